This is an optimization exercise on Yosys and OpenROAD, whose aim is small area and a short achievable clock period, not a production implementation. RTL that was checked went through simulation tests only; none was proved equivalent to the original. Runs are listed by start time; runs that overlapped did not see each other's results, and the first one shown may already differ from the original design. The series may have gaps, and a smaller design here may also do less where the tests do not look. The RTL of runs 2, 3, 6, 9, 11, 21 and 22 was laid out without a check of its function.

File: constraint.sdc
create_clock -name core_clock -period 5.3 [get_ports {pclk}]
set_input_delay 1.0600 -clock core_clock [delete_from_list [all_inputs] [get_ports {pclk}]]
set_output_delay 1.0600 -clock core_clock [all_outputs]
set_load 0.01 [all_outputs]
File: run.sh
#!/bin/bash
# synth_recipe.tcl (not shown) runs the flow's synth.tcl, then flattens the netlist and writes it again
# the make line also repeats each setting of config.mk as NAME=value (left out here)
make -C /OpenROAD-flow-scripts/flow DESIGN_CONFIG=/design/flow/config.mk WORK_HOME=/design/flow/orfs CLKGATE_MAP_FILE= SYNTH_SCRIPT=/design/flow/synth_recipe.tcl finish
File: design.v
module pool2x2_stream #(
    parameter int DATA_W   = 16,
    parameter int MAX_COLS = 256,
    parameter int DIM_W    = 9
) (
    input  logic                     pclk,
    input  logic                     rst,
    input  logic [DIM_W-1:0]         cfg_cols,
    input  logic [DIM_W-1:0]         cfg_rows,
    input  logic                     cfg_avg,
    input  logic                     in_valid,
    input  logic                     in_sof,
    input  logic signed [DATA_W-1:0] in_data,
    output logic                     out_valid,
    output logic signed [DATA_W-1:0] out_data,
    output logic                     out_eol,
    output logic                     out_eof,
    output logic                     cfg_err
);
    localparam int DEPTH  = MAX_COLS / 2;
    localparam int ADDR_W = (DEPTH > 1) ? $clog2(DEPTH) : 1;
    localparam logic [DIM_W:0] MAX_COLS_W = (DIM_W+1)'(MAX_COLS);
    logic [DIM_W-1:0]         col_q, col_d, row_q, row_d;
    logic [DIM_W-1:0]         cols_q, cols_d, rows_q, rows_d;
    logic                     avg_q, avg_d, ok_q, ok_d, err_q, err_d;
    logic signed [DATA_W-1:0] p0_q, p0_d;
    logic                     out_vld_q, out_vld_d, out_eol_q, out_eol_d, out_eof_q, out_eof_d;
    logic signed [DATA_W-1:0] out_dat_q, out_dat_d;
    logic signed [DATA_W:0]   mem [DEPTH];
    logic signed [DATA_W:0]   buf_rd_q;
    logic                     sof, cfg_legal, avg_e, ok_e;
    logic [DIM_W-1:0]         cols_e, rows_e, pos_c, pos_r;
    logic                     odd_c, odd_r, last_c, last_r, fire;
    logic signed [DATA_W:0]   p0x, inx, h;
    logic signed [DATA_W+1:0] bx, hx, vsum, vmax;
    logic signed [DATA_W-1:0] res, res_f;
    logic                     buf_we, buf_re;
    logic [ADDR_W-1:0]        buf_addr;
    assign cfg_legal = (cfg_cols >= DIM_W'(2)) && (cfg_rows >= DIM_W'(2)) &&
                       ({1'b0, cfg_cols} <= MAX_COLS_W);
    always_comb begin
        sof    = in_valid && in_sof;
        cols_e = sof ? cfg_cols : cols_q;
        rows_e = sof ? cfg_rows : rows_q;
        avg_e  = sof ? cfg_avg : avg_q;
        ok_e   = sof ? cfg_legal : ok_q;
        pos_c  = sof ? '0 : col_q;
        pos_r  = sof ? '0 : row_q;
        odd_c  = pos_c[0];
        odd_r  = pos_r[0];
        last_c = (pos_c == cols_e - DIM_W'(1));
        last_r = (pos_r == rows_e - DIM_W'(1));
        p0x  = {p0_q[DATA_W-1], p0_q};
        inx  = {in_data[DATA_W-1], in_data};
        h    = avg_e ? (p0x + inx) : ((p0_q > in_data) ? p0x : inx);
        bx   = {buf_rd_q[DATA_W], buf_rd_q};
        hx   = {h[DATA_W], h};
        vsum = bx + hx;
        vmax = (bx > hx) ? bx : hx;
        res  = avg_e ? DATA_W'(vsum >>> 2) : DATA_W'(vmax);
        res_f = res;
        fire     = in_valid && ok_e && odd_c && odd_r;
        buf_we   = in_valid && ok_e && odd_c && !odd_r && !last_r;
        buf_re   = in_valid && ok_e && !odd_c && odd_r;
        buf_addr = ADDR_W'(pos_c >> 1);
    end
    always_comb begin
        col_d     = col_q;
        row_d     = row_q;
        cols_d    = cols_q;
        rows_d    = rows_q;
        avg_d     = avg_q;
        ok_d      = ok_q;
        err_d     = err_q;
        p0_d      = p0_q;
        out_vld_d = 1'b0;
        out_eol_d = 1'b0;
        out_eof_d = 1'b0;
        out_dat_d = out_dat_q;
        if (in_valid) begin
            cols_d = cols_e;
            rows_d = rows_e;
            avg_d  = avg_e;
            ok_d   = ok_e;
            if (sof) begin
                err_d = !cfg_legal;
            end
            if (!odd_c) begin
                p0_d = in_data;
            end
            if (last_c) begin
                col_d = '0;
                row_d = last_r ? '0 : pos_r + DIM_W'(1);
            end else begin
                col_d = pos_c + DIM_W'(1);
                row_d = pos_r;
            end
            if (fire) begin
                out_vld_d = 1'b1;
                out_dat_d = res_f;
                out_eol_d = ((pos_c >> 1) == (cols_e >> 1) - DIM_W'(1));
                out_eof_d = ((pos_c >> 1) == (cols_e >> 1) - DIM_W'(1)) &&
                            ((pos_r >> 1) == (rows_e >> 1) - DIM_W'(1));
            end
        end
    end
    always_ff @(posedge pclk or posedge rst) begin
        if (rst) begin
            col_q     <= '0;
            row_q     <= '0;
            cols_q    <= '0;
            rows_q    <= '0;
            avg_q     <= 1'b0;
            ok_q      <= 1'b0;
            err_q     <= 1'b0;
            p0_q      <= '0;
            out_vld_q <= 1'b0;
            out_eol_q <= 1'b0;
            out_eof_q <= 1'b0;
            out_dat_q <= '0;
        end else begin
            col_q     <= col_d;
            row_q     <= row_d;
            cols_q    <= cols_d;
            rows_q    <= rows_d;
            avg_q     <= avg_d;
            ok_q      <= ok_d;
            err_q     <= err_d;
            p0_q      <= p0_d;
            out_vld_q <= out_vld_d;
            out_eol_q <= out_eol_d;
            out_eof_q <= out_eof_d;
            out_dat_q <= out_dat_d;
        end
    end
    always_ff @(posedge pclk) begin
        if (buf_we) begin
            mem[buf_addr] <= h;
        end else if (buf_re) begin
            buf_rd_q <= mem[buf_addr];
        end
    end
    assign out_valid = out_vld_q;
    assign out_data  = out_dat_q;
    assign out_eol   = out_eol_q;
    assign out_eof   = out_eof_q;
    assign cfg_err   = err_q;
endmodule
File: config.mk
export PLATFORM = sky130hd
export DESIGN_NAME = pool2x2_stream
export DESIGN_NICKNAME = pool2x2_stream
export VERILOG_FILES = /design/flow/design.v
export SDC_FILE = /design/flow/constraint.sdc
export NUM_CORES = 4
export LEC_CHECK = 0
export CAP_MARGIN = 20
export CORE_MARGIN = 2
export CORE_UTILIZATION = 40
export SLEW_MARGIN = 20
==> results by group, run 1 <==
Worst setup path
  – Buf/Inv on CP: 9
  – Critical Path RT: 6.03 ns
  – CP Max Fanout: 8
  – Crit. End Element: flop
  – Crit path kind: in2reg
  – Cell mode on critical path: buf_4
  – CP startpoint: in_data[9]
  – Slowest cell on the critical path: clkdlybuf4s50_1
  – Critical path arrival: 5.88 ns
  – Reg-to-reg startpoint: p0_q[0]
  – Startpoint types: input port
  – CP top delay family: compound AO/OA/AOI/OAI gates
  – Slowest stage delay, CP: 0.48 ns

Synthesis
  – FFs w/ async S/R, synth: 0.0326
  – Post-synthesis average cell area: 15.8 sq um
  – Predominant post-synthesis flop cell: edfxtp_1
  – Synth warn: 1
  – Netlist cell types: 86
  – Synth area leader: edfxtp_1
  – #FFs+latches synth: 2267
  – Sequential area share after synthesis: 0.747
  – Syn Std Cell Area: 0.0907 sq mm
  – Mapped Cells: 5745
  – Synth area leaders: edfxtp_1 (73%), mux2i_1 (5.9%), dfrtp_1 (2.0%)
  – Number of synthesized flops with an enable pin: 2193
  – Top-area cell type share of the netlist area: 0.726

Min path
  – Worst hold path type: reg2reg
  – HP Start: err_q

Global routing
  – Gr ovfl total: 0
  – Vias in the first global route: 55000
  – Largest net degree at the start of global routing: 129
  – First-pass GRT wire length: 421000 um
  – Overall routing resource usage: 0.255
  – Initial antenna violation count: 16

Floorplan
  – Die ar.: 0.231 sq mm
  – Die Height: 480 um
  – Starting density of the core: 0.403
  – Core area: 0.225 sq mm
  – Ports: 59
  – Die width: 480 um
  – Rows: 174

CTS
  – Clock Tree Buf Depth: 3
  – Clock sink count: 2267
  – Clock latency on the worst-skew pair: 0.88 ns
  – CTS tree: built
  – CTS H-tree lvls: 4
  – Clk root buf: clkbuf_16
  – Post-cts hold buffer count: 0
  – Total CTS buffers: 219
  – Clk slew on worst S/H paths: 0.06 ns

Cells and area
  – Most frequent cells in the layout: edfxtp_1 (2193), mux2i_1 (533), buf_4 (508), a21oi_1 (352), nand2_1 (334)
  – Core Util, Final: 0.478
  – Nets: 6428
  – Share of post-route cells with drive strength above 1: 0.191
  – P&R area growth vs syn: 18.7%
  – Commonest non-fill, non-tap cell in the layout: edfxtp_1

Place
  – I/O Buffers: 58
  – Dpl ws: -1.17 ns
  – Placer Congestion: 0.928
  – Dpl hpwl: 181000 um

Timing
  – Final hold violation count: 0
  – Slew Viols, Final: 0
  – Worst Skew: 0.0379 ns
  – Setup violations, final: 0
  – Tmin final: 5.15 ns
  – Final Cycle Share: 0.972
  – Final WS setup: 0.147 ns
  – Max Fclk: 0.194 GHz
  – Rel. slew slack: 0.123
  – Worst-Margin Slew: 1.31 ns

Route
  – WL per Instance: 31.5 um
  – DR iter-0 viols: 8096
  – Vias after detailed routing: 57500
  – Routed wire length: 299000 um
  – Post-route ant nets: 0
  – Drt via density: 6.06
  – DRC viols: 0
  – DR pass1 iterations: 8

Outcome
  – Status: complete, no violations

Flow run
  – Max-cap violations: 0
-- Yosys cell counts (all sizes together), types with 57 or more instances --
library cell and n:
edfxtp 2193, mux2i 536, a21oi 361, nor2 355, nand2 340, o21ai 234, clkbuf 186, o22ai 162
buf 155, a221oi 120, mux2 87, nor3 78, ha 76, inv 75, dfrtp 74, a222oi 59
a22oi 57
-- worst paths after layout --
kind / slack (ns) / to / cells after the start
min in group asynchronous: 0.64 / rows_q[1] / 2
setup / recovery: 0.15 / out_dat_q[10] / 25
max in group asynchronous: 3.68 / out_dat_q[5] / 3
hold reg to reg: 0.49 / err_q / 1
setup reg to reg: 0.35 / out_dat_q[10] / 26
hold / removal: 0.49 / err_q / 1
-- what timing repair did --
action / in CTS / in global routing
cloned: 0 / 0
setup buffers: 3 / 6
pin swaps: 4 / 22
resized for setup: 15 / 54
setup endpoints to repair: 16 / 16
-- layout make-up --
cell class	count	area, sq um
clock inverter	142	1110
antenna	2	5.00
timing repair buffer	687	6800
sequential	2267	67700
clock buffer	264	5690
tap	2992	3740
inverter	76	294
fill	19100	118000
multi-input combinational	3061	22200
-- registers in the layout, indices dropped and copies added (netlist names) --
| signal | cells |
|---|---|
| mem | 2176 |
| buf_rd_q | 17 |
| out_dat_q | 16 |
| p0_q | 16 |
| col_q | 9 |
| cols_q | 9 |
| row_q | 9 |
| rows_q | 9 |
| avg_q | 1 |
| err_q | 1 |
| ok_q | 1 |
| out_eof_q | 1 |
| out_eol_q | 1 |
| out_vld_q | 1 |
-- metrics by stage --
step	cell area, sq um	TNS (ns)	hold WS (ns)	instances
floorplan	90900	-373.55	0.480	5745
global placement	100000	-187.08	0.484	9074
detailed placement	100000	-247.32	0.479	9074
CTS	107000	0	0.493	9483
global route	108000	-0.158	0.527	9489
finish	108000	0	0.485	9491
-- metal layers --
metal	share of wire	GRT usage	vias to the layer above
met1	0.39	0.350	29600
met3	0.10	0.0519	605
li1	-	-	24000
met2	0.46	0.397	3311
met5	0.00032	0	-
met4	0.044	0.101	14
-- cells by family (layout without fill, tap and decap cells) --
logic type | count (synthesis) | in the layout | share of synthesized area
compound gates | 1356 | 1356 | 0.101
xor+xnor | 55 | 55 | 0.00531
fa+ha+maj | 77 | 77 | 0.0107
buf+inv | 417 | 1169 | 0.0184
flops | 2267 | 2267 | 0.747
mux | 637 | 637 | 0.0735
other cells | 0 | 2 | 0
simple gates | 936 | 936 | 0.0447
Power of run 1 is not shown: the default activity estimate is doubtful for this run.
==> run 2: changes to the inputs <==
==> design.v (replaced) <==
module pool2x2_stream #(
    parameter int DATA_W   = 16,
    parameter int MAX_COLS = 256,
    parameter int DIM_W    = 9
) (
    input  logic                     pclk,
    input  logic                     rst,
    input  logic [DIM_W-1:0]         cfg_cols,
    input  logic [DIM_W-1:0]         cfg_rows,
    input  logic                     cfg_avg,
    input  logic                     in_valid,
    input  logic                     in_sof,
    input  logic signed [DATA_W-1:0] in_data,
    output logic                     out_valid,
    output logic signed [DATA_W-1:0] out_data,
    output logic                     out_eol,
    output logic                     out_eof,
    output logic                     cfg_err
);
    localparam int DEPTH  = MAX_COLS / 2;
    localparam int ADDR_W = (DEPTH > 1) ? $clog2(DEPTH) : 1;
    localparam logic [DIM_W:0] MAX_COLS_W = (DIM_W+1)'(MAX_COLS);
    logic                     ok_q, avg_q, err_q, small_q;
    logic [DIM_W-1:0]         cm1_q, rm1_q;       
    logic [DIM_W-1:0]         crem_q, rrem_q;     
    logic                     c_odd_q, c_last_q, c_eol_q;
    logic                     r_odd_q, r_last_q, r_eof_q;
    logic [ADDR_W-1:0]        wa_q, ra_q, wa_w_q;
    logic                     we_q;
    logic                     out_vld_q, out_eol_q, out_eof_q;
    logic signed [DATA_W-1:0] out_dat_q;
    logic signed [DATA_W+1:0] t_q;                
    logic signed [DATA_W:0]   h_q;                
    logic signed [DATA_W:0]   b_q;                
    logic signed [DATA_W:0]   mem [DEPTH];
    logic                     sof, acc, cfg_legal;
    logic signed [DATA_W:0]   b_e;
    logic signed [DATA_W+1:0] inx, bx, r_sum, r_max, r, t_sum, t_max;
    assign cfg_legal = (cfg_cols >= DIM_W'(2)) && (cfg_rows >= DIM_W'(2)) &&
                       ({1'b0, cfg_cols} <= MAX_COLS_W);
    always_comb begin
        sof   = in_valid && in_sof;
        acc   = in_valid && !in_sof;
        inx   = (DATA_W+2)'(in_data);
        b_e   = small_q ? h_q : b_q;
        bx    = (DATA_W+2)'(b_e);
        r_sum = t_q + inx;
        r_max = ($signed(t_q[DATA_W-1:0]) > in_data) ? (DATA_W+2)'($signed(t_q[DATA_W-1:0])) : inx;
        r     = avg_q ? r_sum : r_max;
        t_sum = inx + bx;
        t_max = ($signed(b_e[DATA_W-1:0]) > in_data) ? (DATA_W+2)'($signed(b_e[DATA_W-1:0])) : inx;
    end
    always_ff @(posedge pclk or posedge rst) begin
        if (rst) begin
            ok_q      <= 1'b0;
            err_q     <= 1'b0;
            out_vld_q <= 1'b0;
        end else begin
            out_vld_q <= acc && ok_q && c_odd_q && r_odd_q;
            if (sof) begin
                ok_q  <= cfg_legal;
                err_q <= !cfg_legal;
            end
        end
    end
    always_ff @(posedge pclk) begin
        if (sof) begin
            avg_q    <= cfg_avg;
            small_q  <= cfg_cols < DIM_W'(4);
            cm1_q    <= cfg_cols - DIM_W'(1);
            rm1_q    <= cfg_rows - DIM_W'(1);
            crem_q   <= cfg_cols - DIM_W'(2);
            c_odd_q  <= 1'b1;
            c_last_q <= cfg_cols == DIM_W'(2);
            c_eol_q  <= cfg_cols < DIM_W'(4);
            rrem_q   <= cfg_rows - DIM_W'(1);
            r_odd_q  <= 1'b0;
            r_last_q <= cfg_rows == DIM_W'(1);
            r_eof_q  <= cfg_rows < DIM_W'(3);
            wa_q     <= '0;
            ra_q     <= '0;
        end else if (acc) begin
            if (c_last_q) begin
                crem_q   <= cm1_q;
                c_odd_q  <= 1'b0;
                c_last_q <= cm1_q == '0;
                c_eol_q  <= cm1_q < DIM_W'(2);
                wa_q     <= '0;
                ra_q     <= '0;
                if (r_last_q) begin
                    rrem_q   <= rm1_q;
                    r_odd_q  <= 1'b0;
                    r_last_q <= rm1_q == '0;
                    r_eof_q  <= rm1_q < DIM_W'(2);
                end else begin
                    rrem_q   <= rrem_q - DIM_W'(1);
                    r_odd_q  <= !r_odd_q;
                    r_last_q <= rrem_q == DIM_W'(1);
                    r_eof_q  <= rrem_q < DIM_W'(3);
                end
            end else begin
                crem_q   <= crem_q - DIM_W'(1);
                c_odd_q  <= !c_odd_q;
                c_last_q <= crem_q == DIM_W'(1);
                c_eol_q  <= crem_q < DIM_W'(3);
                if (c_odd_q) wa_q <= wa_q + ADDR_W'(1);
                if (r_odd_q && !c_odd_q) ra_q <= ra_q + ADDR_W'(1);
            end
        end
    end
    always_ff @(posedge pclk) begin
        out_dat_q <= avg_q ? DATA_W'(r >>> 2) : DATA_W'(r);
        out_eol_q <= c_eol_q;
        out_eof_q <= c_eol_q && r_eof_q;
        if (sof || (in_valid && !c_odd_q)) begin
            t_q <= (sof || !r_odd_q) ? inx : (avg_q ? t_sum : t_max);
        end
        if (acc && c_odd_q && !r_odd_q) begin
            h_q <= (DATA_W+1)'(r);
        end
        we_q   <= acc && c_odd_q && !r_odd_q;
        wa_w_q <= wa_q;
        b_q    <= mem[ra_q];
    end
    always_ff @(posedge pclk) begin
        if (we_q) begin
            mem[wa_w_q] <= h_q;
        end
    end
    assign out_valid = out_vld_q;
    assign out_data  = out_dat_q;
    assign out_eol   = out_eol_q;
    assign out_eof   = out_eof_q;
    assign cfg_err   = err_q;
endmodule
==> run 2 against run 1 <==
Count of clock-buffer cells in the layout rose by 12. Register-to-register slack improved by 0.69 ns. Still clean on timing, DRC and antenna. Sequential cell count rose by 48. Hold slack got worse by 0.12 ns. Global-route usage fell by 6.0 points. Final cell count fell by 17%. Design area fell by 2.3%. Area after synthesis rose by 1.7%. Critical path type is now reg2reg.
==> results by group, run 2 <==
Timing
  – Rel. slew slack: 0.224
  – Worst-Margin Slew: 1.16 ns
  – Final Cycle Share: 0.803
  – RSZ-0062 raised after global routing: false
  – Max Fclk: 0.235 GHz
  – Final WS setup: 1.04 ns
  – Post-Route Setup TNS: 0 ns
  – Final hold violation count: 0
  – Tmin final: 4.26 ns
  – Setup violations, final: 0
  – Slew Viols, Final: 0
  – Worst Skew: 0.0436 ns

Floorplan
  – Die ar.: 0.234 sq mm
  – Ports: 59
  – Starting density of the core: 0.402
  – Rows: 176
  – Die width: 484 um
  – Core area: 0.230 sq mm
  – Die Height: 484 um

Worst setup path
  – Critical path arrival: 4.85 ns
  – Crit. End Element: flop
  – CP Max Fanout: 15
  – R2R Setup Slk: 1.04 ns
  – Critical Path RT: 5.90 ns
  – Startpoint types: flop
  – Crit path kind: reg2reg

Cells and area
  – Top flop regs: mem: 2176 flops, t_q: 18 flops
  – Most flops, register: mem
  – Share of post-route cells with drive strength above 1: 0.280
  – Core Util, Final: 0.458
  – Fill cell count: 19000
  – Reg area: 0.0689 sq mm
  – Most frequent cells in the layout: edfxtp_1 (2253), mux4_2 (626), clkbuf_16 (225), buf_4 (212), nor2_1 (141)
  – Nets: 4814
  – Largest register FFs: 2176
  – P&R area growth vs syn: 14.0%
  – Finished Cell Area: 0.105 sq mm
  – Commonest non-fill, non-tap cell in the layout: edfxtp_1
  – Area of the multi-input gates: 0.0223 sq mm

Flow run
  – Max-cap violations: 0

Place
  – Placer Congestion: 0.878
  – Area after DPL: 0.0979 sq mm
  – Dpl hpwl: 138000 um
  – I/O Buffers: 58
  – Dpl ws: 0.672 ns

Synthesis
  – Most common cell in the netlist: edfxtp_1
  – Top post-synthesis cells by count: edfxtp_1 (2253), mux4_2 (626), nor2_1 (253)
  – Synth area leader: edfxtp_1
  – Predominant post-synthesis flop cell: edfxtp_1
  – Netlist cell types: 75
  – Synth area leaders: edfxtp_1 (73%), mux4_2 (15%), dfxtp_1 (1.3%)
  – #FFs+latches synth: 2315
  – Syn Std Cell Area: 0.0922 sq mm
  – Mapped Cells: 4401
  – Synth warn: 1
  – Post-synthesis average cell area: 21.0 sq um
  – Number of synthesized flops with an enable pin: 2253
  – Sequential area share after synthesis: 0.747
  – FFs w/ async S/R, synth: 0.00130
  – Top-area cell type share of the netlist area: 0.734

Outcome
  – Status: complete, no violations

CTS
  – Clock Tree Buf Depth: 3
  – Clock sink count: 2315
  – Postcts setup bufs: 0
  – Total CTS buffers: 222
  – Clock latency on the worst-skew pair: 0.88 ns
  – CTS H-tree lvls: 4
  – CTS resizes: 0
  – Clk root buf: clkbuf_16
  – Post-cts hold buffer count: 0
  – CTS tree: built
  – Clk slew on worst S/H paths: 0.06 ns

Global routing
  – Initial antenna violation count: 14
  – First-pass GRT wire length: 332000 um
  – Gr ovfl total: 0
  – Overall routing resource usage: 0.195
  – Largest net degree at the start of global routing: 105
  – Vias in the first global route: 45300

Route
  – WL per Instance: 29.1 um
  – Drt via density: 5.72
  – Vias after detailed routing: 45300
  – DR iter-0 viols: 5506
  – Post-route ant nets: 0
  – DRC viols: 0
  – DR pass1 iterations: 6
  – Routed wire length: 230000 um

Min path
  – Worst hold path type: in2async
run 2: cell count changes after synthesis, moves of 71 or more:
cell,before,now
mux2i_1,536,108
a21oi_1,360,96
o21ai_0,232,55
clkbuf_1,186,88
o22ai_1,162,24
nor2_1,355,253
nand2_1,339,103
mux4_2,14,626
a221oi_1,120,12
dfrtp_1,74,3
run 2: cell type report:
class,instances,area share
repair buffers,293,0.0249
multi-input cells,1797,0.213
diodes,2,0.0000476
clock buffers,276,0.0558
well taps,3026,0.0360
flip-flops and latches,2315,0.656
inverters,65,0.00232
clock inverters,141,0.0125
run 2: per-layer routing:
metal  global-route usage  vias up  share of wire
met5                    0        -        0.00023
met2                0.308     1649           0.47
met3               0.0310      336          0.067
li1                     -    18900              -
met1                0.279    24400           0.43
met4               0.0611        8          0.030
run 2: worst paths after layout:
path / startpoint / end / cells after the start
setup / recovery: small_q / t_q[16] / 10
hold / removal: rst / ok_q / 2
setup reg to reg: small_q / t_q[16] / 10
hold reg to reg: wa_q[5] / wa_w_q[5] / 0
max in group asynchronous: rst / out_vld_q / 2
min in group core_clock: wa_q[5] / wa_w_q[5] / 0
run 2: cell families (layout without fill, tap and decap cells):
kind of cell | count (synthesis) | after routing | share of synthesized area
xor gates and xnor gates | 66 | 66 | 0.00627
buffers and inverters | 289 | 775 | 0.0155
AOI/OAI and AO/OA | 331 | 331 | 0.0234
muxes | 774 | 774 | 0.170
and+or+nand+nor | 545 | 545 | 0.0268
adders and majority gates | 81 | 81 | 0.0112
other | 0 | 2 | 0
DFF | 2315 | 2315 | 0.747
run 2: through the flow:
stage | instances | hold slack [ns]
after CTS | 7912 | 0.305
after global placement | 7494 | 0.351
after global routing | 7913 | 0.370
final | 7915 | 0.367
after floorplan | 4401 | 0.340
after detailed placement | 7495 | 0.358
run 2: critical path: stages, from the launching register on:
cell and delay [ns]:
edfxtp_1 0.91, buf_4 0.26, mux2_2 0.38, ha_1 0.40
o211ai_1 0.17, a2111oi_0 0.40, or4_1 0.22, mux2i_2 0.38
o21ai_1 0.32, a22oi_1 0.39, o211ai_1 0.13
Power of run 2 is not shown: the default activity estimate is doubtful for this run.
==> run 3: changes to the inputs <==
--- a/config.mk
+++ b/config.mk
@@ -7,5 +7,7 @@
 export LEC_CHECK = 0
+export ABC_CLOCK_PERIOD_IN_PS = 2500
 export CAP_MARGIN = 20
 export CORE_MARGIN = 2
-export CORE_UTILIZATION = 40
+export CORE_UTILIZATION = 55
+export SETUP_SLACK_MARGIN = 2.6
 export SLEW_MARGIN = 20
==> run 3 against run 2 <==
Still clean. Sequential cell count unchanged. Register-to-register slack better by 0.87 ns. Non-clock buffer count up 235. Worst setup slack better by 0.87 ns. Synthesized cell count unchanged. Via count up 4.1%. Final cell count down 7.3%. Sequential share of layout area down 2.5 points. Core utilization up 20 points. First-iteration DRC count up 13%. Critical path depth up 2.
==> results by group, run 3 <==
Outcome
  – Status: complete, no violations

Floorplan
  – Core area: 0.167 sq mm
  – Ports: 59
  – Rows: 150
  – Die ar.: 0.171 sq mm
  – Die width: 413 um
  – Starting density of the core: 0.553
  – Die Height: 413 um

Synthesis
  – Syn Std Cell Area: 0.0922 sq mm
  – Mux share of post-synthesis cell area: 0.170
  – Largest family of logic cells by synthesized area: multiplexers
  – Number of synthesized flops with an enable pin: 2253
  – Most common cell in the netlist: edfxtp_1
  – Top-area cell type share of the netlist area: 0.734
  – Synth area leader: edfxtp_1
  – Sequential area share after synthesis: 0.747
  – Compound-Gate Fraction of Synth Area: 0.0234
  – Simple logic cell fraction of the synthesized area: 0.0268
  – Post-synthesis average cell area: 21.0 sq um
  – Xor-xnor portion of the synthesized cell area: 0.00627
  – Synth area leaders: edfxtp_1 (73%), mux4_2 (15%), dfxtp_1 (1.3%)
  – FFs w/ async S/R, synth: 0.00130
  – #FFs+latches synth: 2315
  – Top post-synthesis cells by count: edfxtp_1 (2253), mux4_2 (626), nor2_1 (253)
  – Netlist cell types: 75
  – Post-synthesis adder-cell area fraction: 0.0112
  – Predominant post-synthesis flop cell: edfxtp_1
  – Synth warn: 1
  – Mapped Cells: 4401

Route
  – DR pass1 iterations: 5
  – Drt via density: 6.42
  – DR iter-0 viols: 6242
  – WL per Instance: 33.6 um
  – Post-route ant nets: 0
  – Routed wire length: 246000 um
  – Vias after detailed routing: 47100
  – DRC viols: 0

Worst setup path
  – CP startpoint: small_q
  – Critical Path RT: 5.89 ns
  – Slowest stage delay, CP: 0.46 ns
  – Crit path kind: reg2reg
  – Worst path cell trace: buf_12 -> mux2_4 -> ha_4 -> nor2b_1 -> o211ai_1 -> a2111oi_4 -> or4_4 -> mux2i_4 -> o21ai_4 -> buf_6 -> a22oi_2 -> o21ai_1
  – CP top delay family: compound AO/OA/AOI/OAI gates
  – Crit. End Element: flop
  – Buf/Inv on CP: 2
  – Slowest cell on the critical path: or4_4
  – Reg-to-reg startpoint: small_q
  – CP Max Fanout: 8
  – Critical path arrival: 3.98 ns
  – Startpoint types: flop

CTS
  – Clock sink count: 2315
  – Clk slew on worst S/H paths: 0.07 ns
  – Clock latency on the worst-skew pair: 0.88 ns
  – Clk root buf: clkbuf_16
  – Clock Tree Buf Depth: 3
  – Post-cts hold buffer count: 0
  – Total CTS buffers: 230
  – CTS tree: built
  – CTS H-tree lvls: 4

Cells and area
  – Antenna Cells: 0
  – Share of post-route cells with drive strength above 1: 0.357
  – Fill cell count: 11000
  – Most flops, register: mem
  – Nets: 5057
  – Most frequent cells in the layout: edfxtp_1 (2253), mux4_2 (626), buf_4 (328), clkbuf_16 (241), nor2_1 (114)
  – Top flop regs: mem: 2176 flops, t_q: 18 flops
  – Layout Cells excl Fill: 7339
  – Commonest non-fill, non-tap cell in the layout: edfxtp_1
  – Largest register FFs: 2176
  – P&R area growth vs syn: 18.5%

Place
  – Dpl hpwl: 141000 um
  – Placer Congestion: 0.873
  – Placed cells: 6677
  – I/O Buffers: 58
  – Dpl ws: 0.660 ns

Global routing
  – Gr ovfl total: 0
  – First-pass GRT wire length: 346000 um
  – Largest net degree at the start of global routing: 113
  – Initial antenna violation count: 5
  – Vias in the first global route: 46100
  – Overall routing resource usage: 0.290

Timing
  – Post-Route Setup TNS: 0 ns
  – Worst Skew: 0.0281 ns
  – Slew Viols, Final: 0
  – Tmin final: 3.38 ns
  – Rel. slew slack: 0.257
  – Final hold violation count: 0
  – Hold slack: 0.359 ns
  – Max Fclk: 0.296 GHz
  – Final Cycle Share: 0.638
  – Final WS setup: 1.92 ns
  – Setup violations, final: 0
  – Worst-Margin Slew: 1.11 ns
  – RSZ-0062 raised after global routing: true

Flow run
  – Max-cap violations: 0

Min path
  – Worst hold path type: in2async
-- run 3: final timing paths --
kind | depth (start not counted) | endpoint | slack, ns
worst max-delay path | 12 | t_q[15] | 1.92
min in group core_clock | 0 | out_eol_q | 0.36
worst max register to register | 12 | t_q[15] | 1.92
max in group asynchronous | 2 | out_vld_q | 4.82
worst min register to register | 0 | out_eol_q | 0.36
worst min-delay path | 2 | ok_q | 0.36
-- run 3: kinds of logic (layout without fill, tap and decap cells) --
logic type	count (synthesis)	count (layout)
flops	2315	2315
fa+ha+maj	81	81
xor+xnor	66	66
compound gates	331	331
buf+inv	289	1023
mux	774	774
simple gates	545	545
-- run 3: metal layers --
layer / up-vias / GRT usage / share of wire
li1: 19400 / - / -
met1: 25300 / 0.440 / 0.42
met2: 2116 / 0.440 / 0.47
met3: 341 / 0.0483 / 0.084
met4: 2 / 0.0876 / 0.030
met5: - / 0 / 0.000053
-- run 3: final cells by class --
cell class / count / area (sq um) / area share
clock buffers: 298 / 6130 / 0.0561
inverters: 65 / 264 / 0.00242
flip-flops and latches: 2315 / 68900 / 0.631
multi-input cells: 1797 / 24100 / 0.221
clock inverters: 132 / 1150 / 0.0105
well taps: 2204 / 2760 / 0.0252
repair buffers: 528 / 5900 / 0.0540
-- run 3: per-stage QoR --
stage,cell area [sq um],utilization
2_1_floorplan,92600,-
3_3_place_gp,97100,0.582
3_5_place_dp,97200,0.582
4_1_cts,108000,0.645
5_1_grt,109000,0.655
6_report,109000,0.655
-- run 3: repair_timing --
item | CTS | global route
endpoints found under the hold margin | 0 | 0
pin swaps | 56 | 60
cloned | 26 | 8
resized for setup | 341 | 153
setup endpoints to repair | 775 | 285
setup buffers | 102 | 96
Power of run 3 is not shown: the default activity estimate is doubtful for this run.
==> run 4: changes to the inputs <==
==> design.v (replaced) <==
module pool2x2_stream #(
    parameter int DATA_W   = 16,
    parameter int MAX_COLS = 256,
    parameter int DIM_W    = 9
) (
    input  logic                     pclk,
    input  logic                     rst,
    input  logic [DIM_W-1:0]         cfg_cols,
    input  logic [DIM_W-1:0]         cfg_rows,
    input  logic                     cfg_avg,
    input  logic                     in_valid,
    input  logic                     in_sof,
    input  logic signed [DATA_W-1:0] in_data,
    output logic                     out_valid,
    output logic signed [DATA_W-1:0] out_data,
    output logic                     out_eol,
    output logic                     out_eof,
    output logic                     cfg_err
);
    localparam int DEPTH = 128;                   
    localparam logic [DIM_W:0] MAX_COLS_W = (DIM_W+1)'(MAX_COLS);
    logic                     ok_q, avg_q, err_q;
    logic [DIM_W-1:0]         cols_q, rows_q;
    logic [DIM_W-1:0]         crem_q, rrem_q;     
    logic                     c_odd_q, c_last_q, c_eol_q, c0_q, c1_q;
    logic                     r_odd_q, r_last_q, r_eof_q;
    logic [3:0]               dg0_q, dg1_q, dg2_q;  
    logic                     dg3_q;
    logic                     out_vld_q, out_eol_q, out_eof_q;
    logic signed [DATA_W-1:0] out_dat_q;
    logic signed [DATA_W+1:0] t_q;                
    logic signed [DATA_W:0]   b_q;                
    logic signed [DATA_W:0]   sr [DEPTH];
    logic signed [DATA_W:0]   so [5];             
    localparam logic [76:0] TAP = {7'd127, 7'd63, 7'd47, 7'd31, 7'd15, 7'd11, 7'd7,
                                   7'd3, 7'd2, 7'd1, 7'd0};
    logic [3:0]               sel1;
    logic [6:0]               sel2;
    logic [9:0]               sel3;
    logic [10:0]              sel4;
    logic                     sof, acc, cfg_legal, shift;
    logic [6:0]               len;
    logic signed [DATA_W+1:0] inx, r, t_new;
    logic signed [DATA_W-1:0] t16, b16;
    function automatic logic gt(input logic [DATA_W-1:0] a, input logic [DATA_W-1:0] b);
        logic [DATA_W-1:0] g, l;
        g = a & ~b;
        l = ~a & b;
        g[DATA_W-1] = ~a[DATA_W-1] & b[DATA_W-1];
        l[DATA_W-1] = a[DATA_W-1] & ~b[DATA_W-1];
        for (int w = 1; w < DATA_W; w = w * 2) begin
            for (int i = DATA_W - 1; i >= 0; i--) begin
                if (i % (2 * w) == 2 * w - 1) begin
                    g[i] = g[i] | (~l[i] & g[i-w]);
                    l[i] = l[i] | (~g[i] & l[i-w]);
                end
            end
        end
        gt = g[DATA_W-1];
    endfunction
    function automatic logic [DATA_W+1:0] add(input logic [DATA_W+1:0] a, input logic [DATA_W+1:0] b);
        logic [DATA_W+1:0] p, g, gg, pp;
        p  = a ^ b;
        g  = a & b;
        gg = g;
        pp = p;
        for (int w = 1; w < DATA_W + 2; w = w * 2) begin
            for (int i = DATA_W + 1; i >= w; i--) begin
                gg[i] = gg[i] | (pp[i] & gg[i-w]);
                pp[i] = pp[i] & pp[i-w];
            end
        end
        add = p ^ {gg[DATA_W:0], 1'b0};
    endfunction
    assign cfg_legal = (|cfg_cols[DIM_W-1:1]) && (|cfg_rows[DIM_W-1:1]) &&
                       ({1'b0, cfg_cols} <= MAX_COLS_W);
    always_comb begin
        sof   = in_valid && in_sof;
        len   = 7'((cfg_cols >> 1) - DIM_W'(1));
        acc   = in_valid && !in_sof;
        shift = acc && (r_odd_q ? (!c_odd_q && !c_last_q) : c_odd_q);
        inx   = (DATA_W+2)'(in_data);
        t16   = DATA_W'(t_q);
        b16   = DATA_W'(b_q);
        r     = avg_q ? add(t_q, inx) : (gt(t16, in_data) ? (DATA_W+2)'(t16) : inx);
        t_new = avg_q ? add((DATA_W+2)'(b_q), inx) : (gt(b16, in_data) ? (DATA_W+2)'(b16) : inx);
        sel1 = dg0_q;
        sel2 = {dg1_q[3:1], sel1 & {4{dg1_q[0]}}};
        sel3 = {dg2_q[3:1], sel2 & {7{dg2_q[0]}}};
        sel4 = {dg3_q, sel3 & {10{!dg3_q}}};
        so[0] = sr[0];
        so[1] = '0;
        so[2] = '0;
        so[3] = '0;
        so[4] = '0;
        for (int c = 0; c < 11; c++) begin
            if (c < 4)  so[1] = so[1] | (sr[TAP[7*c +: 7]] & {(DATA_W+1){sel1[c]}});
            if (c < 7)  so[2] = so[2] | (sr[TAP[7*c +: 7]] & {(DATA_W+1){sel2[c]}});
            if (c < 10) so[3] = so[3] | (sr[TAP[7*c +: 7]] & {(DATA_W+1){sel3[c]}});
            so[4] = so[4] | (sr[TAP[7*c +: 7]] & {(DATA_W+1){sel4[c]}});
        end
    end
    always_ff @(posedge pclk or posedge rst) begin
        if (rst) begin
            ok_q      <= 1'b0;
            err_q     <= 1'b0;
            out_vld_q <= 1'b0;
        end else begin
            out_vld_q <= acc && ok_q && c_odd_q && r_odd_q;
            if (sof) begin
                ok_q  <= cfg_legal;
                err_q <= !cfg_legal;
            end
        end
    end
    always_ff @(posedge pclk) begin
        if (sof) begin
            avg_q    <= cfg_avg;
            dg0_q    <= 4'b1 << len[1:0];
            dg1_q    <= 4'b1 << len[3:2];
            dg2_q    <= 4'b1 << len[5:4];
            dg3_q    <= len[6];
            cols_q   <= cfg_cols;
            rows_q   <= cfg_rows;
            crem_q   <= cfg_cols - DIM_W'(1);
            c_odd_q  <= 1'b1;
            c_last_q <= cfg_cols == DIM_W'(2);
            c_eol_q  <= cfg_cols[DIM_W-1:2] == '0;
            c0_q     <= 1'b0;
            c1_q     <= 1'b1;
            rrem_q   <= cfg_rows;
            r_odd_q  <= 1'b0;
            r_last_q <= 1'b0;
        end else if (acc) begin
            c1_q <= c0_q;
            if (c_last_q) begin
                crem_q   <= cols_q;
                c_odd_q  <= 1'b0;
                c_last_q <= 1'b0;
                c0_q     <= 1'b1;
                if (r_last_q) begin
                    rrem_q   <= rows_q;
                    r_odd_q  <= 1'b0;
                    r_last_q <= 1'b0;
                end else begin
                    rrem_q   <= rrem_q - DIM_W'(1);
                    r_odd_q  <= !r_odd_q;
                    r_last_q <= rrem_q == DIM_W'(2);
                    r_eof_q  <= rrem_q[DIM_W-1:2] == '0;
                end
            end else begin
                crem_q   <= crem_q - DIM_W'(1);
                c_odd_q  <= !c_odd_q;
                c_last_q <= crem_q == DIM_W'(2);
                c_eol_q  <= crem_q[DIM_W-1:2] == '0;
                c0_q     <= 1'b0;
            end
        end
    end
    always_ff @(posedge pclk) begin
        out_dat_q <= avg_q ? DATA_W'(r >>> 2) : DATA_W'(r);
        out_eol_q <= c_eol_q;
        out_eof_q <= c_eol_q && r_eof_q;
        if (sof || (in_valid && !c_odd_q)) begin
            t_q <= (sof || !r_odd_q) ? inx : t_new;
        end
        if (acc && c_odd_q) begin
            if (!r_odd_q && c1_q) begin
                b_q <= (DATA_W+1)'(r);
            end else if (r_odd_q) begin
                b_q <= so[4];
            end
        end
    end
    always_ff @(posedge pclk) begin
        if (shift) begin
            sr[0] <= (DATA_W+1)'(r);
            for (int k = 1; k < DEPTH; k++) begin
                sr[k] <= (k == 1 || k == 4 || k == 16 || k == 64) ? so[k == 1 ? 0 : k == 4 ? 1 : k == 16 ? 2 : 3]
                                                                  : sr[k-1];
            end
        end
    end
    assign out_valid = out_vld_q;
    assign out_data  = out_dat_q;
    assign out_eol   = out_eol_q;
    assign out_eof   = out_eof_q;
    assign cfg_err   = err_q;
endmodule
--- a/config.mk
+++ b/config.mk
@@ -7,3 +7,2 @@
 export LEC_CHECK = 0
-export ABC_CLOCK_PERIOD_IN_PS = 2500
 export CAP_MARGIN = 20
@@ -11,3 +10,5 @@
 export CORE_UTILIZATION = 55
-export SETUP_SLACK_MARGIN = 2.6
+export CTS_CLUSTER_DIAMETER = 150
+export CTS_CLUSTER_SIZE = 25
+export SETUP_SLACK_MARGIN = 2.8
 export SLEW_MARGIN = 20
==> run 4 against run 3 <==
Final cell count down 27%. Register-to-register slack better by 0.41 ns. Worst setup slack better by 0.38 ns. Sequential share of layout area up 19 points. First-iteration DRC count down 54%. Highest routed layer is now met4. Critical path depth unchanged. Design area down 24%. Largest cell class unchanged. Critical endpoint is now t_q[16].
==> results by group, run 4 <==
Timing
  – Worst Skew: 0.0657 ns
  – Final hold violation count: 0
  – Worst-Margin Slew: 1.05 ns
  – Post-Route Setup TNS: 0 ns
  – Max Fclk: 0.333 GHz
  – Tmin final: 3.01 ns
  – Setup violations, final: 0
  – Rel. slew slack: 0.302
  – Final Cycle Share: 0.567
  – RSZ-0062 raised after global routing: true
  – Slew Viols, Final: 0

Cells and area
  – Top flop regs: sr: 2176 flops, t_q: 18 flops, b_q: 17 flops
  – Largest register FFs: 2176
  – P&R area growth vs syn: 10.7%
  – Fill cell count: 9353
  – Share of post-route cells with drive strength above 1: 0.122
  – Most flops, register: sr
  – Most frequent cells in the layout: edfxtp_1 (2264), nand2_1 (139), clkbuf_16 (110), nor2_1 (91), ha_1 (89)
  – Finished Cell Area: 0.0830 sq mm
  – Nets: 3666
  – Commonest non-fill, non-tap cell in the layout: edfxtp_1

CTS
  – CTS H-tree lvls: 3
  – CTS tree: built
  – Total CTS buffers: 101
  – Clock sink count: 2290
  – Clock latency on the worst-skew pair: 0.75 ns
  – Clk slew on worst S/H paths: 0.11 ns
  – Clk root buf: clkbuf_16
  – Clock Tree Buf Depth: 3

Global routing
  – First-pass GRT wire length: 178000 um
  – Largest net degree at the start of global routing: 122
  – Vias in the first global route: 28500
  – Overall routing resource usage: 0.169
  – Gr ovfl total: 0
  – Initial antenna violation count: 1

Worst setup path
  – Startpoint types: input port
  – CP Max Fanout: 3
  – Critical path arrival: 3.52 ns
  – Crit. End Element: flop
  – Critical Path RT: 5.81 ns
  – Crit path kind: in2reg
  – Worst r2r path cells: 11

Route
  – DR pass1 iterations: 6
  – DRC viols: 0
  – Drt via density: 5.51
  – Post-route ant nets: 0
  – Routed wire length: 120000 um
  – DR iter-0 viols: 2873
  – Vias after detailed routing: 29400
  – WL per Instance: 22.5 um

Synthesis
  – Syn Std Cell Area: 0.0750 sq mm
  – Predominant post-synthesis flop cell: edfxtp_1
  – Number of synthesized flops with an enable pin: 2264
  – Netlist cell types: 83
  – Post-synthesis average cell area: 22.9 sq um
  – Top post-synthesis cells by count: edfxtp_1 (2264), nand2_1 (142), ha_1 (105)
  – FFs w/ async S/R, synth: 0.00131
  – #FFs+latches synth: 2290
  – Top-area cell type share of the netlist area: 0.906
  – Synth warn: 3
  – Synth area leaders: edfxtp_1 (91%), ha_1 (1.8%), nand2_1 (0.71%)
  – Mapped Cells: 3280
  – Most common cell in the netlist: edfxtp_1
  – Sequential area share after synthesis: 0.913
  – Synth area leader: edfxtp_1

Floorplan
  – Core area: 0.135 sq mm
  – Die Height: 373 um
  – Rows: 135
  – Die width: 373 um
  – Starting density of the core: 0.554
  – Die ar.: 0.139 sq mm
  – Ports: 59

Place
  – Placer Congestion: 0.840
  – Area after DPL: 0.0782 sq mm
  – Dpl hpwl: 66700 um
  – I/O Buffers: 58

Min path
  – Worst hold path type: reg2reg
  – Hold-critical path depth: 0

Outcome
  – Status: complete, no violations

Flow run
  – Max-cap violations: 0
-- run 4: cell count changes after synthesis, moves of 26 or more --
cell | previous run | this run
mux4_2 | 626 | 0
nor2_1 | 253 | 100
mux2i_1 | 108 | 31
buf_2 | 70 | 0
nand2_1 | 103 | 142
dfxtp_1 | 59 | 23
buf_4 | 34 | 0
clkbuf_1 | 88 | 54
nor3_1 | 46 | 12
a222oi_1 | 0 | 33
mux2_2 | 38 | 6
o21ai_0 | 55 | 23
ha_1 | 79 | 105
-- run 4: final cells by class --
cell class | count | area, sq um | area share
inverter | 93 | 349 | 0.00420
clock buffer | 129 | 2680 | 0.0322
antenna | 2 | 5.00 | 0.0000603
sequential | 2290 | 68600 | 0.826
multi-input combinational | 841 | 6750 | 0.0814
clock inverter | 5 | 97.6 | 0.00118
timing repair buffer | 193 | 2360 | 0.0284
tap | 1781 | 2230 | 0.0268
-- run 4: cells by family (layout without fill, tap and decap cells) --
| family | after synthesis | after routing | share of synthesized area |
|---|---|---|---|
| flip-flops | 2290 | 2290 | 0.913 |
| AND/OR/NAND/NOR | 355 | 355 | 0.0217 |
| AO/OA/AOI/OAI | 290 | 290 | 0.0281 |
| buffers and inverters | 149 | 420 | 0.00766 |
| adder cells (fa/ha/maj) | 107 | 107 | 0.0180 |
| XOR/XNOR | 51 | 51 | 0.00595 |
| multiplexers | 38 | 38 | 0.00519 |
| other | 0 | 2 | 0 |
-- run 4: what timing repair did --
item,in CTS,in global routing
pin swaps,43,53
endpoints found under the setup margin,1995,1470
gates cloned,10,8
setup buffers,34,39
resized for setup,271,124
hold buffers,0,0
-- run 4: worst paths after layout --
kind | start | endpoint | slack (ns)
max | in_data[0] | t_q[16] | 2.29
max reg2reg | b_q[0] | t_q[16] | 2.33
min reg2reg | sr[14][13] | sr[15][13] | 0.38
min | sr[14][13] | sr[15][13] | 0.38
max in group asynchronous | rst | ok_q | 4.68
min in group asynchronous | rst | out_vld_q | 0.47
-- run 4: routing by layer --
layer,track usage,wire (um),part of all wire,up-vias
li1,-,-,-,13300
met1,0.266,58400,0.49,15400
met2,0.251,54400,0.45,536
met3,0.0253,4650,0.039,161
met4,0.0437,2570,0.021,0
met5,0,0,0,-
-- run 4: worst max-delay path, stage by stage --
cell and delay (ns):
buf_2 0.15, ha_4 0.16, inv_2 0.04, fa_2 0.36, o21ba_4 0.22, or3_4 0.34
a211o_4 0.34, o21ba_4 0.22, o211ai_1 0.24, a21oi_1 0.11, xor2_1 0.17, a21oi_1 0.09
-- run 4: per-stage QoR --
| step | cells | hold slack, ns | setup WS, ns | utilization |
|---|---|---|---|---|
| 4_1_cts | 5285 | 0.363 | 2.27 | 0.606 |
| 3_5_place_dp | 5107 | 0.389 | 0.466 | 0.577 |
| 2_1_floorplan | 3280 | 0.340 | -28.89 | - |
| 6_report | 5334 | 0.379 | 2.29 | 0.613 |
| 5_1_grt | 5333 | 0.379 | 2.19 | 0.613 |
| 3_3_place_gp | 5107 | 0.372 | 0.597 | 0.577 |
Power of run 4 is not shown: the default activity estimate is doubtful for this run.
==> run 5: changes to the inputs <==
--- a/config.mk
+++ b/config.mk
@@ -10,4 +10,5 @@
 export CORE_UTILIZATION = 55
-export CTS_CLUSTER_DIAMETER = 150
-export CTS_CLUSTER_SIZE = 25
+export CTS_CLUSTER_DIAMETER = 100
+export CTS_CLUSTER_SIZE = 30
+export PLACE_DENSITY_LB_ADDON = 0.2
 export SETUP_SLACK_MARGIN = 2.8
==> run 5 against run 4 <==
Clock skew decreased by 0.0092 ns. Register-to-register slack gained 0.03 ns. Count of clock-buffer cells in the layout shrank 27. Final cell count about the same. Routed wire length fell by 5.7%. Non-clock buffer count increased by 20. Hold slack better by 0.0049 ns. Largest cell class unchanged.
==> results by group, run 5 <==
Synthesis
  – #FFs+latches synth: 2290
  – Synth area leaders: edfxtp_1 (91%), ha_1 (1.8%), nand2_1 (0.71%)
  – Synth warn: 3
  – Top-area cell type share of the netlist area: 0.906
  – Syn Std Cell Area: 0.0750 sq mm
  – Mapped Cells: 3280
  – FFs w/ async S/R, synth: 0.00131
  – Top post-synthesis cells by count: edfxtp_1 (2264), nand2_1 (142), ha_1 (105)
  – Synth area leader: edfxtp_1
  – Most common cell in the netlist: edfxtp_1
  – Predominant post-synthesis flop cell: edfxtp_1
  – Netlist cell types: 83
  – Post-synthesis average cell area: 22.9 sq um
  – Sequential area share after synthesis: 0.913
  – Number of synthesized flops with an enable pin: 2264

Place
  – Placer Congestion: 0.829
  – Placed cells: 5138
  – Dpl hpwl: 64400 um
  – I/O Buffers: 58

Timing
  – Worst-Margin Slew: 1.01 ns
  – Worst Skew: 0.0565 ns
  – Setup violations, final: 0
  – Post-Route Setup TNS: 0 ns
  – Final hold violation count: 0
  – Rel. slew slack: 0.329
  – Slew Viols, Final: 0
  – Max Fclk: 0.337 GHz
  – RSZ-0062 raised after global routing: true
  – Final Cycle Share: 0.559
  – Tmin final: 2.96 ns

Global routing
  – First-pass GRT wire length: 172000 um
  – Initial antenna violation count: 3
  – Gr ovfl total: 0
  – Vias in the first global route: 28600
  – Largest net degree at the start of global routing: 119
  – Overall routing resource usage: 0.160

Cells and area
  – Largest register FFs: 2176
  – Nets: 3673
  – Share of post-route cells with drive strength above 1: 0.128
  – P&R area growth vs syn: 10.5%
  – Commonest non-fill, non-tap cell in the layout: edfxtp_1
  – Most frequent cells in the layout: edfxtp_1 (2264), nand2_1 (136), nor2_1 (93), clkbuf_16 (93), buf_4 (87)
  – Core Util, Final: 0.612
  – Layout Cells excl Fill: 5333
  – Most flops, register: sr
  – Top flop regs: sr: 2176 flops, t_q: 18 flops, b_q: 17 flops

Route
  – DRC viols: 0
  – Routed wire length: 113000 um
  – DR iter-0 viols: 2641
  – Drt via density: 5.44
  – WL per Instance: 21.2 um
  – Post-route ant nets: 0
  – DR pass1 iterations: 6
  – Vias after detailed routing: 29000

Floorplan
  – Starting density of the core: 0.554
  – Ports: 59
  – Die Height: 373 um
  – Die width: 373 um
  – Rows: 135
  – Die ar.: 0.139 sq mm
  – Core area: 0.135 sq mm

CTS
  – Post-cts hold buffer count: 0
  – Clock latency on the worst-skew pair: 0.74 ns
  – Clk slew on worst S/H paths: 0.11 ns
  – CTS H-tree lvls: 3
  – Total CTS buffers: 88
  – Clock Tree Buf Depth: 3
  – Clk root buf: clkbuf_16
  – Clock sink count: 2290
  – CTS tree: built

Worst setup path
  – CP Max Fanout: 3
  – Buf/Inv on CP: 4
  – Critical path arrival: 3.58 ns
  – Startpoint types: input port
  – Worst path cell trace: buf_4 -> ha_4 -> inv_2 -> fa_2 -> or2_1 -> a221o_1 -> o21ai_4 -> o31ai_4 -> a31oi_1 -> buf_4 -> buf_6 -> o21ai_4 -> a31oi_2 -> mux2_4
  – Slowest stage delay, CP: 0.37 ns
  – Crit path kind: in2reg
  – Crit. End Element: flop
  – CP top delay family: compound AO/OA/AOI/OAI gates
  – Slowest cell on the critical path: a221o_1
  – Critical Path RT: 5.92 ns

Min path
  – Worst hold path type: reg2reg

Outcome
  – Status: complete, no violations

Flow run
  – Max-cap violations: 0
[run 5: changes by cell type in the layout (fill, tap and decap cells not counted), moves of 8 or more]
| cell | before | now |
|---|---|---|
| buf_12 | 9 | 33 |
| clkbuf_16 | 110 | 93 |
| clkdlybuf4s15_1 | 2 | 10 |
| buf_16 | 20 | 6 |
| clkbuf_1 | 26 | 12 |
| buf_4 | 70 | 87 |
[run 5: logic make-up after synthesis]
kind of cell	after synthesis	synth area share
and+or+nand+nor	355	0.0217
muxes	38	0.00519
adders and majority gates	107	0.0180
buffers and inverters	149	0.00766
DFF	2290	0.913
xor gates and xnor gates	51	0.00595
AOI/OAI and AO/OA	290	0.0281
[run 5: worst paths after layout]
path                            start         to  slack (ns)  depth (start not counted)
max                        in_data[0]    b_q[14]        2.34                         14
min                           c_eol_q  out_eol_q        0.38                          0
max reg2reg                    t_q[0]    b_q[14]        2.36                         13
min reg2reg                   c_eol_q  out_eol_q        0.38                          0
max in group asynchronous         rst       ok_q        4.68                          2
min in group asynchronous         rst      err_q        0.49                          2
[run 5: timing repair]
| action | 4_1_cts | 5_1_grt |
|---|---|---|
| setup endpoints to repair | 2296 | 776 |
| gates resized for setup | 266 | 112 |
| gates cloned | 2 | 3 |
| setup buffers | 53 | 22 |
| pin swaps | 49 | 53 |
[run 5: per-layer routing]
| layer | part of all wire | vias up | wire, um | GRT usage |
|---|---|---|---|---|
| met1 | 0.49 | 15100 | 55600 | 0.252 |
| met3 | 0.036 | 136 | 4080 | 0.0205 |
| met5 | 0 | - | 0 | 0 |
| li1 | - | 13300 | - | - |
| met4 | 0.022 | 0 | 2530 | 0.0440 |
| met2 | 0.45 | 493 | 50900 | 0.239 |
[run 5: area by class of cell]
class | count | area (sq um)
Clock inverter | 12 | 168
Timing Repair Buffer | 213 | 2430
Tap cell | 1781 | 2230
Antenna cell | 1 | 2.50
Fill cell | 9243 | 52500
Multi-Input combinational cell | 841 | 6880
Inverter | 93 | 362
Clock buffer | 102 | 2300
Sequential cell | 2290 | 68500
[run 5: stage by stage]
stage	hold WS, ns	worst slack [ns]	instance area (sq um)
6_report	0.383	2.34	82900
5_1_grt	0.389	2.29	82900
4_1_cts	0.384	2.34	82100
3_5_place_dp	0.357	0.695	78600
3_3_place_gp	0.374	0.812	78600
2_1_floorplan	0.340	-28.89	75000
Power of run 5 is not shown: the default activity estimate is doubtful for this run.
==> run 6: changes to the inputs <==
--- a/design.v
+++ b/design.v
@@ -42,34 +42,17 @@
     logic [6:0]               len;
-    logic signed [DATA_W+1:0] inx, r, t_new;
+    logic signed [DATA_W+1:0] inx, t_new;
+    logic signed [DATA_W:0]   h, b_new;
+    logic signed [DATA_W-1:0] o;
     logic signed [DATA_W-1:0] t16, b16;
-    function automatic logic gt(input logic [DATA_W-1:0] a, input logic [DATA_W-1:0] b);
-        logic [DATA_W-1:0] g, l;
-        g = a & ~b;
-        l = ~a & b;
-        g[DATA_W-1] = ~a[DATA_W-1] & b[DATA_W-1];
-        l[DATA_W-1] = a[DATA_W-1] & ~b[DATA_W-1];
-        for (int w = 1; w < DATA_W; w = w * 2) begin
-            for (int i = DATA_W - 1; i >= 0; i--) begin
-                if (i % (2 * w) == 2 * w - 1) begin
-                    g[i] = g[i] | (~l[i] & g[i-w]);
-                    l[i] = l[i] | (~g[i] & l[i-w]);
-                end
-            end
-        end
-        gt = g[DATA_W-1];
-    endfunction
-    function automatic logic [DATA_W+1:0] add(input logic [DATA_W+1:0] a, input logic [DATA_W+1:0] b);
-        logic [DATA_W+1:0] p, g, gg, pp;
-        p  = a ^ b;
-        g  = a & b;
-        gg = g;
-        pp = p;
-        for (int w = 1; w < DATA_W + 2; w = w * 2) begin
-            for (int i = DATA_W + 1; i >= w; i--) begin
-                gg[i] = gg[i] | (pp[i] & gg[i-w]);
-                pp[i] = pp[i] & pp[i-w];
-            end
-        end
-        add = p ^ {gg[DATA_W:0], 1'b0};
-    endfunction
+    logic signed [DATA_W+1:0] r_sum, t_sum;
+    logic                     r_gt, t_gt;
+    pool2x2_stream_add #(.W(DATA_W+2)) add_r (.a(t_q), .b((DATA_W+2)'(in_data)), .s(r_sum));
+    pool2x2_stream_add #(.W(DATA_W+2)) add_t (.a((DATA_W+2)'(b_q)), .b((DATA_W+2)'(in_data)), .s(t_sum));
+    pool2x2_stream_gt  #(.W(DATA_W))   gt_r  (.a(DATA_W'(t_q)), .b(in_data), .gt(r_gt));
+    pool2x2_stream_gt  #(.W(DATA_W))   gt_t  (.a(DATA_W'(b_q)), .b(in_data), .gt(t_gt));
+    pool2x2_stream_selr #(.W(DATA_W))  sel_r (.avg(avg_q), .w0(!r_odd_q), .sum(r_sum), .gt(r_gt),
+                                              .a(DATA_W'(t_q)), .x(in_data), .so(so[4]), .h(h),
+                                              .o(o), .bn(b_new));
+    pool2x2_stream_selt #(.W(DATA_W))  sel_t (.avg(avg_q), .use_x(in_sof || !r_odd_q), .sum(t_sum),
+                                              .gt(t_gt), .a(DATA_W'(b_q)), .x(in_data), .y(t_new));
     assign cfg_legal = (|cfg_cols[DIM_W-1:1]) && (|cfg_rows[DIM_W-1:1]) &&
@@ -84,4 +67,2 @@
         b16   = DATA_W'(b_q);
-        r     = avg_q ? add(t_q, inx) : (gt(t16, in_data) ? (DATA_W+2)'(t16) : inx);
-        t_new = avg_q ? add((DATA_W+2)'(b_q), inx) : (gt(b16, in_data) ? (DATA_W+2)'(b16) : inx);
         sel1 = dg0_q;
@@ -160,3 +141,3 @@
     always_ff @(posedge pclk) begin
-        out_dat_q <= avg_q ? DATA_W'(r >>> 2) : DATA_W'(r);
+        out_dat_q <= o;
         out_eol_q <= c_eol_q;
@@ -164,10 +145,6 @@
         if (sof || (in_valid && !c_odd_q)) begin
-            t_q <= (sof || !r_odd_q) ? inx : t_new;
-        end
-        if (acc && c_odd_q) begin
-            if (!r_odd_q && c1_q) begin
-                b_q <= (DATA_W+1)'(r);
-            end else if (r_odd_q) begin
-                b_q <= so[4];
-            end
+            t_q <= t_new;
+        end
+        if (acc && c_odd_q && (r_odd_q || c1_q)) begin
+            b_q <= b_new;
         end
@@ -176,3 +153,3 @@
         if (shift) begin
-            sr[0] <= (DATA_W+1)'(r);
+            sr[0] <= h;
             for (int k = 1; k < DEPTH; k++) begin
@@ -189 +166,52 @@
 endmodule
+module pool2x2_stream_add #(
+    parameter int W = 18
+) (
+    input  logic [W-1:0] a,
+    input  logic [W-1:0] b,
+    output logic [W-1:0] s
+);
+    assign s = a + b;
+endmodule
+module pool2x2_stream_gt #(
+    parameter int W = 16
+) (
+    input  logic signed [W-1:0] a,
+    input  logic signed [W-1:0] b,
+    output logic                gt
+);
+    assign gt = a > b;
+endmodule
+module pool2x2_stream_selt #(
+    parameter int W = 16
+) (
+    input  logic                avg,
+    input  logic                use_x,
+    input  logic signed [W+1:0] sum,
+    input  logic                gt,
+    input  logic signed [W-1:0] a,
+    input  logic signed [W-1:0] x,
+    output logic signed [W+1:0] y
+);
+    assign y = use_x ? (W+2)'(x) : (avg ? sum : (gt ? (W+2)'(a) : (W+2)'(x)));
+endmodule
+module pool2x2_stream_selr #(
+    parameter int W = 16
+) (
+    input  logic                avg,
+    input  logic                w0,
+    input  logic signed [W+1:0] sum,
+    input  logic                gt,
+    input  logic signed [W-1:0] a,
+    input  logic signed [W-1:0] x,
+    input  logic signed [W:0]   so,
+    output logic signed [W:0]   h,
+    output logic signed [W-1:0] o,
+    output logic signed [W:0]   bn
+);
+    logic signed [W-1:0] m;
+    assign m  = gt ? a : x;
+    assign h  = avg ? sum[W:0] : (W+1)'(m);
+    assign o  = avg ? sum[W+1:2] : m;
+    assign bn = w0 ? h : so;
+endmodule
--- a/config.mk
+++ b/config.mk
@@ -15 +15,3 @@
 export SLEW_MARGIN = 20
+export SYNTH_HIERARCHICAL = 1
+export SYNTH_MINIMUM_KEEP_SIZE = 0
==> run 6 against run 5 <==
Still clean on timing, DRC and antenna. Via count increased by 3.3%. Routed wire length increased by 8.4%. Clock skew decreased by 0.0066 ns. Critical path type unchanged. Critical endpoint is now b_q[15].
==> results by group, run 6 <==
Synthesis
  – FFs w/ async S/R, synth: 0.00131
  – Sequential area share after synthesis: 0.911
  – Most common cell in the netlist: edfxtp_1
  – Number of synthesized flops with an enable pin: 2264
  – Predominant post-synthesis flop cell: edfxtp_1
  – Synth area leaders: edfxtp_1 (90%), ha_1 (1.2%), dfxtp_1 (0.61%)
  – Top post-synthesis cells by count: edfxtp_1 (2264), inv_1 (99), nor2_1 (99)
  – Netlist cell types: 78
  – #FFs+latches synth: 2290
  – Post-synthesis average cell area: 23.0 sq um
  – Synth warn: 11
  – Synth area leader: edfxtp_1
  – Mapped Cells: 3278
  – Top-area cell type share of the netlist area: 0.903
  – Syn Std Cell Area: 0.0753 sq mm

Timing
  – Final Cycle Share: 0.520
  – Worst-Margin Slew: 1.13 ns
  – Rel. slew slack: 0.245
  – Worst Skew: 0.0499 ns
  – RSZ-0062 raised after global routing: true
  – Slew Viols, Final: 0
  – Final hold violation count: 0
  – Post-Route Setup TNS: 0 ns
  – Setup violations, final: 0
  – Max Fclk: 0.363 GHz
  – Tmin final: 2.76 ns

Worst setup path
  – Crit. End Element: flop
  – CP Max Fanout: 8
  – Critical Path RT: 5.76 ns
  – CP top delay family: compound AO/OA/AOI/OAI gates
  – Buf/Inv on CP: 3
  – Crit path kind: in2reg
  – Slowest stage delay, CP: 0.42 ns
  – Slowest cell on the critical path: a2111o_1
  – Startpoint types: input port
  – Critical path arrival: 3.22 ns
  – Worst path cell trace: buf_8 -> inv_1 -> ha_1 -> nor2b_1 -> o211ai_1 -> a2111o_1 -> a31oi_4 -> clkbuf_16 -> mux2i_4 -> a211oi_2

Route
  – DR iter-0 viols: 2689
  – DR pass1 iterations: 7
  – Post-route ant nets: 0
  – Routed wire length: 123000 um
  – DRC viols: 0
  – WL per Instance: 23.0 um
  – Drt via density: 5.63
  – Vias after detailed routing: 30000

Cells and area
  – Antenna Cells: 0
  – Share of post-route cells with drive strength above 1: 0.131
  – Fill cell count: 9145
  – Area of the multi-input gates: 0.00695 sq mm
  – P&R area growth vs syn: 10.9%
  – Largest register FFs: 2176
  – Top flop regs: sr: 2176 flops, t_q: 18 flops, b_q: 17 flops
  – Nets: 3631
  – Most flops, register: sr
  – Reg area: 0.0685 sq mm
  – Most frequent cells in the layout: edfxtp_1 (2264), clkbuf_16 (106), nor2_1 (98), inv_1 (95), buf_4 (82)
  – Commonest non-fill, non-tap cell in the layout: edfxtp_1

CTS
  – CTS tree: built
  – Post-cts hold buffer count: 0
  – Total CTS buffers: 89
  – Clock sink count: 2290
  – Clock Tree Buf Depth: 3
  – Clock latency on the worst-skew pair: 0.75 ns
  – Clk slew on worst S/H paths: 0.12 ns
  – Clk root buf: clkbuf_16
  – CTS H-tree lvls: 3

Place
  – Dpl hpwl: 67100 um
  – I/O Buffers: 58
  – Placer Congestion: 0.914

Floorplan
  – Die width: 374 um
  – Rows: 135
  – Die ar.: 0.140 sq mm
  – Die Height: 374 um
  – Starting density of the core: 0.555
  – Core area: 0.136 sq mm
  – Ports: 59

Global routing
  – Gr ovfl total: 0
  – First-pass GRT wire length: 182000 um
  – Vias in the first global route: 29600
  – Initial antenna violation count: 0
  – Overall routing resource usage: 0.171
  – Largest net degree at the start of global routing: 148

Flow run
  – Max-cap violations: 0

Min path
  – Worst hold path type: reg2reg

Outcome
  – Status: complete, no violations
[run 6: changes by cell type after synthesis, moves of 16 or more]
cell | previous run | this run
o22ai_1 | 22 | 5
a221o_1 | 2 | 34
ha_1 | 105 | 75
o21ai_0 | 23 | 40
a22o_1 | 2 | 18
nand2_1 | 142 | 58
[run 6: cells by family (layout without fill, tap and decap cells)]
kind of cell | after synthesis | count (layout) | share of synthesized area
and+or+nand+nor | 297 | 297 | 0.0204
DFF | 2290 | 2290 | 0.911
muxes | 28 | 28 | 0.00372
AOI/OAI and AO/OA | 373 | 373 | 0.0377
buffers and inverters | 168 | 435 | 0.00936
adders and majority gates | 77 | 77 | 0.0130
xor gates and xnor gates | 45 | 45 | 0.00524
[run 6: cell type report]
type                       instances  area share
sequential                      2290       0.821
multi-input combinational        820      0.0833
timing repair buffer             214      0.0336
clock buffer                     109      0.0280
tap                             1781      0.0267
inverter                         100     0.00450
clock inverter                    12     0.00292
[run 6: worst reg2reg max path: cells and delay by family (launching register included)]
family          cells  cell delay, ns
compound gates      4            0.92
fa+ha+maj           1            0.34
buf+inv             1            0.26
flops               1            0.47
mux                 1            0.35
simple gates        1            0.13
[run 6: per-layer routing]
metal  vias to the layer above  routed length (um)  global-route usage  share of wire
li1                      13500                   -                   -              -
met1                     15800               57000               0.255           0.46
met4                         0                2240              0.0445          0.018
met3                       141                4910              0.0233          0.040
met2                       594               58400               0.270           0.48
met5                         -                   0                   0              0
[run 6: path summary, 6_finish.rpt]
| check | startpoint | endpoint | slack (ns) | cells past startpoint |
|---|---|---|---|---|
| worst max-delay path | in_data[1] | b_q[15] | 2.54 | 10 |
| worst min-delay path | c_eol_q | out_eol_q | 0.39 | 0 |
| worst max register to register | t_q[1] | b_q[15] | 2.56 | 8 |
| worst min register to register | c_eol_q | out_eol_q | 0.39 | 0 |
| max in group asynchronous | rst | err_q | 4.71 | 2 |
| min in group asynchronous | rst | ok_q | 0.47 | 2 |
[run 6: through the flow]
step	instance area (sq um)	std cells	worst slack, ns	hold WS [ns]	util
floorplan	75300	3278	-28.44	0.340	-
global placement	78400	5093	0.789	0.364	0.578
detailed placement	78400	5094	0.745	0.367	0.578
CTS	82600	5284	2.54	0.396	0.609
global route	83500	5326	2.46	0.411	0.615
finish	83500	5326	2.54	0.394	0.615
[run 6: repair_timing]
item                                    in CTS  in global routing
cloned                                      15                 15
endpoints found under the setup margin    2228               1302
endpoints found under the hold margin        0                  0
pin swaps                                   70                 33
resized for setup                          329                 70
setup buffers                               54                 27
Power of run 6 is not shown: the default activity estimate is doubtful for this run.
==> run 7: changes to the inputs <==
--- a/design.v
+++ b/design.v
@@ -48,6 +48,6 @@
     logic                     r_gt, t_gt;
-    pool2x2_stream_add #(.W(DATA_W+2)) add_r (.a(t_q), .b((DATA_W+2)'(in_data)), .s(r_sum));
-    pool2x2_stream_add #(.W(DATA_W+2)) add_t (.a((DATA_W+2)'(b_q)), .b((DATA_W+2)'(in_data)), .s(t_sum));
-    pool2x2_stream_gt  #(.W(DATA_W))   gt_r  (.a(DATA_W'(t_q)), .b(in_data), .gt(r_gt));
-    pool2x2_stream_gt  #(.W(DATA_W))   gt_t  (.a(DATA_W'(b_q)), .b(in_data), .gt(t_gt));
+    pool2x2_stream_addr #(.W(DATA_W+2)) add_r (.a(t_q), .b(inx), .s(r_sum));
+    pool2x2_stream_addr #(.W(DATA_W+2)) add_t (.a((DATA_W+2)'(b_q)), .b(inx), .s(t_sum));
+    pool2x2_stream_gtr  #(.W(DATA_W))   gt_r  (.a(DATA_W'(t_q)), .b(in_data), .gt(r_gt));
+    pool2x2_stream_gtr  #(.W(DATA_W))   gt_t  (.a(DATA_W'(b_q)), .b(in_data), .gt(t_gt));
     pool2x2_stream_selr #(.W(DATA_W))  sel_r (.avg(avg_q), .w0(!r_odd_q), .sum(r_sum), .gt(r_gt),
@@ -166,20 +166,2 @@
 endmodule
-module pool2x2_stream_add #(
-    parameter int W = 18
-) (
-    input  logic [W-1:0] a,
-    input  logic [W-1:0] b,
-    output logic [W-1:0] s
-);
-    assign s = a + b;
-endmodule
-module pool2x2_stream_gt #(
-    parameter int W = 16
-) (
-    input  logic signed [W-1:0] a,
-    input  logic signed [W-1:0] b,
-    output logic                gt
-);
-    assign gt = a > b;
-endmodule
 module pool2x2_stream_selt #(
@@ -217 +199,81 @@
 endmodule
+module pool2x2_stream_and #(
+    parameter int W = 18
+) (
+    input  logic [W-1:0] a,
+    input  logic [W-1:0] b,
+    output logic [W-1:0] y
+);
+    assign y = a & b;
+endmodule
+module pool2x2_stream_xor #(
+    parameter int W = 18
+) (
+    input  logic [W-1:0] a,
+    input  logic [W-1:0] b,
+    output logic [W-1:0] y
+);
+    assign y = a ^ b;
+endmodule
+module pool2x2_stream_pfx1 #(
+    parameter int W = 16
+) (
+    input  logic [W-1:0] p,
+    input  logic [W-1:0] g,
+    output logic         c
+);
+    logic [W-1:0] cc;
+    pool2x2_stream_pfx #(.W(W)) pfx (.p(p), .g(g), .c(cc));
+    assign c = cc[W-1];
+endmodule
+module pool2x2_stream_addr #(
+    parameter int W = 18
+) (
+    input  logic [W-1:0] a,
+    input  logic [W-1:0] b,
+    output logic [W-1:0] s
+);
+    logic [W-1:0] p, g, c;
+    pool2x2_stream_xor #(.W(W)) px (.a(a), .b(b), .y(p));
+    pool2x2_stream_and #(.W(W)) gx (.a(a), .b(b), .y(g));
+    pool2x2_stream_pfx #(.W(W)) cx (.p(p), .g(g), .c(c));
+    assign s = p ^ {c[W-2:0], 1'b0};
+endmodule
+module pool2x2_stream_gtr #(
+    parameter int W = 16
+) (
+    input  logic [W-1:0] a,
+    input  logic [W-1:0] b,
+    output logic         gt
+);
+    logic [W-1:0] ua, nb, p, g;
+    assign ua = {~a[W-1], a[W-2:0]};
+    assign nb = {b[W-1], ~b[W-2:0]};
+    pool2x2_stream_xor  #(.W(W)) px (.a(ua), .b(nb), .y(p));
+    pool2x2_stream_and  #(.W(W)) gx (.a(ua), .b(nb), .y(g));
+    pool2x2_stream_pfx1 #(.W(W)) cx (.p(p), .g(g), .c(gt));
+endmodule
+module pool2x2_stream_pfx #(
+    parameter int W = 18
+) (
+    input  logic [W-1:0] p,
+    input  logic [W-1:0] g,
+    output logic [W-1:0] c
+);
+    always_comb begin
+        logic [W-1:0] gg, pp, gn, pn;
+        gg = g;
+        pp = p;
+        for (int w = 1; w < W; w = w * 2) begin
+            gn = gg;
+            pn = pp;
+            for (int i = w; i < W; i++) begin
+                gn[i] = gg[i] | (pp[i] & gg[i-w]);
+                pn[i] = pp[i] & pp[i-w];
+            end
+            gg = gn;
+            pp = pn;
+        end
+        c = gg;
+    end
+endmodule
==> run 7 against run 6 <==
Still clean on timing, DRC and antenna. Critical path depth increased by 1. Design area decreased by 1.0%. Sequential cell count unchanged. Count of clock-buffer cells in the layout decreased by 16. Hold slack got worse by 0.0061 ns.
==> results by group, run 7 <==
CTS
  – Clk slew on worst S/H paths: 0.11 ns
  – Clk root buf: clkbuf_16
  – Clock sink count: 2290
  – Clock Tree Buf Depth: 3
  – Clock latency on the worst-skew pair: 0.75 ns
  – CTS H-tree lvls: 3
  – CTS tree: built
  – Post-cts hold buffer count: 0
  – Total CTS buffers: 89

Place
  – Dpl hpwl: 65900 um
  – Placer Congestion: 0.824
  – I/O Buffers: 58

Timing
  – Worst-Margin Slew: 1.07 ns
  – Setup violations, final: 0
  – Rel. slew slack: 0.284
  – Worst Skew: 0.0499 ns
  – Tmin final: 2.68 ns
  – RSZ-0062 raised after global routing: true
  – Slew Viols, Final: 0
  – Post-Route Setup TNS: 0 ns
  – Final Cycle Share: 0.507
  – Final hold violation count: 0
  – Max Fclk: 0.372 GHz

Synthesis
  – Syn Std Cell Area: 0.0752 sq mm
  – Synth warn: 13
  – Mapped Cells: 3273
  – Post-synthesis average cell area: 23.0 sq um

Floorplan
  – Rows: 135
  – Ports: 59
  – Die width: 374 um
  – Core area: 0.136 sq mm
  – Die ar.: 0.140 sq mm
  – Die Height: 374 um
  – Starting density of the core: 0.554

Cells and area
  – Most frequent cells in the layout: edfxtp_1 (2264), clkbuf_16 (96), buf_4 (96), xor2_1 (95), nor2_1 (82)
  – Antenna Cells: 0
  – Top flop regs: sr: 2176 flops, t_q: 18 flops, b_q: 17 flops
  – Core Util, Final: 0.609
  – P&R area growth vs syn: 9.90%
  – Most flops, register: sr
  – Nets: 3564
  – Largest register FFs: 2176
  – Commonest non-fill, non-tap cell in the layout: edfxtp_1
  – Share of post-route cells with drive strength above 1: 0.130

Min path
  – Worst hold path type: reg2reg

Route
  – DRC viols: 0
  – Routed wire length: 117000 um
  – Drt via density: 5.52
  – DR iter-0 viols: 3060
  – DR pass1 iterations: 8
  – WL per Instance: 21.9 um
  – Post-route ant nets: 0
  – Vias after detailed routing: 29300

Global routing
  – Initial antenna violation count: 2
  – Gr ovfl total: 0
  – First-pass GRT wire length: 174000 um
  – Largest net degree at the start of global routing: 187
  – Vias in the first global route: 28700
  – Overall routing resource usage: 0.163

Worst setup path
  – Crit path kind: in2reg
  – Critical path arrival: 3.23 ns
  – Critical Path RT: 5.84 ns
  – Crit. End Element: flop
  – Startpoint types: input port
  – R2R Setup Slk: 2.66 ns
  – CP Max Fanout: 8

Flow run
  – Max-cap violations: 0

Outcome
  – Status: complete, no violations
==> run 7: changes by cell type in the layout (fill, tap and decap cells not counted), sizes merged, moves of 18 or more <==
cell,before,now
buf,154,172
a21o,11,30
xor2,22,111
and2,3,73
ha,75,9
clkbuf,130,104
==> run 7: final cells by class <==
| class | instances | area (sq um) |
|---|---|---|
| multi-input cells | 833 | 6560 |
| inverters | 85 | 323 |
| clock inverters | 13 | 250 |
| repair buffers | 217 | 2450 |
| flip-flops and latches | 2290 | 68500 |
| clock buffers | 93 | 2260 |
| fillers | 9195 | 53000 |
| well taps | 1781 | 2230 |
==> run 7: layer usage <==
layer | track usage | routed length [um]
met5 | 0 | 0
met4 | 0.0431 | 2720
met3 | 0.0242 | 4960
met2 | 0.249 | 53900
met1 | 0.249 | 55000
==> run 7: worst max-delay path, cell delays in order <==
cell and delay [ns]:
buf_2 0.24, inv_1 0.10, and2_1 0.16, a21o_1 0.19, a21oi_2 0.19, o21ai_4 0.12, a21o_1 0.25, a31o_4 0.28
nor2b_4 0.14, buf_8 0.17, a222oi_1 0.32
==> run 7: worst paths after layout <==
| check | cells after the start | from | to |
|---|---|---|---|
| worst max-delay path | 11 | in_data[2] | t_q[4] |
| worst min-delay path | 0 | sr[24][8] | sr[25][8] |
| worst max register to register | 9 | b_q[3] | t_q[4] |
| worst min register to register | 0 | sr[24][8] | sr[25][8] |
| max in group asynchronous | 2 | rst | out_vld_q |
| min in group asynchronous | 2 | rst | ok_q |
==> run 7: metrics by stage <==
| stage | cells | instance area [sq um] | hold slack [ns] | setup slack, ns |
|---|---|---|---|---|
| 2_1_floorplan | 3273 | 75200 | 0.340 | -28.44 |
| 4_1_cts | 5286 | 81900 | 0.385 | 2.64 |
| 5_1_grt | 5312 | 82600 | 0.400 | 2.55 |
| 6_report | 5312 | 82600 | 0.388 | 2.62 |
| 3_5_place_dp | 5122 | 78500 | 0.365 | 0.841 |
| 3_3_place_gp | 5121 | 78500 | 0.361 | 0.923 |
==> run 7: repair_timing <==
item	4_1_cts	5_1_grt
cloned	1	6
setup buffers	57	20
endpoints found under the hold margin	0	0
gates resized for setup	208	105
setup endpoints to repair	2331	601
pin swaps	48	43
Power of run 7 is not shown: the default activity estimate is doubtful for this run.
==> run 8: changes to the inputs <==
--- a/design.v
+++ b/design.v
@@ -47,7 +47,7 @@
     logic signed [DATA_W+1:0] r_sum, t_sum;
-    logic                     r_gt, t_gt;
+    logic [1:0]               r_gt, t_gt;            
     pool2x2_stream_addr #(.W(DATA_W+2)) add_r (.a(t_q), .b(inx), .s(r_sum));
     pool2x2_stream_addr #(.W(DATA_W+2)) add_t (.a((DATA_W+2)'(b_q)), .b(inx), .s(t_sum));
-    pool2x2_stream_gtr  #(.W(DATA_W))   gt_r  (.a(DATA_W'(t_q)), .b(in_data), .gt(r_gt));
-    pool2x2_stream_gtr  #(.W(DATA_W))   gt_t  (.a(DATA_W'(b_q)), .b(in_data), .gt(t_gt));
+    pool2x2_stream_gtr  #(.W(DATA_W), .N(2)) gt_r (.a(DATA_W'(t_q)), .b(in_data), .gt(r_gt));
+    pool2x2_stream_gtr  #(.W(DATA_W), .N(2)) gt_t (.a(DATA_W'(b_q)), .b(in_data), .gt(t_gt));
     pool2x2_stream_selr #(.W(DATA_W))  sel_r (.avg(avg_q), .w0(!r_odd_q), .sum(r_sum), .gt(r_gt),
@@ -172,3 +172,3 @@
     input  logic signed [W+1:0] sum,
-    input  logic                gt,
+    input  logic [1:0]          gt,
     input  logic signed [W-1:0] a,
@@ -177,3 +177,9 @@
 );
-    assign y = use_x ? (W+2)'(x) : (avg ? sum : (gt ? (W+2)'(a) : (W+2)'(x)));
+    logic [W+1:0] ge;
+    assign ge = {{(W+2-9){gt[1]}}, {9{gt[0]}}};
+    for (genvar i = 0; i < W + 2; i++) begin : bit_
+        assign y[i] = use_x ? ((i < W) ? x[i < W ? i : W-1] : x[W-1])
+                            : (avg ? sum[i] : (ge[i] ? ((i < W) ? a[i < W ? i : W-1] : a[W-1])
+                                                     : ((i < W) ? x[i < W ? i : W-1] : x[W-1])));
+    end
 endmodule
@@ -185,3 +191,3 @@
     input  logic signed [W+1:0] sum,
-    input  logic                gt,
+    input  logic [1:0]          gt,
     input  logic signed [W-1:0] a,
@@ -194,3 +200,5 @@
     logic signed [W-1:0] m;
-    assign m  = gt ? a : x;
+    logic        [W-1:0] ge;
+    assign ge = {{(W-8){gt[1]}}, {8{gt[0]}}};
+    assign m  = (ge & a) | (~ge & x);
     assign h  = avg ? sum[W:0] : (W+1)'(m);
@@ -242,7 +250,8 @@
 module pool2x2_stream_gtr #(
-    parameter int W = 16
-) (
-    input  logic [W-1:0] a,
-    input  logic [W-1:0] b,
-    output logic         gt
+    parameter int W = 16,
+    parameter int N = 1
+) (
+    input  logic [W-1:0] a,
+    input  logic [W-1:0] b,
+    output logic [N-1:0] gt
 );
@@ -253,3 +262,5 @@
     pool2x2_stream_and  #(.W(W)) gx (.a(ua), .b(nb), .y(g));
-    pool2x2_stream_pfx1 #(.W(W)) cx (.p(p), .g(g), .c(gt));
+    for (genvar i = 0; i < N; i++) begin : cx
+        pool2x2_stream_pfx1 #(.W(W)) t (.p(p), .g(g), .c(gt[i]));
+    end
 endmodule
--- a/config.mk
+++ b/config.mk
@@ -10,4 +10,4 @@
 export CORE_UTILIZATION = 55
-export CTS_CLUSTER_DIAMETER = 100
-export CTS_CLUSTER_SIZE = 30
+export CTS_CLUSTER_DIAMETER = 150
+export CTS_CLUSTER_SIZE = 25
 export PLACE_DENSITY_LB_ADDON = 0.2
==> run 8 against run 7 <==
Still clean on timing, DRC and antenna. Core utilization grew 0.44 points. Final cell count rose by 1.3%. Area after synthesis is 0.35% higher. Count of clock-buffer cells in the layout is 37 higher. Worst setup slack got worse by 0.024 ns. Largest cell class unchanged.
==> results by group, run 8 <==
Outcome
  – Status: complete, no violations

Place
  – Dpl hpwl: 65700 um
  – Placer Congestion: 0.806
  – I/O Buffers: 58

Worst setup path
  – Reg-to-reg startpoint: t_q[1]
  – Worst r2r path cells: 9
  – Slowest cell on the critical path: a31oi_4
  – Critical Path RT: 5.76 ns
  – CP Max Fanout: 8
  – Crit path kind: in2reg
  – Worst path cell trace: clkdlybuf4s15_2 -> and2_1 -> a21o_1 -> a31oi_4 -> a211oi_4 -> or2_4 -> a311o_1 -> xor2_1 -> and3b_1 -> a211oi_2
  – RR Endpoint: b_q[11]
  – Crit. End Element: flop
  – Critical path arrival: 3.17 ns
  – Startpoint types: input port
  – R2R Setup Slk: 2.63 ns
  – Slowest stage delay, CP: 0.29 ns

Floorplan
  – Die Height: 374 um
  – Starting density of the core: 0.555
  – Die ar.: 0.140 sq mm
  – Ports: 59
  – Rows: 135
  – Core area: 0.136 sq mm
  – Die width: 374 um

CTS
  – Clk slew on worst S/H paths: 0.10 ns
  – Clock latency on the worst-skew pair: 0.75 ns
  – Post-cts hold buffer count: 0
  – CTS H-tree lvls: 3
  – Clock sink count: 2290
  – Clock Tree Buf Depth: 3
  – CTS tree: built
  – Total CTS buffers: 101
  – Clk root buf: clkbuf_16

Cells and area
  – Most frequent cells in the layout: edfxtp_1 (2264), buf_4 (112), clkbuf_16 (103), xor2_1 (79), nor2_1 (74)
  – P&R area growth vs syn: 10.4%
  – Antenna Cells: 0
  – Reg area: 0.0685 sq mm
  – Area of the multi-input gates: 0.00711 sq mm
  – Most flops, register: sr
  – Share of post-route cells with drive strength above 1: 0.137
  – Fill cell count: 9224
  – Commonest non-fill, non-tap cell in the layout: edfxtp_1
  – Largest register FFs: 2176
  – Nets: 3615
  – Top flop regs: sr: 2176 flops, t_q: 18 flops, b_q: 17 flops

Route
  – DR iter-0 viols: 2962
  – Vias after detailed routing: 30000
  – Drt via density: 5.57
  – DR pass1 iterations: 5
  – DRC viols: 0
  – WL per Instance: 21.6 um
  – Routed wire length: 116000 um
  – Post-route ant nets: 0

Timing
  – RSZ-0062 raised after global routing: true
  – Worst-Margin Slew: 1.17 ns
  – Final Cycle Share: 0.511
  – Worst Skew: 0.0558 ns
  – Rel. slew slack: 0.216
  – Post-Route Setup TNS: 0 ns
  – Setup violations, final: 0
  – Slew Viols, Final: 0
  – Max Fclk: 0.369 GHz
  – Final hold violation count: 0
  – Tmin final: 2.71 ns

Global routing
  – Largest net degree at the start of global routing: 90
  – Overall routing resource usage: 0.163
  – First-pass GRT wire length: 176000 um
  – Vias in the first global route: 29300
  – Gr ovfl total: 0
  – Initial antenna violation count: 0

Min path
  – Worst Hold Path EP: sr[108][0]
  – HP Start: sr[107][0]
  – Worst hold path type: reg2reg
  – Hold-critical path depth: 0

Flow run
  – Max-cap violations: 0

Synthesis
  – Syn Std Cell Area: 0.0754 sq mm
  – Synth warn: 13
  – Post-synthesis average cell area: 22.8 sq um
  – Mapped Cells: 3307
## run 8: stage by stage
| stage | hold WS [ns] | setup WS [ns] | cell area (sq um) | cells | util |
|---|---|---|---|---|---|
| after floorplan | 0.340 | -28.44 | 75400 | 3307 | - |
| after global placement | 0.370 | 1.07 | 78900 | 5157 | 0.581 |
| after detailed placement | 0.374 | 0.978 | 78900 | 5157 | 0.581 |
| after CTS | 0.386 | 2.66 | 82700 | 5350 | 0.609 |
| after global routing | 0.405 | 2.59 | 83300 | 5382 | 0.613 |
| final | 0.392 | 2.59 | 83300 | 5382 | 0.613 |
## run 8: worst max path at each step
stage,startpoint,endpoint
floorplan,in_sof,sr[0][0]
global placement,in_data[4],b_q[15]
detailed placement,in_data[4],b_q[16]
CTS,t_q[1],b_q[11]
global route,t_q[1],b_q[11]
finish,in_data[0],b_q[11]
## run 8: cell type report
type / count / area share
repair buffers: 223 / 0.0284
multi-input cells: 878 / 0.0854
well taps: 1781 / 0.0267
flip-flops and latches: 2290 / 0.822
clock buffers: 130 / 0.0319
inverters: 73 / 0.00339
clock inverters: 7 / 0.00176
## run 8: layer usage
layer	wire, um	track usage
met5	0	0
met4	2360	0.0403
met3	4600	0.0238
met2	55000	0.256
met1	54200	0.246
## run 8: what timing repair did
item                                     CTS  global route
gates resized for setup                  227            82
endpoints found under the hold margin      0             0
pin swaps                                 43            51
endpoints found under the setup margin  2336           269
setup buffers                             54            31
gates cloned                               2             1
## run 8: critical path, delay by kind of cell
kind	cells	cell delay (ns)
buffers and inverters	1	0.25
AOI/OAI and AO/OA	5	0.97
and+or+nand+nor	3	0.70
xor gates and xnor gates	1	0.18
Power of run 8 is not shown: the default activity estimate is doubtful for this run.
==> run 9: changes to the inputs <==
--- a/design.v
+++ b/design.v
@@ -177,8 +177,13 @@
 );
-    logic [W+1:0] ge;
-    assign ge = {{(W+2-9){gt[1]}}, {9{gt[0]}}};
-    for (genvar i = 0; i < W + 2; i++) begin : bit_
-        assign y[i] = use_x ? ((i < W) ? x[i < W ? i : W-1] : x[W-1])
-                            : (avg ? sum[i] : (ge[i] ? ((i < W) ? a[i < W ? i : W-1] : a[W-1])
-                                                     : ((i < W) ? x[i < W ? i : W-1] : x[W-1])));
+    logic [W+1:0] xe, ae;
+    assign xe = (W+2)'(x);
+    assign ae = (W+2)'(a);
+    for (genvar k = 0; k < 2; k++) begin : grp
+        logic s_sum, s_a, s_x;
+        pool2x2_stream_msel ms (.avg(avg), .force_x(use_x), .en(1'b1), .gt(gt[k]),
+                                .s_sum(s_sum), .s_a(s_a), .s_x(s_x));
+        for (genvar i = 9 * k; i < ((k == 1) ? W + 2 : 9 * k + 9); i++) begin : bit_
+            pool2x2_stream_ao3 ao (.a1(sum[i]), .b1(s_sum), .a2(ae[i]), .b2(s_a), .a3(xe[i]), .b3(s_x),
+                                   .y(y[i]));
+        end
     end
@@ -199,9 +204,51 @@
 );
-    logic signed [W-1:0] m;
-    logic        [W-1:0] ge;
-    assign ge = {{(W-8){gt[1]}}, {8{gt[0]}}};
-    assign m  = (ge & a) | (~ge & x);
-    assign h  = avg ? sum[W:0] : (W+1)'(m);
-    assign o  = avg ? sum[W+1:2] : m;
-    assign bn = w0 ? h : so;
+    logic [W:0] xe, ae;
+    assign xe = (W+1)'(x);
+    assign ae = (W+1)'(a);
+    for (genvar k = 0; k < 2; k++) begin : grp
+        localparam int LO = 8 * k;
+        localparam int HI = (k == 1) ? W + 1 : 8 * k + 8;
+        logic hs_sum, hs_a, hs_x, os_sum, os_a, os_x, bs_sum, bs_a, bs_x;
+        pool2x2_stream_msel mh (.avg(avg), .force_x(1'b0), .en(1'b1), .gt(gt[k]),
+                                .s_sum(hs_sum), .s_a(hs_a), .s_x(hs_x));
+        pool2x2_stream_msel mo (.avg(avg), .force_x(1'b0), .en(1'b1), .gt(gt[k]),
+                                .s_sum(os_sum), .s_a(os_a), .s_x(os_x));
+        pool2x2_stream_msel mb (.avg(avg), .force_x(1'b0), .en(w0), .gt(gt[k]),
+                                .s_sum(bs_sum), .s_a(bs_a), .s_x(bs_x));
+        for (genvar i = LO; i < HI; i++) begin : bit_
+            pool2x2_stream_ao3 ah (.a1(sum[i]), .b1(hs_sum), .a2(ae[i]), .b2(hs_a), .a3(xe[i]), .b3(hs_x),
+                                   .y(h[i]));
+            if (i < W) begin : o_
+                pool2x2_stream_ao3 ao (.a1(sum[i+2]), .b1(os_sum), .a2(ae[i]), .b2(os_a), .a3(xe[i]),
+                                       .b3(os_x), .y(o[i]));
+            end
+            pool2x2_stream_ao4 ab (.a1(sum[i]), .b1(bs_sum), .a2(ae[i]), .b2(bs_a), .a3(xe[i]), .b3(bs_x),
+                                   .a4(so[i]), .b4(!w0), .y(bn[i]));
+        end
+    end
+endmodule
+module pool2x2_stream_msel (
+    input  logic avg,
+    input  logic force_x,
+    input  logic en,
+    input  logic gt,
+    output logic s_sum,
+    output logic s_a,
+    output logic s_x
+);
+    assign s_sum = en & ~force_x & avg;
+    assign s_a   = en & ~force_x & ~avg & gt;
+    assign s_x   = en & (force_x | (~avg & ~gt));
+endmodule
+module pool2x2_stream_ao3 (
+    input  logic a1, b1, a2, b2, a3, b3,
+    output logic y
+);
+    assign y = (a1 & b1) | (a2 & b2) | (a3 & b3);
+endmodule
+module pool2x2_stream_ao4 (
+    input  logic a1, b1, a2, b2, a3, b3, a4, b4,
+    output logic y
+);
+    assign y = (a1 & b1) | (a2 & b2) | (a3 & b3) | (a4 & b4);
 endmodule
--- a/config.mk
+++ b/config.mk
@@ -10,6 +10,6 @@
 export CORE_UTILIZATION = 55
-export CTS_CLUSTER_DIAMETER = 150
-export CTS_CLUSTER_SIZE = 25
+export CTS_CLUSTER_DIAMETER = 100
+export CTS_CLUSTER_SIZE = 28
 export PLACE_DENSITY_LB_ADDON = 0.2
-export SETUP_SLACK_MARGIN = 2.8
+export SETUP_SLACK_MARGIN = 2.9
 export SLEW_MARGIN = 20
==> run 9 against run 8 <==
Global-route usage shrank 0.11 points. Sequential cell count is the same. Synthesized cell count shrank 0.30%. Largest cell class unchanged. Register-to-register slack lost 0.12 ns. Routed wire length is essentially flat. Design area grew 0.36%. Count of clock-buffer cells in the layout shrank 12. Area after synthesis is essentially flat. Final cell count grew 0.37%. Die area is essentially flat. Fmax shrank 3.0%. Critical endpoint is now sr[0][15]. Sequential share of layout area shrank 0.26 points.
==> results by group, run 9 <==
Floorplan
  – Ports: 59
  – Starting density of the core: 0.555
  – Die ar.: 0.140 sq mm
  – Rows: 135
  – Die width: 374 um
  – Core area: 0.136 sq mm
  – Die Height: 374 um

Worst setup path
  – CP Max Fanout: 5
  – Worst r2r path cells: 12
  – R2R Setup Slk: 2.51 ns
  – Crit path kind: reg2reg
  – CP top delay family: compound AO/OA/AOI/OAI gates
  – Worst path cell trace: xor2_2 -> and3_4 -> a31oi_4 -> buf_4 -> buf_6 -> a21oi_4 -> o21ai_2 -> buf_6 -> o21ai_1 -> xor2_1 -> a222oi_1 -> inv_1
  – Critical path arrival: 3.28 ns
  – Critical path depth in cells: 12
  – CP endpoint: sr[0][15]
  – Crit. End Element: flop
  – Slowest stage delay, CP: 0.56 ns
  – Reg-to-reg startpoint: t_q[3]
  – Startpoint types: flop
  – CP startpoint: t_q[3]
  – RR Endpoint: sr[0][15]
  – Buf/Inv on CP: 4
  – Cell mode on critical path: buf_6
  – Slowest cell on the critical path: edfxtp_1
  – Critical Path RT: 5.79 ns

Place
  – Dpl hpwl: 62100 um
  – Area after DPL: 0.0787 sq mm
  – Placer Congestion: 0.828
  – Dpl ws: 0.731 ns
  – I/O Buffers: 58

Global routing
  – Largest net degree at the start of global routing: 167
  – First-pass GRT wire length: 176000 um
  – Vias in the first global route: 29400
  – Gr ovfl total: 0
  – Initial antenna violation count: 0
  – Overall routing resource usage: 0.162

Synthesis
  – Post-synthesis average cell area: 22.9 sq um
  – Mapped Cells: 3297
  – Syn Std Cell Area: 0.0754 sq mm
  – Synth warn: 13

CTS
  – Clock sink count: 2290
  – CTS tree: built
  – Clock latency on the worst-skew pair: 0.76 ns
  – Clk root buf: clkbuf_16
  – Post-cts hold buffer count: 0
  – Total CTS buffers: 94
  – CTS H-tree lvls: 3
  – Clk slew on worst S/H paths: 0.11 ns
  – Clock Tree Buf Depth: 3

Min path
  – Worst hold path type: reg2reg
  – HP Start: sr[30][7]

Cells and area
  – Share of post-route cells with drive strength above 1: 0.133
  – Top flop regs: sr: 2176 flops, t_q: 18 flops, b_q: 17 flops
  – Largest register FFs: 2176
  – Most frequent cells in the layout: edfxtp_1 (2264), clkbuf_16 (102), inv_1 (101), buf_4 (86), xor2_1 (81)
  – P&R area growth vs syn: 10.9%
  – Nets: 3635
  – Commonest non-fill, non-tap cell in the layout: edfxtp_1
  – Antenna Cells: 0
  – Finished Cell Area: 0.0836 sq mm
  – Most flops, register: sr

Route
  – DRC viols: 0
  – DR pass1 iterations: 7
  – Vias after detailed routing: 30400
  – Routed wire length: 116000 um
  – DR iter-0 viols: 3065
  – Post-route ant nets: 0
  – WL per Instance: 21.5 um
  – Drt via density: 5.62

Timing
  – Final hold violation count: 0
  – Post-Route Setup TNS: 0 ns
  – Slew Viols, Final: 0
  – Worst-Margin Slew: 1.23 ns
  – Max Fclk: 0.358 GHz
  – Rel. slew slack: 0.182
  – Worst Skew: 0.0665 ns
  – Final Cycle Share: 0.527
  – Setup violations, final: 0
  – Tmin final: 2.79 ns
  – Hold slack: 0.411 ns
  – RSZ-0062 raised after global routing: true
  – Final WS setup: 2.51 ns

Flow run
  – Max-cap violations: 0

Outcome
  – Status: complete, no violations
[run 9: cell count changes in the layout (fill, tap and decap cells not counted), moves of 18 or more]
cell,change
a21oi_1,-29
a222oi_1,+43
a22oi_2,+25
buf_12,-31
buf_16,+24
buf_4,-26
conb_1,+36
inv_1,+40
nor2_1,-18
[run 9: worst min-delay path by stage]
stage                            end  cells after the start  slack (ns)
final                      sr[31][7]                      0        0.41
after global routing       sr[31][7]                      0        0.41
after CTS                  out_vld_q                      2        0.39
after detailed placement  sr[101][7]                      0        0.40
after global placement     sr[18][7]                      0        0.40
after floorplan            out_eol_q                      0        0.34
[run 9: routing by layer]
layer  up-vias  wire length, um  share of wire  global-route usage
li1      13600                -              -                   -
met1     15900            58000           0.50               0.265
met2       667            50600           0.44               0.233
met3       164             5270          0.045              0.0209
met4         0             2340          0.020              0.0442
met5         -                0              0                   0
[run 9: timing repair]
| action | in CTS | in global routing |
|---|---|---|
| endpoints found under the setup margin | 2099 | 741 |
| gates resized for setup | 340 | 75 |
| setup buffers | 60 | 21 |
| cloned | 17 | 8 |
| pin swaps | 81 | 61 |
[run 9: cell type report]
type,count,area [sq um]
Multi-Input combinational cell,893,7200
Sequential cell,2290,68600
Tap cell,1781,2230
Clock inverter,12,200
Timing Repair Buffer,202,2550
Fill cell,9241,52200
Clock buffer,118,2480
Inverter,106,398
[run 9: metrics by stage]
stage               instances   util
floorplan                3330      -
global placement         5166  0.579
detailed placement       5166  0.579
CTS                      5373  0.611
global route             5402  0.616
finish                   5402  0.616
Power of run 9 is not shown: the default activity estimate is doubtful for this run.
==> run 10: changes to the inputs <==
==> design.v: back to that of run 8 <==
==> run 10 against run 9 <==
Still clean on timing, DRC and antenna. Clock skew is 0.041 ns lower. Register-to-register slack better by 0.18 ns. Core utilization is 0.28 points lower. Area after synthesis hardly changed. Hold slack worse by 0.0014 ns. First-iteration DRC count is 0.59% higher. Synthesized cell count is 0.30% higher. Count of clock-buffer cells in the layout is 1 lower. Critical path type unchanged.
==> results by group, run 10 <==
Outcome
  – Status: complete, no violations

Synthesis
  – Post-synthesis average cell area: 22.8 sq um
  – Synth warn: 13
  – Mapped Cells: 3307
  – Syn Std Cell Area: 0.0754 sq mm

Worst setup path
  – Startpoint types: flop
  – Worst r2r path cells: 9
  – Slowest cell on the critical path: edfxtp_1
  – Crit path kind: reg2reg
  – Crit. End Element: flop
  – Worst path cell trace: xor2_4 -> and3_4 -> a31oi_4 -> a211oi_4 -> or2_4 -> a311o_1 -> xor2_1 -> and3b_1 -> a211oi_2
  – Critical path depth in cells: 9
  – Buf/Inv on CP: 0
  – Reg-to-reg startpoint: t_q[4]
  – Critical Path RT: 5.77 ns
  – CP startpoint: t_q[4]
  – Critical path arrival: 3.09 ns
  – Slowest stage delay, CP: 0.52 ns
  – CP top delay family: compound AO/OA/AOI/OAI gates
  – CP Max Fanout: 5

Cells and area
  – Top flop regs: sr: 2176 flops, t_q: 18 flops, b_q: 17 flops
  – Antenna Cells: 0
  – Reg area: 0.0685 sq mm
  – Largest register FFs: 2176
  – P&R area growth vs syn: 10.4%
  – Area of the multi-input gates: 0.00716 sq mm
  – Fill cell count: 9217
  – Commonest non-fill, non-tap cell in the layout: edfxtp_1
  – Most frequent cells in the layout: edfxtp_1 (2264), buf_4 (120), clkbuf_16 (99), xor2_1 (80), nor2_1 (75)
  – Share of post-route cells with drive strength above 1: 0.148
  – Core Util, Final: 0.613
  – Nets: 3612
  – Most flops, register: sr

Floorplan
  – Rows: 135
  – Core area: 0.136 sq mm
  – Die Height: 374 um
  – Die width: 374 um
  – Ports: 59
  – Starting density of the core: 0.555
  – Die ar.: 0.140 sq mm

CTS
  – CTS H-tree lvls: 3
  – Post-cts hold buffer count: 0
  – Total CTS buffers: 93
  – Clock latency on the worst-skew pair: 0.73 ns
  – CTS tree: built
  – Clock sink count: 2290
  – Clock Tree Buf Depth: 3
  – Clk root buf: clkbuf_16
  – Clk slew on worst S/H paths: 0.11 ns

Timing
  – Max Fclk: 0.382 GHz
  – Slew Viols, Final: 0
  – Final hold violation count: 0
  – Post-Route Setup TNS: 0 ns
  – Final WS setup: 2.68 ns
  – Rel. slew slack: 0.418
  – RSZ-0062 raised after global routing: true
  – Worst Skew: 0.0251 ns
  – Worst-Margin Slew: 0.872 ns
  – Tmin final: 2.62 ns
  – Final Cycle Share: 0.494
  – Setup violations, final: 0

Flow run
  – Max-cap violations: 0

Route
  – Routed wire length: 117000 um
  – DR iter-0 viols: 3083
  – Drt via density: 5.59
  – Max Used Layer: met4
  – DRC viols: 0
  – Vias after detailed routing: 30100
  – Post-route ant nets: 0
  – WL per Instance: 21.7 um
  – WL met2: 55400 um
  – DR pass1 iterations: 7
  – Met3 Wirelength: 4700 um
  – WL met1: 54600 um

Global routing
  – Initial antenna violation count: 0
  – Vias in the first global route: 29300
  – Largest net degree at the start of global routing: 90
  – Overall routing resource usage: 0.163
  – First-pass GRT wire length: 176000 um
  – Gr ovfl total: 0

Place
  – I/O Buffers: 58
  – Placer Congestion: 0.806
  – Dpl hpwl: 65700 um
  – Dpl ws: 0.978 ns

Min path
  – Hold-critical path depth: 0
  – Worst hold path type: reg2reg
  – HP Start: c_eol_q
-- run 10: worst reg2reg max path: stages, from the launching register on --
cell and delay [ns]:
edfxtp_1 0.52, xor2_4 0.25, and3_4 0.19, a31oi_4 0.27, a211oi_4 0.12, or2_4 0.25, a311o_1 0.28, xor2_1 0.18
and3b_1 0.26, a211oi_2 0.04
-- run 10: per-layer routing --
metal | vias to the layer above | track usage
li1 | 13500 | -
met1 | 15800 | 0.244
met2 | 642 | 0.257
met3 | 136 | 0.0248
met4 | 0 | 0.0379
met5 | - | 0
-- run 10: repair_timing --
item                                    in CTS  in global routing
cloned                                       0                  5
setup buffers                               68                 20
resized for setup                          295                 76
endpoints found under the setup margin    2346                659
endpoints found under the hold margin        0                  0
pin swaps                                   48                 55
-- run 10: final timing paths --
| check | endpoint | slack, ns |
|---|---|---|
| setup / recovery | b_q[11] | 2.68 |
| hold / removal | out_eol_q | 0.41 |
| setup reg to reg | b_q[11] | 2.68 |
| hold reg to reg | out_eol_q | 0.41 |
| max in group asynchronous | ok_q | 4.66 |
| min in group asynchronous | err_q | 0.51 |
-- run 10: final cells by class --
type | instances | share of cell area
clock inverters | 12 | 0.00221
inverters | 73 | 0.00341
clock buffers | 117 | 0.0293
well taps | 1781 | 0.0268
flip-flops and latches | 2290 | 0.823
repair buffers | 230 | 0.0290
multi-input cells | 876 | 0.0860
-- run 10: stage by stage --
step / cell area (sq um) / std cells / hold slack (ns)
floorplan: 75400 / 3307 / 0.340
global placement: 78900 / 5157 / 0.370
detailed placement: 78900 / 5157 / 0.374
CTS: 82600 / 5354 / 0.405
global route: 83200 / 5379 / 0.420
finish: 83200 / 5379 / 0.409
Power of run 10 is not shown: the default activity estimate is doubtful for this run.
==> run 11: changes to the inputs <==
--- a/design.v
+++ b/design.v
@@ -232,43 +232,2 @@
 );
-    logic [W-1:0] cc;
-    pool2x2_stream_pfx #(.W(W)) pfx (.p(p), .g(g), .c(cc));
-    assign c = cc[W-1];
-endmodule
-module pool2x2_stream_addr #(
-    parameter int W = 18
-) (
-    input  logic [W-1:0] a,
-    input  logic [W-1:0] b,
-    output logic [W-1:0] s
-);
-    logic [W-1:0] p, g, c;
-    pool2x2_stream_xor #(.W(W)) px (.a(a), .b(b), .y(p));
-    pool2x2_stream_and #(.W(W)) gx (.a(a), .b(b), .y(g));
-    pool2x2_stream_pfx #(.W(W)) cx (.p(p), .g(g), .c(c));
-    assign s = p ^ {c[W-2:0], 1'b0};
-endmodule
-module pool2x2_stream_gtr #(
-    parameter int W = 16,
-    parameter int N = 1
-) (
-    input  logic [W-1:0] a,
-    input  logic [W-1:0] b,
-    output logic [N-1:0] gt
-);
-    logic [W-1:0] ua, nb, p, g;
-    assign ua = {~a[W-1], a[W-2:0]};
-    assign nb = {b[W-1], ~b[W-2:0]};
-    pool2x2_stream_xor  #(.W(W)) px (.a(ua), .b(nb), .y(p));
-    pool2x2_stream_and  #(.W(W)) gx (.a(ua), .b(nb), .y(g));
-    for (genvar i = 0; i < N; i++) begin : cx
-        pool2x2_stream_pfx1 #(.W(W)) t (.p(p), .g(g), .c(gt[i]));
-    end
-endmodule
-module pool2x2_stream_pfx #(
-    parameter int W = 18
-) (
-    input  logic [W-1:0] p,
-    input  logic [W-1:0] g,
-    output logic [W-1:0] c
-);
     always_comb begin
@@ -287,2 +246,56 @@
         end
+        c = gg[W-1];
+    end
+endmodule
+module pool2x2_stream_addr #(
+    parameter int W = 18
+) (
+    input  logic [W-1:0] a,
+    input  logic [W-1:0] b,
+    output logic [W-1:0] s
+);
+    logic [W-1:0] p, g, c;
+    pool2x2_stream_xor #(.W(W)) px (.a(a), .b(b), .y(p));
+    pool2x2_stream_and #(.W(W)) gx (.a(a), .b(b), .y(g));
+    pool2x2_stream_pfx #(.W(W)) cx (.p(p), .g(g), .c(c));
+    assign s = p ^ {c[W-2:0], 1'b0};
+endmodule
+module pool2x2_stream_gtr #(
+    parameter int W = 16,
+    parameter int N = 1
+) (
+    input  logic [W-1:0] a,
+    input  logic [W-1:0] b,
+    output logic [N-1:0] gt
+);
+    logic [W-1:0] ua, nb, p, g;
+    assign ua = {~a[W-1], a[W-2:0]};
+    assign nb = {b[W-1], ~b[W-2:0]};
+    pool2x2_stream_xor  #(.W(W)) px (.a(ua), .b(nb), .y(p));
+    pool2x2_stream_and  #(.W(W)) gx (.a(ua), .b(nb), .y(g));
+    for (genvar i = 0; i < N; i++) begin : cx
+        pool2x2_stream_pfx1 #(.W(W)) t (.p(p), .g(g), .c(gt[i]));
+    end
+endmodule
+module pool2x2_stream_pfx #(
+    parameter int W = 18
+) (
+    input  logic [W-1:0] p,
+    input  logic [W-1:0] g,
+    output logic [W-1:0] c
+);
+    always_comb begin
+        logic [W-1:0] gg, pp, gn, pn;
+        gg = g;
+        pp = p;
+        for (int w = 1; w < W; w = w * 2) begin
+            gn = gg;
+            pn = pp;
+            for (int i = w; i < W; i++) begin
+                gn[i] = gg[i] | (pp[i] & gg[i-w]);
+                pn[i] = pp[i] & pp[i-w];
+            end
+            gg = gn;
+            pp = pn;
+        end
         c = gg;
==> run 11 against run 10 <==
Critical path depth grew 1. Non-clock buffer count grew 54. Clock skew increased by 0.011 ns. Synthesized cell count about the same. First-iteration DRC count decreased by 2.1%. Die area hardly changed. Still clean. Design area increased by 0.77%. Core utilization grew 0.47 points. Sequential share of layout area is 0.62 points lower.
==> results by group, run 11 <==
Place
  – Dpl hpwl: 66600 um
  – Placer Congestion: 0.806
  – I/O Buffers: 58
  – Dpl ws: 0.891 ns

Route
  – Drt via density: 5.58
  – Routed wire length: 117000 um
  – DRC viols: 0
  – WL per Instance: 21.6 um
  – Post-route ant nets: 0
  – DR iter-0 viols: 3017
  – Vias after detailed routing: 30200
  – DR pass1 iterations: 6

Worst setup path
  – Critical Path RT: 5.74 ns
  – Startpoint types: input port
  – Crit. End Element: flop
  – CP Max Fanout: 8
  – Crit path kind: in2reg
  – Critical path arrival: 3.04 ns

Global routing
  – GR peak layer: met2
  – Initial antenna violation count: 6
  – Grt met1 use: 0.246
  – Vias in the first global route: 29400
  – Met3 global-route usage: 0.0267
  – Met2 usage: 0.247
  – Gr ovfl total: 0
  – First-pass GRT wire length: 175000 um
  – Largest net degree at the start of global routing: 110
  – Overall routing resource usage: 0.163

Cells and area
  – P&R area growth vs syn: 11.1%
  – Commonest non-fill, non-tap cell in the layout: edfxtp_1
  – Most flops, register: sr
  – Largest register FFs: 2176
  – Nets: 3668
  – Most frequent cells in the layout: edfxtp_1 (2264), buf_4 (159), clkbuf_16 (96), a21oi_1 (85), xor2_1 (73)
  – Share of post-route cells with drive strength above 1: 0.152
  – Top flop regs: sr: 2176 flops, t_q: 18 flops, b_q: 17 flops

CTS
  – Clk root buf: clkbuf_16
  – Post-cts hold buffer count: 0
  – Clock sink count: 2290
  – Clock latency on the worst-skew pair: 0.74 ns
  – Clock Tree Buf Depth: 3
  – CTS tree: built
  – CTS H-tree lvls: 3
  – Total CTS buffers: 93
  – Clk slew on worst S/H paths: 0.11 ns

Outcome
  – Status: complete, no violations

Timing
  – Final hold violation count: 0
  – Post-Route Setup TNS: 0 ns
  – Worst-Margin Slew: 1.03 ns
  – Worst Skew: 0.0362 ns
  – Max Fclk: 0.384 GHz
  – Final Cycle Share: 0.491
  – Slew Viols, Final: 0
  – Rel. slew slack: 0.310
  – Tmin final: 2.60 ns
  – RSZ-0062 raised after global routing: true
  – Final WS setup: 2.70 ns
  – Setup violations, final: 0

Floorplan
  – Rows: 135
  – Core area: 0.136 sq mm
  – Ports: 59
  – Die ar.: 0.140 sq mm
  – Die width: 374 um
  – Starting density of the core: 0.556
  – Die Height: 374 um

Synthesis
  – Syn Std Cell Area: 0.0755 sq mm
  – Synth warn: 13
  – Post-synthesis average cell area: 22.8 sq um
  – Mapped Cells: 3306

Flow run
  – Max-cap violations: 0

Min path
  – Worst hold path type: reg2reg
## run 11: path summary, 6_finish.rpt
kind | start | endpoint | slack [ns] | cells after the start
min in group asynchronous | rst | err_q | 0.48 | 2
worst max register to register | t_q[5] | sr[0][11] | 2.71 | 9
max in group asynchronous | rst | ok_q | 4.69 | 2
worst max-delay path | in_data[4] | sr[0][11] | 2.70 | 10
worst min-delay path | c_eol_q | out_eol_q | 0.38 | 0
worst min register to register | c_eol_q | out_eol_q | 0.38 | 0
## run 11: critical path, cell delays in order
cell      delay, ns
clkbuf_4       0.20
xor2_4         0.22
and3_2         0.24
o21ai_4        0.21
a211oi_2       0.12
or2_4          0.26
a311o_1        0.28
xor2_1         0.17
nor2b_1        0.20
a21oi_1        0.07
## run 11: layout make-up
class / count / area (sq um)
sequential: 2290 / 68500
fill: 9143 / 51900
antenna: 3 / 7.51
timing repair buffer: 284 / 3200
inverter: 76 / 292
clock inverter: 12 / 224
clock buffer: 97 / 2340
tap: 1781 / 2230
multi-input combinational: 875 / 7050
## run 11: layer usage
layer  routed length [um]  vias up
met1                54300    15700
met2                53400      712
met3                 5620      182
li1                     -    13600
met5                   34        -
met4                 3480        6
## run 11: what timing repair did
action,CTS,global route
hold endpoints to repair,0,0
pin swaps,43,21
cloned,9,3
setup buffers,73,35
gates resized for setup,293,62
endpoints found under the setup margin,899,525
## run 11: per-stage QoR
stage	std cells	hold WS (ns)	instance area, sq um	util
floorplan	3306	0.340	75500	-
global placement	5182	0.358	79200	0.583
detailed placement	5186	0.357	79300	0.584
CTS	5377	0.384	83200	0.613
global route	5417	0.388	83900	0.618
finish	5418	0.385	83900	0.618
Power of run 11 is not shown: the default activity estimate is doubtful for this run.
==> run 12: changes to the inputs <==
==> design.v: back to that of run 8 <==
--- a/config.mk
+++ b/config.mk
@@ -17 +17,2 @@
 export SYNTH_MINIMUM_KEEP_SIZE = 0
+export TNS_END_PERCENT = 5
==> run 12 against run 11 <==
First-iteration DRC count increased by 1.9%. Critical path depth is the same. Routed wire length down 0.85%. Non-clock buffer count decreased by 85. Synthesized cell count barely moved. Global-route usage hardly changed. Worst setup slack worse by 0.058 ns. Register-to-register slack worse by 0.05 ns. Hold slack improved by 0.025 ns.
==> results by group, run 12 <==
Route
  – Routed wire length: 116000 um
  – Drt via density: 5.57
  – WL per Instance: 21.7 um
  – Vias after detailed routing: 29800
  – DR iter-0 viols: 3074
  – DRC viols: 0
  – Post-route ant nets: 0
  – DR pass1 iterations: 7

CTS
  – Clock Tree Buf Depth: 3
  – Total CTS buffers: 93
  – Clk root buf: clkbuf_16
  – Clock sink count: 2290
  – Clock latency on the worst-skew pair: 0.73 ns
  – Post-cts hold buffer count: 0
  – CTS H-tree lvls: 3
  – Clk slew on worst S/H paths: 0.11 ns
  – CTS tree: built

Floorplan
  – Die ar.: 0.140 sq mm
  – Die width: 374 um
  – Rows: 135
  – Die Height: 374 um
  – Ports: 59
  – Starting density of the core: 0.555
  – Core area: 0.136 sq mm

Worst setup path
  – Critical Path RT: 5.77 ns
  – Crit. End Element: flop
  – CP top delay family: compound AO/OA/AOI/OAI gates
  – Slowest stage delay, CP: 0.29 ns
  – Slowest cell on the critical path: a311o_1
  – Startpoint types: input port
  – Buf/Inv on CP: 1
  – Worst path cell trace: clkdlybuf4s15_2 -> and2_4 -> a21o_4 -> a31oi_4 -> a211oi_4 -> or2_4 -> a311o_1 -> xor2_1 -> and3b_1 -> a211oi_2
  – CP Max Fanout: 8
  – Critical path arrival: 3.13 ns
  – Crit path kind: in2reg

Synthesis
  – Mapped Cells: 3307
  – Post-synthesis average cell area: 22.8 sq um
  – Synth warn: 13
  – Syn Std Cell Area: 0.0754 sq mm

Cells and area
  – Commonest non-fill, non-tap cell in the layout: edfxtp_1
  – Share of post-route cells with drive strength above 1: 0.124
  – Core Util, Final: 0.609
  – P&R area growth vs syn: 9.70%
  – Most frequent cells in the layout: edfxtp_1 (2264), buf_4 (99), clkbuf_16 (95), xor2_1 (84), nor2_1 (75)
  – Fill cell count: 9266
  – Nets: 3581
  – Largest register FFs: 2176
  – Top flop regs: sr: 2176 flops, t_q: 18 flops, b_q: 17 flops
  – Most flops, register: sr
  – Antenna Cells: 0

Timing
  – Worst-Margin Slew: 1.20 ns
  – Final hold violation count: 0
  – Slew Viols, Final: 0
  – Worst Skew: 0.0270 ns
  – Setup violations, final: 0
  – Final Cycle Share: 0.502
  – Rel. slew slack: 0.197
  – Max Fclk: 0.376 GHz
  – Post-Route Setup TNS: 0 ns
  – RSZ-0062 raised after global routing: true
  – Tmin final: 2.66 ns

Global routing
  – Gr ovfl total: 0
  – Vias in the first global route: 29200
  – Largest net degree at the start of global routing: 90
  – Overall routing resource usage: 0.163
  – Initial antenna violation count: 0
  – First-pass GRT wire length: 176000 um

Min path
  – Worst hold path type: reg2reg

Flow run
  – Max-cap violations: 0

Place
  – I/O Buffers: 58
  – Placer Congestion: 0.806
  – Dpl hpwl: 65700 um

Outcome
  – Status: complete, no violations
==> run 12: metrics by stage <==
| stage | hold WS (ns) | instances | instance area [sq um] | worst slack, ns |
|---|---|---|---|---|
| CTS | 0.405 | 5339 | 82400 | 2.72 |
| global placement | 0.370 | 5157 | 78900 | 1.07 |
| floorplan | 0.340 | 3307 | 75400 | -28.44 |
| detailed placement | 0.374 | 5157 | 78900 | 0.978 |
| global route | 0.420 | 5348 | 82800 | 2.58 |
| finish | 0.409 | 5348 | 82800 | 2.64 |
==> run 12: cell type report <==
type,count,area [sq um],area share
flip-flops and latches,2290,68500,0.828
inverters,73,280,0.00339
multi-input cells,876,7010,0.0847
well taps,1781,2230,0.0269
clock buffers,117,2440,0.0295
clock inverters,12,184,0.00222
repair buffers,199,2090,0.0253
==> run 12: worst paths after layout <==
kind / from / endpoint / slack, ns / cells past startpoint
min: c_eol_q / out_eol_q / 0.41 / 0
min reg2reg: c_eol_q / out_eol_q / 0.41 / 0
max reg2reg: t_q[4] / b_q[11] / 2.66 / 9
max in group asynchronous: rst / ok_q / 4.66 / 2
max: in_data[0] / b_q[11] / 2.64 / 10
min in group asynchronous: rst / err_q / 0.51 / 2
==> run 12: worst register-to-register path, delay by kind of cell (launching register included) <==
| kind | cells | cell delay, ns |
|---|---|---|
| XOR/XNOR | 2 | 0.43 |
| AND/OR/NAND/NOR | 3 | 0.70 |
| AO/OA/AOI/OAI | 4 | 0.72 |
| flip-flops | 1 | 0.52 |
==> run 12: per-layer routing <==
metal,vias up,share of wire,track usage
met5,-,0,0
met4,0,0.019,0.0374
met3,145,0.039,0.0247
met2,571,0.47,0.256
met1,15700,0.47,0.245
li1,13400,-,-
==> run 12: what timing repair did <==
action                                   CTS  global route
resized for setup                        193            59
setup buffers                             53             8
pin swaps                                 35            39
endpoints found under the setup margin  2346           676
gates cloned                               0             1
Power of run 12 is not shown: the default activity estimate is doubtful for this run.
==> run 13: changes to the inputs <==
--- a/config.mk
+++ b/config.mk
@@ -13,3 +13,3 @@
 export PLACE_DENSITY_LB_ADDON = 0.2
-export SETUP_SLACK_MARGIN = 2.9
+export SETUP_SLACK_MARGIN = 2.6
 export SLEW_MARGIN = 20
@@ -17,2 +17 @@
 export SYNTH_MINIMUM_KEEP_SIZE = 0
-export TNS_END_PERCENT = 5
==> run 13 against run 12 <==
Hold slack better by 0.0046 ns. Largest cell class unchanged. Still clean. Sequential cell count did not move. Final cell count decreased by 0.34%.
==> results by group, run 13 <==
Timing
  – Post-Route Setup TNS: 0 ns
  – RSZ-0062 raised after global routing: true
  – Final hold violation count: 0
  – Final Cycle Share: 0.506
  – Tmin final: 2.68 ns
  – Worst-Margin Slew: 1.10 ns
  – Hold slack: 0.414 ns
  – Slew Viols, Final: 0
  – Worst Skew: 0.0291 ns
  – Max Fclk: 0.373 GHz
  – Rel. slew slack: 0.264
  – Setup violations, final: 0

Global routing
  – Overall routing resource usage: 0.162
  – Met2 usage: 0.253
  – Met3 global-route usage: 0.0251
  – Gr ovfl total: 0
  – GR peak layer: met2
  – Largest net degree at the start of global routing: 90
  – First-pass GRT wire length: 175000 um
  – Grt met1 use: 0.244
  – Initial antenna violation count: 0
  – Vias in the first global route: 29000

Cells and area
  – Fill cell count: 9316
  – Most frequent cells in the layout: edfxtp_1 (2264), clkbuf_16 (94), xor2_1 (93), buf_4 (87), nor2_1 (75)
  – Largest register FFs: 2176
  – Nets: 3563
  – Commonest non-fill, non-tap cell in the layout: edfxtp_1
  – Core Util, Final: 0.606
  – Antenna Cells: 0
  – Most flops, register: sr
  – Top flop regs: sr: 2176 flops, t_q: 18 flops, b_q: 17 flops
  – P&R area growth vs syn: 9.04%
  – Share of post-route cells with drive strength above 1: 0.110

Route
  – DR pass1 iterations: 6
  – DRC viols: 0
  – DR iter-0 viols: 2978
  – WL per Instance: 21.6 um
  – Post-route ant nets: 0
  – Vias after detailed routing: 29700
  – Drt via density: 5.57
  – Routed wire length: 115000 um

Worst setup path
  – Critical path depth in cells: 10
  – Slowest stage delay, CP: 0.27 ns
  – CP Max Fanout: 8
  – Worst r2r path cells: 9
  – CP top delay family: compound AO/OA/AOI/OAI gates
  – Buf/Inv on CP: 1
  – Critical path arrival: 3.24 ns
  – Startpoint types: input port
  – Worst path cell trace: buf_2 -> xor2_2 -> and3_4 -> a31oi_4 -> a21oi_1 -> o21ai_2 -> a31oi_1 -> xor2_1 -> and3b_1 -> a211oi_1
  – Slowest cell on the critical path: a21oi_1
  – Crit path kind: in2reg
  – Crit. End Element: flop
  – Critical Path RT: 5.86 ns

Min path
  – Hold-critical path depth: 0
  – Worst hold path type: reg2reg

Place
  – Dpl hpwl: 65700 um
  – I/O Buffers: 58
  – Placer Congestion: 0.806

Floorplan
  – Die width: 374 um
  – Die ar.: 0.140 sq mm
  – Die Height: 374 um
  – Rows: 135
  – Starting density of the core: 0.555
  – Ports: 59
  – Core area: 0.136 sq mm

CTS
  – Clk slew on worst S/H paths: 0.11 ns
  – Post-cts hold buffer count: 0
  – Clk root buf: clkbuf_16
  – Clock Tree Buf Depth: 3
  – Clock sink count: 2290
  – CTS tree: built
  – CTS H-tree lvls: 3
  – Clock latency on the worst-skew pair: 0.73 ns
  – Total CTS buffers: 93

Flow run
  – Max-cap violations: 0

Synthesis
  – Synth warn: 13
  – Post-synthesis average cell area: 22.8 sq um
  – Mapped Cells: 3307
  – Syn Std Cell Area: 0.0754 sq mm

Outcome
  – Status: complete, no violations
[run 13: per-stage QoR]
stage                     instance area [sq um]  setup WS (ns)  cells
after CTS                                 81900           2.60   5314
after detailed placement                  78900          0.978   5157
after floorplan                           75400         -28.44   3307
after global placement                    78900           1.07   5157
final                                     82300           2.62   5330
after global routing                      82300           2.54   5330
[run 13: timing repair]
action	4_1_cts	5_1_grt
setup endpoints to repair	2312	347
pin swaps	15	25
gates resized for setup	111	72
setup buffers	28	16
endpoints found under the hold margin	0	0
[run 13: final cells by class]
class	instances	area [sq um]	area share
clock buffer	117	2440	0.0296
sequential	2290	68500	0.833
timing repair buffer	181	1850	0.0225
clock inverter	12	184	0.00224
inverter	73	280	0.00341
tap	1781	2230	0.0271
multi-input combinational	876	6760	0.0821
[run 13: path summary, 6_finish.rpt]
| path | start | to | slack (ns) |
|---|---|---|---|
| hold / removal | c_eol_q | out_eol_q | 0.41 |
| setup / recovery | in_data[3] | b_q[16] | 2.62 |
| min in group asynchronous | rst | ok_q | 0.50 |
| hold reg to reg | c_eol_q | out_eol_q | 0.41 |
| setup reg to reg | t_q[4] | b_q[16] | 2.65 |
| max in group asynchronous | rst | err_q | 4.67 |
[run 13: routing by layer]
layer | up-vias | share of wire | wire length [um]
met4 | 0 | 0.019 | 2150
li1 | 13400 | - | -
met5 | - | 0 | 0
met2 | 559 | 0.47 | 54100
met1 | 15600 | 0.47 | 54200
met3 | 134 | 0.040 | 4620
Power of run 13 is not shown: the default activity estimate is doubtful for this run.
==> run 14: changes to the inputs <==
--- a/config.mk
+++ b/config.mk
@@ -9,3 +9,3 @@
 export CORE_MARGIN = 2
-export CORE_UTILIZATION = 55
+export CORE_UTILIZATION = 60
 export CTS_CLUSTER_DIAMETER = 100
@@ -13,3 +13,3 @@
 export PLACE_DENSITY_LB_ADDON = 0.2
-export SETUP_SLACK_MARGIN = 2.6
+export SETUP_SLACK_MARGIN = 2.7
 export SLEW_MARGIN = 20
==> run 14 against run 13 <==
Die area shrank 8.2%. Clock skew barely moved. Count of clock-buffer cells in the layout unchanged. Routed wire length shrank 2.3%. Synthesized cell count stayed put. Critical path depth fell by 1.
==> results by group, run 14 <==
Global routing
  – Vias in the first global route: 28200
  – Largest net degree at the start of global routing: 164
  – Initial antenna violation count: 3
  – Overall routing resource usage: 0.171
  – Gr ovfl total: 0
  – First-pass GRT wire length: 168000 um

Worst setup path
  – Critical Path RT: 5.76 ns
  – Startpoint types: input port
  – Crit path kind: in2reg
  – Critical path arrival: 3.11 ns
  – CP Max Fanout: 8
  – Crit. End Element: flop

Route
  – Drt via density: 5.69
  – Routed wire length: 112000 um
  – DR iter-0 viols: 2953
  – WL per Instance: 21.7 um
  – DR pass1 iterations: 5
  – Post-route ant nets: 0
  – Vias after detailed routing: 29500
  – DRC viols: 0

Place
  – I/O Buffers: 58
  – Placer Congestion: 0.823
  – Dpl hpwl: 62600 um
  – Area after DPL: 0.0783 sq mm

Timing
  – Final Cycle Share: 0.501
  – Rel. slew slack: 0.331
  – Worst Skew: 0.0291 ns
  – Post-Route Setup TNS: 0 ns
  – Max Fclk: 0.377 GHz
  – Final hold violation count: 0
  – Tmin final: 2.66 ns
  – Setup violations, final: 0
  – RSZ-0062 raised after global routing: true
  – Worst-Margin Slew: 1.00 ns
  – Slew Viols, Final: 0

Floorplan
  – Die width: 359 um
  – Ports: 59
  – Core area: 0.125 sq mm
  – Rows: 130
  – Die Height: 359 um
  – Die ar.: 0.129 sq mm
  – Starting density of the core: 0.602

Synthesis
  – Post-synthesis average cell area: 22.8 sq um
  – Mapped Cells: 3307
  – Synth warn: 13
  – Syn Std Cell Area: 0.0754 sq mm

Outcome
  – Status: complete, no violations

Min path
  – Worst hold path type: reg2reg

Cells and area
  – Most flops, register: sr
  – Commonest non-fill, non-tap cell in the layout: edfxtp_1
  – Top flop regs: sr: 2176 flops, t_q: 18 flops, b_q: 17 flops
  – Share of post-route cells with drive strength above 1: 0.113
  – Antenna Cells: 0
  – Core Util, Final: 0.658
  – Most frequent cells in the layout: edfxtp_1 (2264), clkbuf_16 (100), xor2_1 (85), nor2_1 (75)
  – Nets: 3551
  – P&R area growth vs syn: 9.28%
  – Largest register FFs: 2176
  – Fill cell count: 7967
  – Finished Cell Area: 0.0824 sq mm

CTS
  – CTS tree: built
  – Clock latency on the worst-skew pair: 0.72 ns
  – Clock sink count: 2290
  – CTS H-tree lvls: 3
  – Clk root buf: clkbuf_16
  – Clk slew on worst S/H paths: 0.11 ns
  – Total CTS buffers: 93
  – Clock Tree Buf Depth: 3

Flow run
  – Max-cap violations: 0
-- run 14: cell types whose count changed in the layout (fill, tap and decap cells not counted), sizes merged --
cell	previous run	this run
buf	134	113
bufbuf	0	2
bufinv	0	1
clkinv	10	4
clkdlybuf4s18	0	1
clkdlybuf4s15	1	3
inv	75	77
clkinvlp	0	1
clkbuf	122	126
-- run 14: worst paths after layout --
kind,startpoint,end,slack (ns),depth (start not counted)
worst max-delay path,in_data[8],t_q[17],2.64,9
worst min-delay path,c_eol_q,out_eol_q,0.39,0
worst max register to register,b_q[4],t_q[11],2.70,8
worst min register to register,c_eol_q,out_eol_q,0.39,0
max in group asynchronous,rst,ok_q,4.68,2
min in group asynchronous,rst,out_vld_q,0.49,2
-- run 14: worst max-delay path, cell delays in order --
cell	delay, ns
clkbuf_4	0.20
inv_1	0.10
xor2_2	0.32
and3_2	0.23
and4_1	0.19
a21o_1	0.15
a31o_4	0.20
or4b_4	0.51
o221a_2	0.14
-- run 14: stage by stage --
step | setup WS, ns | std cells | hold slack (ns)
6_report | 2.64 | 5185 | 0.392
5_1_grt | 2.58 | 5185 | 0.407
4_1_cts | 2.65 | 5165 | 0.402
3_5_place_dp | 1.09 | 4998 | 0.374
3_3_place_gp | 1.21 | 4997 | 0.371
2_1_floorplan | -28.44 | 3307 | 0.340
-- run 14: per-layer routing --
layer  GRT usage  vias up  part of all wire
met3      0.0223      115             0.045
met5           0        -                 0
met4      0.0391        0             0.017
li1            -    13300                 -
met2       0.267      667              0.47
met1       0.264    15400              0.47
-- run 14: what timing repair did --
action | 4_1_cts | 5_1_grt
resized for setup | 160 | 109
setup buffers | 34 | 15
endpoints found under the setup margin | 2224 | 945
gates cloned | 6 | 5
pin swaps | 18 | 33
hold buffers | 0 | 0
-- run 14: final cells by class --
| type | count | area [sq um] | area share |
|---|---|---|---|
| tap | 1650 | 2060 | 0.0250 |
| inverter | 73 | 278 | 0.00337 |
| clock inverter | 10 | 186 | 0.00226 |
| clock buffer | 117 | 2460 | 0.0298 |
| sequential | 2290 | 68500 | 0.831 |
| multi-input combinational | 876 | 6880 | 0.0834 |
| timing repair buffer | 169 | 2040 | 0.0248 |
Power of run 14 is not shown: the default activity estimate is doubtful for this run.
==> run 15: changes to the inputs <==
--- a/config.mk
+++ b/config.mk
@@ -9,3 +9,3 @@
 export CORE_MARGIN = 2
-export CORE_UTILIZATION = 60
+export CORE_UTILIZATION = 55
 export CTS_CLUSTER_DIAMETER = 100
==> run 15 against run 14 <==
Still clean on timing, DRC and antenna. Via count increased by 0.96%. Non-clock buffer count increased by 22. Core utilization decreased by 5.0 points. Worst setup slack improved by 0.018 ns. Global-route usage decreased by 0.88 points. Fmax increased by 0.68%. Routed wire length increased by 2.4%. Count of clock-buffer cells in the layout unchanged. First-iteration DRC count increased by 1.3%. Area after synthesis unchanged. Sequential cell count unchanged. Clock skew decreased by 0.0014 ns. Critical path type is now reg2reg.
==> results by group, run 15 <==
Global routing
  – Vias in the first global route: 29000
  – Overall routing resource usage: 0.162
  – First-pass GRT wire length: 175000 um
  – Largest net degree at the start of global routing: 90
  – Gr ovfl total: 0
  – Initial antenna violation count: 0

CTS
  – Post-cts hold buffer count: 0
  – CTS tree: built
  – Clk root buf: clkbuf_16
  – Clock sink count: 2290
  – Clk slew on worst S/H paths: 0.11 ns
  – Clock latency on the worst-skew pair: 0.73 ns
  – Total CTS buffers: 93
  – Clock Tree Buf Depth: 3
  – CTS H-tree lvls: 3

Worst setup path
  – Slowest stage delay, CP: 0.51 ns
  – Crit path kind: reg2reg
  – Slowest cell on the critical path: edfxtp_1
  – Startpoint types: flop
  – Worst path cell trace: xor2_2 -> a21o_4 -> a31oi_4 -> a211oi_4 -> or2_4 -> a311o_1 -> xor2_1 -> and3b_1 -> a211oi_2
  – CP Max Fanout: 5
  – Critical path arrival: 3.11 ns
  – CP top delay family: compound AO/OA/AOI/OAI gates
  – Crit. End Element: flop
  – Buf/Inv on CP: 0
  – Critical Path RT: 5.77 ns

Cells and area
  – Most frequent cells in the layout: edfxtp_1 (2264), clkbuf_16 (94), buf_4 (94), xor2_1 (82), nor2_1 (75)
  – Core Util, Final: 0.608
  – Commonest non-fill, non-tap cell in the layout: edfxtp_1
  – Nets: 3573
  – P&R area growth vs syn: 9.43%
  – Share of post-route cells with drive strength above 1: 0.119
  – Largest register FFs: 2176
  – Most flops, register: sr
  – Top flop regs: sr: 2176 flops, t_q: 18 flops, b_q: 17 flops
  – Antenna Cells: 0
  – Finished Cell Area: 0.0825 sq mm

Route
  – WL met1: 54000 um
  – Routed wire length: 115000 um
  – WL met2: 54400 um
  – Post-route ant nets: 0
  – Vias after detailed routing: 29800
  – WL per Instance: 21.6 um
  – Drt via density: 5.58
  – DR pass1 iterations: 6
  – DRC viols: 0
  – Met3 Wirelength: 4670 um
  – Max Used Layer: met4
  – DR iter-0 viols: 2992

Place
  – Placer Congestion: 0.806
  – Dpl hpwl: 65700 um
  – I/O Buffers: 58
  – Area after DPL: 0.0789 sq mm
  – Dpl ws: 0.978 ns

Timing
  – RSZ-0062 raised after global routing: true
  – Post-Route Setup TNS: 0 ns
  – Slew Viols, Final: 0
  – Final WS setup: 2.66 ns
  – Final hold violation count: 0
  – Worst Skew: 0.0277 ns
  – Setup violations, final: 0
  – Max Fclk: 0.379 GHz
  – Tmin final: 2.64 ns
  – Worst-Margin Slew: 1.10 ns
  – Rel. slew slack: 0.265
  – Final Cycle Share: 0.498

Synthesis
  – Synth warn: 13
  – Mapped Cells: 3307
  – Syn Std Cell Area: 0.0754 sq mm
  – Post-synthesis average cell area: 22.8 sq um

Floorplan
  – Die Height: 374 um
  – Ports: 59
  – Die ar.: 0.140 sq mm
  – Core area: 0.136 sq mm
  – Die width: 374 um
  – Starting density of the core: 0.555
  – Rows: 135

Flow run
  – Max-cap violations: 0

Outcome
  – Status: complete, no violations

Min path
  – Worst hold path type: reg2reg
==> run 15: cell type report <==
class                           instances  area [sq um]
Inverter                               73           278
Fill cell                            9280         53300
Clock buffer                          117          2440
Timing Repair Buffer                  191          1970
Sequential cell                      2290         68500
Multi-Input combinational cell        876          6920
Clock inverter                         12           184
Tap cell                             1781          2230
==> run 15: worst paths after layout <==
check / endpoint / slack [ns] / from / cells past startpoint
min in group asynchronous: ok_q / 0.50 / rst / 2
worst min-delay path: sr[70][16] / 0.41 / sr[69][16] / 0
worst min register to register: sr[70][16] / 0.41 / sr[69][16] / 0
worst max-delay path: b_q[11] / 2.66 / t_q[1] / 9
max in group asynchronous: err_q / 4.67 / rst / 2
worst max register to register: b_q[11] / 2.66 / t_q[1] / 9
==> run 15: worst reg2reg max path, delay by kind of cell (launching register included) <==
| kind | cells | cell delay, ns |
|---|---|---|
| AO/OA/AOI/OAI | 5 | 0.96 |
| AND/OR/NAND/NOR | 2 | 0.51 |
| flip-flops | 1 | 0.51 |
| XOR/XNOR | 2 | 0.40 |
==> run 15: repair_timing <==
item / in CTS / in global routing
setup buffers: 44 / 10
setup endpoints to repair: 2317 / 785
resized for setup: 153 / 71
pin swaps: 30 / 18
endpoints found under the hold margin: 0 / 0
==> run 15: per-stage QoR <==
stage | hold WS, ns | cells
after floorplan | 0.340 | 3307
after global routing | 0.420 | 5340
after global placement | 0.370 | 5157
after CTS | 0.405 | 5330
final | 0.413 | 5340
after detailed placement | 0.374 | 5157
==> run 15: per-layer routing <==
| layer | track usage | up-vias |
|---|---|---|
| li1 | - | 13400 |
| met1 | 0.245 | 15600 |
| met2 | 0.254 | 601 |
| met3 | 0.0249 | 139 |
| met4 | 0.0374 | 0 |
| met5 | 0 | - |
Power of run 15 is not shown: the default activity estimate is doubtful for this run.
==> run 16: changes to the inputs <==
--- a/design.v
+++ b/design.v
@@ -226,3 +226,3 @@
 module pool2x2_stream_pfx1 #(
-    parameter int W = 16
+    parameter int W = 16                          
 ) (
@@ -232,5 +232,30 @@
 );
-    logic [W-1:0] cc;
-    pool2x2_stream_pfx #(.W(W)) pfx (.p(p), .g(g), .c(cc));
-    assign c = cc[W-1];
+    localparam int L = $clog2(W);
+    logic [W-1:0] gg [L+1];
+    logic [W-1:0] pp [L+1];
+    assign gg[0] = g;
+    assign pp[0] = p;
+    for (genvar l = 0; l < L; l++) begin : lvl
+        localparam int N = W >> (l + 1);
+        pool2x2_stream_red #(.N(N)) u (.gi(gg[l][2*N-1:0]), .pi(pp[l][2*N-1:0]),
+                                       .go(gg[l+1][N-1:0]), .po(pp[l+1][N-1:0]));
+        if (N < W) begin : pad
+            assign gg[l+1][W-1:N] = '0;
+            assign pp[l+1][W-1:N] = '0;
+        end
+    end
+    assign c = gg[L][0];
+endmodule
+module pool2x2_stream_red #(
+    parameter int N = 8
+) (
+    input  logic [2*N-1:0] gi,
+    input  logic [2*N-1:0] pi,
+    output logic [N-1:0]   go,
+    output logic [N-1:0]   po
+);
+    for (genvar i = 0; i < N; i++) begin : grp
+        assign go[i] = gi[2*i+1] | (pi[2*i+1] & gi[2*i]);
+        assign po[i] = pi[2*i+1] & pi[2*i];
+    end
 endmodule
@@ -273,17 +298,29 @@
 );
-    always_comb begin
-        logic [W-1:0] gg, pp, gn, pn;
-        gg = g;
-        pp = p;
-        for (int w = 1; w < W; w = w * 2) begin
-            gn = gg;
-            pn = pp;
-            for (int i = w; i < W; i++) begin
-                gn[i] = gg[i] | (pp[i] & gg[i-w]);
-                pn[i] = pp[i] & pp[i-w];
-            end
-            gg = gn;
-            pp = pn;
+    localparam int L = $clog2(W);
+    logic [W-1:0] gg [L+1];
+    logic [W-1:0] pp [L+1];
+    assign gg[0] = g;
+    assign pp[0] = p;
+    for (genvar l = 0; l < L; l++) begin : lvl
+        pool2x2_stream_pfxl #(.W(W), .D(2**l)) u (.gi(gg[l]), .pi(pp[l]), .go(gg[l+1]), .po(pp[l+1]));
+    end
+    assign c = gg[L];
+endmodule
+module pool2x2_stream_pfxl #(
+    parameter int W = 18,
+    parameter int D = 1
+) (
+    input  logic [W-1:0] gi,
+    input  logic [W-1:0] pi,
+    output logic [W-1:0] go,
+    output logic [W-1:0] po
+);
+    for (genvar i = 0; i < W; i++) begin : bit_
+        if (i >= D) begin : comb
+            assign go[i] = gi[i] | (pi[i] & gi[i-D]);
+            assign po[i] = pi[i] & pi[i-D];
+        end else begin : pass
+            assign go[i] = gi[i];
+            assign po[i] = pi[i];
         end
-        c = gg;
     end
==> run 16 against run 15 <==
Hold slack worse by 0.022 ns. Via count up 0.52%. Core utilization shrank 0.88 points. Design area about the same. Still clean. Worst setup slack gained 0.046 ns. Critical path type is now in2reg. Critical path depth is the same.
==> results by group, run 16 <==
Worst setup path
  – Crit. End Element: flop
  – Critical path arrival: 3.11 ns
  – Worst r2r path cells: 7
  – Slowest stage delay, CP: 0.35 ns
  – Buf/Inv on CP: 2
  – Cell mode on critical path: a21o_1
  – RR Endpoint: t_q[16]
  – Critical path depth in cells: 9
  – Slowest cell on the critical path: clkdlybuf4s15_2
  – Startpoint types: input port
  – R2R Setup Slk: 2.84 ns
  – CP endpoint: t_q[5]
  – Worst path cell trace: clkdlybuf4s15_2 -> inv_1 -> xor2_2 -> a21o_1 -> a21o_1 -> a21o_1 -> a21o_1 -> nor2b_2 -> a222oi_1
  – Reg-to-reg startpoint: b_q[0]
  – CP Max Fanout: 8
  – Critical Path RT: 5.82 ns
  – CP startpoint: in_data[9]
  – Crit path kind: in2reg
  – CP top delay family: compound AO/OA/AOI/OAI gates

CTS
  – CTS tree: built
  – Clock Tree Buf Depth: 3
  – Clock latency on the worst-skew pair: 0.76 ns
  – Total CTS buffers: 92
  – Clock sink count: 2290
  – Clk root buf: clkbuf_16
  – Clk slew on worst S/H paths: 0.11 ns
  – Post-cts hold buffer count: 0
  – CTS H-tree lvls: 3

Floorplan
  – Die ar.: 0.142 sq mm
  – Die Height: 377 um
  – Die width: 377 um
  – Starting density of the core: 0.555
  – Rows: 136
  – Core area: 0.138 sq mm
  – Ports: 59

Timing
  – Post-Route Setup TNS: 0 ns
  – Worst Skew: 0.0467 ns
  – RSZ-0062 raised after global routing: true
  – Max Fclk: 0.386 GHz
  – Rel. slew slack: 0.396
  – Final Cycle Share: 0.489
  – Slew Viols, Final: 0
  – Setup violations, final: 0
  – Tmin final: 2.59 ns
  – Worst-Margin Slew: 0.906 ns
  – Final hold violation count: 0

Route
  – DR pass1 iterations: 6
  – Post-route ant nets: 0
  – DR iter-0 viols: 2748
  – WL per Instance: 21.5 um
  – Routed wire length: 116000 um
  – Vias after detailed routing: 29900
  – Drt via density: 5.55
  – DRC viols: 0

Place
  – Area after DPL: 0.0796 sq mm
  – Placer Congestion: 0.832
  – I/O Buffers: 58
  – Dpl hpwl: 68600 um
  – Placed cells: 5246

Cells and area
  – Reg area: 0.0685 sq mm
  – Antenna Cells: 0
  – Most flops, register: sr
  – Nets: 3627
  – Fill cell count: 9619
  – Commonest non-fill, non-tap cell in the layout: edfxtp_1
  – Most frequent cells in the layout: edfxtp_1 (2264), and2_1 (175), a21o_1 (167), xor2_1 (96), clkbuf_16 (92)
  – P&R area growth vs syn: 7.86%
  – Share of post-route cells with drive strength above 1: 0.0889
  – Largest register FFs: 2176
  – Area of the multi-input gates: 0.00714 sq mm
  – Layout Cells excl Fill: 5394
  – Top flop regs: sr: 2176 flops, t_q: 18 flops, b_q: 17 flops
  – Finished Cell Area: 0.0826 sq mm
  – Core Util, Final: 0.599

Global routing
  – Vias in the first global route: 28300
  – Largest net degree at the start of global routing: 136
  – Overall routing resource usage: 0.161
  – First-pass GRT wire length: 172000 um
  – Initial antenna violation count: 0
  – Gr ovfl total: 0

Flow run
  – Max-cap violations: 0

Outcome
  – Status: complete, no violations

Min path
  – Worst hold path type: reg2reg

Synthesis
  – Mapped Cells: 3446
  – Synth warn: 21
  – Syn Std Cell Area: 0.0765 sq mm
  – Post-synthesis average cell area: 22.2 sq um
[run 16: worst min path at each step]
stage,startpoint,end,slack (ns),cells after the start
floorplan,c_eol_q,out_eol_q,0.34,0
global placement,c_eol_q,out_eol_q,0.37,0
detailed placement,c_eol_q,out_eol_q,0.36,0
CTS,rst,out_vld_q,0.39,2
global route,sr[119][2],sr[120][2],0.40,0
finish,c_eol_q,out_eol_q,0.39,0
[run 16: per-stage QoR]
step	worst slack, ns	hold slack (ns)
final	2.71	0.391
after CTS	2.70	0.387
after floorplan	-28.44	0.340
after detailed placement	1.21	0.361
after global placement	1.30	0.366
after global routing	2.68	0.398
[run 16: per-layer routing]
layer | track usage | part of all wire | wire, um
met5 | 0 | 0 | 0
met4 | 0.0414 | 0.022 | 2600
met3 | 0.0250 | 0.044 | 5060
met2 | 0.240 | 0.45 | 52400
met1 | 0.251 | 0.48 | 56100
[run 16: what timing repair did]
item                                    4_1_cts  5_1_grt
gates resized for setup                      90       30
setup buffers                                29        4
pin swaps                                    12        1
endpoints found under the setup margin     2120       58
[run 16: area by class of cell]
type / count / share of cell area
inverter: 69 / 0.00321
clock buffer: 106 / 0.0285
clock inverter: 9 / 0.00215
sequential: 2290 / 0.830
multi-input combinational: 960 / 0.0864
timing repair buffer: 166 / 0.0225
tap: 1794 / 0.0272
[run 16: worst reg2reg max path, stage by stage (launching register included)]
cell	delay (ns)
edfxtp_1	0.51
and2_1	0.31
a21o_1	0.27
a21o_1	0.23
a21o_1	0.21
a21o_1	0.21
xor2_1	0.17
o221a_2	0.29
Power of run 16 is not shown: the default activity estimate is doubtful for this run.
==> run 17: changes to the inputs <==
--- a/config.mk
+++ b/config.mk
@@ -13,3 +13,3 @@
 export PLACE_DENSITY_LB_ADDON = 0.2
-export SETUP_SLACK_MARGIN = 2.7
+export SETUP_SLACK_MARGIN = 2.9
 export SLEW_MARGIN = 20
==> run 17 against run 16 <==
Sequential cell count did not move. Hold slack got worse by 0.0034 ns. First-iteration DRC count rose by 4.5%. Area after synthesis did not move. Final cell count rose by 1.0%. Design area rose by 1.4%. Fmax rose by 4.3%.
==> results by group, run 17 <==
CTS
  – Post-cts hold buffer count: 0
  – Clk root buf: clkbuf_16
  – Clock Tree Buf Depth: 3
  – Clk slew on worst S/H paths: 0.11 ns
  – Clock latency on the worst-skew pair: 0.75 ns
  – Clock sink count: 2290
  – Total CTS buffers: 92
  – CTS tree: built
  – CTS H-tree lvls: 3

Route
  – DR pass1 iterations: 5
  – DR iter-0 viols: 2872
  – DRC viols: 0
  – Drt via density: 5.53
  – Routed wire length: 118000 um
  – Post-route ant nets: 0
  – WL per Instance: 21.6 um
  – Vias after detailed routing: 30100

Synthesis
  – Mapped Cells: 3446
  – Post-synthesis average cell area: 22.2 sq um
  – Syn Std Cell Area: 0.0765 sq mm
  – Synth warn: 21

Timing
  – Slew Viols, Final: 0
  – Max Fclk: 0.403 GHz
  – RSZ-0062 raised after global routing: true
  – Post-Route Setup TNS: 0 ns
  – Final hold violation count: 0
  – Worst Skew: 0.0466 ns
  – Worst-Margin Slew: 0.683 ns
  – Rel. slew slack: 0.545
  – Setup violations, final: 0
  – Final Cycle Share: 0.469
  – Tmin final: 2.48 ns

Global routing
  – Initial antenna violation count: 1
  – Vias in the first global route: 28500
  – Gr ovfl total: 0
  – Largest net degree at the start of global routing: 136
  – First-pass GRT wire length: 173000 um
  – Overall routing resource usage: 0.162

Min path
  – Worst hold path type: reg2reg
  – HP Start: c_eol_q

Floorplan
  – Die ar.: 0.142 sq mm
  – Core area: 0.138 sq mm
  – Starting density of the core: 0.555
  – Die width: 377 um
  – Ports: 59
  – Die Height: 377 um
  – Rows: 136

Flow run
  – Max-cap violations: 0

Worst setup path
  – Crit path kind: in2reg
  – CP startpoint: in_valid
  – Reg-to-reg startpoint: b_q[6]
  – Critical Path RT: 5.72 ns
  – Crit. End Element: flop
  – Startpoint types: input port
  – Critical path arrival: 2.90 ns
  – CP Max Fanout: 62

Cells and area
  – Finished Cell Area: 0.0838 sq mm
  – Most flops, register: sr
  – Antenna Cells: 0
  – Nets: 3683
  – Share of post-route cells with drive strength above 1: 0.133
  – P&R area growth vs syn: 9.42%
  – Largest register FFs: 2176
  – Most frequent cells in the layout: edfxtp_1 (2264), a21o_1 (165), and2_1 (165), buf_4 (106), clkbuf_16 (101)
  – Top flop regs: sr: 2176 flops, t_q: 18 flops, b_q: 17 flops
  – Commonest non-fill, non-tap cell in the layout: edfxtp_1

Place
  – Area after DPL: 0.0796 sq mm
  – I/O Buffers: 58
  – Placer Congestion: 0.832
  – Dpl hpwl: 68600 um

Outcome
  – Status: complete, no violations
-- run 17: stage by stage --
| step | hold slack (ns) | std cells | util | worst slack [ns] |
|---|---|---|---|---|
| 6_report | 0.387 | 5450 | 0.608 | 2.82 |
| 5_1_grt | 0.398 | 5450 | 0.608 | 2.79 |
| 4_1_cts | 0.387 | 5412 | 0.601 | 2.86 |
| 3_5_place_dp | 0.361 | 5246 | 0.578 | 1.21 |
| 3_3_place_gp | 0.366 | 5245 | 0.578 | 1.30 |
| 2_1_floorplan | 0.340 | 3446 | - | -28.44 |
-- run 17: routing by layer --
| layer | wire [um] | part of all wire | GRT usage |
|---|---|---|---|
| met1 | 56700 | 0.48 | 0.252 |
| met2 | 53400 | 0.45 | 0.241 |
| met3 | 5260 | 0.045 | 0.0259 |
| met4 | 2660 | 0.023 | 0.0432 |
| met5 | 0 | 0 | 0 |
-- run 17: cell type report --
class | instances | area [sq um]
Fill cell | 9509 | 54100
Tap cell | 1794 | 2240
Inverter | 69 | 264
Clock buffer | 106 | 2350
Timing Repair Buffer | 220 | 2490
Clock inverter | 9 | 178
Sequential cell | 2290 | 68500
Multi-Input combinational cell | 962 | 7670
-- run 17: worst paths after layout --
| check | end | slack [ns] | cells after the start |
|---|---|---|---|
| worst min-delay path | out_eol_q | 0.39 | 0 |
| worst min register to register | out_eol_q | 0.39 | 0 |
| worst max-delay path | sr[57][12] | 2.82 | 7 |
| max in group asynchronous | ok_q | 4.71 | 2 |
| min in group asynchronous | out_vld_q | 0.46 | 2 |
| worst max register to register | t_q[17] | 2.90 | 8 |
-- run 17: timing repair --
item / in CTS / in global routing
gates resized for setup: 258 / 101
setup endpoints to repair: 2277 / 1280
gates cloned: 1 / 11
setup buffers: 50 / 26
pin swaps: 31 / 42
-- run 17: critical path, cell delays in order --
cell and delay, ns:
clkdlybuf4s50_1 0.46, buf_4 0.27, nand2b_4 0.10, nor2_4 0.13, buf_12 0.21, buf_12 0.26
buf_12 0.32
Power of run 17 is not shown: the default activity estimate is doubtful for this run.
==> run 18: changes to the inputs <==
--- a/design.v
+++ b/design.v
@@ -304,3 +304,9 @@
     for (genvar l = 0; l < L; l++) begin : lvl
-        pool2x2_stream_pfxl #(.W(W), .D(2**l)) u (.gi(gg[l]), .pi(pp[l]), .go(gg[l+1]), .po(pp[l+1]));
+        localparam int D = 2 ** l;
+        localparam int PL = (2 * D < W) ? 2 * D : W - 1;
+        logic [W-1:D]  go;
+        logic [W-1:PL] po;
+        pool2x2_stream_pfxl #(.W(W), .D(D), .PL(PL)) u (.gi(gg[l]), .pi(pp[l]), .go(go), .po(po));
+        assign gg[l+1] = {go, gg[l][D-1:0]};
+        assign pp[l+1] = {po, pp[l][PL-1:0]};
     end
@@ -309,18 +315,16 @@
 module pool2x2_stream_pfxl #(
-    parameter int W = 18,
-    parameter int D = 1
+    parameter int W  = 18,
+    parameter int D  = 1,
+    parameter int PL = 2
 ) (
-    input  logic [W-1:0] gi,
-    input  logic [W-1:0] pi,
-    output logic [W-1:0] go,
-    output logic [W-1:0] po
+    input  logic [W-1:0]  gi,
+    input  logic [W-1:0]  pi,
+    output logic [W-1:D]  go,
+    output logic [W-1:PL] po
 );
-    for (genvar i = 0; i < W; i++) begin : bit_
-        if (i >= D) begin : comb
-            assign go[i] = gi[i] | (pi[i] & gi[i-D]);
-            assign po[i] = pi[i] & pi[i-D];
-        end else begin : pass
-            assign go[i] = gi[i];
-            assign po[i] = pi[i];
-        end
+    for (genvar i = D; i < W; i++) begin : g_
+        assign go[i] = gi[i] | (pi[i] & gi[i-D]);
+    end
+    for (genvar i = PL; i < W; i++) begin : p_
+        assign po[i] = pi[i] & pi[i-D];
     end
--- a/config.mk
+++ b/config.mk
@@ -13,3 +13,3 @@
 export PLACE_DENSITY_LB_ADDON = 0.2
-export SETUP_SLACK_MARGIN = 2.9
+export SETUP_SLACK_MARGIN = 3.05
 export SLEW_MARGIN = 20
==> run 18 against run 17 <==
Clock skew is 0.0070 ns higher. Sequential share of layout area decreased by 1.6 points. Design area rose by 2.0%. Area after synthesis fell by 0.59%. Global-route usage rose by 0.85 points. Routed wire length grew 4.0%. Highest routed layer unchanged. Count of clock-buffer cells in the layout increased by 13.
==> results by group, run 18 <==
Outcome
  – Status: complete, no violations

Worst setup path
  – CP top delay family: compound AO/OA/AOI/OAI gates
  – Crit path kind: reg2reg
  – Critical Path RT: 5.78 ns
  – Crit. End Element: flop
  – Worst path cell trace: buf_6 -> xor2_4 -> a21o_1 -> a21o_1 -> a21o_1 -> a21o_1 -> a21o_1 -> xor2_1 -> o221a_2
  – Startpoint types: flop
  – Critical path arrival: 2.91 ns
  – Slowest cell on the critical path: edfxtp_1
  – CP Max Fanout: 4
  – Buf/Inv on CP: 1
  – Cell mode on critical path: a21o_1
  – Slowest stage delay, CP: 0.51 ns

Floorplan
  – Ports: 59
  – Die width: 376 um
  – Core area: 0.137 sq mm
  – Die Height: 376 um
  – Starting density of the core: 0.554
  – Rows: 136
  – Die ar.: 0.141 sq mm

Timing
  – Post-Route Setup TNS: 0 ns
  – Max Fclk: 0.410 GHz
  – Slew Viols, Final: 0
  – Setup violations, final: 0
  – RSZ-0062 raised after global routing: true
  – Tmin final: 2.44 ns
  – Rel. slew slack: 0.437
  – Final Cycle Share: 0.460
  – Worst Skew: 0.0535 ns
  – Worst-Margin Slew: 0.845 ns
  – Final hold violation count: 0

CTS
  – Clock sink count: 2290
  – Total CTS buffers: 93
  – CTS H-tree lvls: 3
  – CTS tree: built
  – Clk root buf: clkbuf_16
  – Clk slew on worst S/H paths: 0.12 ns
  – Clock latency on the worst-skew pair: 0.74 ns
  – Clock Tree Buf Depth: 3
  – Post-cts hold buffer count: 0

Global routing
  – Vias in the first global route: 30100
  – Overall routing resource usage: 0.170
  – Gr ovfl total: 0
  – Initial antenna violation count: 0
  – First-pass GRT wire length: 182000 um
  – Largest net degree at the start of global routing: 139

Cells and area
  – Share of post-route cells with drive strength above 1: 0.174
  – Reg area: 0.0686 sq mm
  – Most flops, register: sr
  – Area of the multi-input gates: 0.00831 sq mm
  – Commonest non-fill, non-tap cell in the layout: edfxtp_1
  – Largest register FFs: 2176
  – Top flop regs: sr: 2176 flops, t_q: 18 flops, b_q: 17 flops
  – Most frequent cells in the layout: edfxtp_1 (2264), a21o_1 (162), and2_1 (145), buf_4 (137), clkbuf_16 (106)
  – P&R area growth vs syn: 12.3%
  – Fill cell count: 9123
  – Nets: 3741

Route
  – Vias after detailed routing: 30500
  – WL per Instance: 22.2 um
  – DR pass1 iterations: 7
  – DRC viols: 0
  – Drt via density: 5.52
  – Post-route ant nets: 0
  – DR iter-0 viols: 2940
  – Routed wire length: 123000 um

Synthesis
  – Mapped Cells: 3386
  – Synth warn: 21
  – Syn Std Cell Area: 0.0761 sq mm
  – Post-synthesis average cell area: 22.5 sq um

Place
  – I/O Buffers: 58
  – Dpl hpwl: 69600 um
  – Placer Congestion: 0.828

Flow run
  – Max-cap violations: 0

Min path
  – Worst hold path type: reg2reg
-- run 18: final cells by class --
type	instances	share of cell area
clock buffers	119	0.0291
well taps	1794	0.0263
inverters	69	0.00310
multi-input cells	962	0.0972
repair buffers	276	0.0399
diodes	2	0.0000586
clock inverters	8	0.00180
flip-flops and latches	2290	0.802
repair inverters	1	0.0000879
-- run 18: routing by layer --
metal	part of all wire	routed length, um	track usage	vias up
met2	0.48	59300	0.278	536
met4	0.021	2630	0.0396	0
met1	0.46	56000	0.247	16000
li1	-	-	-	13800
met5	0	0	0	-
met3	0.038	4630	0.0251	136
-- run 18: path summary, 6_finish.rpt --
check / startpoint / to / slack, ns / cells after the start
max: b_q[10] / t_q[17] / 2.86 / 9
min: c_eol_q / out_eol_q / 0.39 / 0
max reg2reg: b_q[10] / t_q[17] / 2.86 / 9
min reg2reg: c_eol_q / out_eol_q / 0.39 / 0
max in group asynchronous: rst / ok_q / 4.70 / 2
min in group asynchronous: rst / out_vld_q / 0.48 / 2
-- run 18: timing repair --
item	4_1_cts	5_1_grt
endpoints found under the setup margin	2360	1377
pin swaps	126	99
setup buffers	99	39
resized for setup	444	134
cloned	17	10
-- run 18: metrics by stage --
stage               hold WS, ns  cells  utilization  area [sq um]  setup WS [ns]
detailed placement        0.365   5227        0.578         79300           1.16
finish                    0.394   5521        0.622         85400           2.86
global placement          0.363   5226        0.577         79300           1.24
floorplan                 0.340   3386            -         76100         -28.44
global route              0.403   5519        0.622         85400           2.84
CTS                       0.386   5470        0.614         84300           2.87
Power of run 18 is not shown: the default activity estimate is doubtful for this run.
==> run 19: changes to the inputs <==
--- a/config.mk
+++ b/config.mk
@@ -13,3 +13,3 @@
 export PLACE_DENSITY_LB_ADDON = 0.2
-export SETUP_SLACK_MARGIN = 3.05
+export SETUP_SLACK_MARGIN = 2.9
 export SLEW_MARGIN = 20
==> run 19 against run 18 <==
Area after synthesis unchanged. Register-to-register slack better by 0.04 ns. Core utilization fell by 0.90 points. Via count is 0.91% lower. Sequential share of layout area increased by 1.2 points. Fmax fell by 0.51%. Still clean. Routed wire length shrank 1.4%. Largest cell class unchanged. Synthesized cell count stayed put. Sequential cell count is the same. Die area stayed put. Hold slack got worse by 0.00092 ns.
==> results by group, run 19 <==
Worst setup path
  – Buf/Inv on CP: 3
  – Worst path cell trace: clkbuf_4 -> inv_1 -> xor2_1 -> and2_1 -> and2_2 -> a21o_1 -> a21o_4 -> buf_12 -> mux2i_4 -> a21oi_1
  – Slowest cell on the critical path: a21o_4
  – Crit. End Element: flop
  – Slowest stage delay, CP: 0.28 ns
  – CP Max Fanout: 8
  – R2R Setup Slk: 2.90 ns
  – CP startpoint: in_data[6]
  – Critical path depth in cells: 10
  – Worst r2r path cells: 9
  – RR Endpoint: t_q[17]
  – CP top delay family: compound AO/OA/AOI/OAI gates
  – Startpoint types: input port
  – CP endpoint: sr[0][5]
  – Critical path arrival: 2.88 ns
  – Crit path kind: in2reg
  – Critical Path RT: 5.73 ns
  – Reg-to-reg startpoint: b_q[9]

Global routing
  – Overall routing resource usage: 0.168
  – Gr ovfl total: 0
  – Largest net degree at the start of global routing: 139
  – First-pass GRT wire length: 180000 um
  – Vias in the first global route: 29800
  – Grt met1 use: 0.243
  – Initial antenna violation count: 0
  – GR peak layer: met2
  – Met2 usage: 0.268
  – Met3 global-route usage: 0.0271

CTS
  – Clk root buf: clkbuf_16
  – Clock Tree Buf Depth: 3
  – Clock latency on the worst-skew pair: 0.74 ns
  – Total CTS buffers: 93
  – Clock sink count: 2290
  – CTS H-tree lvls: 3
  – Clk slew on worst S/H paths: 0.10 ns
  – CTS tree: built
  – Post-cts hold buffer count: 0

Route
  – DRC viols: 0
  – Drt via density: 5.51
  – DR iter-0 viols: 3067
  – WL per Instance: 22.1 um
  – Post-route ant nets: 0
  – Vias after detailed routing: 30200
  – Routed wire length: 121000 um
  – DR pass1 iterations: 8

Cells and area
  – Top flop regs: sr: 2176 flops, t_q: 18 flops, b_q: 17 flops
  – Share of post-route cells with drive strength above 1: 0.143
  – Antenna Cells: 0
  – Largest register FFs: 2176
  – P&R area growth vs syn: 10.6%
  – Commonest non-fill, non-tap cell in the layout: edfxtp_1
  – Most flops, register: sr
  – Nets: 3700
  – Most frequent cells in the layout: edfxtp_1 (2264), a21o_1 (163), and2_1 (159), buf_4 (132), clkbuf_16 (101)

Timing
  – Max Fclk: 0.408 GHz
  – Worst-Margin Slew: 1.02 ns
  – Rel. slew slack: 0.317
  – Final hold violation count: 0
  – Slew Viols, Final: 0
  – Post-Route Setup TNS: 0 ns
  – Setup violations, final: 0
  – Final Cycle Share: 0.462
  – Tmin final: 2.45 ns
  – Worst Skew: 0.0572 ns
  – RSZ-0062 raised after global routing: true

Floorplan
  – Starting density of the core: 0.554
  – Core area: 0.137 sq mm
  – Die Height: 376 um
  – Die ar.: 0.141 sq mm
  – Die width: 376 um
  – Rows: 136
  – Ports: 59

Synthesis
  – Mapped Cells: 3386
  – Synth warn: 21
  – Post-synthesis average cell area: 22.5 sq um
  – Syn Std Cell Area: 0.0761 sq mm

Place
  – I/O Buffers: 58
  – Placer Congestion: 0.828
  – Dpl hpwl: 69600 um

Flow run
  – Max-cap violations: 0

Min path
  – Worst hold path type: reg2reg
  – HP Start: sr[43][3]

Outcome
  – Status: complete, no violations
[run 19: what timing repair did]
action                      CTS  global route
setup endpoints to repair  2329          1422
resized for setup           292           112
pin swaps                    37            63
setup buffers                56            52
cloned                       11             5
[run 19: through the flow]
stage	hold slack, ns	setup slack (ns)	instances	instance area [sq um]	util
after floorplan	0.340	-28.44	3386	76100	-
after global routing	0.403	2.78	5478	84200	0.613
after CTS	0.386	2.85	5421	83100	0.606
after global placement	0.363	1.24	5226	79300	0.577
final	0.393	2.85	5478	84200	0.613
after detailed placement	0.365	1.16	5227	79300	0.578
[run 19: routing by layer]
metal	routed length, um	vias to the layer above	part of all wire
met2	57600	611	0.48
met3	5530	143	0.046
met1	54600	15700	0.45
li1	-	13700	-
met5	0	-	0
met4	3160	0	0.026
[run 19: worst min path at each step]
stage / to / slack, ns / depth (start not counted)
detailed placement: out_eol_q / 0.36 / 0
floorplan: out_eol_q / 0.34 / 0
CTS: sr[44][3] / 0.39 / 0
global placement: out_eol_q / 0.36 / 0
global route: out_eol_q / 0.40 / 0
finish: sr[44][3] / 0.39 / 0
[run 19: layout make-up]
cell class,count,area (sq um)
clock inverters,8,154
clock buffers,119,2490
fillers,9244,53100
well taps,1794,2240
repair buffers,236,2640
multi-input cells,962,7860
inverters,69,267
flip-flops and latches,2290,68500
Power of run 19 is not shown: the default activity estimate is doubtful for this run.
==> run 20: changes to the inputs <==
--- a/design.v
+++ b/design.v
@@ -40,3 +40,4 @@
     logic [10:0]              sel4;
-    logic                     sof, acc, cfg_legal, shift;
+    logic                     sof, acc, cfg_legal, shift_arm;
+    logic [3:0]               shift;              
     logic [6:0]               len;
@@ -57,2 +58,5 @@
                                               .gt(t_gt), .a(DATA_W'(b_q)), .x(in_data), .y(t_new));
+    for (genvar q = 0; q < 4; q++) begin : shq
+        pool2x2_stream_shen sh (.v(in_valid), .s(in_sof), .arm(shift_arm), .en(shift[q]));
+    end
     assign cfg_legal = (|cfg_cols[DIM_W-1:1]) && (|cfg_rows[DIM_W-1:1]) &&
@@ -63,3 +67,3 @@
         acc   = in_valid && !in_sof;
-        shift = acc && (r_odd_q ? (!c_odd_q && !c_last_q) : c_odd_q);
+        shift_arm = r_odd_q ? (!c_odd_q && !c_last_q) : c_odd_q;
         inx   = (DATA_W+2)'(in_data);
@@ -152,5 +156,7 @@
     always_ff @(posedge pclk) begin
-        if (shift) begin
+        if (shift[0]) begin
             sr[0] <= h;
-            for (int k = 1; k < DEPTH; k++) begin
+        end
+        for (int k = 1; k < DEPTH; k++) begin
+            if (shift[k / (DEPTH / 4)]) begin
                 sr[k] <= (k == 1 || k == 4 || k == 16 || k == 64) ? so[k == 1 ? 0 : k == 4 ? 1 : k == 16 ? 2 : 3]
@@ -331 +337,9 @@
 endmodule
+module pool2x2_stream_shen (
+    input  logic v,
+    input  logic s,
+    input  logic arm,
+    output logic en
+);
+    assign en = v & ~s & arm;
+endmodule
==> run 20 against run 19 <==
Fmax up 0.79%. Clock skew down 0.024 ns. Routed wire length up 0.17%. Critical path type unchanged. First-iteration DRC count up 2.9%.
==> results by group, run 20 <==
Floorplan
  – Starting density of the core: 0.554
  – Die ar.: 0.141 sq mm
  – Rows: 136
  – Die width: 376 um
  – Die Height: 376 um
  – Ports: 59
  – Core area: 0.137 sq mm

Flow run
  – Max-cap violations: 0

Global routing
  – Vias in the first global route: 28100
  – Overall routing resource usage: 0.168
  – First-pass GRT wire length: 176000 um
  – Initial antenna violation count: 6
  – Largest net degree at the start of global routing: 125
  – Gr ovfl total: 0

Worst setup path
  – Critical path arrival: 2.93 ns
  – Startpoint types: input port
  – Slowest cell on the critical path: bufbuf_16
  – Crit. End Element: flop
  – Crit path kind: in2reg
  – CP Max Fanout: 7
  – Slowest stage delay, CP: 0.28 ns
  – Worst path cell trace: clkdlybuf4s15_2 -> bufbuf_16 -> and2_1 -> a21o_1 -> a21o_1 -> a21o_1 -> a21o_1 -> a21o_1 -> xor2_1 -> o221a_4
  – Critical Path RT: 5.80 ns
  – Cell mode on critical path: a21o_1

Timing
  – Worst Skew: 0.0334 ns
  – Rel. slew slack: 0.534
  – Final Cycle Share: 0.458
  – Setup violations, final: 0
  – Final hold violation count: 0
  – Slew Viols, Final: 0
  – Tmin final: 2.43 ns
  – RSZ-0062 raised after global routing: true
  – Max Fclk: 0.412 GHz
  – Hold slack: 0.407 ns
  – Post-Route Setup TNS: 0 ns
  – Worst-Margin Slew: 0.698 ns

Synthesis
  – Synth warn: 21
  – Mapped Cells: 3397
  – Post-synthesis average cell area: 22.4 sq um
  – Syn Std Cell Area: 0.0761 sq mm

CTS
  – Clk slew on worst S/H paths: 0.10 ns
  – Clock sink count: 2290
  – CTS tree: built
  – Post-cts hold buffer count: 0
  – CTS H-tree lvls: 3
  – Clk root buf: clkbuf_16
  – Total CTS buffers: 92
  – Clock latency on the worst-skew pair: 0.75 ns
  – Clock Tree Buf Depth: 3

Cells and area
  – Commonest non-fill, non-tap cell in the layout: edfxtp_1
  – Core Util, Final: 0.609
  – Most frequent cells in the layout: edfxtp_1 (2264), a21o_1 (164), and2_1 (161), buf_4 (113), clkbuf_16 (96)
  – Most flops, register: sr
  – Nets: 3688
  – Share of post-route cells with drive strength above 1: 0.129
  – P&R area growth vs syn: 9.88%
  – Largest register FFs: 2176
  – Top flop regs: sr: 2176 flops, t_q: 18 flops, b_q: 17 flops

Route
  – DRC viols: 0
  – DR pass1 iterations: 6
  – WL per Instance: 22.2 um
  – Drt via density: 5.53
  – Vias after detailed routing: 30200
  – Post-route ant nets: 0
  – DR iter-0 viols: 3155
  – Routed wire length: 121000 um

Outcome
  – Status: complete, no violations

Place
  – Placer Congestion: 0.838
  – I/O Buffers: 58
  – Dpl hpwl: 73000 um

Min path
  – Worst hold path type: reg2reg
==> run 20: metal layers <==
metal,part of all wire,GRT usage,wire length (um),vias up
li1,-,-,-,13700
met1,0.49,0.275,59900,15800
met2,0.43,0.236,52500,602
met3,0.044,0.0251,5370,160
met4,0.028,0.0489,3390,0
met5,0,0,0,-
==> run 20: final timing paths <==
kind	from	to	slack (ns)	cells past startpoint
max in group asynchronous	rst	err_q	4.66	2
min	sr[83][5]	sr[84][5]	0.41	0
max	in_data[15]	t_q[17]	2.87	10
max reg2reg	b_q[9]	t_q[17]	2.91	8
min reg2reg	sr[83][5]	sr[84][5]	0.41	0
min in group asynchronous	rst	ok_q	0.49	2
==> run 20: layout make-up <==
cell class              instances  area [sq um]
diodes                          1          2.50
well taps                    1794          2240
repair buffers                212          2250
flip-flops and latches       2290         68600
clock inverters                11           151
multi-input cells             975          7740
fillers                      9400         53700
clock buffers                 114          2410
inverters                      69           270
==> run 20: what timing repair did <==
action                                  in CTS  in global routing
gates cloned                                 4                  6
pin swaps                                   15                 37
gates resized for setup                    275                 82
setup buffers                               43                 27
endpoints found under the setup margin    1904                352
==> run 20: metrics by stage <==
stage          cells  worst slack [ns]  area [sq um]
2_1_floorplan   3397            -0.748         76100
3_3_place_gp    5253              1.31         79500
3_5_place_dp    5260              1.22         79500
4_1_cts         5432              2.82         82900
5_1_grt         5465              2.83         83600
6_report        5466              2.87         83600
==> run 20: critical path, delay by kind of cell <==
family | cells | cell delay [ns]
and+or+nand+nor | 1 | 0.16
xor gates and xnor gates | 1 | 0.16
buffers and inverters | 2 | 0.50
AOI/OAI and AO/OA | 6 | 1.04
Power of run 20 is not shown: the default activity estimate is doubtful for this run.
==> run 21: changes to the inputs <==
--- a/design.v
+++ b/design.v
@@ -49,4 +49,8 @@
     logic [1:0]               r_gt, t_gt;            
-    pool2x2_stream_addr #(.W(DATA_W+2)) add_r (.a(t_q), .b(inx), .s(r_sum));
-    pool2x2_stream_addr #(.W(DATA_W+2)) add_t (.a((DATA_W+2)'(b_q)), .b(inx), .s(t_sum));
+    logic [DATA_W+1:0]        t_off, b_off, x_off;
+    assign t_off = t_q + (DATA_W+2)'(7 << (DATA_W-1));
+    assign b_off = (DATA_W+2)'(b_q) + (DATA_W+2)'(7 << (DATA_W-1));
+    assign x_off = {2'b00, ~in_data[DATA_W-1], in_data[DATA_W-2:0]};
+    pool2x2_stream_addr #(.W(DATA_W+2)) add_r (.a(t_off), .b(x_off), .s(r_sum));
+    pool2x2_stream_addr #(.W(DATA_W+2)) add_t (.a(b_off), .b(x_off), .s(t_sum));
     pool2x2_stream_gtr  #(.W(DATA_W), .N(2)) gt_r (.a(DATA_W'(t_q)), .b(in_data), .gt(r_gt));
==> run 21 against run 20 <==
Global-route usage down 0.16 points. Register-to-register slack lost 0.06 ns. Clock skew up 0.0099 ns. Sequential cell count unchanged. Synthesized cell count down 0.24%. Still clean on timing, DRC and antenna.
==> results by group, run 21 <==
Global routing
  – Initial antenna violation count: 6
  – First-pass GRT wire length: 175000 um
  – Overall routing resource usage: 0.166
  – Largest net degree at the start of global routing: 95
  – Vias in the first global route: 28300
  – Gr ovfl total: 0

Place
  – Placer Congestion: 0.815
  – I/O Buffers: 58
  – Dpl ws: 1.25 ns
  – Dpl hpwl: 71600 um
  – Placed cells: 5249

Synthesis
  – Post-synthesis average cell area: 22.5 sq um
  – Syn Std Cell Area: 0.0761 sq mm
  – Synth warn: 21
  – Mapped Cells: 3389

CTS
  – Clock Tree Buf Depth: 3
  – Clk root buf: clkbuf_16
  – Total CTS buffers: 93
  – CTS H-tree lvls: 3
  – Post-cts hold buffer count: 0
  – CTS tree: built
  – Clk slew on worst S/H paths: 0.11 ns
  – Clock sink count: 2290
  – Clock latency on the worst-skew pair: 0.74 ns

Cells and area
  – P&R area growth vs syn: 9.56%
  – Largest register FFs: 2176
  – Layout Cells excl Fill: 5446
  – Most frequent cells in the layout: edfxtp_1 (2264), and2_1 (166), a21o_1 (163), buf_4 (106), clkbuf_16 (94)
  – Top flop regs: sr: 2176 flops, t_q: 18 flops, b_q: 17 flops
  – Most flops, register: sr
  – Nets: 3677
  – Commonest non-fill, non-tap cell in the layout: edfxtp_1
  – Share of post-route cells with drive strength above 1: 0.127

Floorplan
  – Rows: 136
  – Ports: 59
  – Core area: 0.137 sq mm
  – Die width: 376 um
  – Starting density of the core: 0.554
  – Die ar.: 0.141 sq mm
  – Die Height: 376 um

Route
  – WL per Instance: 22.0 um
  – DR pass1 iterations: 6
  – Routed wire length: 120000 um
  – Vias after detailed routing: 30100
  – DRC viols: 0
  – Post-route ant nets: 0
  – Drt via density: 5.52
  – DR iter-0 viols: 3371

Timing
  – Final hold violation count: 0
  – Worst Skew: 0.0432 ns
  – RSZ-0062 raised after global routing: true
  – Final WS setup: 2.85 ns
  – Rel. slew slack: 0.270
  – Worst-Margin Slew: 1.09 ns
  – Tmin final: 2.45 ns
  – Final Cycle Share: 0.462
  – Setup violations, final: 0
  – Hold slack: 0.392 ns
  – Slew Viols, Final: 0
  – Max Fclk: 0.409 GHz

Worst setup path
  – Cell mode on critical path: a21o_1
  – Critical path arrival: 2.93 ns
  – Reg-to-reg startpoint: b_q[15]
  – Worst path cell trace: ha_4 -> xor2_4 -> and2_4 -> and2_1 -> a21o_1 -> a21o_1 -> a21o_1 -> xor2_1 -> o221a_2
  – CP Max Fanout: 3
  – Crit. End Element: flop
  – Startpoint types: flop
  – CP startpoint: b_q[15]
  – Crit path kind: reg2reg
  – Slowest stage delay, CP: 0.54 ns
  – R2R Setup Slk: 2.85 ns
  – Slowest cell on the critical path: edfxtp_1
  – Critical Path RT: 5.79 ns

Min path
  – Worst hold path type: reg2reg
  – HP Start: c_eol_q

Outcome
  – Status: complete, no violations

Flow run
  – Max-cap violations: 0
-- run 21: timing repair --
item | in CTS | in global routing
gates resized for setup | 260 | 84
pin swaps | 22 | 25
setup buffers | 50 | 19
cloned | 6 | 2
setup endpoints to repair | 2180 | 84
-- run 21: per-stage QoR --
| step | util | setup TNS [ns] | cell area, sq um |
|---|---|---|---|
| 2_1_floorplan | - | -1628.55 | 76100 |
| 3_3_place_gp | 0.578 | 0 | 79400 |
| 3_5_place_dp | 0.579 | 0 | 79500 |
| 4_1_cts | 0.603 | 0 | 82900 |
| 5_1_grt | 0.607 | 0 | 83400 |
| 6_report | 0.607 | 0 | 83400 |
-- run 21: final cells by class --
class / count / area, sq um
sequential: 2290 / 68600
fill: 9416 / 54000
multi-input combinational: 970 / 7680
clock buffer: 107 / 2400
tap: 1794 / 2240
timing repair buffer: 199 / 2030
inverter: 73 / 280
clock inverter: 12 / 173
antenna: 1 / 2.50
-- run 21: worst paths after layout --
check	end	cells past startpoint
max in group asynchronous	out_vld_q	2
worst min register to register	out_eol_q	0
worst max register to register	t_q[17]	9
worst max-delay path	t_q[17]	9
worst min-delay path	out_eol_q	0
min in group asynchronous	ok_q	2
-- run 21: layer usage --
layer,part of all wire,up-vias,global-route usage
met5,0,-,0
met1,0.49,15700,0.269
met3,0.043,151,0.0242
met2,0.44,596,0.241
met4,0.023,0,0.0412
li1,-,13600,-
-- run 21: worst max-delay path, delay by kind of cell (launching register included) --
kind	cells	cell delay [ns]
compound gates	4	0.73
xor+xnor	2	0.31
fa+ha+maj	1	0.30
flops	1	0.54
simple gates	2	0.31
Power of run 21 is not shown: the default activity estimate is doubtful for this run.
==> run 22: changes to the inputs <==
--- a/design.v
+++ b/design.v
@@ -47,16 +47,12 @@
     logic signed [DATA_W-1:0] t16, b16;
-    logic signed [DATA_W+1:0] r_sum, t_sum;
     logic [1:0]               r_gt, t_gt;            
-    logic [DATA_W+1:0]        t_off, b_off, x_off;
-    assign t_off = t_q + (DATA_W+2)'(7 << (DATA_W-1));
-    assign b_off = (DATA_W+2)'(b_q) + (DATA_W+2)'(7 << (DATA_W-1));
-    assign x_off = {2'b00, ~in_data[DATA_W-1], in_data[DATA_W-2:0]};
-    pool2x2_stream_addr #(.W(DATA_W+2)) add_r (.a(t_off), .b(x_off), .s(r_sum));
-    pool2x2_stream_addr #(.W(DATA_W+2)) add_t (.a(b_off), .b(x_off), .s(t_sum));
+    logic        [DATA_W+1:0] r_sp, r_sc, t_sp, t_sc;
+    pool2x2_stream_addr #(.W(DATA_W+2)) add_r (.a(t_q), .b(inx), .p(r_sp), .ci(r_sc));
+    pool2x2_stream_addr #(.W(DATA_W+2)) add_t (.a((DATA_W+2)'(b_q)), .b(inx), .p(t_sp), .ci(t_sc));
     pool2x2_stream_gtr  #(.W(DATA_W), .N(2)) gt_r (.a(DATA_W'(t_q)), .b(in_data), .gt(r_gt));
     pool2x2_stream_gtr  #(.W(DATA_W), .N(2)) gt_t (.a(DATA_W'(b_q)), .b(in_data), .gt(t_gt));
-    pool2x2_stream_selr #(.W(DATA_W))  sel_r (.avg(avg_q), .w0(!r_odd_q), .sum(r_sum), .gt(r_gt),
+    pool2x2_stream_selr #(.W(DATA_W))  sel_r (.avg(avg_q), .w0(!r_odd_q), .sp(r_sp), .sc(r_sc), .gt(r_gt),
                                               .a(DATA_W'(t_q)), .x(in_data), .so(so[4]), .h(h),
                                               .o(o), .bn(b_new));
-    pool2x2_stream_selt #(.W(DATA_W))  sel_t (.avg(avg_q), .use_x(in_sof || !r_odd_q), .sum(t_sum),
+    pool2x2_stream_selt #(.W(DATA_W))  sel_t (.avg(avg_q), .use_x(in_sof || !r_odd_q), .sp(t_sp), .sc(t_sc),
                                               .gt(t_gt), .a(DATA_W'(b_q)), .x(in_data), .y(t_new));
@@ -181,3 +177,4 @@
     input  logic                use_x,
-    input  logic signed [W+1:0] sum,
+    input  logic        [W+1:0] sp,
+    input  logic        [W+1:0] sc,
     input  logic [1:0]          gt,
@@ -187,2 +184,4 @@
 );
+    logic signed [W+1:0] sum;
+    assign sum = sp ^ sc;
     logic [W+1:0] ge;
@@ -200,3 +199,4 @@
     input  logic                w0,
-    input  logic signed [W+1:0] sum,
+    input  logic        [W+1:0] sp,
+    input  logic        [W+1:0] sc,
     input  logic [1:0]          gt,
@@ -209,2 +209,4 @@
 );
+    logic signed [W+1:0] sum;
+    assign sum = sp ^ sc;
     logic signed [W-1:0] m;
@@ -276,5 +278,6 @@
     input  logic [W-1:0] b,
-    output logic [W-1:0] s
+    output logic [W-1:0] p,
+    output logic [W-1:0] ci
 );
-    logic [W-1:0] p, g, c;
+    logic [W-1:0] g, c;
     pool2x2_stream_xor #(.W(W)) px (.a(a), .b(b), .y(p));
@@ -282,3 +285,3 @@
     pool2x2_stream_pfx #(.W(W)) cx (.p(p), .g(g), .c(c));
-    assign s = p ^ {c[W-2:0], 1'b0};
+    assign ci = {c[W-2:0], 1'b0};
 endmodule
==> run 22 against run 21 <==
Still clean on timing, DRC and antenna. Final cell count grew 0.24%. Synthesized cell count grew 0.24%. Non-clock buffer count grew 10. Area after synthesis is essentially flat. Hold slack lost 0.0010 ns. Sequential cell count is the same. Via count grew 0.69%. Count of clock-buffer cells in the layout is the same. Clock skew grew 0.0082 ns. Highest routed layer unchanged.
==> results by group, run 22 <==
Route
  – DR pass1 iterations: 5
  – DR iter-0 viols: 3128
  – WL per Instance: 22.1 um
  – DRC viols: 0
  – Routed wire length: 121000 um
  – Vias after detailed routing: 30300
  – Post-route ant nets: 0
  – Drt via density: 5.54

Floorplan
  – Core area: 0.137 sq mm
  – Ports: 59
  – Die Height: 376 um
  – Die width: 376 um
  – Rows: 136
  – Die ar.: 0.141 sq mm
  – Starting density of the core: 0.554

Worst setup path
  – Crit. End Element: flop
  – Worst path cell trace: buf_4 -> inv_1 -> xor2_1 -> a21o_1 -> a21o_1 -> a21o_4 -> a21o_4 -> a211oi_4 -> a221oi_2
  – Crit path kind: in2reg
  – Slowest stage delay, CP: 0.36 ns
  – Critical path arrival: 2.88 ns
  – Startpoint types: input port
  – Slowest cell on the critical path: a211oi_4
  – CP Max Fanout: 9
  – Critical Path RT: 5.75 ns
  – CP startpoint: in_data[3]
  – Reg-to-reg startpoint: b_q[3]

Cells and area
  – Share of post-route cells with drive strength above 1: 0.130
  – Most frequent cells in the layout: edfxtp_1 (2264), and2_1 (189), a21o_1 (164), buf_4 (111), nor2_1 (95)
  – Largest register FFs: 2176
  – Top flop regs: sr: 2176 flops, t_q: 18 flops, b_q: 17 flops
  – Nets: 3687
  – Commonest non-fill, non-tap cell in the layout: edfxtp_1
  – P&R area growth vs syn: 9.64%
  – Fill cell count: 9546
  – Most flops, register: sr
  – Core Util, Final: 0.607

Place
  – Dpl ws: 1.09 ns
  – Placer Congestion: 0.807
  – I/O Buffers: 58
  – Dpl hpwl: 71800 um

Timing
  – Slew Viols, Final: 0
  – Rel. slew slack: 0.415
  – Tmin final: 2.43 ns
  – Hold slack: 0.391 ns
  – Final WS setup: 2.87 ns
  – Setup violations, final: 0
  – Final Cycle Share: 0.458
  – Final hold violation count: 0
  – Max Fclk: 0.412 GHz
  – Worst Skew: 0.0514 ns
  – RSZ-0062 raised after global routing: true
  – Worst-Margin Slew: 0.877 ns

CTS
  – CTS tree: built
  – Clk root buf: clkbuf_16
  – Clk slew on worst S/H paths: 0.10 ns
  – Clock sink count: 2290
  – Post-cts hold buffer count: 0
  – CTS H-tree lvls: 3
  – Clock latency on the worst-skew pair: 0.74 ns
  – Clock Tree Buf Depth: 3
  – Total CTS buffers: 93

Synthesis
  – Post-synthesis average cell area: 22.4 sq um
  – Mapped Cells: 3397
  – Synth warn: 21
  – Syn Std Cell Area: 0.0761 sq mm

Global routing
  – Initial antenna violation count: 23
  – GR peak layer: met1
  – Gr ovfl total: 0
  – Overall routing resource usage: 0.167
  – Largest net degree at the start of global routing: 106
  – Met2 usage: 0.249
  – First-pass GRT wire length: 177000 um
  – Vias in the first global route: 28600
  – Met3 global-route usage: 0.0279
  – Grt met1 use: 0.265

Min path
  – HP Start: c_eol_q
  – Worst hold path type: reg2reg

Flow run
  – Max-cap violations: 0

Outcome
  – Status: complete, no violations
## run 22: critical path, delay by kind of cell
kind | cells | cell delay, ns
AO/OA/AOI/OAI | 6 | 1.36
XOR/XNOR | 1 | 0.19
buffers and inverters | 2 | 0.25
## run 22: final timing paths
| path | end | slack, ns | cells after the start |
|---|---|---|---|
| hold reg to reg | out_eol_q | 0.39 | 0 |
| setup / recovery | b_q[16] | 2.87 | 9 |
| min in group asynchronous | out_vld_q | 0.50 | 2 |
| hold / removal | out_eol_q | 0.39 | 0 |
| max in group asynchronous | ok_q | 4.65 | 2 |
| setup reg to reg | t_q[1] | 2.90 | 8 |
## run 22: cell type report
cell class | count | area, sq um | area share
diodes | 3 | 7.51 | 0.0000899
clock buffers | 107 | 2400 | 0.0288
clock inverters | 11 | 166 | 0.00199
inverters | 53 | 210 | 0.00252
multi-input cells | 992 | 7720 | 0.0925
flip-flops and latches | 2290 | 68500 | 0.821
well taps | 1794 | 2240 | 0.0269
repair buffers | 209 | 2190 | 0.0262
## run 22: metal layers
metal | share of wire | up-vias | routed length [um]
met5 | 0 | - | 0
met4 | 0.016 | 0 | 1960
met3 | 0.051 | 127 | 6110
met2 | 0.45 | 613 | 54500
met1 | 0.48 | 15800 | 58000
li1 | - | 13700 | -
## run 22: timing repair
item	in CTS	in global routing
setup buffers	52	21
pin swaps	17	21
gates cloned	6	2
resized for setup	238	109
endpoints found under the setup margin	2215	111
## run 22: stage by stage
| step | instance area [sq um] | setup TNS, ns | instances |
|---|---|---|---|
| global placement | 79500 | 0 | 5257 |
| finish | 83500 | 0 | 5459 |
| floorplan | 76200 | -1628.55 | 3397 |
| detailed placement | 79500 | 0 | 5257 |
| CTS | 82800 | 0 | 5433 |
| global route | 83500 | 0 | 5456 |
Power of run 22 is not shown: the default activity estimate is doubtful for this run.
==> run 23: changes to the inputs <==
==> design.v: back to that of run 20 <==
--- a/config.mk
+++ b/config.mk
@@ -10,4 +10,4 @@
 export CORE_UTILIZATION = 55
-export CTS_CLUSTER_DIAMETER = 100
-export CTS_CLUSTER_SIZE = 28
+export CTS_CLUSTER_DIAMETER = 90
+export CTS_CLUSTER_SIZE = 32
 export PLACE_DENSITY_LB_ADDON = 0.2
==> run 23 against run 22 <==
Still clean. Sequential cell count unchanged. Via count is 0.51% lower. Worst setup slack worse by 0.0096 ns. Count of clock-buffer cells in the layout shrank 15. Die area about the same. Area after synthesis is essentially flat. Hold slack improved by 0.0067 ns. Fmax shrank 0.39%. Register-to-register slack worse by 0.04 ns. Clock skew decreased by 0.016 ns. First-iteration DRC count rose by 0.67%. Largest cell class unchanged.
==> results by group, run 23 <==
Cells and area
  – Top flop regs: sr: 2176 flops, t_q: 18 flops, b_q: 17 flops
  – P&R area growth vs syn: 9.40%
  – Share of post-route cells with drive strength above 1: 0.125
  – Most flops, register: sr
  – Nets: 3689
  – Largest register FFs: 2176
  – Commonest non-fill, non-tap cell in the layout: edfxtp_1
  – Layout Cells excl Fill: 5458
  – Most frequent cells in the layout: edfxtp_1 (2264), a21o_1 (168), and2_1 (167), buf_4 (126), clkbuf_16 (86)

Place
  – I/O Buffers: 58
  – Dpl ws: 1.22 ns
  – Placed cells: 5260
  – Placer Congestion: 0.838
  – Dpl hpwl: 73000 um

Floorplan
  – Die width: 376 um
  – Die Height: 376 um
  – Starting density of the core: 0.554
  – Core area: 0.137 sq mm
  – Rows: 136
  – Ports: 59
  – Die ar.: 0.141 sq mm

Global routing
  – Initial antenna violation count: 8
  – Largest net degree at the start of global routing: 125
  – Vias in the first global route: 28100
  – Overall routing resource usage: 0.168
  – First-pass GRT wire length: 176000 um
  – Gr ovfl total: 0

Min path
  – HP Start: c_eol_q
  – Worst hold path type: reg2reg

Timing
  – Final WS setup: 2.86 ns
  – Worst Skew: 0.0359 ns
  – Rel. slew slack: 0.540
  – Tmin final: 2.44 ns
  – Slew Viols, Final: 0
  – Worst-Margin Slew: 0.688 ns
  – Post-Route Setup TNS: 0 ns
  – RSZ-0062 raised after global routing: true
  – Max Fclk: 0.411 GHz
  – Final Cycle Share: 0.459
  – Setup violations, final: 0
  – Final hold violation count: 0

Route
  – Post-route ant nets: 0
  – WL per Instance: 22.1 um
  – Drt via density: 5.52
  – DR pass1 iterations: 7
  – Vias after detailed routing: 30100
  – DRC viols: 0
  – DR iter-0 viols: 3149
  – Routed wire length: 121000 um

CTS
  – Clk root buf: clkbuf_16
  – CTS tree: built
  – CTS H-tree lvls: 3
  – Total CTS buffers: 84
  – Clock latency on the worst-skew pair: 0.73 ns
  – Post-cts hold buffer count: 0
  – Clock Tree Buf Depth: 3
  – Clk slew on worst S/H paths: 0.12 ns
  – Clock sink count: 2290

Worst setup path
  – Crit. End Element: flop
  – Slowest stage delay, CP: 0.56 ns
  – Critical Path RT: 5.77 ns
  – CP Max Fanout: 5
  – Critical path arrival: 2.90 ns
  – Crit path kind: reg2reg
  – Worst path cell trace: buf_6 -> xor2_1 -> and2_1 -> and2_2 -> a21o_1 -> a21o_1 -> or4b_4 -> o221a_2
  – CP startpoint: b_q[4]
  – Reg-to-reg startpoint: b_q[4]
  – Slowest cell on the critical path: edfxtp_1
  – Startpoint types: flop
  – Cell mode on critical path: a21o_1

Synthesis
  – Mapped Cells: 3397
  – Synth warn: 21
  – Syn Std Cell Area: 0.0761 sq mm
  – Post-synthesis average cell area: 22.4 sq um

Outcome
  – Status: complete, no violations

Flow run
  – Max-cap violations: 0
[run 23: worst paths after layout]
kind | to | slack, ns | cells past startpoint
min in group asynchronous | ok_q | 0.50 | 2
max in group asynchronous | out_vld_q | 4.66 | 2
min | out_eol_q | 0.40 | 0
min reg2reg | out_eol_q | 0.40 | 0
max reg2reg | t_q[17] | 2.86 | 8
max | t_q[17] | 2.86 | 8
[run 23: layout make-up]
class                           count  area (sq um)
Antenna cell                        3          7.51
Clock buffer                       92          2150
Clock inverter                     14           240
Fill cell                        9424         54100
Inverter                           69           270
Multi-Input combinational cell    974          7530
Sequential cell                  2290         68500
Tap cell                         1794          2240
Timing Repair Buffer              222          2250
[run 23: routing by layer]
metal	up-vias	track usage	share of wire
li1	13700	-	-
met1	15700	0.274	0.50
met2	613	0.237	0.44
met3	142	0.0241	0.043
met4	0	0.0496	0.026
met5	-	0	0
[run 23: repair_timing]
action | in CTS | in global routing
gates resized for setup | 260 | 69
cloned | 6 | 1
setup buffers | 51 | 31
endpoints found under the setup margin | 1890 | 368
pin swaps | 14 | 31
[run 23: critical path: cells and delay by family, from the launching register on]
| family | cells | cell delay [ns] |
|---|---|---|
| AO/OA/AOI/OAI | 3 | 0.54 |
| AND/OR/NAND/NOR | 3 | 0.75 |
| buffers and inverters | 1 | 0.19 |
| flip-flops | 1 | 0.56 |
| XOR/XNOR | 1 | 0.12 |
[run 23: per-stage QoR]
step,area (sq um),utilization,hold slack (ns)
global placement,79500,0.579,0.364
global route,83200,0.606,0.424
floorplan,76100,-,0.340
finish,83200,0.606,0.397
CTS,82700,0.602,0.406
detailed placement,79500,0.579,0.352
Power of run 23 is not shown: the default activity estimate is doubtful for this run.
==> run 24: changes to the inputs <==
--- a/config.mk
+++ b/config.mk
@@ -9,5 +9,5 @@
 export CORE_MARGIN = 2
-export CORE_UTILIZATION = 55
-export CTS_CLUSTER_DIAMETER = 90
-export CTS_CLUSTER_SIZE = 32
+export CORE_UTILIZATION = 50
+export CTS_CLUSTER_DIAMETER = 100
+export CTS_CLUSTER_SIZE = 28
 export PLACE_DENSITY_LB_ADDON = 0.2
==> run 24 against run 23 <==
Design area grew 0.55%. Core utilization decreased by 5.4 points. Routed wire length grew 2.6%. Synthesized cell count unchanged. Critical endpoint unchanged. Still clean on timing, DRC and antenna. Critical path type is now in2reg.
==> results by group, run 24 <==
Timing
  – Slew Viols, Final: 0
  – Final WS setup: 2.89 ns
  – Setup violations, final: 0
  – RSZ-0062 raised after global routing: true
  – Worst-Margin Slew: 1.04 ns
  – Hold slack: 0.383 ns
  – Final hold violation count: 0
  – Rel. slew slack: 0.304
  – Max Fclk: 0.414 GHz
  – Worst Skew: 0.0316 ns
  – Tmin final: 2.41 ns
  – Final Cycle Share: 0.455

Worst setup path
  – Reg-to-reg startpoint: b_q[4]
  – Crit path kind: in2reg
  – Worst path cell trace: buf_2 -> inv_1 -> xor2_1 -> and2_1 -> and2_1 -> and2_2 -> a21o_4 -> or4b_4 -> o221a_4
  – CP Max Fanout: 8
  – Slowest cell on the critical path: or4b_4
  – R2R Setup Slk: 2.90 ns
  – Worst r2r path cells: 8
  – Critical path depth in cells: 9
  – Crit. End Element: flop
  – Critical path arrival: 2.88 ns
  – Buf/Inv on CP: 2
  – CP top delay family: simple AND/OR/NAND/NOR gates
  – Critical Path RT: 5.77 ns
  – Cell mode on critical path: and2_1
  – RR Endpoint: t_q[17]
  – Slowest stage delay, CP: 0.50 ns
  – CP startpoint: in_data[13]
  – CP endpoint: t_q[17]
  – Startpoint types: input port

Route
  – Vias after detailed routing: 30200
  – Routed wire length: 124000 um
  – DRC viols: 0
  – WL per Instance: 21.8 um
  – Post-route ant nets: 0
  – DR pass1 iterations: 9
  – DR iter-0 viols: 3311
  – Drt via density: 5.31

Cells and area
  – Commonest non-fill, non-tap cell in the layout: edfxtp_1
  – P&R area growth vs syn: 10.0%
  – Top flop regs: sr: 2176 flops, t_q: 18 flops, b_q: 17 flops
  – Core Util, Final: 0.552
  – Most flops, register: sr
  – Largest register FFs: 2176
  – Nets: 3684
  – Share of post-route cells with drive strength above 1: 0.126
  – Most frequent cells in the layout: edfxtp_1 (2264), and2_1 (166), a21o_1 (165), buf_4 (109), clkbuf_16 (93)

CTS
  – Clk root buf: clkbuf_16
  – Clock sink count: 2290
  – CTS H-tree lvls: 3
  – Post-cts hold buffer count: 0
  – Clk slew on worst S/H paths: 0.10 ns
  – Total CTS buffers: 93
  – Clock latency on the worst-skew pair: 0.73 ns
  – Clock Tree Buf Depth: 3
  – CTS tree: built

Global routing
  – Overall routing resource usage: 0.156
  – Largest net degree at the start of global routing: 112
  – First-pass GRT wire length: 181000 um
  – Vias in the first global route: 28400
  – Initial antenna violation count: 16
  – Gr ovfl total: 0

Min path
  – HP Start: c_eol_q
  – Worst hold path type: reg2reg
  – Hold-critical path depth: 0

Synthesis
  – Post-synthesis average cell area: 22.4 sq um
  – Mapped Cells: 3397
  – Syn Std Cell Area: 0.0761 sq mm
  – Synth warn: 21

Floorplan
  – Die ar.: 0.155 sq mm
  – Starting density of the core: 0.502
  – Core area: 0.152 sq mm
  – Rows: 143
  – Die Height: 394 um
  – Ports: 59
  – Die width: 394 um

Place
  – Dpl hpwl: 74400 um
  – Dpl ws: 1.12 ns
  – I/O Buffers: 58
  – Placer Congestion: 0.827

Flow run
  – Max-cap violations: 0

Outcome
  – Status: complete, no violations
run 24: layer usage:
metal	vias to the layer above	wire, um	global-route usage
met5	-	0	0
met4	0	3510	0.0461
met3	147	6020	0.0234
met2	607	53400	0.219
met1	15700	60900	0.253
li1	13700	-	-
run 24: what timing repair did:
action,in CTS,in global routing
pin swaps,16,33
resized for setup,260,82
endpoints found under the setup margin,2185,114
cloned,5,3
setup buffers,50,25
run 24: through the flow:
step	instances	cell area, sq um	TNS (ns)
3_3_place_gp	5486	79700	0
2_1_floorplan	3397	76100	-1628.55
4_1_cts	5656	83100	0
6_report	5686	83700	0
5_1_grt	5685	83700	0
3_5_place_dp	5488	79700	0
run 24: area by class of cell:
cell class,count,area [sq um]
Antenna cell,2,5.00
Clock buffer,105,2380
Clock inverter,8,138
Fill cell,11300,67800
Inverter,69,264
Multi-Input combinational cell,978,7720
Sequential cell,2290,68600
Tap cell,2030,2540
Timing Repair Buffer,204,2100
run 24: worst min-delay path by stage:
stage,to,slack (ns)
after floorplan,out_eol_q,0.34
after global placement,out_eol_q,0.36
after detailed placement,out_eol_q,0.37
after CTS,out_eol_q,0.40
after global routing,out_eol_q,0.41
final,out_eol_q,0.38
Power of run 24 is not shown: the default activity estimate is doubtful for this run.

what the ideal ports hide:
Ports are ideal in the flow. The routed layouts listed here were re-timed in OpenROAD. Step 1 assumes that a clkbuf_16 drives the clock port and a buf_2 every other input. Step 2, shift: input delay + t, output delay - t, t = (earliest + latest rising clock arrival at the registers) / 2. This alone moves slack from input paths to output paths. a / b / c = ideal ports / drivers / drivers and shift; a / b = the first two.
run | t, ns | setup slack, ns | worst setup path after step 2
run 1 | 0.960 | 0.147 / 0.209 / -0.751 | input to register
run 2 | 0.959 | 1.042 / 1.042 / 0.592 | input to register
run 3 | 0.953 | 1.917 / 1.917 / 1.427 | input to register
run 4 | 0.795 | 2.294 / 2.257 / 1.462 | input to register
run 5 | 0.789 | 2.337 / 2.276 / 1.486 | input to register
run 6 | 0.799 | 2.542 / 2.557 / 1.767 | input to register
run 7 | 0.802 | 2.615 / 2.647 / 1.845 | input to register
run 8 | 0.795 | 2.592 / 2.629 / 1.844 | input to register
run 9 | 0.800 | 2.507 / 2.495 / 1.695 | input to register
run 10 | 0.799 | 2.683 / 2.683 / 1.921 | input to register
run 11 | 0.801 | 2.697 / 2.713 / 1.916 | input to register
run 12 | 0.799 | 2.639 / 2.657 / 1.889 | input to register
run 13 | 0.800 | 2.619 / 2.648 / 1.872 | input to register
run 14 | 0.782 | 2.644 / 2.648 / 1.866 | input to register
run 15 | 0.799 | 2.662 / 2.662 / 1.918 | input to register
run 16 | 0.812 | 2.708 / 2.708 / 1.931 | input to register
run 17 | 0.810 | 2.816 / 2.861 / 2.062 | input to register
run 18 | 0.785 | 2.864 / 2.864 / 2.123 | input to register
run 19 | 0.783 | 2.851 / 2.892 / 2.109 | input to register
run 20 | 0.811 | 2.870 / 2.808 / 2.082 | input to register
run 21 | 0.800 | 2.852 / 2.820 / 2.092 | input to register
run 22 | 0.780 | 2.874 / 2.854 / 2.109 | input to register
run 23 | 0.786 | 2.865 / 2.840 / 2.095 | input to register
run 24 | 0.784 | 2.887 / 2.839 / 2.115 | input to register
With both steps, setup timing fails in run 1, where it was met with ideal ports. The setup slack of run 1, which loses most, moves by +0.062 ns with the drivers and by -0.898 ns with both steps.
